This is an optimization exercise on Yosys and OpenROAD, whose aim is small area, a short achievable clock period and few clock cycles per item, not a production implementation. Where RTL was checked, it was by simulation tests only, not by an equivalence proof against the original. Runs are listed by start time; runs that overlapped did not see each other's results, and the first one shown may already differ from the original design. Some runs may be left out. An edit can pass the tests and still lose a function that they never use. No functional check of the RTL was part of runs 6 to 9, 17 to 20 and 22.

File: flow/config.mk
export PLATFORM = sky130hd
export DESIGN_NAME = midpoint_ellipse_rasterizer_top
export DESIGN_NICKNAME = midpoint_ellipse_rasterizer_top
export VERILOG_FILES = /design/flow/design.v
export SDC_FILE = /design/flow/constraint.sdc
export NUM_CORES = 4
export LEC_CHECK = 0
export CAP_MARGIN = 20
export CORE_MARGIN = 2
export CORE_UTILIZATION = 40
export SLEW_MARGIN = 20
File: flow/constraint.sdc
create_clock -name core_clock -period 10.0 [get_ports {clk_i}]
set_input_delay 2.0000 -clock core_clock [delete_from_list [all_inputs] [get_ports {clk_i}]]
set_output_delay 2.0000 -clock core_clock [all_outputs]
set_load 0.01 [all_outputs]
File: flow/design.v
`timescale 1ns / 1ps
`default_nettype none
package mer_pkg;
  localparam int PIX_W     = 13;
  localparam int CFG_IDX_W = 2;
  localparam logic [CFG_IDX_W-1:0] REG_CENTER_X = 2'd0;
  localparam logic [CFG_IDX_W-1:0] REG_CENTER_Y = 2'd1;
  localparam logic [CFG_IDX_W-1:0] REG_RADIUS_X = 2'd2;
  localparam logic [CFG_IDX_W-1:0] REG_RADIUS_Y = 2'd3;
  localparam logic [1:0] LAST_BEAT = 2'd3;
  typedef enum logic [1:0] {
    PH_DONE = 2'd0,
    PH_REG1 = 2'd1,
    PH_REG2 = 2'd2
  } mer_phase_e;
  typedef enum logic [3:0] {
    ST_IDLE,
    ST_RST_A,
    ST_RST_B,
    ST_RST_C,
    ST_RST_D,
    ST_EMIT,
    ST_FIN,
    ST_ADV,
    ST_CHK,
    ST_SW_A,
    ST_SW_B,
    ST_SW_C,
    ST_SW_D,
    ST_SW_E,
    ST_SW_F
  } mer_state_e;
  typedef enum logic [3:0] {
    OP_NOP,
    OP_MUL_RXRX,
    OP_MUL_RYRY,
    OP_MUL_RX2RY,
    OP_START,
    OP_EMIT,
    OP_FIN,
    OP_ADV,
    OP_MUL_TXTX,
    OP_MUL_RY2P,
    OP_MUL_TYTY,
    OP_MUL_RX2P,
    OP_MUL_RX2RY2,
    OP_SET_DEC
  } mer_op_e;
  typedef struct packed {
    mer_op_e    op;
    logic [1:0] beat;
  } mer_cmd_t;
  typedef struct packed {
    logic       out_free;
    logic       y_zero;
    logic       slope_ge;
    mer_phase_e phase;
  } mer_sts_t;
endpackage
`default_nettype wire
`timescale 1ns / 1ps
`default_nettype none
module mer_ctrl (
  input  wire logic              clk_i,
  input  wire logic              rst_ni,
  input  wire logic              in_valid_i,
  input  wire logic              restart_i,
  output logic                   in_stall_o,
  input  wire mer_pkg::mer_sts_t sts_i,
  output mer_pkg::mer_cmd_t      cmd_o
);
  mer_pkg::mer_state_e state_q, state_d;
  logic [1:0]          beat_q, beat_d;
  always_ff @(posedge clk_i or negedge rst_ni) begin
    if (!rst_ni) begin
      state_q <= mer_pkg::ST_IDLE;
      beat_q  <= '0;
    end else begin
      state_q <= state_d;
      beat_q  <= beat_d;
    end
  end
  always_comb begin
    state_d = state_q;
    beat_d  = beat_q;
    case (state_q)
      mer_pkg::ST_IDLE: begin
        beat_d = '0;
        if (in_valid_i) begin
          if (restart_i) begin
            state_d = mer_pkg::ST_RST_A;
          end else if (sts_i.phase == mer_pkg::PH_DONE) begin
            state_d = mer_pkg::ST_FIN;
          end else begin
            state_d = mer_pkg::ST_EMIT;
          end
        end
      end
      mer_pkg::ST_RST_A: state_d = mer_pkg::ST_RST_B;
      mer_pkg::ST_RST_B: state_d = mer_pkg::ST_RST_C;
      mer_pkg::ST_RST_C: state_d = mer_pkg::ST_RST_D;
      mer_pkg::ST_RST_D: state_d = mer_pkg::ST_EMIT;
      mer_pkg::ST_EMIT: begin
        if (sts_i.out_free) begin
          beat_d = beat_q + 2'd1;
          if (beat_q == mer_pkg::LAST_BEAT) begin
            state_d = sts_i.y_zero ? mer_pkg::ST_IDLE : mer_pkg::ST_ADV;
          end
        end
      end
      mer_pkg::ST_FIN: begin
        if (sts_i.out_free) begin
          state_d = mer_pkg::ST_IDLE;
        end
      end
      mer_pkg::ST_ADV: begin
        state_d = (sts_i.phase == mer_pkg::PH_REG1) ? mer_pkg::ST_CHK : mer_pkg::ST_IDLE;
      end
      mer_pkg::ST_CHK: begin
        state_d = sts_i.slope_ge ? mer_pkg::ST_SW_A : mer_pkg::ST_IDLE;
      end
      mer_pkg::ST_SW_A: state_d = mer_pkg::ST_SW_B;
      mer_pkg::ST_SW_B: state_d = mer_pkg::ST_SW_C;
      mer_pkg::ST_SW_C: state_d = mer_pkg::ST_SW_D;
      mer_pkg::ST_SW_D: state_d = mer_pkg::ST_SW_E;
      mer_pkg::ST_SW_E: state_d = mer_pkg::ST_SW_F;
      mer_pkg::ST_SW_F: state_d = mer_pkg::ST_IDLE;
      default:          state_d = mer_pkg::ST_IDLE;
    endcase
  end
  always_comb begin
    in_stall_o = (state_q != mer_pkg::ST_IDLE);
    cmd_o.beat = beat_q;
    case (state_q)
      mer_pkg::ST_RST_A: cmd_o.op = mer_pkg::OP_MUL_RXRX;
      mer_pkg::ST_RST_B: cmd_o.op = mer_pkg::OP_MUL_RYRY;
      mer_pkg::ST_RST_C: cmd_o.op = mer_pkg::OP_MUL_RX2RY;
      mer_pkg::ST_RST_D: cmd_o.op = mer_pkg::OP_START;
      mer_pkg::ST_EMIT:  cmd_o.op = mer_pkg::OP_EMIT;
      mer_pkg::ST_FIN:   cmd_o.op = mer_pkg::OP_FIN;
      mer_pkg::ST_ADV:   cmd_o.op = mer_pkg::OP_ADV;
      mer_pkg::ST_SW_A:  cmd_o.op = mer_pkg::OP_MUL_TXTX;
      mer_pkg::ST_SW_B:  cmd_o.op = mer_pkg::OP_MUL_RY2P;
      mer_pkg::ST_SW_C:  cmd_o.op = mer_pkg::OP_MUL_TYTY;
      mer_pkg::ST_SW_D:  cmd_o.op = mer_pkg::OP_MUL_RX2P;
      mer_pkg::ST_SW_E:  cmd_o.op = mer_pkg::OP_MUL_RX2RY2;
      mer_pkg::ST_SW_F:  cmd_o.op = mer_pkg::OP_SET_DEC;
      default:           cmd_o.op = mer_pkg::OP_NOP;
    endcase
  end
endmodule
`default_nettype wire
`timescale 1ns / 1ps
`default_nettype none
module mer_datapath #(
  parameter int RADIUS_BITS = 10,
  parameter int COORD_BITS  = 11,
  parameter int CFG_W       = 11
) (
  input  wire logic                           clk_i,
  input  wire logic                           rst_ni,
  input  wire mer_pkg::mer_cmd_t              cmd_i,
  output mer_pkg::mer_sts_t                   sts_o,
  input  wire logic                           cfg_we_i,
  input  wire logic [mer_pkg::CFG_IDX_W-1:0]  cfg_idx_i,
  input  wire logic [CFG_W-1:0]               cfg_data_i,
  input  wire logic                           out_stall_i,
  output logic                                out_valid_o,
  output logic signed [mer_pkg::PIX_W-1:0]    pixel_x_o,
  output logic signed [mer_pkg::PIX_W-1:0]    pixel_y_o,
  output logic                                last_o,
  output logic                                finished_o
);
  localparam int R     = RADIUS_BITS;
  localparam int C     = COORD_BITS;
  localparam int SQ_W  = 2 * R;
  localparam int MA_W  = 2 * R;
  localparam int MB_W  = 2 * R + 2;
  localparam int P_W   = MA_W + MB_W;
  localparam int SL_W  = 3 * R + 2;
  localparam int DEC_W = 4 * R + 4;
  localparam int XW0   = (C > R) ? C : R;
  localparam int EXT_W = (XW0 > mer_pkg::PIX_W) ? XW0 : mer_pkg::PIX_W;
  localparam int PW    = mer_pkg::PIX_W;
  logic [C-1:0]             center_x_q, center_y_q;
  logic [R-1:0]             radius_x_q, radius_y_q;
  logic [R-1:0]             cur_x_q, cur_x_d, cur_y_q, cur_y_d;
  logic [SL_W-1:0]          slope_x_q, slope_x_d, slope_y_q, slope_y_d;
  logic signed [DEC_W-1:0]  dec_q, dec_d, acc_q, acc_d;
  mer_pkg::mer_phase_e      phase_q, phase_d;
  logic [SQ_W-1:0]          rx2_q, rx2_d, ry2_q, ry2_d;
  logic [P_W-1:0]           p_q, p_d;
  logic [MA_W-1:0]          mul_a;
  logic [MB_W-1:0]          mul_b;
  logic                     out_valid_q, out_valid_d;
  logic [PW-1:0]            pix_x_q, pix_x_d, pix_y_q, pix_y_d;
  logic                     last_q, last_d, fin_q, fin_d;
  logic                     out_free, load;
  logic [SL_W-1:0]          sx_n, sy_n;
  logic signed [DEC_W-1:0]  sx_n_e, sy_n_e, rx2_e, ry2_e, p_e;
  logic [R-1:0]             ty_abs;
  logic [EXT_W-1:0]         xp, xm, yp, ym;
  logic                     x_plus, y_plus, dec_neg, dec_pos;
  always_ff @(posedge clk_i or negedge rst_ni) begin
    if (!rst_ni) begin
      center_x_q <= C'(200);
      center_y_q <= C'(200);
      radius_x_q <= R'(150);
      radius_y_q <= R'(50);
    end else if (cfg_we_i) begin
      case (cfg_idx_i)
        mer_pkg::REG_CENTER_X: center_x_q <= cfg_data_i[C-1:0];
        mer_pkg::REG_CENTER_Y: center_y_q <= cfg_data_i[C-1:0];
        mer_pkg::REG_RADIUS_X: radius_x_q <= cfg_data_i[R-1:0];
        mer_pkg::REG_RADIUS_Y: radius_y_q <= cfg_data_i[R-1:0];
        default: ;
      endcase
    end
  end
  always_ff @(posedge clk_i or negedge rst_ni) begin
    if (!rst_ni) begin
      phase_q     <= mer_pkg::PH_DONE;
      cur_x_q     <= '0;
      cur_y_q     <= '0;
      slope_x_q   <= '0;
      slope_y_q   <= '0;
      dec_q       <= '0;
      out_valid_q <= 1'b0;
    end else begin
      phase_q     <= phase_d;
      cur_x_q     <= cur_x_d;
      cur_y_q     <= cur_y_d;
      slope_x_q   <= slope_x_d;
      slope_y_q   <= slope_y_d;
      dec_q       <= dec_d;
      out_valid_q <= out_valid_d;
    end
  end
  always_ff @(posedge clk_i) begin
    p_q     <= p_d;
    acc_q   <= acc_d;
    rx2_q   <= rx2_d;
    ry2_q   <= ry2_d;
    pix_x_q <= pix_x_d;
    pix_y_q <= pix_y_d;
    last_q  <= last_d;
    fin_q   <= fin_d;
  end
  assign ty_abs = (cur_y_q == '0) ? R'(1) : (cur_y_q - R'(1));
  always_comb begin
    mul_a = '0;
    mul_b = '0;
    case (cmd_i.op)
      mer_pkg::OP_MUL_RXRX: begin
        mul_a = MA_W'(radius_x_q);
        mul_b = MB_W'(radius_x_q);
      end
      mer_pkg::OP_MUL_RYRY: begin
        mul_a = MA_W'(radius_y_q);
        mul_b = MB_W'(radius_y_q);
      end
      mer_pkg::OP_MUL_RX2RY: begin
        mul_a = rx2_q;
        mul_b = MB_W'(radius_y_q);
      end
      mer_pkg::OP_MUL_TXTX: begin
        mul_a = MA_W'({cur_x_q, 1'b1});
        mul_b = MB_W'({cur_x_q, 1'b1});
      end
      mer_pkg::OP_MUL_RY2P: begin
        mul_a = ry2_q;
        mul_b = p_q[MB_W-1:0];
      end
      mer_pkg::OP_MUL_TYTY: begin
        mul_a = MA_W'(ty_abs);
        mul_b = MB_W'(ty_abs);
      end
      mer_pkg::OP_MUL_RX2P: begin
        mul_a = rx2_q;
        mul_b = p_q[MB_W-1:0];
      end
      mer_pkg::OP_MUL_RX2RY2: begin
        mul_a = rx2_q;
        mul_b = MB_W'(ry2_q);
      end
      default: ;
    endcase
  end
  assign p_d = mul_a * mul_b;
  assign rx2_e   = DEC_W'(rx2_q);
  assign ry2_e   = DEC_W'(ry2_q);
  assign p_e     = DEC_W'(p_q);
  assign dec_neg = dec_q[DEC_W-1];
  assign dec_pos = !dec_neg && (dec_q != '0);
  assign xp     = EXT_W'(center_x_q) + EXT_W'(cur_x_q);
  assign xm     = EXT_W'(center_x_q) - EXT_W'(cur_x_q);
  assign yp     = EXT_W'(center_y_q) + EXT_W'(cur_y_q);
  assign ym     = EXT_W'(center_y_q) - EXT_W'(cur_y_q);
  assign x_plus = !cmd_i.beat[0];
  assign y_plus = (cmd_i.beat == 2'd0) || (cmd_i.beat == mer_pkg::LAST_BEAT);
  assign out_free = !out_valid_q || !out_stall_i;
  assign load     = out_free &&
                    (cmd_i.op == mer_pkg::OP_EMIT || cmd_i.op == mer_pkg::OP_FIN);
  always_comb begin
    cur_x_d   = cur_x_q;
    cur_y_d   = cur_y_q;
    slope_x_d = slope_x_q;
    slope_y_d = slope_y_q;
    dec_d     = dec_q;
    acc_d     = acc_q;
    phase_d   = phase_q;
    rx2_d     = rx2_q;
    ry2_d     = ry2_q;
    sx_n      = slope_x_q + SL_W'({ry2_q, 1'b0});
    sy_n      = slope_y_q - SL_W'({rx2_q, 1'b0});
    sx_n_e    = DEC_W'(sx_n);
    sy_n_e    = DEC_W'(sy_n);
    case (cmd_i.op)
      mer_pkg::OP_MUL_RYRY: begin
        rx2_d = p_q[SQ_W-1:0];
      end
      mer_pkg::OP_MUL_RX2RY: begin
        ry2_d = p_q[SQ_W-1:0];
      end
      mer_pkg::OP_START: begin
        cur_x_d   = '0;
        cur_y_d   = radius_y_q;
        slope_x_d = '0;
        slope_y_d = {p_q[SL_W-2:0], 1'b0};
        dec_d     = (ry2_e <<< 2) - (p_e <<< 2) + rx2_e;
        phase_d   = mer_pkg::PH_REG1;
      end
      mer_pkg::OP_EMIT: begin
        if (out_free && cmd_i.beat == mer_pkg::LAST_BEAT && cur_y_q == '0) begin
          phase_d = mer_pkg::PH_DONE;
        end
      end
      mer_pkg::OP_ADV: begin
        if (phase_q == mer_pkg::PH_REG1) begin
          cur_x_d   = cur_x_q + R'(1);
          slope_x_d = sx_n;
          if (dec_neg) begin
            dec_d = dec_q + ((sx_n_e + ry2_e) <<< 2);
          end else begin
            cur_y_d   = cur_y_q - R'(1);
            slope_y_d = sy_n;
            dec_d     = dec_q + ((sx_n_e - sy_n_e + ry2_e) <<< 2);
          end
        end else begin
          cur_y_d   = cur_y_q - R'(1);
          slope_y_d = sy_n;
          if (dec_pos) begin
            dec_d = dec_q + ((rx2_e - sy_n_e) <<< 2);
          end else begin
            cur_x_d   = cur_x_q + R'(1);
            slope_x_d = sx_n;
            dec_d     = dec_q + ((sx_n_e - sy_n_e + rx2_e) <<< 2);
          end
        end
      end
      mer_pkg::OP_MUL_TYTY: begin
        acc_d = p_e;
      end
      mer_pkg::OP_MUL_RX2RY2: begin
        acc_d = acc_q + (p_e <<< 2);
      end
      mer_pkg::OP_SET_DEC: begin
        dec_d   = acc_q - (p_e <<< 2);
        phase_d = mer_pkg::PH_REG2;
      end
      default: ;
    endcase
  end
  always_comb begin
    out_valid_d = out_valid_q;
    pix_x_d     = pix_x_q;
    pix_y_d     = pix_y_q;
    last_d      = last_q;
    fin_d       = fin_q;
    if (load) begin
      out_valid_d = 1'b1;
      if (cmd_i.op == mer_pkg::OP_FIN) begin
        pix_x_d = '0;
        pix_y_d = '0;
        last_d  = 1'b1;
        fin_d   = 1'b1;
      end else begin
        pix_x_d = x_plus ? xp[PW-1:0] : xm[PW-1:0];
        pix_y_d = y_plus ? yp[PW-1:0] : ym[PW-1:0];
        last_d  = (cmd_i.beat == mer_pkg::LAST_BEAT);
        fin_d   = 1'b0;
      end
    end else if (!out_stall_i) begin
      out_valid_d = 1'b0;
    end
  end
  assign out_valid_o = out_valid_q;
  assign pixel_x_o   = pix_x_q;
  assign pixel_y_o   = pix_y_q;
  assign last_o      = last_q;
  assign finished_o  = fin_q;
  assign sts_o.out_free = out_free;
  assign sts_o.y_zero   = (cur_y_q == '0);
  assign sts_o.slope_ge = (slope_x_q >= slope_y_q);
  assign sts_o.phase    = phase_q;
endmodule
`default_nettype wire
`timescale 1ns / 1ps
`default_nettype none
module midpoint_ellipse_rasterizer_top #(
  parameter int RADIUS_BITS = 10,
  parameter int COORD_BITS  = 11
) (
  input  wire logic                                   clk_i,
  input  wire logic                                   rst_ni,
  input  wire logic                                   cfg_we_i,
  input  wire logic [mer_pkg::CFG_IDX_W-1:0]          cfg_idx_i,
  input  wire logic [((COORD_BITS > RADIUS_BITS) ? COORD_BITS : RADIUS_BITS)-1:0] cfg_data_i,
  input  wire logic                                   in_valid_i,
  output logic                                        in_stall_o,
  input  wire logic                                   restart_i,
  output logic                                        out_valid_o,
  input  wire logic                                   out_stall_i,
  output logic signed [mer_pkg::PIX_W-1:0]            pixel_x_o,
  output logic signed [mer_pkg::PIX_W-1:0]            pixel_y_o,
  output logic                                        last_o,
  output logic                                        finished_o
);
  localparam int CFG_W = (COORD_BITS > RADIUS_BITS) ? COORD_BITS : RADIUS_BITS;
  mer_pkg::mer_cmd_t cmd;
  mer_pkg::mer_sts_t sts;
  mer_ctrl u_ctrl (
    .clk_i      (clk_i),
    .rst_ni     (rst_ni),
    .in_valid_i (in_valid_i),
    .restart_i  (restart_i),
    .in_stall_o (in_stall_o),
    .sts_i      (sts),
    .cmd_o      (cmd)
  );
  mer_datapath #(
    .RADIUS_BITS (RADIUS_BITS),
    .COORD_BITS  (COORD_BITS),
    .CFG_W       (CFG_W)
  ) u_datapath (
    .clk_i       (clk_i),
    .rst_ni      (rst_ni),
    .cmd_i       (cmd),
    .sts_o       (sts),
    .cfg_we_i    (cfg_we_i),
    .cfg_idx_i   (cfg_idx_i),
    .cfg_data_i  (cfg_data_i),
    .out_stall_i (out_stall_i),
    .out_valid_o (out_valid_o),
    .pixel_x_o   (pixel_x_o),
    .pixel_y_o   (pixel_y_o),
    .last_o      (last_o),
    .finished_o  (finished_o)
  );
endmodule
`default_nettype wire
File: flow/run.sh
#!/bin/bash
# synth_recipe.tcl (not shown) runs the flow's synth.tcl, then flattens the netlist and writes it again
# the make line also repeats each setting of config.mk as NAME=value (left out here)
make -C /OpenROAD-flow-scripts/flow DESIGN_CONFIG=/design/flow/config.mk WORK_HOME=/design/flow/orfs CLKGATE_MAP_FILE= SYNTH_SCRIPT=/design/flow/synth_recipe.tcl finish
==> results of run 1 <==
-- registers in the layout, indices dropped and copies added (netlist names), 2 cells and up --
register	flops
u_datapath.acc_q	44
u_datapath.dec_q	44
u_datapath.p_q	42
u_datapath.slope_x_q	31
u_datapath.slope_y_q	31
u_datapath.rx2_q	20
u_datapath.ry2_q	20
u_datapath.pix_x_q	13
u_datapath.pix_y_q	13
u_datapath.center_x_q	11
u_datapath.center_y_q	11
u_datapath.cur_x_q	10
u_datapath.cur_y_q	10
u_datapath.radius_x_q	10
u_datapath.radius_y_q	10
u_ctrl.state_q	4
u_ctrl.beat_q	2
u_datapath.phase_q	2
-- worst max-delay path by stage --
stage,endpoint,from
2_1_floorplan,u_datapath.p_q[41],u_ctrl.state_q[0]
3_3_place_gp,u_datapath.p_q[39],u_ctrl.state_q[0]
3_5_place_dp,u_datapath.p_q[39],u_ctrl.state_q[1]
4_1_cts,u_datapath.p_q[39],u_ctrl.state_q[0]
5_1_grt,u_datapath.p_q[41],u_ctrl.state_q[0]
6_report,u_datapath.p_q[41],u_ctrl.state_q[0]
-- metrics by stage --
step	util [%]	cell area, µm²	setup slack (ps)	instances	setup TNS (ps)
after global placement	43.6	51600	-31.7	7442	-48.0
after floorplan	-	47800	32.4	5800	0
after CTS	45.0	53200	135	7528	0
after global routing	45.2	53400	-65.1	7535	-73.6
after detailed placement	43.6	51600	-157	7442	-272
final	45.2	53400	437	7536	0
-- cells by family after synthesis --
group | Yosys count | synth area share (%)
buffers and inverters | 943 | 7.43
DFF | 331 | 18.1
AOI/OAI and AO/OA | 1367 | 18.8
xor gates and xnor gates | 392 | 7.32
muxes | 72 | 1.62
other | 2 | 0.0157
and+or+nand+nor | 1775 | 16.6
adders and majority gates | 916 | 30.1
-- per-layer routing --
metal | part of all wire [%] | up-vias
met1 | 47 | 20600
met3 | 7.0 | 214
met2 | 43 | 1330
li1 | - | 20000
met4 | 2.7 | 2
met5 | 0.0078 | -
-- cell usage after synthesis, types with 24 or more instances --
cell type  instances
clkbuf_1         203
o211ai_1          35
and3_1            29
xnor2_1          282
a211oi_1          53
fa_1             387
dfxtp_1           42
edfxtp_1         112
a31oi_1           39
and2_1            39
nand4_1           26
o21ai_0          282
o21a_1            53
mux2i_1           30
nand2b_1          69
a22oi_1           37
o22ai_1           34
xor2_1           104
ha_1             522
a21oi_1          372
nor4_1            28
dfrtp_1          164
o21bai_1          67
o31ai_1           24
nand2_1          636
nor2_1           581
or3_1             25
a21o_1           126
nand3_1          108
inv_1            716
nor2b_1           61
mux2_2            42
nor3_1            95
-- repair_timing --
| item | in CTS | in global routing |
|---|---|---|
| setup buffers | 0 | 7 |
| resized for setup | 2 | 47 |
| hold endpoints to repair | 0 | 0 |
| hold buffers | 0 | 0 |
| pin swaps | 0 | 10 |
| setup endpoints to repair | 3 | 8 |
-- worst reg2reg max path: cells and delay by family, from the launching register on --
kind                     cells  cell delay [ps]
adder cells (fa/ha/maj)      9             3980
AND/OR/NAND/NOR              9             2010
AO/OA/AOI/OAI                8             1530
buffers and inverters       11             1450
flip-flops                   1              390
XOR/XNOR                     1              130
-- cell type report --
| type | count | area [µm²] | share of cell area (%) |
|---|---|---|---|
| Timing Repair Buffer | 339 | 2740 | 5.13 |
| Sequential cell | 331 | 8650 | 16.2 |
| Multi-Input combinational cell | 4526 | 35800 | 67.0 |
| Clock inverter | 26 | 314 | 0.588 |
| Antenna cell | 1 | 2.50 | 0.00468 |
| Tap cell | 1536 | 1920 | 3.60 |
| Inverter | 717 | 2690 | 5.04 |
| Clock buffer | 60 | 1300 | 2.43 |
==> run_results.csv, run 1 <==
group,metric,value,unit
status,status,"timing/DRC/antenna clean",
global_route,overflow,0,
drt,via_count,42200,
drt,ant_nets,0,
cts,cts_buffer_depth,3,
worst_setup_path,critPathSlowestCell,"or4b_2",
final_layout,fillers,11800,
placement,io_buffer_count,48,
logic_synthesis,ys_ff_latch,331,
die,dieArea,122000,µm²
final_layout,final_common_cell,"inv_1",
die,die_h,350,µm
worst_setup_path,r2r_start,"u_ctrl.state_q[0]",
min_path,holdPathEnd,"u_datapath.cur_y_q[9]",
cts,cts.sinks,331,
logic_synthesis,synth-edff-count,112,
logic_synthesis,yosys_warnings,2,
final_layout,final_nets,6889,
global_route,grt_usage,25.0,%
die,core-area,118000,µm²
die,start_util,40.4,%
worst_setup_path,crit_top_cell,"fa_1",
drt,wl_per_cell,20.4,µm
timing,fmax,105,MHz
cts,clk_pin_slew,60,ps
cts,root_buffer,"clkbuf_16",
timing,slew_headroom,20.3,%
global_route,grt_pass1_vias,41500,
die,ios,49,
timing,period_share,95.6,%
final_layout,area_delta_synth_final,11.9,%
logic_synthesis,ys.flop_type,"dfrtp_1",
min_path,hold_class,"reg -> reg",
placement,hpwl,128000,µm
min_path,min_path_cells,2,
worst_setup_path,r2r_end,"u_datapath.p_q[41]",
logic_synthesis,yosys.area.top_type_share,16.2,%
final_layout,mostFrequentLayoutCells,"715 x inv_1, 635 x nand2_1, 573 x nor2_1",
timing,holdWs,519,ps
logic_synthesis,synth_cells,5798,
worst_setup_path,cp_max_fo,10,
final_layout,drive_above_1_share,9.00,%
worst_setup_path,crit_buf_inv,11,
drt,drc,0,
logic_synthesis,yosysSeqAreaShare,18.1,%
cts,cts_tree,"built",
worst_setup_path,max_stage_delay,640,ps
drt,wl,154000,µm
drt,viasPerCell,5.60,
drt,first_pass_iters,7,
timing,fin_crit,9560,ps
worst_setup_path,arrival,10090,ps
timing,hold_viol_final,0,
global_route,grt_max_degree,80,
logic_synthesis,syn_avg_cell_area,8.24,µm²
global_route,met1_usage,36.9,%
worst_setup_path,crit_type,"reg -> reg",
timing,finalMaxSlewViolations,0,
timing,worstMarginPinSlew,1190,ps
die,row_count,126,
die,fp.dieW,350,µm
run,cap_viol_max_count,0,
worst_setup_path,required,10530,ps
worst_setup_path,regToRegSetupSlack,440,ps
global_route,met3_usage,3.28,%
placement,place.gp.congestion,0.977,
timing,setup_viol,0,
global_route,antenna_found_initial,5,
cts,cts_buffers,46,
min_path,min_from,"u_datapath.cur_y_q[9]",
global_route,use_met2,38.3,%
logic_synthesis,yosysTopAreaCell,"fa_1",
global_route,grt_pass1_wl,239000,µm
logic_synthesis,postSynth.asyncResetShare,53.5,%
worst_setup_path,end_kind,"flop",
cts,cts_max_level,2,
logic_synthesis,synth_cell_types,110,
timing,skew,37.5,ps
global_route,grt-busiest-layer,"met2",
logic_synthesis,syn_area,47700,µm²
worst_setup_path,worstSetupPathDepth,38,
worst_setup_path,reg2reg_depth,38,
logic_synthesis,synth_area_leaders,"fa_1 16%, ha_1 14%, dfrtp_1 8.6%, edfxtp_1 7.0%, inv_1 5.6%",
cts,clk_latency,630,ps
worst_setup_path,worstSetupStartpointType,"flop",
drt,drtIter0Drc,3727,
worst_setup_path,crit_family,"adder cells",
Testbench counts, summed over its fixed seeds: cycles 103,037, beats 62,804.
Power of run 1 is not shown: default switching activity piles up to over one toggle a cycle in this logic, so the estimate is an artifact.
==> run 2, diff against run 1 <==
==> flow/design.v (replaced) <==
`timescale 1ns / 1ps
`default_nettype none
package mer_pkg;
  localparam int PIX_W     = 13;
  localparam int CFG_IDX_W = 2;
  localparam logic [CFG_IDX_W-1:0] REG_CENTER_X = 2'd0;
  localparam logic [CFG_IDX_W-1:0] REG_CENTER_Y = 2'd1;
  localparam logic [CFG_IDX_W-1:0] REG_RADIUS_X = 2'd2;
  localparam logic [CFG_IDX_W-1:0] REG_RADIUS_Y = 2'd3;
  localparam logic [1:0] LAST_BEAT = 2'd3;
  typedef enum logic [1:0] {
    PH_DONE = 2'd0,
    PH_REG1 = 2'd1,
    PH_REG2 = 2'd2
  } mer_phase_e;
  typedef enum logic [3:0] {
    ST_IDLE,
    ST_RST_A,
    ST_RST_B,
    ST_RST_C,
    ST_RST_D,
    ST_EMIT,
    ST_FIN,
    ST_ADV,
    ST_CHK,
    ST_SW_A,
    ST_SW_B,
    ST_SW_C,
    ST_SW_D,
    ST_SW_E,
    ST_SW_F
  } mer_state_e;
  typedef enum logic [3:0] {
    OP_NOP,
    OP_MUL_RXRX,
    OP_MUL_RYRY,
    OP_MUL_RX2RY,
    OP_START,
    OP_EMIT,
    OP_FIN,
    OP_ADV,
    OP_MUL_TXTX,
    OP_MUL_RY2P,
    OP_MUL_TYTY,
    OP_MUL_RX2P,
    OP_MUL_RX2RY2,
    OP_SET_DEC
  } mer_op_e;
  typedef struct packed {
    mer_op_e    op;
    logic [1:0] beat;
  } mer_cmd_t;
  typedef struct packed {
    logic       out_free;
    logic       y_zero;
    logic       slope_ge;
    mer_phase_e phase;
  } mer_sts_t;
endpackage
`default_nettype wire
`timescale 1ns / 1ps
`default_nettype none
module midpoint_ellipse_rasterizer_top #(
  parameter int RADIUS_BITS = 10,
  parameter int COORD_BITS  = 11
) (
  input  wire logic                                   clk_i,
  input  wire logic                                   rst_ni,
  input  wire logic                                   cfg_we_i,
  input  wire logic [mer_pkg::CFG_IDX_W-1:0]          cfg_idx_i,
  input  wire logic [((COORD_BITS > RADIUS_BITS) ? COORD_BITS : RADIUS_BITS)-1:0] cfg_data_i,
  input  wire logic                                   in_valid_i,
  output logic                                        in_stall_o,
  input  wire logic                                   restart_i,
  output logic                                        out_valid_o,
  input  wire logic                                   out_stall_i,
  output logic signed [mer_pkg::PIX_W-1:0]            pixel_x_o,
  output logic signed [mer_pkg::PIX_W-1:0]            pixel_y_o,
  output logic                                        last_o,
  output logic                                        finished_o
);
  localparam logic [1:0] PH_NONE = 2'd0;
  localparam logic [1:0] PH_R1   = 2'd1;
  localparam logic [1:0] PH_R2   = 2'd2;
  localparam logic [3:0] E_IDLE = 4'd0;
  localparam logic [3:0] E_RS   = 4'd1;
  localparam logic [3:0] E_M1   = 4'd2;
  localparam logic [3:0] E_M2   = 4'd3;
  localparam logic [3:0] E_I2   = 4'd4;
  localparam logic [3:0] E_A0   = 4'd5;
  localparam logic [3:0] E_A1   = 4'd6;
  localparam logic [3:0] E_A2   = 4'd7;
  localparam logic [3:0] E_A3   = 4'd8;
  logic [10:0] cx_q, cy_q;
  logic [9:0]  rx_q, ry_q;
  always_ff @(posedge clk_i or negedge rst_ni) begin
    if (!rst_ni) begin
      cx_q <= 11'd200;
      cy_q <= 11'd200;
      rx_q <= 10'd150;
      ry_q <= 10'd50;
    end else if (cfg_we_i) begin
      case (cfg_idx_i)
        2'd0: cx_q <= cfg_data_i[10:0];
        2'd1: cy_q <= cfg_data_i[10:0];
        2'd2: rx_q <= cfg_data_i[9:0];
        2'd3: ry_q <= cfg_data_i[9:0];
        default: ;
      endcase
    end
  end
  logic        pend_q, pend_rs_q;      
  logic        step_q;                 
  logic [3:0]  est_q;                  
  logic [3:0]  mcnt_q;                 
  logic        em_q;                   
  logic        em_fin_q;               
  logic [1:0]  bcnt_q;                 
  logic [1:0]  phase_q;
  logic        out_valid_q;
  logic [9:0]  x_q, y_q;
  logic [30:0] sxh_q, syh_q;           
  logic [43:0] d_q;
  logic [19:0] rx2_q, ry2_q;
  logic        a_q, b_q, sw_q;         
  logic [12:0] pix_x_q, pix_y_q;
  logic        last_q, fin_q;
  logic out_free, eng_done, em_final, load, commit, take, accept;
  logic [1:0] phase_c;                 
  assign out_free = !out_valid_q || !out_stall_i;
  assign eng_done = (est_q == E_IDLE) || (est_q == E_A3);
  assign em_final = em_fin_q || (bcnt_q == 2'd3);
  assign load     = em_q && out_free && (!em_final || eng_done);
  assign commit   = load && em_final;
  assign take     = pend_q && (!step_q || commit);
  assign accept   = in_valid_i && !pend_q;
  always_comb begin
    phase_c = phase_q;
    if (commit && !em_fin_q) begin
      if (y_q == 10'd0)                      phase_c = PH_NONE;
      else if (phase_q == PH_R1 && sw_q)     phase_c = PH_R2;
    end
  end
  always_ff @(posedge clk_i or negedge rst_ni) begin
    if (!rst_ni) begin
      pend_q      <= 1'b0;
      pend_rs_q   <= 1'b0;
      step_q      <= 1'b0;
      est_q       <= E_IDLE;
      mcnt_q      <= 4'd0;
      em_q        <= 1'b0;
      em_fin_q    <= 1'b0;
      bcnt_q      <= 2'd0;
      phase_q     <= PH_NONE;
      out_valid_q <= 1'b0;
    end else begin
      out_valid_q <= load || (out_valid_q && out_stall_i);
      phase_q     <= phase_c;
      if (accept) begin
        pend_q    <= 1'b1;
        pend_rs_q <= restart_i;
      end else if (take) begin
        pend_q    <= 1'b0;
      end
      if (load) bcnt_q <= bcnt_q + 2'd1;
      if (commit) begin
        step_q <= 1'b0;
        em_q   <= 1'b0;
      end
      case (est_q)
        E_RS: begin
          est_q    <= E_M1;
          mcnt_q   <= 4'd0;
          em_q     <= 1'b1;
          em_fin_q <= 1'b0;
          bcnt_q   <= 2'd0;
          phase_q  <= PH_R1;
        end
        E_M1: begin
          mcnt_q <= mcnt_q + 4'd1;
          if (mcnt_q == 4'd9) begin
            est_q  <= E_M2;
            mcnt_q <= 4'd0;
          end
        end
        E_M2: begin
          mcnt_q <= mcnt_q + 4'd1;
          if (mcnt_q == 4'd9) est_q <= E_I2;
        end
        E_I2: est_q <= E_A0;
        E_A0: est_q <= E_A1;
        E_A1: est_q <= E_A2;
        E_A2: est_q <= E_A3;
        E_A3: est_q <= E_IDLE;
        default: ;
      endcase
      if (take) begin
        step_q <= 1'b1;
        bcnt_q <= 2'd0;
        if (pend_rs_q) begin
          est_q <= E_RS;
          em_q  <= 1'b0;
        end else begin
          est_q    <= (phase_c == PH_NONE) ? E_IDLE : E_A0;
          em_q     <= 1'b1;
          em_fin_q <= (phase_c == PH_NONE);
        end
      end
    end
  end
  logic [10:0] msx, msy;
  logic [20:0] msp;
  assign msx = {1'b0, rx2_q[19:10]} + (rx2_q[0] ? {1'b0, rx_q} : 11'd0);
  assign msy = {1'b0, ry2_q[19:10]} + (ry2_q[0] ? {1'b0, ry_q} : 11'd0);
  assign msp = {1'b0, syh_q[29:10]} + (syh_q[0] ? {1'b0, rx2_q} : 21'd0);
  logic dneg, dpos, dec_a, dec_b;
  assign dneg  = d_q[43];
  assign dpos  = !d_q[43] && (d_q != 44'd0);
  assign dec_a = (phase_q == PH_R1) || !dpos;
  assign dec_b = (phase_q != PH_R1) || !dneg;
  logic        r1;
  logic [43:0] opx, opy, opz, cs1_s, cs1_c, cs2_s, cs2_c, dsum;
  logic        op_e1, op_e2, op_e3, two_cin;
  logic [19:0] rsel;
  assign r1     = (phase_q == PH_R1);
  assign rsel   = r1 ? ry2_q : rx2_q;
  assign op_e1  = (est_q == E_A1) || (est_q == E_M2 && mcnt_q == 4'd0);
  assign op_e2  = (est_q == E_I2) || (est_q == E_A2);
  assign op_e3  = (est_q == E_A3);
  assign two_cin = !op_e1;
  always_comb begin
    if (op_e1) begin
      opx = {10'd0, a_q ? sxh_q : 31'd0, b_q, 2'b00};
      opy = b_q ? {10'h3ff, ~syh_q, 1'b1, 2'b00} : 44'd0;
      opz = {22'd0, rsel, 2'b00};
    end else if (op_e3) begin
      opx = {23'd0, rx2_q, 1'b0};
      opy = ~{24'd0, ry2_q};
      opz = ~{23'd0, ry2_q, 1'b0};
    end else begin
      opx = ~{11'd0, sxh_q, 2'b00};
      opy = ~{11'd0, syh_q, 2'b00};
      opz = {24'd0, rx2_q};
    end
  end
  assign cs1_s = d_q ^ opx ^ opy;
  assign cs1_c = {(d_q[42:0] & opx[42:0]) | (d_q[42:0] & opy[42:0]) | (opx[42:0] & opy[42:0]), two_cin};
  assign cs2_s = cs1_s ^ cs1_c ^ opz;
  assign cs2_c = {(cs1_s[42:0] & cs1_c[42:0]) | (cs1_s[42:0] & opz[42:0]) | (cs1_c[42:0] & opz[42:0]), two_cin};
  assign dsum  = cs2_s + cs2_c;
  logic [30:0] sxh_n, syh_n;
  assign sxh_n = sxh_q + {11'd0, ry2_q};
  assign syh_n = syh_q - {11'd0, rx2_q};
  always_ff @(posedge clk_i) begin
    case (est_q)
      E_RS: begin
        rx2_q <= {10'd0, rx_q};
        ry2_q <= {10'd0, ry_q};
        sxh_q <= 31'd0;
        d_q   <= 44'd0;
        x_q   <= 10'd0;
        y_q   <= ry_q;
        a_q   <= 1'b1;
        b_q   <= 1'b0;
      end
      E_M1: begin
        rx2_q <= {msx, rx2_q[9:1]};
        ry2_q <= {msy, ry2_q[9:1]};
        if (mcnt_q == 4'd9) syh_q <= {21'd0, ry_q};
      end
      E_M2: begin
        syh_q <= {1'b0, msp, syh_q[9:1]};
        if (mcnt_q == 4'd0) d_q <= dsum;
      end
      E_I2: d_q <= dsum;
      E_A0: begin
        a_q <= dec_a;
        b_q <= dec_b;
        if (dec_a) sxh_q <= sxh_n;
        if (dec_b) syh_q <= syh_n;
      end
      E_A1: begin
        d_q  <= dsum;
        sw_q <= (sxh_q >= syh_q);
      end
      E_A2, E_A3: begin
        if (r1 && sw_q) d_q <= dsum;
      end
      default: ;
    endcase
    if (commit && !em_fin_q) begin
      x_q <= x_q + {9'd0, a_q};
      y_q <= y_q - {9'd0, b_q};
    end
  end
  logic        xplus, yplus;
  logic [12:0] px, py;
  assign xplus = !bcnt_q[0];
  assign yplus = (bcnt_q == 2'd0) || (bcnt_q == 2'd3);
  assign px = {2'b00, cx_q} + (xplus ? {3'b000, x_q} : -{3'b000, x_q});
  assign py = {2'b00, cy_q} + (yplus ? {3'b000, y_q} : -{3'b000, y_q});
  always_ff @(posedge clk_i) begin
    if (load) begin
      pix_x_q <= em_fin_q ? 13'd0 : px;
      pix_y_q <= em_fin_q ? 13'd0 : py;
      last_q  <= em_final;
      fin_q   <= em_fin_q;
    end
  end
  assign in_stall_o  = pend_q;
  assign out_valid_o = out_valid_q;
  assign pixel_x_o   = pix_x_q;
  assign pixel_y_o   = pix_y_q;
  assign last_o      = last_q;
  assign finished_o  = fin_q;
endmodule
`default_nettype wire
==> run_results.csv, run 2 <==
group,metric,value,unit
die,ios,49,
cts,clk_latency,580,ps
global_route,overflow,0,
worst_setup_path,r2r_end,"d_q[40]",
cts,cts_max_level,2,
drt,wl_per_cell,20.3,µm
timing,worstMarginPinSlew,1050,ps
logic_synthesis,postSynth.asyncResetShare,23.3,%
global_route,grt_max_degree,70,
cts,cts_buffer_depth,3,
logic_synthesis,synth_cell_types,83,
drt,met1Wirelength,29700,µm
timing,slew_headroom,30.1,%
timing,period_share,69.3,%
die,dieArea,57800,µm²
placement,hpwl,50400,µm
final_layout,antenna_cells,0,
final_layout,final_common_cell,"nand2_1",
placement,dp_slack,3110,ps
cts,cts_resized,0,
placement,place.gp.congestion,0.957,
die,die_h,240,µm
cts,cts_hold_buf,0,
logic_synthesis,synth_commonest_cells,"259 x nand2_1, 242 x nor2_1, 236 x inv_1",
logic_synthesis,yosysTopAreaCell,"edfxtp_1",
drt,top_layer,"met4",
worst_setup_path,r2r_start,"est_q[2]",
final_layout,area_delta_synth_final,11.1,%
logic_synthesis,yosys.area.top_type_share,26.4,%
timing,setup_viol,0,
final_layout,regMostFlops,"d_q",
drt,first_pass_iters,6,
global_route,grt_usage,23.0,%
worst_setup_path,crit_type,"reg -> reg",
final_layout,fillers,5313,
worst_setup_path,critPathSlowestCell,"dfrtp_1",
worst_setup_path,reg2reg_depth,22,
global_route,antenna_found_initial,1,
worst_setup_path,regToRegSetupSlack,3070,ps
final_layout,mostFrequentLayoutCells,"259 x nand2_1, 241 x nor2_1, 235 x inv_1",
timing,skew,36.8,ps
drt,drc,0,
logic_synthesis,synth_area_leaders,"edfxtp_1 26%, ha_1 11%, fa_1 8.3%, dfrtp_1 5.3%, nand2_1 4.3%",
drt,via_count,18400,
logic_synthesis,yosysSeqAreaShare,33.2,%
logic_synthesis,yosys_warnings,1,
timing,finalMaxSlewViolations,0,
worst_setup_path,cp_max_fo,67,
die,core-area,55200,µm²
final_layout,reg.largest.list,"d_q: 44 flops, sxh_q: 31 flops, syh_q: 31 flops",
logic_synthesis,syn_area,22400,µm²
cts,cts_setup_buffers,0,
worst_setup_path,end_kind,"flop",
logic_synthesis,ys.flop_type,"edfxtp_1",
min_path,hold_class,"reg -> reg",
die,start_util,40.5,%
min_path,holdPathEnd,"step_q",
timing,fmax,144,MHz
drt,wl,66100,µm
drt,viasPerCell,5.65,
timing,hold_viol_final,0,
timing,fin_ws,3070,ps
timing,holdWs,497,ps
final_layout,drive_above_1_share,7.05,%
global_route,grt_pass1_vias,17900,
logic_synthesis,synth-edff-count,197,
run,cap_viol_max_count,0,
worst_setup_path,worstSetupStartpointType,"flop",
worst_setup_path,path_cells,"nor2_1, nand2_1, buf_4, o22ai_4, buf_4, inv_1, nand2_1, buf_4, o221a_2, fa_1, fa_1, inv_1, ha_1, a211oi_1, o21ai_1, o21bai_1, a2111oi_2, nor3_2, o211ai_2, a21boi_2, a31oi_1, mux2_1",
timing,fin_crit,6930,ps
final_layout,final_cells,3260,
cts,clk_pin_slew,60,ps
cts,cts_buffers,34,
min_path,min_path_cells,2,
final_layout,final_nets,2786,
placement,io_buffer_count,48,
status,status,"timing/DRC/antenna clean",
drt,wl_met2,29900,µm
die,row_count,86,
drt,dr_wl_met3,4170,µm
timing,setup_tns,0,ps
cts,cts.sinks,257,
logic_synthesis,synth_cells,2474,
worst_setup_path,max_stage_delay,580,ps
global_route,grt_pass1_wl,103000,µm
min_path,min_from,"step_q",
worst_setup_path,crit_top_cell,"buf_4",
worst_setup_path,required,10320,ps
logic_synthesis,syn_avg_cell_area,9.04,µm²
placement,dp_cells,3198,
final_layout,largest_reg_flops,44,
worst_setup_path,arrival,7250,ps
cts,cts_tree,"built",
logic_synthesis,ys_ff_latch,257,
cts,root_buffer,"clkbuf_16",
logic_synthesis,synth_most_common_cell,"nand2_1",
timing,grt_setup_unrepaired,"no",
drt,drtIter0Drc,1478,
die,fp.dieW,240,µm
drt,ant_nets,0,
==> run 2: cell types whose count changed after synthesis, moves of 62 or more <==
cell,delta
a21oi_1,-192
clkbuf_1,-119
dfrtp_1,-117
edfxtp_1,+85
fa_1,-294
ha_1,-334
inv_1,-480
nand2_1,-377
nand3_1,-68
nor2_1,-339
nor3_1,-62
o21ai_0,-147
xnor2_1,-182
==> run 2: metrics by stage <==
stage               cell area [µm²]  utilization, %
floorplan                     22400               -
global placement              23700            42.8
detailed placement            23700            42.9
CTS                           24800            45.0
global route                  24900            45.0
finish                        24900            45.0
==> run 2: cell type report <==
type	instances	area [µm²]	share of cell area, %
Inverter	236	887	3.57
Sequential cell	257	7430	29.9
Clock inverter	20	226	0.911
Timing Repair Buffer	71	668	2.69
Tap cell	748	936	3.77
Multi-Input combinational cell	1886	13800	55.4
Clock buffer	42	942	3.79
==> run 2: worst max path at each step <==
stage	depth (start not counted)	to	startpoint	slack [ps]
global placement	23	d_q[43]	est_q[2]	3310
finish	22	d_q[40]	est_q[2]	3070
detailed placement	23	d_q[43]	est_q[2]	3110
global route	23	d_q[40]	est_q[2]	2560
floorplan	20	d_q[43]	est_q[0]	3270
CTS	23	d_q[43]	est_q[2]	3120
==> run 2: per-layer routing <==
| metal | up-vias | track usage (%) |
|---|---|---|
| li1 | 8732 | - |
| met1 | 8995 | 31.9 |
| met2 | 542 | 35.9 |
| met3 | 145 | 4.10 |
| met4 | 0 | 8.26 |
| met5 | - | 0 |
==> run 2: worst max-delay path: cells and delay by family (launching register included) <==
family                     cells  cell delay (ps)
AOI/OAI and AO/OA              9             1930
adders and majority gates      3             1390
buffers and inverters          5             1380
and+or+nand+nor                4             1060
DFF                            1              580
muxes                          1              330
==> run 2: logic make-up after synthesis <==
kind of cell | Yosys count | synth area share (%)
flops | 257 | 33.2
compound gates | 617 | 17.5
fa+ha+maj | 281 | 18.8
xor+xnor | 166 | 6.50
simple gates | 771 | 15.8
buf+inv | 331 | 5.61
mux | 51 | 2.53
Testbench counts for the RTL of run 2, summed over its fixed seeds: cycles 64,212, beats 62,804.
Power of run 2 is left out for the same reason.
==> run 3, diff against run 2 <==
--- a/flow/config.mk
+++ b/flow/config.mk
@@ -6,6 +6,8 @@
 export NUM_CORES = 4
 export LEC_CHECK = 0
+export ABC_CLOCK_PERIOD_IN_PS = 4000
 export CAP_MARGIN = 20
 export CORE_MARGIN = 2
 export CORE_UTILIZATION = 40
+export SETUP_SLACK_MARGIN = 5
 export SLEW_MARGIN = 20
==> run_results.csv, run 3 <==
group,metric,value,unit
final_layout,regMostFlops,"d_q",
drt,viasPerCell,5.81,
worst_setup_path,end_kind,"flop",
global_route,grt_max_degree,68,
drt,drc,0,
drt,ant_nets,0,
final_layout,largest_reg_flops,44,
worst_setup_path,crit_top_cell,"buf_6",
logic_synthesis,synth_most_common_cell,"nand2_1",
cts,cts_tree,"built",
worst_setup_path,cp_max_fo,6,
cts,cts_hold_buf,0,
cts,cts_buffer_depth,3,
final_layout,mostFrequentLayoutCells,"252 x nand2_1, 236 x nor2_1, 222 x inv_1",
final_layout,reg.largest.list,"d_q: 44 flops, sxh_q: 31 flops, syh_q: 31 flops",
final_layout,final_nets,2880,
worst_setup_path,worstSetupStartpointType,"flop",
final_layout,final_common_cell,"nand2_1",
logic_synthesis,yosys.area.top_type_share,26.4,%
logic_synthesis,synth_commonest_cells,"259 x nand2_1, 242 x nor2_1, 236 x inv_1",
logic_synthesis,ys_ff_latch,257,
global_route,overflow,0,
final_layout,antenna_cells,0,
worst_setup_path,crit_buf_inv,8,
worst_setup_path,crit_family,"simple AND/OR/NAND/NOR gates",
final_layout,drive_above_1_share,13.9,%
die,row_count,86,
worst_setup_path,required,10310,ps
logic_synthesis,ys.flop_type,"edfxtp_1",
placement,place.gp.congestion,0.939,
logic_synthesis,yosysTopAreaCell,"edfxtp_1",
timing,finalMaxSlewViolations,0,
final_layout,register_area,7440,µm²
timing,period_share,53.3,%
final_layout,fillers,5145,
die,core-area,55200,µm²
global_route,grt_usage,24.1,%
logic_synthesis,synth_cells,2474,
timing,worstMarginPinSlew,1030,ps
global_route,antenna_found_initial,0,
worst_setup_path,crit_type,"reg -> reg",
timing,grt_setup_unrepaired,"yes",
drt,via_count,19500,
timing,slew_headroom,31.0,%
cts,cts_max_level,2,
worst_setup_path,max_stage_delay,590,ps
timing,fmax,188,MHz
placement,io_buffer_count,48,
final_layout,multiInputGateArea,14400,µm²
global_route,grt_pass1_vias,18800,
cts,root_buffer,"clkbuf_16",
drt,drtIter0Drc,1881,
logic_synthesis,yosysSeqAreaShare,33.2,%
min_path,hold_class,"reg -> reg",
drt,wl_per_cell,21.3,µm
timing,skew,20.1,ps
worst_setup_path,path_cells,"buf_6, or4b_4, buf_6, nand2_8, clkinvlp_4, buf_6, a221oi_4, fa_1, inv_2, fa_1, inv_2, ha_4, and3_1, and3_1, nand4_1, buf_6, a211oi_4, nor4_4, a21oi_4, buf_4, a41oi_2, xor2_1, nor2_1",
cts,clk_pin_slew,60,ps
final_layout,area_delta_synth_final,18.4,%
drt,wl,71500,µm
placement,hpwl,50500,µm
timing,setup_tns,0,ps
worst_setup_path,regToRegSetupSlack,4670,ps
worst_setup_path,arrival,5640,ps
logic_synthesis,syn_avg_cell_area,9.04,µm²
timing,fin_crit,5330,ps
die,dieArea,57800,µm²
cts,clk_latency,570,ps
logic_synthesis,yosys_warnings,1,
die,start_util,40.5,%
die,ios,49,
logic_synthesis,synth-edff-count,197,
logic_synthesis,postSynth.asyncResetShare,23.3,%
timing,setup_viol,0,
die,die_h,240,µm
run,cap_viol_max_count,0,
cts,cts.sinks,257,
logic_synthesis,syn_area,22400,µm²
status,status,"timing/DRC/antenna clean",
timing,hold_viol_final,0,
worst_setup_path,critPathSlowestCell,"or4b_4",
die,fp.dieW,240,µm
cts,cts_buffers,34,
logic_synthesis,synth_cell_types,83,
drt,first_pass_iters,6,
logic_synthesis,synth_area_leaders,"edfxtp_1 26%, ha_1 11%, fa_1 8.3%, dfrtp_1 5.3%, nand2_1 4.3%",
global_route,grt_pass1_wl,108000,µm
run 3: changes by cell type in the layout (fill, tap and decap cells not counted), moves of 6 or more:
cell,delta
a221oi_1,-16
a21oi_1,-11
ha_4,+9
ha_1,-11
inv_1,-13
buf_6,+11
buf_4,+61
inv_2,+11
a21oi_2,+9
a221oi_4,+6
o21ai_0,-7
nand2_1,-7
a221oi_2,+10
run 3: logic make-up (layout without fill, tap and decap cells):
logic type | Yosys count | after routing | synth area share (%)
buffers and inverters | 331 | 456 | 5.61
xor gates and xnor gates | 166 | 166 | 6.50
DFF | 257 | 257 | 33.2
adders and majority gates | 281 | 281 | 18.8
AOI/OAI and AO/OA | 617 | 617 | 17.5
and+or+nand+nor | 771 | 777 | 15.8
muxes | 51 | 51 | 2.53
run 3: final timing paths:
| check | start | to | cells past startpoint |
|---|---|---|---|
| worst min-delay path | step_q | step_q | 2 |
| max in group asynchronous | rst_ni | est_q[3] | 2 |
| worst min register to register | step_q | step_q | 2 |
| min in group asynchronous | rst_ni | mcnt_q[2] | 2 |
| worst max-delay path | est_q[1] | d_q[37] | 23 |
| worst max register to register | est_q[1] | d_q[37] | 23 |
run 3: stage by stage:
step / hold slack [ps] / util [%] / instances / area, µm² / setup slack, ps
detailed placement: 482 / 43.1 / 3194 / 23800 / 2730
finish: 489 / 48.0 / 3353 / 26500 / 4670
global placement: 475 / 43.0 / 3193 / 23700 / 2980
global route: 524 / 48.0 / 3353 / 26500 / 4470
floorplan: 456 / - / 2474 / 22600 / 4980
CTS: 495 / 46.9 / 3308 / 25900 / 4690
run 3: worst reg2reg max path: stages, from the launching register on:
cell and delay, ps:
dfrtp_2 430, buf_6 130, or4b_4 590, buf_6 170, nand2_8 70, clkinvlp_4 230
buf_6 230, a221oi_4 240, fa_1 440, inv_2 70, fa_1 390, inv_2 80
ha_4 230, and3_1 200, and3_1 190, nand4_1 100, buf_6 150, a211oi_4 80
nor4_4 390, a21oi_4 140, buf_4 160, a41oi_2 140, xor2_1 190, nor2_1 60
run 3: what timing repair did:
action | 4_1_cts | 5_1_grt
setup buffers | 44 | 38
gates cloned | 9 | 6
pin swaps | 32 | 45
endpoints found under the setup margin | 43 | 53
gates resized for setup | 90 | 49
run 3: routing by layer:
metal / wire length (µm) / GRT usage, % / part of all wire, % / up-vias
li1: - / - / - / 8957
met1: 30700 / 32.6 / 43 / 9587
met2: 33300 / 39.3 / 47 / 799
met3: 5070 / 3.50 / 7.1 / 149
met4: 2400 / 8.39 / 3.4 / 0
met5: 0 / 0 / 0 / -
run 3: cell type report:
cell class              instances  area share [%]
inverters                     236            3.48
clock buffers                  45            3.52
repair inverters                4           0.180
clock inverters                16           0.756
repair buffers                155            5.83
multi-input cells            1892            54.6
flip-flops and latches        257            28.1
well taps                     748            3.54
Power of run 3 is left out for the same reason.
==> run 4, diff against run 3 <==
--- a/flow/config.mk
+++ b/flow/config.mk
@@ -6,5 +6,4 @@
 export NUM_CORES = 4
 export LEC_CHECK = 0
-export ABC_CLOCK_PERIOD_IN_PS = 4000
 export CAP_MARGIN = 20
 export CORE_MARGIN = 2
==> run_results.csv, run 4 <==
group,metric,value,unit
die,fp.dieW,240,µm
timing,finalMaxSlewViolations,0,
final_layout,antenna_cells,0,
timing,setup_tns,0,ps
final_layout,largest_reg_flops,44,
die,dieArea,57800,µm²
timing,skew,20.1,ps
placement,io_buffer_count,48,
final_layout,area_delta_synth_final,18.4,%
drt,drtIter0Drc,1881,
drt,viasPerCell,5.81,
logic_synthesis,synth_area_leaders,"edfxtp_1 26%, ha_1 11%, fa_1 8.3%, dfrtp_1 5.3%, nand2_1 4.3%",
global_route,grt_usage,24.1,%
status,status,"timing/DRC/antenna clean",
worst_setup_path,cp_max_fo,6,
min_path,hold_class,"reg -> reg",
logic_synthesis,synth_fa_ha_area_share,18.8,%
worst_setup_path,r2r_end,"d_q[37]",
logic_synthesis,yosys_warnings,1,
min_path,holdPathEnd,"step_q",
timing,grt_setup_unrepaired,"yes",
final_layout,final_common_cell,"nand2_1",
min_path,min_from,"step_q",
cts,clk_latency,570,ps
cts,cts_buffer_depth,3,
logic_synthesis,syn_area,22400,µm²
worst_setup_path,worstSetupStartpointType,"flop",
final_layout,fin_area,26500,µm²
drt,wl_per_cell,21.3,µm
final_layout,reg.largest.list,"d_q: 44 flops, sxh_q: 31 flops, syh_q: 31 flops",
die,die_h,240,µm
logic_synthesis,synth_simple_gate_area_share,15.8,%
timing,hold_viol_final,0,
worst_setup_path,regToRegSetupSlack,4670,ps
worst_setup_path,end_kind,"flop",
global_route,grt_pass1_wl,108000,µm
logic_synthesis,ys.flop_type,"edfxtp_1",
placement,hpwl,50500,µm
timing,setup_viol,0,
cts,root_buffer,"clkbuf_16",
logic_synthesis,synth_comb_area_leader,"adder cells",
cts,clk_pin_slew,60,ps
final_layout,drive_above_1_share,13.9,%
timing,fmax,188,MHz
cts,cts_max_level,2,
logic_synthesis,yosysSeqAreaShare,33.2,%
timing,fin_crit,5330,ps
drt,first_pass_iters,6,
logic_synthesis,yosysTopAreaCell,"edfxtp_1",
logic_synthesis,ys_ff_latch,257,
die,start_util,40.5,%
drt,via_count,19500,
placement,place.gp.congestion,0.939,
logic_synthesis,synth_mux_area_share,2.53,%
worst_setup_path,required,10310,ps
final_layout,final_nets,2880,
timing,slew_headroom,31.0,%
global_route,antenna_found_initial,0,
final_layout,regMostFlops,"d_q",
logic_synthesis,synth-compound-area-share,17.5,%
logic_synthesis,synth_cells,2474,
global_route,grt_max_degree,68,
final_layout,mostFrequentLayoutCells,"252 x nand2_1, 236 x nor2_1, 222 x inv_1",
min_path,min_path_cells,2,
run,cap_viol_max_count,0,
logic_synthesis,synth_most_common_cell,"nand2_1",
placement,dp_cells,3194,
final_layout,register_area,7440,µm²
global_route,grt_pass1_vias,18800,
global_route,overflow,0,
drt,ant_nets,0,
logic_synthesis,syn_avg_cell_area,9.04,µm²
placement,post_dp_cell_area,23800,µm²
logic_synthesis,postSynth.asyncResetShare,23.3,%
timing,worstMarginPinSlew,1030,ps
die,ios,49,
logic_synthesis,yosys.area.top_type_share,26.4,%
final_layout,fillers,5145,
final_layout,multiInputGateArea,14400,µm²
logic_synthesis,yosys.area_share.xor_xnor,6.50,%
logic_synthesis,synth-edff-count,197,
worst_setup_path,reg2reg_depth,23,
cts,cts.sinks,257,
die,row_count,86,
cts,cts_tree,"built",
worst_setup_path,arrival,5640,ps
drt,wl,71500,µm
cts,cts_buffers,34,
drt,drc,0,
logic_synthesis,synth_cell_types,83,
final_layout,final_cells,3353,
worst_setup_path,crit_type,"reg -> reg",
logic_synthesis,synth_commonest_cells,"259 x nand2_1, 242 x nor2_1, 236 x inv_1",
die,core-area,55200,µm²
timing,period_share,53.3,%
worst_setup_path,r2r_start,"est_q[1]",
run 4: cell counts after synthesis:
Identical to the previous run, type by type.
run 4: worst max path at each step:
stage          slack [ps]  startpoint  cells after the start  endpoint
2_1_floorplan        4980    est_q[2]                     21   d_q[43]
6_report             4670    est_q[1]                     23   d_q[37]
4_1_cts              4690    est_q[0]                     21   d_q[40]
3_5_place_dp         2730    est_q[3]                     21   d_q[40]
3_3_place_gp         2980    est_q[2]                     21   d_q[40]
5_1_grt              4470   mcnt_q[1]                     25   d_q[37]
run 4: per-stage QoR:
step	hold WS, ps	worst slack [ps]	utilization (%)
2_1_floorplan	456	4980	-
3_3_place_gp	475	2980	43.0
3_5_place_dp	482	2730	43.1
4_1_cts	495	4690	46.9
5_1_grt	524	4470	48.0
6_report	489	4670	48.0
run 4: cell families after synthesis:
family,count (synthesis)
muxes,51
buffers and inverters,331
adders and majority gates,281
and+or+nand+nor,771
xor gates and xnor gates,166
DFF,257
AOI/OAI and AO/OA,617
run 4: cell type report:
| class | instances | share of cell area (%) |
|---|---|---|
| clock buffer | 45 | 3.52 |
| clock inverter | 16 | 0.756 |
| inverter | 236 | 3.48 |
| multi-input combinational | 1892 | 54.6 |
| sequential | 257 | 28.1 |
| tap | 748 | 3.54 |
| timing repair buffer | 155 | 5.83 |
| timing repair inverter | 4 | 0.180 |
run 4: what timing repair did:
action                     in CTS  in global routing
setup endpoints to repair      43                 53
gates cloned                    9                  6
gates resized for setup        90                 49
hold buffers                    0                  0
pin swaps                      32                 45
setup buffers                  44                 38
run 4: metal layers:
layer,track usage [%],wire length [µm],up-vias
li1,-,-,8957
met1,32.6,30700,9587
met2,39.3,33300,799
met3,3.50,5070,149
met4,8.39,2400,0
met5,0,0,-
run 4: critical path, cell delays in order, from the launching register on:
cell	delay, ps
dfrtp_2	430
buf_6	130
or4b_4	590
buf_6	170
nand2_8	70
clkinvlp_4	230
buf_6	220
a221oi_4	240
fa_1	440
inv_2	70
fa_1	390
inv_2	80
ha_4	230
and3_1	200
and3_1	190
nand4_1	100
buf_6	150
a211oi_4	70
nor4_4	390
a21oi_4	140
buf_4	160
a41oi_2	140
xor2_1	190
nor2_1	60
Power of run 4 is left out for the same reason.
==> run 5, diff against run 4 <==
==> flow/design.v (replaced) <==
`timescale 1ns / 1ps
`default_nettype none
package mer_pkg;
  localparam int PIX_W     = 13;
  localparam int CFG_IDX_W = 2;
  localparam logic [CFG_IDX_W-1:0] REG_CENTER_X = 2'd0;
  localparam logic [CFG_IDX_W-1:0] REG_CENTER_Y = 2'd1;
  localparam logic [CFG_IDX_W-1:0] REG_RADIUS_X = 2'd2;
  localparam logic [CFG_IDX_W-1:0] REG_RADIUS_Y = 2'd3;
  localparam logic [1:0] LAST_BEAT = 2'd3;
  typedef enum logic [1:0] {
    PH_DONE = 2'd0,
    PH_REG1 = 2'd1,
    PH_REG2 = 2'd2
  } mer_phase_e;
  typedef enum logic [3:0] {
    ST_IDLE,
    ST_RST_A,
    ST_RST_B,
    ST_RST_C,
    ST_RST_D,
    ST_EMIT,
    ST_FIN,
    ST_ADV,
    ST_CHK,
    ST_SW_A,
    ST_SW_B,
    ST_SW_C,
    ST_SW_D,
    ST_SW_E,
    ST_SW_F
  } mer_state_e;
  typedef enum logic [3:0] {
    OP_NOP,
    OP_MUL_RXRX,
    OP_MUL_RYRY,
    OP_MUL_RX2RY,
    OP_START,
    OP_EMIT,
    OP_FIN,
    OP_ADV,
    OP_MUL_TXTX,
    OP_MUL_RY2P,
    OP_MUL_TYTY,
    OP_MUL_RX2P,
    OP_MUL_RX2RY2,
    OP_SET_DEC
  } mer_op_e;
  typedef struct packed {
    mer_op_e    op;
    logic [1:0] beat;
  } mer_cmd_t;
  typedef struct packed {
    logic       out_free;
    logic       y_zero;
    logic       slope_ge;
    mer_phase_e phase;
  } mer_sts_t;
endpackage
`default_nettype wire
`timescale 1ns / 1ps
`default_nettype none
module midpoint_ellipse_rasterizer_top #(
  parameter int RADIUS_BITS = 10,
  parameter int COORD_BITS  = 11
) (
  input  wire logic                                   clk_i,
  input  wire logic                                   rst_ni,
  input  wire logic                                   cfg_we_i,
  input  wire logic [mer_pkg::CFG_IDX_W-1:0]          cfg_idx_i,
  input  wire logic [((COORD_BITS > RADIUS_BITS) ? COORD_BITS : RADIUS_BITS)-1:0] cfg_data_i,
  input  wire logic                                   in_valid_i,
  output logic                                        in_stall_o,
  input  wire logic                                   restart_i,
  output logic                                        out_valid_o,
  input  wire logic                                   out_stall_i,
  output logic signed [mer_pkg::PIX_W-1:0]            pixel_x_o,
  output logic signed [mer_pkg::PIX_W-1:0]            pixel_y_o,
  output logic                                        last_o,
  output logic                                        finished_o
);
  localparam logic [2:0] OP_NOP   = 3'd0;
  localparam logic [2:0] OP_STEP  = 3'd1;
  localparam logic [2:0] OP_SW1   = 3'd2;
  localparam logic [2:0] OP_SW2   = 3'd3;
  localparam logic [2:0] OP_INIT1 = 3'd4;
  localparam logic [2:0] OP_INIT2 = 3'd5;
  localparam logic [1:0] E_IDLE = 2'd0;
  localparam logic [1:0] E_RS   = 2'd1;
  localparam logic [1:0] E_M1   = 2'd2;
  localparam logic [1:0] E_M2   = 2'd3;
  logic [10:0] cx_q, cy_q;
  logic [9:0]  rx_q, ry_q;
  always_ff @(posedge clk_i or negedge rst_ni) begin
    if (!rst_ni) begin
      cx_q <= 11'd200;
      cy_q <= 11'd200;
      rx_q <= 10'd150;
      ry_q <= 10'd50;
    end else if (cfg_we_i) begin
      case (cfg_idx_i)
        2'd0: cx_q <= cfg_data_i[10:0];
        2'd1: cy_q <= cfg_data_i[10:0];
        2'd2: rx_q <= cfg_data_i[9:0];
        2'd3: ry_q <= cfg_data_i[9:0];
        default: ;
      endcase
    end
  end
  logic        pend_q, pend_rs_q;      
  logic        step_q;                 
  logic        em_q;                   
  logic        em_fin_q;               
  logic [1:0]  bcnt_q;                 
  logic        none_q;                 
  logic        reg2_q;                 
  logic        out_valid_q;
  logic        pass_req_q;             
  logic        dec_valid_q;            
  logic        sw2_q, init1_q, init2_q;
  logic [1:0]  est_q;                  
  logic [3:0]  mcnt_q;
  logic [2:0]  opa_q;                  
  logic [1:0]  ka_q, kb_q;             
  logic        step_b, sw1_b, sw2_b, i1_b, act_b, kb0, kb3;  
  logic [9:0]  x_q, y_q;
  logic [32:0] sx_q, sy_q;             
  logic [43:0] d_q;                    
  logic [19:0] rx2_q, ry2_q;
  logic [10:0] sxn_p, syn_p;           
  logic        csx_q, csy_q;           
  logic        c1_q, c2_q, cp_q;       
  logic        cmp_q;
  logic [1:0]  pvx_q, pvy_q;           
  logic        da_q, db_q;             
  logic        ca_q, cb_q;             
  logic [12:0] pix_x_q, pix_y_q;
  logic        last_q, fin_q;
  logic out_free, em_final, load, commit, take, accept, none_next;
  assign out_free  = !out_valid_q || !out_stall_i;
  assign em_final  = em_fin_q || (bcnt_q == 2'd3);
  assign load      = em_q && out_free && (!em_final || em_fin_q || dec_valid_q);
  assign commit    = load && em_final;
  assign take      = pend_q && (!step_q || commit);
  assign accept    = in_valid_i && !pend_q;
  assign none_next = none_q || (commit && !em_fin_q && (y_q == 10'd0));
  logic        free_a, eng_idle;
  logic [10:0] two_ry2_a, two_rx2_a, sxn_a, syn_a;
  logic        csx_a, csy_a;
  assign free_a   = (opa_q == OP_NOP) || (ka_q == 2'd3);
  assign eng_idle = (opa_q == OP_NOP) && !act_b && !sw2_q;
  always_comb begin
    case (ka_q)
      2'd0:    begin two_ry2_a = {ry2_q[9:0], 1'b0};  two_rx2_a = {rx2_q[9:0], 1'b0};  end
      2'd1:    begin two_ry2_a = {1'b0, ry2_q[19:10]}; two_rx2_a = {1'b0, rx2_q[19:10]}; end
      default: begin two_ry2_a = 11'd0;               two_rx2_a = 11'd0;               end
    endcase
  end
  logic [12:0] sxa_w, sya_w;
  assign sxa_w = {1'b0, sx_q[10:0], 1'b1} + {1'b0, two_ry2_a, (ka_q != 2'd0) && csx_q};
  assign sya_w = {1'b0, sy_q[10:0], 1'b1} + {1'b0, ~two_rx2_a, (ka_q == 2'd0) || csy_q};
  assign csx_a = sxa_w[12];
  assign csy_a = sya_w[12];
  assign sxn_a = {sxa_w[11] && (ka_q != 2'd2), sxa_w[10:1]};
  assign syn_a = {sya_w[11] && (ka_q != 2'd2), sya_w[10:1]};
  logic        two_cin;
  logic [10:0] sxo, syo, sxnew, synew;
  logic [1:0]  pvx, pvy;
  logic [19:0] rsel;
  logic [10:0] r4_b, rx2_b, two_rx2_b, ry2_b, two_ry2_b;
  logic [10:0] opx, opy, opz, dop;
  logic [10:0] s1, m1, c1v, s2, m2, c2v, dsum;
  logic [12:0] cpa_w;
  logic        dco;
  assign two_cin = sw1_b || sw2_b;
  assign sxo   = kb3 ? 11'd0 : sx_q[32:22];
  assign syo   = kb3 ? 11'd0 : sy_q[32:22];
  assign sxnew = kb3 ? 11'd0 : (step_b && da_q) ? sxn_p : i1_b ? 11'd0 : sxo;
  assign synew = kb3 ? 11'd0 : (step_b && db_q) ? syn_p : syo;
  assign pvx   = kb0 ? 2'b00 : pvx_q;
  assign pvy   = kb0 ? 2'b00 : pvy_q;
  assign rsel = reg2_q ? rx2_q : ry2_q;
  always_comb begin
    case (kb_q)
      2'd0: begin
        r4_b      = {rsel[8:0], 2'b00};
        rx2_b     = rx2_q[10:0];
        two_rx2_b = {rx2_q[9:0], 1'b0};
        ry2_b     = ry2_q[10:0];
        two_ry2_b = {ry2_q[9:0], 1'b0};
      end
      2'd1: begin
        r4_b      = rsel[19:9];
        rx2_b     = {2'b00, rx2_q[19:11]};
        two_rx2_b = {1'b0, rx2_q[19:10]};
        ry2_b     = {2'b00, ry2_q[19:11]};
        two_ry2_b = {1'b0, ry2_q[19:10]};
      end
      default: begin
        r4_b      = 11'd0;
        rx2_b     = 11'd0;
        two_rx2_b = 11'd0;
        ry2_b     = 11'd0;
        two_ry2_b = 11'd0;
      end
    endcase
  end
  always_comb begin
    if (step_b) begin
      opx = (da_q ? {sxnew[8:0], pvx} : 11'd0) | {8'd0, kb0 && db_q, 2'b00};
      opy = db_q ? (~{synew[8:0], pvy} & {9'h1ff, !kb0, !kb0}) : 11'd0;
      opz = r4_b;
    end else if (sw1_b) begin
      opx = ~{sxnew[9:0], pvx[1]};
      opy = ~{synew[9:0], pvy[1]};
      opz = rx2_b;
    end else if (sw2_b) begin
      opx = two_rx2_b;
      opy = ~ry2_b;
      opz = ~two_ry2_b;
    end else begin
      opx = 11'd0;
      opy = 11'd0;
      opz = r4_b;
    end
  end
  assign dop   = i1_b ? 11'd0 : d_q[10:0];
  assign s1    = dop ^ opx ^ opy;
  assign m1    = (dop & opx) | (dop & opy) | (opx & opy);
  assign c1v   = {m1[9:0], kb0 ? two_cin : c1_q};
  assign s2    = s1 ^ c1v ^ opz;
  assign m2    = (s1 & c1v) | (s1 & opz) | (c1v & opz);
  assign c2v   = {m2[9:0], !kb0 && c2_q};
  assign cpa_w = {1'b0, s2, 1'b1} + {1'b0, c2v, kb0 ? sw1_b : cp_q};
  assign dsum  = cpa_w[11:1];
  assign dco   = cpa_w[12];
  logic [12:0] cmp_w;
  logic        sw_now;
  assign cmp_w  = {1'b0, sxnew, 1'b1} + {1'b0, ~synew, kb0 || cmp_q};
  assign sw_now = step_b && (kb_q == 2'd2) && cmp_w[12] && !reg2_q;
  logic reg2_n;
  logic [2:0] opa_n;
  logic       issue_sw1, issue_sw2, issue_i1, issue_i2, issue_step;
  always_comb begin
    issue_sw1  = 1'b0;
    issue_sw2  = 1'b0;
    issue_i1   = 1'b0;
    issue_i2   = 1'b0;
    issue_step = 1'b0;
    opa_n      = OP_NOP;
    if (free_a) begin
      if (sw_now)          begin issue_sw1  = 1'b1; opa_n = OP_SW1;   end
      else if (sw2_q)      begin issue_sw2  = 1'b1; opa_n = OP_SW2;   end
      else if (init1_q)    begin issue_i1   = 1'b1; opa_n = OP_INIT1; end
      else if (init2_q)    begin issue_i2   = 1'b1; opa_n = OP_INIT2; end
      else if (pass_req_q) begin issue_step = 1'b1; opa_n = OP_STEP;  end
    end else begin
      opa_n = opa_q;
    end
  end
  assign reg2_n = reg2_q || issue_sw1;
  always_ff @(posedge clk_i or negedge rst_ni) begin
    if (!rst_ni) begin
      pend_q      <= 1'b0;
      pend_rs_q   <= 1'b0;
      step_q      <= 1'b0;
      em_q        <= 1'b0;
      em_fin_q    <= 1'b0;
      bcnt_q      <= 2'd0;
      none_q      <= 1'b1;
      reg2_q      <= 1'b0;
      out_valid_q <= 1'b0;
      pass_req_q  <= 1'b0;
      dec_valid_q <= 1'b0;
      sw2_q       <= 1'b0;
      init1_q     <= 1'b0;
      init2_q     <= 1'b0;
      est_q       <= E_IDLE;
      mcnt_q      <= 4'd0;
      opa_q       <= OP_NOP;
      step_b      <= 1'b0;
      sw1_b       <= 1'b0;
      sw2_b       <= 1'b0;
      i1_b        <= 1'b0;
      act_b       <= 1'b0;
      kb0         <= 1'b0;
      kb3         <= 1'b0;
      ka_q        <= 2'd0;
      kb_q        <= 2'd0;
    end else begin
      out_valid_q <= load || (out_valid_q && out_stall_i);
      none_q      <= none_next;
      reg2_q      <= reg2_n;
      opa_q       <= opa_n;
      ka_q        <= free_a ? 2'd0 : ka_q + 2'd1;
      step_b      <= (opa_q == OP_STEP);
      sw1_b       <= (opa_q == OP_SW1) || (opa_q == OP_INIT2);
      sw2_b       <= (opa_q == OP_SW2);
      i1_b        <= (opa_q == OP_INIT1);
      act_b       <= (opa_q != OP_NOP);
      kb_q        <= ka_q;
      kb0         <= (ka_q == 2'd0);
      kb3         <= (ka_q == 2'd3);
      if (accept) begin
        pend_q    <= 1'b1;
        pend_rs_q <= restart_i;
      end else if (take) begin
        pend_q    <= 1'b0;
      end
      if (load) bcnt_q <= bcnt_q + 2'd1;
      if (commit) begin
        step_q <= 1'b0;
        em_q   <= 1'b0;
      end
      if (issue_sw1) sw2_q <= 1'b1;
      if (issue_sw2) sw2_q <= 1'b0;
      if (issue_i1) init1_q <= 1'b0;
      if (issue_i2) begin
        init2_q    <= 1'b0;
        pass_req_q <= 1'b1;
      end
      if (issue_step) pass_req_q <= 1'b0;
      if (step_b && kb0) dec_valid_q <= 1'b1;
      case (est_q)
        E_RS: begin
          if (eng_idle) begin
            est_q    <= E_M1;
            mcnt_q   <= 4'd0;
            em_q     <= 1'b1;
            em_fin_q <= 1'b0;
            bcnt_q   <= 2'd0;
            none_q   <= 1'b0;
            reg2_q   <= 1'b0;
          end
        end
        E_M1: begin
          mcnt_q <= mcnt_q + 4'd1;
          if (mcnt_q == 4'd9) begin
            est_q   <= E_M2;
            mcnt_q  <= 4'd0;
            init1_q <= 1'b1;
          end
        end
        E_M2: begin
          mcnt_q <= mcnt_q + 4'd1;
          if (mcnt_q == 4'd9) begin
            est_q   <= E_IDLE;
            init2_q <= 1'b1;
          end
        end
        default: ;
      endcase
      if (take) begin
        step_q      <= 1'b1;
        bcnt_q      <= 2'd0;
        dec_valid_q <= 1'b0;
        if (pend_rs_q) begin
          est_q      <= E_RS;
          em_q       <= 1'b0;
          pass_req_q <= 1'b0;
          init1_q    <= 1'b0;
          init2_q    <= 1'b0;
        end else begin
          em_q       <= 1'b1;
          em_fin_q   <= none_next;
          pass_req_q <= !none_next;
        end
      end
    end
  end
  logic [10:0] msx, msy;
  logic [22:0] msp;
  assign msx = {1'b0, rx2_q[19:10]} + (rx2_q[0] ? {1'b0, rx_q} : 11'd0);
  assign msy = {1'b0, ry2_q[19:10]} + (ry2_q[0] ? {1'b0, ry_q} : 11'd0);
  assign msp = {1'b0, sy_q[31:10]} + (sy_q[0] ? {2'b00, rx2_q, 1'b0} : 23'd0);
  logic rot_x, wb_x, rot_y, wb_y;
  assign rot_x = (opa_q != OP_NOP) && (ka_q != 2'd3);
  assign wb_x  = act_b && !kb3;
  assign rot_y = rot_x && (opa_q != OP_INIT1);
  assign wb_y  = wb_x && !i1_b;
  logic rs_go;
  assign rs_go = (est_q == E_RS) && eng_idle;
  always_ff @(posedge clk_i) begin
    sxn_p <= sxn_a;
    syn_p <= syn_a;
    csx_q <= csx_a;
    csy_q <= csy_a;
    c1_q  <= m1[10];
    c2_q  <= m2[10];
    cp_q  <= dco;
    cmp_q <= cmp_w[12];
    pvx_q <= sxnew[10:9];
    pvy_q <= synew[10:9];
    if (act_b) d_q <= {dsum, d_q[43:11]};
    if (act_b && kb3) begin
      da_q <= !reg2_n || dsum[10];
      db_q <= reg2_n || !dsum[10];
    end
    if (step_b && kb0) begin
      ca_q <= da_q;
      cb_q <= db_q;
    end
    if (rot_x) begin
      sx_q <= {sx_q[10:0], wb_x ? sxnew : sx_q[32:22], sx_q[21:11]};
    end else if (wb_x) begin
      sx_q[32:22] <= sxnew;
    end
    if (est_q == E_M2) begin
      sy_q <= {1'b0, msp, sy_q[9:1]};
    end else if (est_q == E_M1 && mcnt_q == 4'd9) begin
      sy_q <= {23'd0, ry_q};
    end else if (rot_y) begin
      sy_q <= {sy_q[10:0], wb_y ? synew : sy_q[32:22], sy_q[21:11]};
    end else if (wb_y) begin
      sy_q[32:22] <= synew;
    end
    if (rs_go) begin
      rx2_q <= {10'd0, rx_q};
      ry2_q <= {10'd0, ry_q};
      x_q   <= 10'd0;
      y_q   <= ry_q;
    end else begin
      if (est_q == E_M1) begin
        rx2_q <= {msx, rx2_q[9:1]};
        ry2_q <= {msy, ry2_q[9:1]};
      end
      if (commit && !em_fin_q) begin
        x_q <= x_q + {9'd0, ca_q};
        y_q <= y_q - {9'd0, cb_q};
      end
    end
  end
  logic        xsub, ysub;
  logic [14:0] pxw, pyw;
  assign xsub = bcnt_q[0];
  assign ysub = (bcnt_q == 2'd1) || (bcnt_q == 2'd2);
  assign pxw  = {1'b0, 2'b00, cx_q, 1'b1} + {1'b0, {13{xsub}} ^ {3'b000, x_q}, xsub};
  assign pyw  = {1'b0, 2'b00, cy_q, 1'b1} + {1'b0, {13{ysub}} ^ {3'b000, y_q}, ysub};
  always_ff @(posedge clk_i) begin
    if (load) begin
      pix_x_q <= em_fin_q ? 13'd0 : pxw[13:1];
      pix_y_q <= em_fin_q ? 13'd0 : pyw[13:1];
      last_q  <= em_final;
      fin_q   <= em_fin_q;
    end
  end
  assign in_stall_o  = pend_q;
  assign out_valid_o = out_valid_q;
  assign pixel_x_o   = pix_x_q;
  assign pixel_y_o   = pix_y_q;
  assign last_o      = last_q;
  assign finished_o  = fin_q;
endmodule
`default_nettype wire
==> run_results.csv, run 5 <==
group,metric,value,unit
drt,wl,52400,µm
die,ios,49,
logic_synthesis,yosys.area.top_type_share,24.4,%
final_layout,fillers,4369,
timing,grt_setup_unrepaired,"no",
cts,cts_hold_buf,0,
timing,setup_tns,0,ps
final_layout,area_delta_synth_final,12.0,%
placement,place.gp.congestion,0.945,
logic_synthesis,yosysSeqAreaShare,44.0,%
die,row_count,78,
final_layout,antenna_cells,0,
drt,wl_per_cell,20.5,µm
worst_setup_path,r2r_start,"step_b",
die,fp.dieW,219,µm
logic_synthesis,ys.flop_type,"edfxtp_1",
min_path,min_path_cells,0,
timing,hold_viol_final,0,
final_layout,regMostFlops,"d_q",
timing,period_share,48.0,%
cts,cts.sinks,311,
worst_setup_path,cp_max_fo,17,
logic_synthesis,synth_most_common_cell,"nand2_1",
drt,via_count,14200,
global_route,grt_pass1_wl,81000,µm
min_path,holdPathEnd,"d_q[16]",
worst_setup_path,arrival,5090,ps
worst_setup_path,end_kind,"flop",
die,die_h,219,µm
logic_synthesis,synth-edff-count,150,
cts,cts_max_level,2,
logic_synthesis,synth_commonest_cells,"206 x nand2_1, 191 x nor2_1, 150 x edfxtp_1",
final_layout,mostFrequentLayoutCells,"205 x nand2_1, 188 x nor2_1, 150 x edfxtp_1",
timing,fin_crit,4800,ps
timing,finalMaxSlewViolations,0,
timing,skew,30.0,ps
logic_synthesis,synth_cell_types,78,
worst_setup_path,worstSetupStartpointType,"flop",
cts,clk_pin_slew,60,ps
cts,cts_setup_buffers,0,
final_layout,reg.largest.list,"d_q: 44 flops, sx_q: 33 flops, sy_q: 33 flops",
logic_synthesis,yosysTopAreaCell,"edfxtp_1",
drt,viasPerCell,5.56,
global_route,antenna_found_initial,0,
cts,cts_buffers,37,
global_route,overflow,0,
die,core-area,45500,µm²
worst_setup_path,max_stage_delay,510,ps
drt,first_pass_iters,5,
worst_setup_path,reg2reg_depth,17,
status,status,"timing/DRC/antenna clean",
cts,clk_latency,570,ps
global_route,grt_pass1_vias,13700,
timing,worstMarginPinSlew,1040,ps
cts,root_buffer,"clkbuf_16",
worst_setup_path,critPathSlowestCell,"fa_1",
die,start_util,40.7,%
drt,drtIter0Drc,1112,
global_route,grt_max_degree,70,
worst_setup_path,required,10290,ps
worst_setup_path,path_cells,"buf_4, and2_2, mux2i_1, nor2_1, a21oi_1, a32oi_1, fa_1, inv_1, fa_1, ha_1, a21o_1, a21oi_1, o21bai_1, nand3_1, a21oi_1, a2111oi_0, xnor2_1",
min_path,min_from,"d_q[27]",
cts,cts_tree,"built",
final_layout,final_common_cell,"nand2_1",
worst_setup_path,crit_top_cell,"a21oi_1",
global_route,grt_usage,22.1,%
logic_synthesis,syn_area,18500,µm²
logic_synthesis,synth_area_leaders,"edfxtp_1 24%, dfxtp_1 9.1%, dfrtp_1 8.5%, ha_1 8.1%, nand2_1 4.2%",
logic_synthesis,postSynth.asyncResetShare,24.8,%
drt,drc,0,
die,dieArea,48000,µm²
logic_synthesis,synth_cells,1901,
placement,hpwl,39200,µm
worst_setup_path,crit_type,"reg -> reg",
final_layout,largest_reg_flops,44,
logic_synthesis,ys_ff_latch,311,
worst_setup_path,r2r_end,"d_q[42]",
final_layout,drive_above_1_share,8.32,%
timing,slew_headroom,30.4,%
cts,cts_buffer_depth,3,
timing,setup_viol,0,
run,cap_viol_max_count,0,
logic_synthesis,yosys_warnings,1,
drt,ant_nets,0,
min_path,hold_class,"reg -> reg",
timing,fmax,208,MHz
logic_synthesis,syn_avg_cell_area,9.73,µm²
cts,cts_resized,0,
placement,io_buffer_count,48,
worst_setup_path,regToRegSetupSlack,5200,ps
final_layout,final_nets,2086,
run 5: changes by cell type after synthesis, moves of 51 or more:
cell	previous run	this run
nand2_1	259	206
fa_1	93	28
nor2_1	242	191
ha_1	188	119
inv_1	236	67
xnor2_1	100	49
dfxtp_1	0	84
run 5: worst max-delay path by stage:
stage                     endpoint  startpoint  depth (start not counted)
after detailed placement   d_q[42]       sw1_b                         15
after global placement     d_q[42]     kb_q[0]                         15
final                      d_q[42]      step_b                         17
after floorplan            d_q[42]     kb_q[0]                         17
after CTS                  d_q[42]     kb_q[0]                         15
after global routing       d_q[42]      step_b                         17
run 5: final cells by class:
| type | instances | area (µm²) | area share, % |
|---|---|---|---|
| clock buffer | 52 | 1010 | 4.89 |
| inverter | 68 | 255 | 1.23 |
| timing repair buffer | 63 | 591 | 2.85 |
| tap | 600 | 751 | 3.63 |
| clock inverter | 15 | 155 | 0.749 |
| sequential | 311 | 8130 | 39.3 |
| multi-input combinational | 1439 | 9810 | 47.4 |
run 5: critical path, delay by kind of cell (launching register included):
| family | cells | cell delay (ps) |
|---|---|---|
| muxes | 1 | 290 |
| xor gates and xnor gates | 1 | 110 |
| AOI/OAI and AO/OA | 7 | 1420 |
| adders and majority gates | 3 | 1350 |
| DFF | 1 | 480 |
| and+or+nand+nor | 3 | 550 |
| buffers and inverters | 2 | 350 |
run 5: kinds of logic (layout without fill, tap and decap cells):
logic type | after synthesis | count (layout) | synth area share (%)
simple gates | 623 | 623 | 15.6
fa+ha+maj | 147 | 147 | 11.1
buf+inv | 151 | 198 | 3.09
mux | 94 | 94 | 5.45
compound gates | 466 | 466 | 15.7
xor+xnor | 109 | 109 | 5.16
flops | 311 | 311 | 44.0
run 5: stage by stage:
step           area, µm²  hold WS [ps]  cells  worst slack (ps)  utilization (%)
2_1_floorplan      18500           400   1901              5670                -
3_3_place_gp       19500           401   2481              5160             42.9
3_5_place_dp       19500           405   2481              5170             42.9
4_1_cts            20700           416   2548              5150             45.5
5_1_grt            20700           421   2548              5030             45.5
6_report           20700           414   2548              5200             45.5
run 5: layer usage:
metal / up-vias / part of all wire [%] / global-route usage [%]
met5: - / 0 / 0
met4: 0 / 2.0 / 6.04
met3: 69 / 4.8 / 2.74
met2: 312 / 47 / 35.6
met1: 6972 / 46 / 31.3
li1: 6812 / - / -
Testbench counts for the RTL of run 5, summed over its fixed seeds: cycles 64,740, beats 62,804.
Power of run 5 is left out for the same reason.
==> run 6, diff against run 5 <==
--- a/flow/design.v
+++ b/flow/design.v
@@ -122,5 +122,7 @@
   logic [3:0]  mcnt_q;
   logic [2:0]  opa_q;                  
-  logic [1:0]  ka_q, kb_q;             
+  logic [1:0]  ka_q;                   
+  logic        kb1, kb2;               
+  logic [10:0] zq;                     
   logic        step_b, sw1_b, sw2_b, i1_b, act_b, kb0, kb3;  
   logic [9:0]  x_q, y_q;
@@ -168,5 +170,5 @@
   logic [1:0]  pvx, pvy;
   logic [19:0] rsel;
-  logic [10:0] r4_b, rx2_b, two_rx2_b, ry2_b, two_ry2_b;
+  logic [10:0] two_rx2_b, ry2_b, z_n;
   logic [10:0] opx, opy, opz, dop;
   logic [10:0] s1, m1, c1v, s2, m2, c2v, dsum;
@@ -182,45 +184,41 @@
   assign rsel = reg2_q ? rx2_q : ry2_q;
   always_comb begin
-    case (kb_q)
-      2'd0: begin
-        r4_b      = {rsel[8:0], 2'b00};
-        rx2_b     = rx2_q[10:0];
-        two_rx2_b = {rx2_q[9:0], 1'b0};
-        ry2_b     = ry2_q[10:0];
-        two_ry2_b = {ry2_q[9:0], 1'b0};
+    z_n = 11'd0;
+    case (opa_q)
+      OP_STEP, OP_INIT1: begin
+        if (ka_q == 2'd0) z_n = {rsel[8:0], 2'b00};
+        if (ka_q == 2'd1) z_n = rsel[19:9];
       end
-      2'd1: begin
-        r4_b      = rsel[19:9];
-        rx2_b     = {2'b00, rx2_q[19:11]};
-        two_rx2_b = {1'b0, rx2_q[19:10]};
-        ry2_b     = {2'b00, ry2_q[19:11]};
-        two_ry2_b = {1'b0, ry2_q[19:10]};
+      OP_SW1, OP_INIT2: begin
+        if (ka_q == 2'd0) z_n = rx2_q[10:0];
+        if (ka_q == 2'd1) z_n = {2'b00, rx2_q[19:11]};
       end
-      default: begin
-        r4_b      = 11'd0;
-        rx2_b     = 11'd0;
-        two_rx2_b = 11'd0;
-        ry2_b     = 11'd0;
-        two_ry2_b = 11'd0;
+      OP_SW2: begin
+        z_n = 11'h7ff;
+        if (ka_q == 2'd0) z_n = ~{ry2_q[9:0], 1'b0};
+        if (ka_q == 2'd1) z_n = ~{1'b0, ry2_q[19:10]};
       end
+      default: ;
     endcase
   end
+  assign two_rx2_b = kb0 ? {rx2_q[9:0], 1'b0} : kb1 ? {1'b0, rx2_q[19:10]} : 11'd0;
+  assign ry2_b     = kb0 ? ry2_q[10:0] : kb1 ? {2'b00, ry2_q[19:11]} : 11'd0;
   always_comb begin
     if (step_b) begin
       opx = (da_q ? {sxnew[8:0], pvx} : 11'd0) | {8'd0, kb0 && db_q, 2'b00};
       opy = db_q ? (~{synew[8:0], pvy} & {9'h1ff, !kb0, !kb0}) : 11'd0;
-      opz = r4_b;
+      opz = zq;
     end else if (sw1_b) begin
       opx = ~{sxnew[9:0], pvx[1]};
       opy = ~{synew[9:0], pvy[1]};
-      opz = rx2_b;
+      opz = zq;
     end else if (sw2_b) begin
       opx = two_rx2_b;
       opy = ~ry2_b;
-      opz = ~two_ry2_b;
+      opz = zq;
     end else begin
       opx = 11'd0;
       opy = 11'd0;
-      opz = r4_b;
+      opz = zq;
     end
   end
@@ -238,5 +236,5 @@
   logic        sw_now;
   assign cmp_w  = {1'b0, sxnew, 1'b1} + {1'b0, ~synew, kb0 || cmp_q};
-  assign sw_now = step_b && (kb_q == 2'd2) && cmp_w[12] && !reg2_q;
+  assign sw_now = step_b && kb2 && cmp_w[12] && !reg2_q;
   logic reg2_n;
   logic [2:0] opa_n;
@@ -287,5 +285,6 @@
       kb3         <= 1'b0;
       ka_q        <= 2'd0;
-      kb_q        <= 2'd0;
+      kb1         <= 1'b0;
+      kb2         <= 1'b0;
     end else begin
       out_valid_q <= load || (out_valid_q && out_stall_i);
@@ -299,5 +298,6 @@
       i1_b        <= (opa_q == OP_INIT1);
       act_b       <= (opa_q != OP_NOP);
-      kb_q        <= ka_q;
+      kb1         <= (ka_q == 2'd1);
+      kb2         <= (ka_q == 2'd2);
       kb0         <= (ka_q == 2'd0);
       kb3         <= (ka_q == 2'd3);
@@ -386,4 +386,5 @@
     csx_q <= csx_a;
     csy_q <= csy_a;
+    zq    <= z_n;
     c1_q  <= m1[10];
     c2_q  <= m2[10];
==> run_results.csv, run 6 <==
group,metric,value,unit
status,status,"timing/DRC/antenna clean",
timing,setup_tns,0,ps
timing,grt_setup_unrepaired,"no",
run,cap_viol_max_count,0,
final_layout,final_common_cell,"nand2_1",
final_layout,final_cells,2681,
timing,finalMaxSlewViolations,0,
timing,period_share,46.9,%
die,die_h,224,µm
placement,hpwl,42100,µm
die,core-area,47700,µm²
global_route,grt_pass1_wl,86600,µm
timing,skew,18.3,ps
logic_synthesis,yosys_warnings,1,
logic_synthesis,yosys.area.top_type_share,23.3,%
cts,cts_setup_buffers,0,
final_layout,regMostFlops,"d_q",
logic_synthesis,ys_ff_latch,322,
placement,dp_cells,2609,
die,fp.dieW,224,µm
cts,cts.sinks,322,
worst_setup_path,worstSetupStartpointType,"flop",
die,row_count,80,
drt,drtIter0Drc,1089,
worst_setup_path,required,10440,ps
logic_synthesis,ys.flop_type,"edfxtp_1",
timing,setup_viol,0,
cts,cts_buffer_depth,3,
logic_synthesis,syn_avg_cell_area,9.56,µm²
placement,place.gp.congestion,0.909,
cts,clk_latency,580,ps
final_layout,fin_util,45.2,%
logic_synthesis,postSynth.asyncResetShare,23.9,%
drt,first_pass_iters,5,
final_layout,area_delta_synth_final,11.7,%
timing,slew_headroom,33.6,%
final_layout,final_nets,2201,
final_layout,reg.largest.list,"d_q: 44 flops, sx_q: 33 flops, sy_q: 33 flops",
final_layout,largest_reg_flops,44,
final_layout,mostFrequentLayoutCells,"229 x nand2_1, 187 x nor2_1, 150 x edfxtp_1",
drt,via_count,15100,
cts,cts_tree,"built",
die,dieArea,50100,µm²
drt,wl_per_cell,20.7,µm
logic_synthesis,yosysTopAreaCell,"edfxtp_1",
final_layout,drive_above_1_share,8.37,%
global_route,overflow,0,
logic_synthesis,yosysSeqAreaShare,43.2,%
drt,viasPerCell,5.65,
cts,clk_pin_slew,60,ps
logic_synthesis,synth_cells,2021,
min_path,hold_class,"reg -> reg",
global_route,grt_usage,22.3,%
global_route,antenna_found_initial,0,
logic_synthesis,synth_commonest_cells,"231 x nand2_1, 187 x nor2_1, 150 x edfxtp_1",
placement,io_buffer_count,48,
global_route,grt_pass1_vias,14800,
cts,root_buffer,"clkbuf_16",
cts,cts_buffers,39,
final_layout,fillers,4494,
logic_synthesis,synth_area_leaders,"edfxtp_1 23%, dfxtp_1 9.8%, dfrtp_1 8.2%, ha_1 7.7%, nand2_1 4.5%",
logic_synthesis,synth-edff-count,150,
drt,drc,0,
worst_setup_path,end_kind,"flop",
worst_setup_path,arrival,5130,ps
timing,hold_viol_final,0,
timing,fin_crit,4690,ps
die,start_util,40.5,%
logic_synthesis,synth_most_common_cell,"nand2_1",
die,ios,49,
final_layout,antenna_cells,0,
logic_synthesis,synth_cell_types,82,
worst_setup_path,cp_max_fo,31,
cts,cts_max_level,2,
drt,ant_nets,0,
worst_setup_path,crit_type,"reg -> reg",
drt,wl,55600,µm
logic_synthesis,syn_area,19300,µm²
global_route,grt_max_degree,74,
timing,worstMarginPinSlew,992,ps
timing,fmax,213,MHz
==> run 6: layout make-up <==
class	instances	area [µm²]	area share [%]
tap	615	769	3.57
clock inverter	13	136	0.632
multi-input combinational	1519	10300	47.6
timing repair buffer	63	591	2.74
inverter	90	338	1.57
clock buffer	59	1110	5.15
sequential	322	8350	38.7
==> run 6: metrics by stage <==
step	setup slack [ps]	area (µm²)	hold slack, ps
after floorplan	5750	19300	400
final	5310	21600	413
after detailed placement	5010	20300	405
after CTS	5000	21600	416
after global placement	5080	20300	404
after global routing	5030	21600	420
==> run 6: kinds of logic after synthesis <==
logic type / Yosys count / share of synthesized area, %
buf+inv: 180 / 3.65
compound gates: 523 / 17.4
mux: 77 / 4.35
flops: 322 / 43.2
fa+ha+maj: 147 / 10.6
simple gates: 676 / 16.4
xor+xnor: 96 / 4.35
==> run 6: worst paths after layout <==
check / startpoint / end / slack [ps] / depth (start not counted)
worst max-delay path: step_b / d_q[42] / 5310 / 16
worst min-delay path: sx_q[14] / sx_q[3] / 410 / 0
worst max register to register: step_b / d_q[42] / 5310 / 16
worst min register to register: sx_q[14] / sx_q[3] / 410 / 0
max in group asynchronous: rst_ni / act_b / 7600 / 2
min in group asynchronous: rst_ni / cx_q[2] / 1210 / 1
==> run 6: timing repair <==
action / CTS / global route
endpoints found under the hold margin: 0 / 0
gates resized for setup: 0 / 6
endpoints found under the setup margin: 0 / 8
hold buffers: 0 / 0
==> run 6: critical path, cell delays in order (launching register included) <==
cell	delay [ps]
dfrtp_1	320
buf_4	310
nand2_2	360
nand2_1	200
a21o_1	200
a21oi_1	80
o32a_1	240
fa_1	480
inv_1	50
fa_1	450
ha_1	370
nor2b_1	170
o21ai_1	170
a21boi_1	130
o41a_1	400
or4_1	490
nand4_1	100
==> run 6: layer usage <==
metal	up-vias	share of wire [%]	global-route usage, %
li1	7277	-	-
met1	7336	45	30.8
met2	428	46	35.9
met3	104	4.8	2.49
met4	0	3.6	8.43
met5	-	0	0
Power of run 6 is left out for the same reason.
==> run 7, diff against run 6 <==
--- a/flow/design.v
+++ b/flow/design.v
@@ -134,5 +134,6 @@
   logic        c1_q, c2_q, cp_q;       
   logic        cmp_q;
-  logic [1:0]  pvx_q, pvy_q;           
+  logic [1:0]  pax_q, pay_q;           
+  logic [10:0] xq, yq;                 
   logic        da_q, db_q;             
   logic        ca_q, cb_q;             
@@ -166,9 +167,38 @@
   assign sxn_a = {sxa_w[11] && (ka_q != 2'd2), sxa_w[10:1]};
   assign syn_a = {sya_w[11] && (ka_q != 2'd2), sya_w[10:1]};
+  logic        ka0, ka3;
+  logic [10:0] vx_a, vy_a, x_n, y_n, ry2_a;
+  logic [1:0]  pax, pay;
+  assign ka0   = (ka_q == 2'd0);
+  assign ka3   = (ka_q == 2'd3);
+  assign vx_a  = ka3 ? 11'd0 : (opa_q == OP_STEP) ? sxn_a : sx_q[10:0];
+  assign vy_a  = ka3 ? 11'd0 : (opa_q == OP_STEP) ? syn_a : sy_q[10:0];
+  assign pax   = ka0 ? 2'b00 : pax_q;
+  assign pay   = ka0 ? 2'b00 : pay_q;
+  assign ry2_a = ka0 ? ry2_q[10:0] : (ka_q == 2'd1) ? {2'b00, ry2_q[19:11]} : 11'd0;
+  always_comb begin
+    case (opa_q)
+      OP_STEP: begin
+        x_n = {vx_a[8:0], pax};
+        y_n = ~{vy_a[8:0], pay} & {9'h1ff, !ka0, !ka0};
+      end
+      OP_SW1, OP_INIT2: begin
+        x_n = ~{vx_a[9:0], pax[1]};
+        y_n = ~{vy_a[9:0], pay[1]};
+      end
+      OP_SW2: begin
+        x_n = two_rx2_a;
+        y_n = ~ry2_a;
+      end
+      default: begin
+        x_n = 11'd0;
+        y_n = 11'd0;
+      end
+    endcase
+  end
   logic        two_cin;
-  logic [10:0] sxo, syo, sxnew, synew;
-  logic [1:0]  pvx, pvy;
+  logic [10:0] sxnew, synew;
   logic [19:0] rsel;
-  logic [10:0] two_rx2_b, ry2_b, z_n;
+  logic [10:0] z_n;
   logic [10:0] opx, opy, opz, dop;
   logic [10:0] s1, m1, c1v, s2, m2, c2v, dsum;
@@ -176,10 +206,6 @@
   logic        dco;
   assign two_cin = sw1_b || sw2_b;
-  assign sxo   = kb3 ? 11'd0 : sx_q[32:22];
-  assign syo   = kb3 ? 11'd0 : sy_q[32:22];
-  assign sxnew = kb3 ? 11'd0 : (step_b && da_q) ? sxn_p : i1_b ? 11'd0 : sxo;
-  assign synew = kb3 ? 11'd0 : (step_b && db_q) ? syn_p : syo;
-  assign pvx   = kb0 ? 2'b00 : pvx_q;
-  assign pvy   = kb0 ? 2'b00 : pvy_q;
+  assign sxnew = (step_b && da_q) ? sxn_p : i1_b ? 11'd0 : sx_q[32:22];
+  assign synew = (step_b && db_q) ? syn_p : sy_q[32:22];
   assign rsel = reg2_q ? rx2_q : ry2_q;
   always_comb begin
@@ -202,25 +228,7 @@
     endcase
   end
-  assign two_rx2_b = kb0 ? {rx2_q[9:0], 1'b0} : kb1 ? {1'b0, rx2_q[19:10]} : 11'd0;
-  assign ry2_b     = kb0 ? ry2_q[10:0] : kb1 ? {2'b00, ry2_q[19:11]} : 11'd0;
-  always_comb begin
-    if (step_b) begin
-      opx = (da_q ? {sxnew[8:0], pvx} : 11'd0) | {8'd0, kb0 && db_q, 2'b00};
-      opy = db_q ? (~{synew[8:0], pvy} & {9'h1ff, !kb0, !kb0}) : 11'd0;
-      opz = zq;
-    end else if (sw1_b) begin
-      opx = ~{sxnew[9:0], pvx[1]};
-      opy = ~{synew[9:0], pvy[1]};
-      opz = zq;
-    end else if (sw2_b) begin
-      opx = two_rx2_b;
-      opy = ~ry2_b;
-      opz = zq;
-    end else begin
-      opx = 11'd0;
-      opy = 11'd0;
-      opz = zq;
-    end
-  end
+  assign opx = ((step_b && !da_q) ? 11'd0 : xq) | {8'd0, step_b && kb0 && db_q, 2'b00};
+  assign opy = (step_b && !db_q) ? 11'd0 : yq;
+  assign opz = zq;
   assign dop   = i1_b ? 11'd0 : d_q[10:0];
   assign s1    = dop ^ opx ^ opy;
@@ -391,6 +399,8 @@
     cp_q  <= dco;
     cmp_q <= cmp_w[12];
-    pvx_q <= sxnew[10:9];
-    pvy_q <= synew[10:9];
+    pax_q <= vx_a[10:9];
+    pay_q <= vy_a[10:9];
+    xq    <= x_n;
+    yq    <= y_n;
     if (act_b) d_q <= {dsum, d_q[43:11]};
     if (act_b && kb3) begin
==> run_results.csv, run 7 <==
group,metric,value,unit
global_route,grt_pass1_wl,82200,µm
die,core-area,47600,µm²
placement,hpwl,40100,µm
global_route,overflow,0,
final_layout,final_nets,2111,
cts,cts.sinks,343,
drt,wl,53700,µm
worst_setup_path,path_cells,"nand2b_1, and2_1, fa_1, fa_1, ha_1, a21oi_1, nor2b_1, a41oi_2, a21oi_1, a211o_1, o31ai_2, xnor2_1, or2_1",
final_layout,regMostFlops,"d_q",
logic_synthesis,yosys_warnings,1,
timing,finalMaxSlewViolations,0,
timing,skew,20.9,ps
cts,cts_setup_buffers,0,
placement,dp_cells,2516,
worst_setup_path,required,10320,ps
logic_synthesis,yosys.area.top_type_share,23.4,%
drt,via_count,14400,
timing,hold_viol_final,0,
timing,fin_crit,4130,ps
logic_synthesis,postSynth.asyncResetShare,22.2,%
cts,cts_max_level,2,
cts,clk_latency,580,ps
logic_synthesis,syn_avg_cell_area,10.0,µm²
cts,cts_tree,"built",
timing,fmax,242,MHz
min_path,hold_class,"reg -> reg",
final_layout,final_cells,2590,
drt,ant_nets,0,
final_layout,reg.largest.list,"d_q: 44 flops, sx_q: 33 flops, sy_q: 33 flops",
timing,setup_tns,0,ps
drt,viasPerCell,5.57,
worst_setup_path,max_stage_delay,550,ps
die,start_util,40.4,%
cts,cts_hold_buf,0,
logic_synthesis,yosysSeqAreaShare,45.5,%
worst_setup_path,critPathSlowestCell,"fa_1",
global_route,grt_max_degree,70,
die,ios,49,
logic_synthesis,synth_most_common_cell,"nand2_1",
logic_synthesis,ys.flop_type,"edfxtp_1",
global_route,grt_pass1_vias,14000,
status,status,"timing/DRC/antenna clean",
die,die_h,223,µm
timing,slew_headroom,31.5,%
logic_synthesis,synth_cell_types,77,
die,dieArea,49900,µm²
cts,cts_buffers,40,
final_layout,largest_reg_flops,44,
timing,grt_setup_unrepaired,"no",
worst_setup_path,arrival,4460,ps
logic_synthesis,synth_commonest_cells,"267 x nand2_1, 150 x edfxtp_1, 129 x o21ai_0",
run,cap_viol_max_count,0,
cts,root_buffer,"clkbuf_16",
worst_setup_path,crit_type,"reg -> reg",
final_layout,antenna_cells,0,
final_layout,multiInputGateArea,9960,µm²
final_layout,area_delta_synth_final,12.8,%
logic_synthesis,synth_cells,1920,
logic_synthesis,synth_area_leaders,"edfxtp_1 23%, dfxtp_1 12%, dfrtp_1 8.1%, ha_1 7.9%, nand2_1 5.2%",
die,fp.dieW,223,µm
cts,cts_buffer_depth,3,
die,row_count,80,
worst_setup_path,crit_buf_inv,0,
cts,cts_resized,0,
global_route,grt_usage,21.5,%
final_layout,register_area,8770,µm²
worst_setup_path,worstSetupStartpointType,"flop",
logic_synthesis,synth-edff-count,150,
final_layout,drive_above_1_share,9.42,%
timing,setup_viol,0,
final_layout,final_common_cell,"nand2_1",
logic_synthesis,ys_ff_latch,343,
worst_setup_path,end_kind,"flop",
logic_synthesis,yosysTopAreaCell,"edfxtp_1",
placement,place.gp.congestion,0.929,
final_layout,mostFrequentLayoutCells,"267 x nand2_1, 150 x edfxtp_1, 127 x nor2_1, 127 x o21ai_0, 121 x ha_1",
timing,worstMarginPinSlew,1030,ps
final_layout,fillers,4495,
logic_synthesis,syn_area,19200,µm²
drt,wl_per_cell,20.7,µm
final_layout,fin_util,45.6,%
timing,period_share,41.3,%
drt,drc,0,
global_route,antenna_found_initial,1,
drt,first_pass_iters,6,
worst_setup_path,crit_family,"adder cells",
worst_setup_path,cp_max_fo,11,
drt,drtIter0Drc,1109,
placement,io_buffer_count,48,
cts,clk_pin_slew,60,ps
## run 7: cell types whose count changed after synthesis, moves of 13 or more
cell | before | now
and2_1 | 44 | 62
nor2b_1 | 18 | 42
xor2_1 | 51 | 71
mux2i_1 | 22 | 42
nor2_1 | 187 | 128
nor3_1 | 35 | 22
a21oi_1 | 146 | 111
nand2_1 | 231 | 267
dfxtp_1 | 95 | 117
a21boi_0 | 15 | 1
inv_1 | 87 | 53
## run 7: final timing paths
kind	from	end	slack (ps)	cells after the start
max	db_q	da_q	5870	13
min	d_q[33]	d_q[22]	410	0
max reg2reg	db_q	da_q	5870	13
min reg2reg	d_q[33]	d_q[22]	410	0
max in group asynchronous	rst_ni	cx_q[1]	7610	2
min in group asynchronous	rst_ni	act_b	1250	1
## run 7: cell families after synthesis
logic type | after synthesis | share of synthesized area [%]
compound gates | 432 | 14.2
xor+xnor | 113 | 5.14
fa+ha+maj | 149 | 10.8
buf+inv | 137 | 2.76
flops | 343 | 45.5
mux | 108 | 6.07
simple gates | 638 | 15.5
## run 7: cell type report
class	count	area share [%]
clock buffers	54	5.28
repair buffers	65	2.79
clock inverters	20	1.23
flip-flops and latches	343	40.4
inverters	53	0.916
well taps	615	3.54
multi-input cells	1440	45.9
## run 7: metrics by stage
step | hold slack (ps) | setup slack [ps] | cell area (µm²)
after floorplan | 400 | 6240 | 19200
after global placement | 401 | 5890 | 20300
after detailed placement | 405 | 5810 | 20300
after CTS | 411 | 5900 | 21700
after global routing | 410 | 5620 | 21700
final | 413 | 5870 | 21700
## run 7: worst reg2reg max path, stage by stage, from the launching register on
cell	delay (ps)
edfxtp_1	440
nand2b_1	310
and2_1	250
fa_1	550
fa_1	410
ha_1	370
a21oi_1	180
nor2b_1	70
a41oi_2	230
a21oi_1	130
a211o_1	320
o31ai_2	220
xnor2_1	160
or2_1	250
## run 7: routing by layer
metal  GRT usage (%)  share of wire, %
met1            29.8                46
met3            3.32               5.5
met5               0             0.015
met2            34.1                46
met4            8.09               3.2
Power of run 7 is not shown: the default activity estimate is doubtful for this run.
==> run 8, diff against run 7 <==
==> flow/flow/run.sh (new file) <==
#!/bin/bash
set -euo pipefail
bash standard.sh SETUP_SLACK_MARGIN=6.3 finish > standard_flow.log 2>&1
==> flow/standard.sh (new file) <==
#!/bin/bash
# synth_recipe.tcl (not shown) runs the flow's synth.tcl, then flattens the netlist and writes it again
# the make line also repeats each setting of config.mk as NAME=value (left out here)
make -C /OpenROAD-flow-scripts/flow DESIGN_CONFIG=/design/flow/config.mk WORK_HOME=/design/flow/orfs CLKGATE_MAP_FILE= SYNTH_SCRIPT=/design/flow/synth_recipe.tcl "${@:-finish}"
removed: flow/run.sh
==> run_results.csv, run 8 <==
group,metric,value,unit
die,dieArea,49900,µm²
placement,hpwl,40000,µm
global_route,overflow,0,
final_layout,largest_reg_flops,44,
final_layout,fin_util,46.1,%
logic_synthesis,yosys.area.top_type_share,23.4,%
worst_setup_path,arrival,3980,ps
timing,setup_tns,0,ps
cts,cts_hold_buf,0,
logic_synthesis,yosysTopAreaCell,"edfxtp_1",
global_route,grt_pass1_wl,83300,µm
logic_synthesis,ys.flop_type,"edfxtp_1",
timing,fin_ws,6330,ps
logic_synthesis,synth_cell_types,77,
logic_synthesis,synth_area_leaders,"edfxtp_1 23%, dfxtp_1 12%, dfrtp_1 8.1%, ha_1 7.9%, nand2_1 5.2%",
final_layout,area_delta_synth_final,14.2,%
timing,holdWs,419,ps
cts,cts.sinks,343,
final_layout,antenna_cells,0,
placement,dp_slack,5840,ps
status,status,"timing/DRC/antenna clean",
final_layout,mostFrequentLayoutCells,"266 x nand2_1, 150 x edfxtp_1, 126 x nor2_1, 126 x o21ai_0, 117 x dfxtp_1",
global_route,antenna_found_initial,0,
worst_setup_path,cp-startpoint,"i1_b",
cts,root_buffer,"clkbuf_16",
logic_synthesis,yosysSeqAreaShare,45.5,%
timing,fmax,272,MHz
logic_synthesis,yosys_warnings,1,
die,die_h,223,µm
final_layout,final_common_cell,"nand2_1",
min_path,min_from,"d_q[38]",
timing,hold_viol_final,0,
worst_setup_path,worstSetupStartpointType,"flop",
final_layout,regMostFlops,"d_q",
cts,cts_max_level,2,
timing,slew_headroom,31.9,%
worst_setup_path,end_kind,"flop",
placement,place.gp.congestion,0.939,
timing,worstMarginPinSlew,1020,ps
drt,wl_per_cell,21.1,µm
die,ios,49,
logic_synthesis,synth_cells,1920,
cts,clk_pin_slew,60,ps
global_route,grt_usage,21.7,%
drt,first_pass_iters,10,
drt,drtIter0Drc,1273,
min_path,hold_class,"reg -> reg",
drt,viasPerCell,5.59,
placement,io_buffer_count,48,
drt,wl,54900,µm
cts,clk_latency,570,ps
cts,cts_buffers,39,
logic_synthesis,postSynth.asyncResetShare,22.2,%
worst_setup_path,required,10310,ps
final_layout,final_nets,2127,
logic_synthesis,synth_commonest_cells,"267 x nand2_1, 150 x edfxtp_1, 129 x o21ai_0",
die,row_count,80,
logic_synthesis,synth_most_common_cell,"nand2_1",
worst_setup_path,cp_max_fo,13,
drt,drc,0,
die,fp.dieW,223,µm
timing,skew,18.5,ps
final_layout,fillers,4464,
logic_synthesis,syn_area,19200,µm²
timing,fin_crit,3670,ps
global_route,grt_pass1_vias,14200,
worst_setup_path,crit_type,"reg -> reg",
run,cap_viol_max_count,0,
die,start_util,40.4,%
final_layout,drive_above_1_share,12.2,%
timing,grt_setup_unrepaired,"yes",
drt,ant_nets,0,
logic_synthesis,syn_avg_cell_area,10.0,µm²
cts,cts_tree,"built",
timing,finalMaxSlewViolations,0,
timing,setup_viol,0,
logic_synthesis,synth-edff-count,150,
timing,period_share,36.7,%
logic_synthesis,ys_ff_latch,343,
cts,cts_buffer_depth,3,
die,core-area,47600,µm²
worst_setup_path,r2r_start,"i1_b",
drt,via_count,14600,
final_layout,reg.largest.list,"d_q: 44 flops, sx_q: 33 flops, sy_q: 33 flops",
global_route,grt_max_degree,48,
[run 8: what timing repair did]
| action | CTS | global route |
|---|---|---|
| setup buffers | 2 | 16 |
| gates resized for setup | 19 | 35 |
| gates cloned | 0 | 2 |
| endpoints found under the setup margin | 43 | 22 |
| pin swaps | 1 | 11 |
[run 8: final cells by class]
type                            count  area (µm²)  share of cell area, %
Sequential cell                   343        8780                   39.9
Tap cell                          615         769                   3.50
Timing Repair Buffer               81         768                   3.50
Clock inverter                     16         144                  0.655
Inverter                           53         199                  0.905
Clock buffer                       56        1170                   5.31
Multi-Input combinational cell   1441       10100                   46.2
[run 8: layer usage]
| metal | part of all wire [%] | GRT usage [%] | vias to the layer above |
|---|---|---|---|
| li1 | - | - | 6892 |
| met1 | 45 | 30.2 | 7101 |
| met2 | 45 | 34.1 | 454 |
| met3 | 6.1 | 3.62 | 113 |
| met4 | 3.3 | 7.83 | 0 |
| met5 | 0 | 0 | - |
[run 8: final timing paths]
| kind | end | slack (ps) | cells past startpoint |
|---|---|---|---|
| max reg2reg | da_q | 6330 | 12 |
| max in group asynchronous | i1_b | 7600 | 2 |
| max | da_q | 6330 | 12 |
| min | d_q[27] | 420 | 0 |
| min reg2reg | d_q[27] | 420 | 0 |
| min in group asynchronous | cx_q[5] | 1350 | 1 |
[run 8: worst max-delay path, stage by stage, from the launching register on]
cell      delay [ps]
dfrtp_4          570
nand2b_1         200
fa_1             480
inv_1             50
fa_1             520
ha_4             230
nor2b_1          140
a41oi_2          220
a21oi_2           90
a211o_1          310
o31ai_4          230
xnor2_2          130
or2_1            240
[run 8: per-stage QoR]
| step | area, µm² | std cells |
|---|---|---|
| final | 22000 | 2605 |
| after global routing | 22000 | 2605 |
| after CTS | 21700 | 2587 |
| after detailed placement | 20300 | 2513 |
| after global placement | 20300 | 2513 |
| after floorplan | 19300 | 1920 |
[run 8: kinds of logic after synthesis]
logic type / synth area share, %
AOI/OAI and AO/OA: 14.2
and+or+nand+nor: 15.5
buffers and inverters: 2.76
xor gates and xnor gates: 5.14
DFF: 45.5
muxes: 6.07
adders and majority gates: 10.8
Power of run 8 is not shown: the default activity estimate is doubtful for this run.
==> run 9, diff against run 8 <==
==> flow/flow/run.sh (replaced) <==
#!/bin/bash
set -euo pipefail
bash standard.sh SETUP_SLACK_MARGIN=6.6 finish > standard_flow.log 2>&1
==> run_results.csv, run 9 <==
group,metric,value,unit
status,status,"timing/DRC/antenna clean",
die,ios,49,
placement,place.gp.congestion,0.920,
timing,setup_tns,0,ps
min_path,hold_class,"reg -> reg",
global_route,grt_pass1_vias,14500,
global_route,grt_max_degree,48,
timing,fin_ws,6350,ps
logic_synthesis,syn_area,19200,µm²
final_layout,reg.largest.list,"d_q: 44 flops, sx_q: 33 flops, sy_q: 33 flops",
cts,clk_pin_slew,60,ps
global_route,overflow,0,
timing,fmax,274,MHz
die,die_h,223,µm
logic_synthesis,synth_cells,1920,
cts,cts_buffers,39,
timing,slew_headroom,35.2,%
cts,root_buffer,"clkbuf_16",
logic_synthesis,ys.flop_type,"edfxtp_1",
worst_setup_path,max_stage_delay,570,ps
logic_synthesis,synth_cell_types,77,
logic_synthesis,postSynth.asyncResetShare,22.2,%
die,start_util,40.4,%
cts,cts_hold_buf,0,
logic_synthesis,synth-compound-area-share,14.2,%
drt,drtIter0Drc,1188,
timing,setup_viol,0,
worst_setup_path,required,10310,ps
logic_synthesis,ys_ff_latch,343,
logic_synthesis,synth-edff-count,150,
worst_setup_path,end_kind,"flop",
timing,hold_viol_final,0,
drt,ant_nets,0,
drt,drc,0,
timing,period_share,36.5,%
timing,worstMarginPinSlew,970,ps
cts,cts_max_level,2,
die,dieArea,49900,µm²
final_layout,regMostFlops,"d_q",
cts,clk_latency,570,ps
final_layout,largest_reg_flops,44,
logic_synthesis,synth_most_common_cell,"nand2_1",
final_layout,fin_area,22400,µm²
logic_synthesis,yosysTopAreaCell,"edfxtp_1",
logic_synthesis,synth_simple_gate_area_share,15.5,%
logic_synthesis,yosys.area.top_type_share,23.4,%
run,cap_viol_max_count,0,
final_layout,mostFrequentLayoutCells,"263 x nand2_1, 150 x edfxtp_1, 124 x nor2_1",
die,core-area,47600,µm²
worst_setup_path,arrival,3960,ps
timing,grt_setup_unrepaired,"yes",
worst_setup_path,crit_type,"reg -> reg",
logic_synthesis,synth_mux_area_share,6.07,%
global_route,grt_usage,22.1,%
timing,fin_crit,3650,ps
drt,viasPerCell,5.56,
logic_synthesis,synth_fa_ha_area_share,10.8,%
worst_setup_path,path_cells,"nand2b_4, and2_4, fa_2, fa_2, fa_2, a21o_1, a21oi_2, nor2b_1, o21a_1, o211a_1, o21ai_2, nor2b_2, xnor2_1",
logic_synthesis,syn_avg_cell_area,10.0,µm²
drt,wl_per_cell,20.9,µm
timing,finalMaxSlewViolations,0,
die,fp.dieW,223,µm
placement,dp_slack,5880,ps
placement,io_buffer_count,48,
drt,via_count,14700,
worst_setup_path,critPathSlowestCell,"fa_2",
die,row_count,80,
worst_setup_path,cp_max_fo,7,
global_route,antenna_found_initial,2,
final_layout,antenna_cells,0,
cts,cts_tree,"built",
global_route,grt_pass1_wl,84800,µm
logic_synthesis,synth_commonest_cells,"267 x nand2_1, 150 x edfxtp_1, 129 x o21ai_0",
final_layout,drive_above_1_share,15.1,%
logic_synthesis,yosysSeqAreaShare,45.5,%
logic_synthesis,yosys.area_share.xor_xnor,5.14,%
logic_synthesis,yosys_warnings,1,
logic_synthesis,synth_comb_area_leader,"simple AND/OR/NAND/NOR gates",
worst_setup_path,crit_top_cell,"fa_2",
final_layout,area_delta_synth_final,16.6,%
worst_setup_path,worstSetupStartpointType,"flop",
final_layout,final_nets,2162,
cts,cts_buffer_depth,3,
timing,skew,26.2,ps
cts,cts.sinks,343,
placement,hpwl,39800,µm
final_layout,final_common_cell,"nand2_1",
drt,first_pass_iters,6,
drt,wl,55200,µm
logic_synthesis,synth_area_leaders,"edfxtp_1 23%, dfxtp_1 12%, dfrtp_1 8.1%, ha_1 7.9%, nand2_1 5.2%",
placement,post_dp_cell_area,20300,µm²
==> run 9: cell types whose count changed in the layout (fill, tap and decap cells not counted), moves of 5 or more <==
cell	delta
clkdlybuf4s50_1	-30
ha_1	-6
dlygate4sd2_1	+30
ha_4	+5
buf_4	+32
==> run 9: metrics by stage <==
stage	std cells	util, %	hold slack, ps
after floorplan	1920	-	400
after global placement	2513	42.6	400
after detailed placement	2513	42.6	406
after CTS	2611	46.3	415
after global routing	2640	47.1	424
final	2640	47.1	416
==> run 9: final cells by class <==
class	count	area [µm²]
repair buffers	116	1050
multi-input cells	1441	10300
inverters	53	213
clock buffers	53	1160
well taps	615	769
fillers	4422	25200
clock inverters	19	149
flip-flops and latches	343	8780
==> run 9: cell families after synthesis <==
family | after synthesis
AOI/OAI and AO/OA | 432
xor gates and xnor gates | 113
adders and majority gates | 149
buffers and inverters | 137
DFF | 343
muxes | 108
and+or+nand+nor | 638
==> run 9: per-layer routing <==
layer	GRT usage, %	share of wire, %
met3	4.04	6.4
met1	30.1	45
met4	9.29	3.9
met2	34.7	45
met5	0	0
==> run 9: final timing paths <==
path,slack (ps),from,endpoint,cells after the start
max in group asynchronous,7580,rst_ni,i1_b,2
worst min register to register,420,d_q[14],d_q[3],0
worst min-delay path,420,d_q[14],d_q[3],0
worst max register to register,6350,db_q,d_q[42],13
min in group asynchronous,1350,rst_ni,cx_q[0],1
worst max-delay path,6350,db_q,d_q[42],13
==> run 9: critical path: cells and delay by family, from the launching register on <==
kind            cells  cell delay (ps)
compound gates      5              920
xor+xnor            1               70
fa+ha+maj           3             1440
flops               1              390
simple gates        4              590
==> run 9: repair_timing <==
item                                    in CTS  in global routing
pin swaps                                    8                 17
gates resized for setup                     79                 39
setup buffers                               22                 29
gates cloned                                 4                  0
endpoints found under the setup margin     127                 95
hold endpoints to repair                     0                  0
Power of run 9 is not shown: the default activity estimate is doubtful for this run.
==> run 10, diff against run 9 <==
--- a/flow/design.v
+++ b/flow/design.v
@@ -80,14 +80,4 @@
   output logic                                        finished_o
 );
-  localparam logic [2:0] OP_NOP   = 3'd0;
-  localparam logic [2:0] OP_STEP  = 3'd1;
-  localparam logic [2:0] OP_SW1   = 3'd2;
-  localparam logic [2:0] OP_SW2   = 3'd3;
-  localparam logic [2:0] OP_INIT1 = 3'd4;
-  localparam logic [2:0] OP_INIT2 = 3'd5;
-  localparam logic [1:0] E_IDLE = 2'd0;
-  localparam logic [1:0] E_RS   = 2'd1;
-  localparam logic [1:0] E_M1   = 2'd2;
-  localparam logic [1:0] E_M2   = 2'd3;
   logic [10:0] cx_q, cy_q;
   logic [9:0]  rx_q, ry_q;
@@ -119,9 +109,10 @@
   logic        dec_valid_q;            
   logic        sw2_q, init1_q, init2_q;
-  logic [1:0]  est_q;                  
+  logic        rs_q, m1_q, m2_q;       
   logic [3:0]  mcnt_q;
-  logic [2:0]  opa_q;                  
-  logic [1:0]  ka_q;                   
-  logic        kb1, kb2;               
+  logic        step_a, sw1_a, sw2_a, i1_a, act_a;   
+  logic        ka0, ka1, ka2, ka3;     
+  logic        kb2;                    
+  logic        xen_q, yen_q, b2_q;     
   logic [10:0] zq;                     
   logic        step_b, sw1_b, sw2_b, i1_b, act_b, kb0, kb3;  
@@ -151,49 +142,37 @@
   logic [10:0] two_ry2_a, two_rx2_a, sxn_a, syn_a;
   logic        csx_a, csy_a;
-  assign free_a   = (opa_q == OP_NOP) || (ka_q == 2'd3);
-  assign eng_idle = (opa_q == OP_NOP) && !act_b && !sw2_q;
-  always_comb begin
-    case (ka_q)
-      2'd0:    begin two_ry2_a = {ry2_q[9:0], 1'b0};  two_rx2_a = {rx2_q[9:0], 1'b0};  end
-      2'd1:    begin two_ry2_a = {1'b0, ry2_q[19:10]}; two_rx2_a = {1'b0, rx2_q[19:10]}; end
-      default: begin two_ry2_a = 11'd0;               two_rx2_a = 11'd0;               end
-    endcase
-  end
+  assign free_a   = !act_a || ka3;
+  assign eng_idle = !act_a && !act_b && !sw2_q;
+  assign two_ry2_a = ({11{ka0}} & {ry2_q[9:0], 1'b0}) | ({11{ka1}} & {1'b0, ry2_q[19:10]});
+  assign two_rx2_a = ({11{ka0}} & {rx2_q[9:0], 1'b0}) | ({11{ka1}} & {1'b0, rx2_q[19:10]});
   logic [12:0] sxa_w, sya_w;
-  assign sxa_w = {1'b0, sx_q[10:0], 1'b1} + {1'b0, two_ry2_a, (ka_q != 2'd0) && csx_q};
-  assign sya_w = {1'b0, sy_q[10:0], 1'b1} + {1'b0, ~two_rx2_a, (ka_q == 2'd0) || csy_q};
+  assign sxa_w = {1'b0, sx_q[10:0], 1'b1} + {1'b0, two_ry2_a, !ka0 && csx_q};
+  assign sya_w = {1'b0, sy_q[10:0], 1'b1} + {1'b0, ~two_rx2_a, ka0 || csy_q};
   assign csx_a = sxa_w[12];
   assign csy_a = sya_w[12];
-  assign sxn_a = {sxa_w[11] && (ka_q != 2'd2), sxa_w[10:1]};
-  assign syn_a = {sya_w[11] && (ka_q != 2'd2), sya_w[10:1]};
-  logic        ka0, ka3;
+  assign sxn_a = {sxa_w[11] && !ka2, sxa_w[10:1]};
+  assign syn_a = {sya_w[11] && !ka2, sya_w[10:1]};
   logic [10:0] vx_a, vy_a, x_n, y_n, ry2_a;
   logic [1:0]  pax, pay;
-  assign ka0   = (ka_q == 2'd0);
-  assign ka3   = (ka_q == 2'd3);
-  assign vx_a  = ka3 ? 11'd0 : (opa_q == OP_STEP) ? sxn_a : sx_q[10:0];
-  assign vy_a  = ka3 ? 11'd0 : (opa_q == OP_STEP) ? syn_a : sy_q[10:0];
+  assign vx_a  = ka3 ? 11'd0 : step_a ? sxn_a : sx_q[10:0];
+  assign vy_a  = ka3 ? 11'd0 : step_a ? syn_a : sy_q[10:0];
   assign pax   = ka0 ? 2'b00 : pax_q;
   assign pay   = ka0 ? 2'b00 : pay_q;
-  assign ry2_a = ka0 ? ry2_q[10:0] : (ka_q == 2'd1) ? {2'b00, ry2_q[19:11]} : 11'd0;
+  assign ry2_a = ({11{ka0}} & ry2_q[10:0]) | ({11{ka1}} & {2'b00, ry2_q[19:11]});
   always_comb begin
-    case (opa_q)
-      OP_STEP: begin
+    x_n = 11'd0;
+    y_n = 11'd0;
+    if (step_a) begin
         x_n = {vx_a[8:0], pax};
         y_n = ~{vy_a[8:0], pay} & {9'h1ff, !ka0, !ka0};
-      end
-      OP_SW1, OP_INIT2: begin
+    end
+    if (sw1_a) begin
         x_n = ~{vx_a[9:0], pax[1]};
         y_n = ~{vy_a[9:0], pay[1]};
-      end
-      OP_SW2: begin
+    end
+    if (sw2_a) begin
         x_n = two_rx2_a;
         y_n = ~ry2_a;
-      end
-      default: begin
-        x_n = 11'd0;
-        y_n = 11'd0;
-      end
-    endcase
+    end
   end
   logic        two_cin;
@@ -211,23 +190,16 @@
   always_comb begin
     z_n = 11'd0;
-    case (opa_q)
-      OP_STEP, OP_INIT1: begin
-        if (ka_q == 2'd0) z_n = {rsel[8:0], 2'b00};
-        if (ka_q == 2'd1) z_n = rsel[19:9];
-      end
-      OP_SW1, OP_INIT2: begin
-        if (ka_q == 2'd0) z_n = rx2_q[10:0];
-        if (ka_q == 2'd1) z_n = {2'b00, rx2_q[19:11]};
-      end
-      OP_SW2: begin
-        z_n = 11'h7ff;
-        if (ka_q == 2'd0) z_n = ~{ry2_q[9:0], 1'b0};
-        if (ka_q == 2'd1) z_n = ~{1'b0, ry2_q[19:10]};
-      end
-      default: ;
-    endcase
+    if (step_a || i1_a) begin
+      if (ka0) z_n = {rsel[8:0], 2'b00};
+      if (ka1) z_n = rsel[19:9];
+    end
+    if (sw1_a) begin
+      if (ka0) z_n = rx2_q[10:0];
+      if (ka1) z_n = {2'b00, rx2_q[19:11]};
+    end
+    if (sw2_a) z_n = ~two_ry2_a;
   end
-  assign opx = ((step_b && !da_q) ? 11'd0 : xq) | {8'd0, step_b && kb0 && db_q, 2'b00};
-  assign opy = (step_b && !db_q) ? 11'd0 : yq;
+  assign opx = (xen_q ? xq : 11'd0) | {8'd0, b2_q, 2'b00};
+  assign opy = yen_q ? yq : 11'd0;
   assign opz = zq;
   assign dop   = i1_b ? 11'd0 : d_q[10:0];
@@ -246,5 +218,4 @@
   assign sw_now = step_b && kb2 && cmp_w[12] && !reg2_q;
   logic reg2_n;
-  logic [2:0] opa_n;
   logic       issue_sw1, issue_sw2, issue_i1, issue_i2, issue_step;
   always_comb begin
@@ -254,15 +225,15 @@
     issue_i2   = 1'b0;
     issue_step = 1'b0;
-    opa_n      = OP_NOP;
     if (free_a) begin
-      if (sw_now)          begin issue_sw1  = 1'b1; opa_n = OP_SW1;   end
-      else if (sw2_q)      begin issue_sw2  = 1'b1; opa_n = OP_SW2;   end
-      else if (init1_q)    begin issue_i1   = 1'b1; opa_n = OP_INIT1; end
-      else if (init2_q)    begin issue_i2   = 1'b1; opa_n = OP_INIT2; end
-      else if (pass_req_q) begin issue_step = 1'b1; opa_n = OP_STEP;  end
-    end else begin
-      opa_n = opa_q;
+      if (sw_now)          issue_sw1  = 1'b1;
+      else if (sw2_q)      issue_sw2  = 1'b1;
+      else if (init1_q)    issue_i1   = 1'b1;
+      else if (init2_q)    issue_i2   = 1'b1;
+      else if (pass_req_q) issue_step = 1'b1;
     end
   end
+  logic da_n, db_n;
+  assign da_n = (act_b && kb3) ? (!reg2_n || dsum[10]) : da_q;
+  assign db_n = (act_b && kb3) ? (reg2_n || !dsum[10]) : db_q;
   assign reg2_n = reg2_q || issue_sw1;
   always_ff @(posedge clk_i or negedge rst_ni) begin
@@ -282,7 +253,17 @@
       init1_q     <= 1'b0;
       init2_q     <= 1'b0;
-      est_q       <= E_IDLE;
+      rs_q        <= 1'b0;
+      m1_q        <= 1'b0;
+      m2_q        <= 1'b0;
       mcnt_q      <= 4'd0;
-      opa_q       <= OP_NOP;
+      step_a      <= 1'b0;
+      sw1_a       <= 1'b0;
+      sw2_a       <= 1'b0;
+      i1_a        <= 1'b0;
+      act_a       <= 1'b0;
+      ka0         <= 1'b1;
+      ka1         <= 1'b0;
+      ka2         <= 1'b0;
+      ka3         <= 1'b0;
       step_b      <= 1'b0;
       sw1_b       <= 1'b0;
@@ -292,6 +273,4 @@
       kb0         <= 1'b0;
       kb3         <= 1'b0;
-      ka_q        <= 2'd0;
-      kb1         <= 1'b0;
       kb2         <= 1'b0;
     end else begin
@@ -299,15 +278,23 @@
       none_q      <= none_next;
       reg2_q      <= reg2_n;
-      opa_q       <= opa_n;
-      ka_q        <= free_a ? 2'd0 : ka_q + 2'd1;
-      step_b      <= (opa_q == OP_STEP);
-      sw1_b       <= (opa_q == OP_SW1) || (opa_q == OP_INIT2);
-      sw2_b       <= (opa_q == OP_SW2);
-      i1_b        <= (opa_q == OP_INIT1);
-      act_b       <= (opa_q != OP_NOP);
-      kb1         <= (ka_q == 2'd1);
-      kb2         <= (ka_q == 2'd2);
-      kb0         <= (ka_q == 2'd0);
-      kb3         <= (ka_q == 2'd3);
+      if (free_a) begin
+        step_a <= issue_step;
+        sw1_a  <= issue_sw1 || issue_i2;
+        sw2_a  <= issue_sw2;
+        i1_a   <= issue_i1;
+        act_a  <= issue_sw1 || issue_sw2 || issue_i1 || issue_i2 || issue_step;
+      end
+      ka0         <= free_a;
+      ka1         <= !free_a && ka0;
+      ka2         <= !free_a && ka1;
+      ka3         <= !free_a && ka2;
+      step_b      <= step_a;
+      sw1_b       <= sw1_a;
+      sw2_b       <= sw2_a;
+      i1_b        <= i1_a;
+      act_b       <= act_a;
+      kb2         <= ka2;
+      kb0         <= ka0;
+      kb3         <= ka3;
       if (accept) begin
         pend_q    <= 1'b1;
@@ -330,8 +317,8 @@
       if (issue_step) pass_req_q <= 1'b0;
       if (step_b && kb0) dec_valid_q <= 1'b1;
-      case (est_q)
-        E_RS: begin
+      if (rs_q) begin
           if (eng_idle) begin
-            est_q    <= E_M1;
+            rs_q     <= 1'b0;
+            m1_q     <= 1'b1;
             mcnt_q   <= 4'd0;
             em_q     <= 1'b1;
@@ -341,22 +328,21 @@
             reg2_q   <= 1'b0;
           end
-        end
-        E_M1: begin
+      end
+      if (m1_q) begin
           mcnt_q <= mcnt_q + 4'd1;
           if (mcnt_q == 4'd9) begin
-            est_q   <= E_M2;
+            m1_q    <= 1'b0;
+            m2_q    <= 1'b1;
             mcnt_q  <= 4'd0;
             init1_q <= 1'b1;
           end
-        end
-        E_M2: begin
+      end
+      if (m2_q) begin
           mcnt_q <= mcnt_q + 4'd1;
           if (mcnt_q == 4'd9) begin
-            est_q   <= E_IDLE;
+            m2_q    <= 1'b0;
             init2_q <= 1'b1;
           end
-        end
-        default: ;
-      endcase
+      end
       if (take) begin
         step_q      <= 1'b1;
@@ -364,5 +350,7 @@
         dec_valid_q <= 1'b0;
         if (pend_rs_q) begin
-          est_q      <= E_RS;
+          rs_q       <= 1'b1;
+          m1_q       <= 1'b0;
+          m2_q       <= 1'b0;
           em_q       <= 1'b0;
           pass_req_q <= 1'b0;
@@ -383,10 +371,10 @@
   assign msp = {1'b0, sy_q[31:10]} + (sy_q[0] ? {2'b00, rx2_q, 1'b0} : 23'd0);
   logic rot_x, wb_x, rot_y, wb_y;
-  assign rot_x = (opa_q != OP_NOP) && (ka_q != 2'd3);
+  assign rot_x = act_a && !ka3;
   assign wb_x  = act_b && !kb3;
-  assign rot_y = rot_x && (opa_q != OP_INIT1);
+  assign rot_y = rot_x && !i1_a;
   assign wb_y  = wb_x && !i1_b;
   logic rs_go;
-  assign rs_go = (est_q == E_RS) && eng_idle;
+  assign rs_go = rs_q && eng_idle;
   always_ff @(posedge clk_i) begin
     sxn_p <= sxn_a;
@@ -404,8 +392,9 @@
     yq    <= y_n;
     if (act_b) d_q <= {dsum, d_q[43:11]};
-    if (act_b && kb3) begin
-      da_q <= !reg2_n || dsum[10];
-      db_q <= reg2_n || !dsum[10];
-    end
+    da_q  <= da_n;
+    db_q  <= db_n;
+    xen_q <= !step_a || da_n;
+    yen_q <= !step_a || db_n;
+    b2_q  <= step_a && ka0 && db_n;
     if (step_b && kb0) begin
       ca_q <= da_q;
@@ -417,7 +406,7 @@
       sx_q[32:22] <= sxnew;
     end
-    if (est_q == E_M2) begin
+    if (m2_q) begin
       sy_q <= {1'b0, msp, sy_q[9:1]};
-    end else if (est_q == E_M1 && mcnt_q == 4'd9) begin
+    end else if (m1_q && mcnt_q == 4'd9) begin
       sy_q <= {23'd0, ry_q};
     end else if (rot_y) begin
@@ -432,5 +421,5 @@
       y_q   <= ry_q;
     end else begin
-      if (est_q == E_M1) begin
+      if (m1_q) begin
         rx2_q <= {msx, rx2_q[9:1]};
         ry2_q <= {msy, ry2_q[9:1]};
==> flow/flow/run.sh (replaced) <==
#!/bin/bash
set -euo pipefail
bash standard.sh SETUP_SLACK_MARGIN=6.8 finish > standard_flow.log 2>&1
==> run_results.csv, run 10 <==
group,metric,value,unit
timing,skew,17.7,ps
timing,fmax,290,MHz
final_layout,regMostFlops,"d_q",
drt,via_count,14600,
placement,io_buffer_count,48,
logic_synthesis,yosysSeqAreaShare,46.2,%
logic_synthesis,synth_fa_ha_area_share,10.3,%
final_layout,final_common_cell,"nand2_1",
logic_synthesis,synth-compound-area-share,14.7,%
timing,setup_tns,0,ps
global_route,antenna_found_initial,1,
placement,place.gp.congestion,0.905,
global_route,grt_usage,21.1,%
final_layout,largest_reg_flops,44,
cts,cts_buffer_depth,3,
cts,clk_latency,570,ps
logic_synthesis,yosys.area.top_type_share,23.0,%
drt,ant_nets,0,
timing,grt_setup_unrepaired,"yes",
worst_setup_path,crit_type,"reg -> reg",
cts,root_buffer,"clkbuf_16",
logic_synthesis,ys.flop_type,"edfxtp_1",
drt,viasPerCell,5.59,
worst_setup_path,cp-startpoint,"i1_b",
die,core-area,47700,µm²
timing,holdWs,411,ps
logic_synthesis,synth-edff-count,148,
worst_setup_path,worstSetupStartpointType,"flop",
die,row_count,80,
timing,fin_crit,3450,ps
logic_synthesis,synth_most_common_cell,"nand2_1",
drt,wl_per_cell,20.4,µm
die,ios,49,
cts,cts.sinks,351,
logic_synthesis,postSynth.asyncResetShare,23.1,%
global_route,grt_max_degree,62,
drt,drc,0,
final_layout,antenna_cells,0,
die,start_util,40.5,%
timing,period_share,34.5,%
cts,cts_tree,"built",
logic_synthesis,syn_avg_cell_area,10.1,µm²
final_layout,mostFrequentLayoutCells,"211 x nand2_1, 148 x edfxtp_1, 133 x nor2_1, 133 x o21ai_0, 120 x dfxtp_1",
global_route,overflow,0,
timing,finalMaxSlewViolations,0,
min_path,min_from,"act_a",
worst_setup_path,r2r_start,"i1_b",
die,fp.dieW,224,µm
global_route,grt_pass1_wl,81900,µm
drt,drtIter0Drc,1243,
final_layout,final_nets,2133,
worst_setup_path,end_kind,"flop",
timing,hold_viol_final,0,
logic_synthesis,synth_commonest_cells,"213 x nand2_1, 148 x edfxtp_1, 142 x o21ai_0",
final_layout,drive_above_1_share,14.1,%
timing,setup_viol,0,
logic_synthesis,synth_cells,1919,
logic_synthesis,yosys.area_share.xor_xnor,5.03,%
cts,cts_max_level,2,
cts,clk_pin_slew,70,ps
logic_synthesis,yosys_warnings,1,
logic_synthesis,syn_area,19300,µm²
worst_setup_path,max_stage_delay,580,ps
logic_synthesis,synth_simple_gate_area_share,14.4,%
logic_synthesis,synth_comb_area_leader,"compound AO/OA/AOI/OAI gates",
final_layout,fin_util,46.6,%
worst_setup_path,crit_family,"adder cells",
global_route,grt_pass1_vias,14200,
logic_synthesis,yosysTopAreaCell,"edfxtp_1",
final_layout,area_delta_synth_final,15.1,%
placement,hpwl,38500,µm
timing,worstMarginPinSlew,1110,ps
worst_setup_path,required,10460,ps
final_layout,final_cells,2618,
die,die_h,224,µm
worst_setup_path,arrival,3910,ps
drt,wl,53400,µm
logic_synthesis,synth_mux_area_share,6.34,%
placement,dp_cells,2519,
worst_setup_path,cp_max_fo,5,
worst_setup_path,path_cells,"buf_12, nor2b_4, fa_1, fa_1, ha_4, and3_4, and3_4, a221o_1, xor2_2, a41oi_2, and3_1",
logic_synthesis,synth_area_leaders,"edfxtp_1 23%, dfxtp_1 13%, dfrtp_1 8.5%, ha_1 7.4%, nand2_1 4.1%",
min_path,hold_class,"reg -> reg",
run,cap_viol_max_count,0,
die,dieArea,50100,µm²
drt,first_pass_iters,8,
final_layout,reg.largest.list,"d_q: 44 flops, sx_q: 33 flops, sy_q: 33 flops",
timing,slew_headroom,26.1,%
status,status,"timing/DRC/antenna clean",
worst_setup_path,critPathSlowestCell,"fa_1",
logic_synthesis,synth_cell_types,67,
worst_setup_path,crit_buf_inv,1,
cts,cts_buffers,40,
logic_synthesis,ys_ff_latch,351,
run 10: path summary, 6_finish.rpt:
check                                to  slack (ps)  cells past startpoint
worst max-delay path               b2_q        6550                     11
worst min-delay path              act_b         410                      0
worst max register to register     b2_q        6550                     11
worst min register to register    act_b         410                      0
max in group asynchronous          i1_b        7530                      2
min in group asynchronous       cy_q[9]        1350                      1
run 10: cells by family (layout without fill, tap and decap cells):
group | count (synthesis) | after routing
and+or+nand+nor | 588 | 588
AOI/OAI and AO/OA | 456 | 456
DFF | 351 | 351
buffers and inverters | 155 | 239
adders and majority gates | 143 | 143
muxes | 115 | 115
xor gates and xnor gates | 111 | 111
run 10: what timing repair did:
item,CTS,global route
endpoints found under the setup margin,90,59
setup buffers,8,16
pin swaps,11,17
endpoints found under the hold margin,0,0
hold buffers,0,0
gates resized for setup,144,29
gates cloned,1,0
run 10: cell type report:
cell class / instances / area [µm²]
fill: 4446 / 25500
multi-input combinational: 1413 / 10200
sequential: 351 / 8940
clock buffer: 60 / 1230
tap: 615 / 769
timing repair buffer: 92 / 708
inverter: 72 / 278
clock inverter: 14 / 180
timing repair inverter: 1 / 5.00
run 10: layer usage:
metal	GRT usage, %	up-vias	share of wire [%]
li1	-	6949	-
met1	28.9	7129	45
met2	33.2	444	45
met3	4.04	123	6.7
met4	7.98	0	3.6
met5	0	-	0
run 10: per-stage QoR:
step	instance area (µm²)	worst slack (ps)
3_3_place_gp	20500	6140
3_5_place_dp	20500	6110
2_1_floorplan	19400	6560
4_1_cts	22000	6570
6_report	22300	6550
5_1_grt	22300	6400
Testbench counts for the RTL of run 10, summed over its fixed seeds: cycles 64,740, beats 62,804.
Power of run 10 is not shown: the default activity estimate is doubtful for this run.
==> run 11, diff against run 10 <==
==> flow/flow/run.sh (replaced) <==
#!/bin/bash
set -euo pipefail
bash standard.sh SETUP_SLACK_MARGIN=6.5 finish > standard_flow.log 2>&1
==> run_results.csv, run 11 <==
group,metric,value,unit
status,status,"timing/DRC/antenna clean",
logic_synthesis,yosys.area_share.xor_xnor,5.03,%
drt,first_pass_iters,6,
logic_synthesis,synth_commonest_cells,"213 x nand2_1, 148 x edfxtp_1, 142 x o21ai_0",
logic_synthesis,ys_ff_latch,351,
logic_synthesis,ys.flop_type,"edfxtp_1",
final_layout,largest_reg_flops,44,
die,core-area,47700,µm²
drt,via_count,14500,
worst_setup_path,r2r_start,"i1_b",
global_route,grt_usage,21.0,%
timing,skew,22.7,ps
global_route,met1_usage,28.8,%
timing,fin_crit,3490,ps
cts,cts_hold_buf,0,
run,cap_viol_max_count,0,
timing,hold_viol_final,0,
final_layout,mostFrequentLayoutCells,"212 x nand2_1, 148 x edfxtp_1, 137 x o21ai_0",
worst_setup_path,reg2reg_depth,11,
die,ios,49,
cts,cts_tree,"built",
logic_synthesis,yosysTopAreaCell,"edfxtp_1",
final_layout,final_nets,2117,
logic_synthesis,postSynth.asyncResetShare,23.1,%
cts,cts_buffers,39,
die,row_count,80,
logic_synthesis,synth_simple_gate_area_share,14.4,%
global_route,overflow,0,
cts,root_buffer,"clkbuf_16",
logic_synthesis,syn_avg_cell_area,10.1,µm²
die,start_util,40.5,%
timing,fmax,287,MHz
logic_synthesis,synth-compound-area-share,14.7,%
logic_synthesis,synth_most_common_cell,"nand2_1",
timing,setup_tns,0,ps
global_route,grt-busiest-layer,"met2",
drt,drtIter0Drc,1126,
placement,place.gp.congestion,0.881,
timing,worstMarginPinSlew,983,ps
final_layout,drive_above_1_share,11.5,%
worst_setup_path,crit_type,"in -> reg",
worst_setup_path,endpoint,"y_q[7]",
global_route,grt_pass1_vias,14200,
final_layout,regMostFlops,"d_q",
min_path,hold_class,"reg -> reg",
worst_setup_path,end_kind,"flop",
global_route,grt_pass1_wl,81500,µm
die,dieArea,50100,µm²
worst_setup_path,cp_max_fo,10,
cts,clk_latency,560,ps
logic_synthesis,synth-edff-count,148,
min_path,min_path_cells,0,
placement,hpwl,38600,µm
worst_setup_path,worstSetupStartpointType,"input pin",
logic_synthesis,yosys.area.top_type_share,23.0,%
worst_setup_path,regToRegSetupSlack,6520,ps
final_layout,area_delta_synth_final,14.1,%
final_layout,fillers,4455,
logic_synthesis,synth_fa_ha_area_share,10.3,%
cts,cts.sinks,351,
timing,setup_viol,0,
cts,clk_pin_slew,60,ps
cts,cts_max_level,2,
global_route,grt_max_degree,57,
logic_synthesis,synth_cell_types,67,
worst_setup_path,cp-startpoint,"out_stall_i",
logic_synthesis,synth_cells,1919,
logic_synthesis,yosys_warnings,1,
timing,period_share,34.9,%
global_route,antenna_found_initial,4,
timing,slew_headroom,34.2,%
drt,drc,0,
logic_synthesis,yosysSeqAreaShare,46.2,%
worst_setup_path,arrival,3670,ps
logic_synthesis,syn_area,19300,µm²
cts,cts_buffer_depth,3,
drt,viasPerCell,5.56,
placement,io_buffer_count,48,
timing,grt_setup_unrepaired,"yes",
timing,finalMaxSlewViolations,0,
die,fp.dieW,224,µm
logic_synthesis,synth_mux_area_share,6.34,%
drt,wl_per_cell,20.4,µm
final_layout,reg.largest.list,"d_q: 44 flops, sx_q: 33 flops, sy_q: 33 flops",
drt,wl,53000,µm
final_layout,final_common_cell,"nand2_1",
drt,ant_nets,0,
global_route,met3_usage,4.21,%
logic_synthesis,synth_comb_area_leader,"compound AO/OA/AOI/OAI gates",
worst_setup_path,required,10190,ps
worst_setup_path,r2r_end,"yen_q",
die,die_h,224,µm
logic_synthesis,synth_area_leaders,"edfxtp_1 23%, dfxtp_1 13%, dfrtp_1 8.5%, ha_1 7.4%, nand2_1 4.1%",
global_route,use_met2,33.1,%
run 11: changes by cell type in the layout (fill, tap and decap cells not counted), moves of 4 or more:
| cell | delta |
|---|---|
| buf_4 | -13 |
| o21ai_0 | +4 |
| clkinv_2 | +4 |
| buf_2 | -25 |
| clkbuf_16 | -4 |
| clkdlybuf4s50_1 | +26 |
run 11: what timing repair did:
item                       4_1_cts  5_1_grt
gates resized for setup         30       25
setup buffers                    8        3
pin swaps                        9        5
setup endpoints to repair       21       34
run 11: area by class of cell:
type / instances / area, µm² / area share, %
well taps: 615 / 769 / 3.49
inverters: 72 / 274 / 1.24
clock inverters: 20 / 220 / 0.997
clock buffers: 51 / 1080 / 4.91
multi-input cells: 1413 / 10100 / 45.5
diodes: 1 / 2.50 / 0.0113
flip-flops and latches: 351 / 8950 / 40.5
repair buffers: 78 / 728 / 3.30
run 11: logic make-up after synthesis:
kind of cell,count (synthesis)
DFF,351
buffers and inverters,155
AOI/OAI and AO/OA,456
and+or+nand+nor,588
xor gates and xnor gates,111
muxes,115
adders and majority gates,143
run 11: worst min-delay path by stage:
stage,start,slack [ps],end
6_report,act_a,410,act_b
5_1_grt,act_a,420,act_b
4_1_cts,act_a,410,act_b
3_5_place_dp,act_a,400,act_b
3_3_place_gp,act_a,400,act_b
2_1_floorplan,ka3,350,kb3
run 11: metrics by stage:
stage	utilization (%)	setup slack, ps	instances	cell area, µm²	hold WS, ps
after CTS	45.9	6470	2597	21900	414
after detailed placement	42.8	5930	2518	20500	400
after global routing	46.2	6390	2600	22100	419
after global placement	42.8	5950	2518	20500	400
final	46.2	6510	2601	22100	413
after floorplan	-	6510	1919	19400	349
run 11: layer usage:
layer | up-vias | share of wire (%)
li1 | 6902 | -
met1 | 7018 | 45
met2 | 434 | 45
met3 | 98 | 6.5
met4 | 6 | 2.9
met5 | - | 0.062
run 11: critical path, stage by stage:
cell,delay [ps]
clkdlybuf4s50_1,390
and2_1,170
or2_2,360
o21ai_1,750
Power of run 11 is not shown: the default activity estimate is doubtful for this run.
==> run 12, diff against run 11 <==
==> flow/flow/run.sh (replaced) <==
#!/bin/bash
set -euo pipefail
bash standard.sh SETUP_SLACK_MARGIN=6.8 finish > standard_flow.log 2>&1
--- a/flow/config.mk
+++ b/flow/config.mk
@@ -9,4 +9,5 @@
 export CORE_MARGIN = 2
 export CORE_UTILIZATION = 40
+export CTS_BUF_LIST = sky130_fd_sc_hd__clkbuf_4
 export SETUP_SLACK_MARGIN = 5
 export SLEW_MARGIN = 20
==> run_results.csv, run 12 <==
group,metric,value,unit
drt,via_count,15000,
run,cap_viol_max_count,0,
final_layout,multiInputGateArea,10200,µm²
worst_setup_path,path_cells,"nor2b_4, fa_1, fa_1, ha_4, a21o_1, a211oi_2, a21oi_2, a221o_1, xor2_2, a41oi_2, nand2b_1",
logic_synthesis,yosys.area.top_type_share,23.0,%
drt,wl,53800,µm
logic_synthesis,ys.flop_type,"edfxtp_1",
logic_synthesis,synth_cells,1919,
final_layout,largest_reg_flops,44,
timing,slew_headroom,26.1,%
logic_synthesis,synth_cell_types,67,
final_layout,register_area,8940,µm²
placement,hpwl,38500,µm
timing,fmax,285,MHz
timing,fin_crit,3500,ps
final_layout,mostFrequentLayoutCells,"211 x nand2_1, 148 x edfxtp_1, 146 x clkbuf_4",
drt,viasPerCell,5.49,
drt,ant_nets,0,
timing,period_share,35.0,%
timing,holdWs,412,ps
global_route,overflow,0,
worst_setup_path,worstSetupStartpointType,"flop",
cts,cts_buffer_depth,3,
timing,finalMaxSlewViolations,0,
logic_synthesis,synth_area_leaders,"edfxtp_1 23%, dfxtp_1 13%, dfrtp_1 8.5%, ha_1 7.4%, nand2_1 4.1%",
drt,wl_per_cell,19.7,µm
worst_setup_path,crit_top_cell,"fa_1",
worst_setup_path,arrival,4240,ps
logic_synthesis,postSynth.asyncResetShare,23.1,%
worst_setup_path,cp_max_fo,5,
status,status,"timing/DRC/antenna clean",
drt,drtIter0Drc,1119,
placement,dp_slack,6110,ps
logic_synthesis,synth_commonest_cells,"213 x nand2_1, 148 x edfxtp_1, 142 x o21ai_0",
timing,skew,72.4,ps
final_layout,final_common_cell,"nand2_1",
die,core-area,47700,µm²
global_route,antenna_found_initial,3,
final_layout,drive_above_1_share,18.1,%
timing,fin_ws,6500,ps
final_layout,area_delta_synth_final,14.4,%
die,start_util,40.5,%
placement,io_buffer_count,48,
worst_setup_path,end_kind,"flop",
logic_synthesis,syn_area,19300,µm²
worst_setup_path,critPathSlowestCell,"dfrtp_4",
logic_synthesis,yosysTopAreaCell,"edfxtp_1",
final_layout,reg.largest.list,"d_q: 44 flops, sx_q: 33 flops, sy_q: 33 flops",
placement,place.gp.congestion,0.905,
cts,root_buffer,"clkbuf_4",
global_route,grt_pass1_wl,82900,µm
drt,drc,0,
drt,first_pass_iters,8,
timing,worstMarginPinSlew,1110,ps
global_route,grt_max_degree,62,
die,fp.dieW,224,µm
cts,cts.sinks,351,
cts,cts_max_level,3,
timing,setup_viol,0,
worst_setup_path,crit_type,"reg -> reg",
global_route,grt_pass1_vias,14700,
cts,clk_latency,860,ps
min_path,hold_class,"reg -> reg",
logic_synthesis,yosysSeqAreaShare,46.2,%
cts,clk_pin_slew,70,ps
timing,setup_tns,0,ps
die,row_count,80,
global_route,grt_usage,21.4,%
die,ios,49,
die,die_h,224,µm
timing,grt_setup_unrepaired,"yes",
worst_setup_path,max_stage_delay,540,ps
cts,cts_buffers,95,
logic_synthesis,synth_most_common_cell,"nand2_1",
worst_setup_path,required,10740,ps
final_layout,regMostFlops,"d_q",
final_layout,fillers,4508,
timing,hold_viol_final,0,
logic_synthesis,synth-edff-count,148,
logic_synthesis,yosys_warnings,1,
die,dieArea,50100,µm²
final_layout,final_nets,2189,
logic_synthesis,syn_avg_cell_area,10.1,µm²
cts,cts_tree,"built",
logic_synthesis,ys_ff_latch,351,
[run 12: critical path: cells and delay by family (launching register included)]
family,cells,cell delay [ps]
compound gates,5,1060
simple gates,2,310
fa+ha+maj,3,1200
xor+xnor,1,280
flops,1,540
[run 12: logic make-up (layout without fill, tap and decap cells)]
logic type	count (synthesis)	after routing	synth area share (%)
compound gates	456	456	14.7
xor+xnor	111	111	5.03
fa+ha+maj	143	143	10.3
flops	351	351	46.2
mux	115	115	6.35
other cells	0	2	0
simple gates	588	588	14.4
buf+inv	155	344	3.03
[run 12: worst paths after layout]
check                             start  slack [ps]  depth (start not counted)      end
worst max-delay path               i1_b        6500                         11    yen_q
worst min-delay path            d_q[38]         410                          0  d_q[27]
worst max register to register     i1_b        6500                         11    yen_q
worst min register to register  d_q[38]         410                          0  d_q[27]
max in group asynchronous        rst_ni        7830                          2     i1_b
min in group asynchronous        rst_ni        1060                          1  cy_q[9]
[run 12: per-stage QoR]
step                      cells  utilization (%)  cell area, µm²
after global placement     2518             42.9           20500
after detailed placement   2519             42.9           20500
after floorplan            1919                -           19400
after CTS                  2704             45.7           21800
final                      2725             46.3           22100
after global routing       2725             46.3           22100
[run 12: layout make-up]
| class | count | share of cell area [%] |
|---|---|---|
| Antenna cell | 2 | 0.0226 |
| Clock buffer | 146 | 4.95 |
| Clock inverter | 32 | 0.769 |
| Inverter | 72 | 1.26 |
| Multi-Input combinational cell | 1413 | 45.9 |
| Sequential cell | 351 | 40.4 |
| Tap cell | 615 | 3.48 |
| Timing Repair Buffer | 94 | 3.20 |
[run 12: timing repair]
item | CTS | global route
gates resized for setup | 151 | 40
hold buffers | 0 | 0
setup buffers | 7 | 19
pin swaps | 12 | 16
endpoints found under the setup margin | 78 | 69
[run 12: metal layers]
metal	routed length, µm	vias up	track usage [%]
met5	0	-	0
met4	1310	0	6.99
met3	3230	108	4.77
met2	24700	437	34.0
met1	24600	7292	29.1
li1	-	7124	-
Power of run 12 is not shown: the default activity estimate is doubtful for this run.
==> run 13, diff against run 12 <==
--- a/flow/design.v
+++ b/flow/design.v
@@ -121,9 +121,7 @@
   logic [43:0] d_q;                    
   logic [19:0] rx2_q, ry2_q;
-  logic [10:0] sxn_p, syn_p;           
   logic        csx_q, csy_q;           
   logic        c1_q, c2_q, cp_q;       
   logic        cmp_q;
-  logic [1:0]  pax_q, pay_q;           
   logic [10:0] xq, yq;                 
   logic        da_q, db_q;             
@@ -140,34 +138,36 @@
   assign none_next = none_q || (commit && !em_fin_q && (y_q == 10'd0));
   logic        free_a, eng_idle;
-  logic [10:0] two_ry2_a, two_rx2_a, sxn_a, syn_a;
+  logic [10:0] eight_ry2_a, eight_rx2_a, two_ry2_a, two_rx2_a, ry2_a;
+  logic [10:0] sxn_a, syn_a, x_n, y_n;
   logic        csx_a, csy_a;
   assign free_a   = !act_a || ka3;
   assign eng_idle = !act_a && !act_b && !sw2_q;
-  assign two_ry2_a = ({11{ka0}} & {ry2_q[9:0], 1'b0}) | ({11{ka1}} & {1'b0, ry2_q[19:10]});
-  assign two_rx2_a = ({11{ka0}} & {rx2_q[9:0], 1'b0}) | ({11{ka1}} & {1'b0, rx2_q[19:10]});
+  assign eight_ry2_a = ({11{ka0}} & {ry2_q[7:0], 3'b000}) | ({11{ka1}} & ry2_q[18:8]) |
+                       ({11{ka2}} & {10'd0, ry2_q[19]});
+  assign eight_rx2_a = ({11{ka0}} & {rx2_q[7:0], 3'b000}) | ({11{ka1}} & rx2_q[18:8]) |
+                       ({11{ka2}} & {10'd0, rx2_q[19]});
+  assign two_ry2_a   = ({11{ka0}} & {ry2_q[9:0], 1'b0}) | ({11{ka1}} & {1'b0, ry2_q[19:10]});
+  assign two_rx2_a   = ({11{ka0}} & {rx2_q[9:0], 1'b0}) | ({11{ka1}} & {1'b0, rx2_q[19:10]});
+  assign ry2_a       = ({11{ka0}} & ry2_q[10:0]) | ({11{ka1}} & {2'b00, ry2_q[19:11]});
   logic [12:0] sxa_w, sya_w;
-  assign sxa_w = {1'b0, sx_q[10:0], 1'b1} + {1'b0, two_ry2_a, !ka0 && csx_q};
-  assign sya_w = {1'b0, sy_q[10:0], 1'b1} + {1'b0, ~two_rx2_a, ka0 || csy_q};
+  assign sxa_w = {1'b0, sx_q[10:0], 1'b1} + {1'b0, eight_ry2_a, !ka0 && csx_q};
+  assign sya_w = {1'b0, sy_q[10:0], 1'b1} + {1'b0, ~eight_rx2_a, ka0 || csy_q};
   assign csx_a = sxa_w[12];
   assign csy_a = sya_w[12];
-  assign sxn_a = {sxa_w[11] && !ka2, sxa_w[10:1]};
-  assign syn_a = {sya_w[11] && !ka2, sya_w[10:1]};
-  logic [10:0] vx_a, vy_a, x_n, y_n, ry2_a;
-  logic [1:0]  pax, pay;
-  assign vx_a  = ka3 ? 11'd0 : step_a ? sxn_a : sx_q[10:0];
-  assign vy_a  = ka3 ? 11'd0 : step_a ? syn_a : sy_q[10:0];
-  assign pax   = ka0 ? 2'b00 : pax_q;
-  assign pay   = ka0 ? 2'b00 : pay_q;
-  assign ry2_a = ({11{ka0}} & ry2_q[10:0]) | ({11{ka1}} & {2'b00, ry2_q[19:11]});
+  assign sxn_a = sxa_w[11:1];
+  assign syn_a = sya_w[11:1];
   always_comb begin
     x_n = 11'd0;
     y_n = 11'd0;
-    if (step_a) begin
-        x_n = {vx_a[8:0], pax};
-        y_n = ~{vy_a[8:0], pay} & {9'h1ff, !ka0, !ka0};
+    if (step_a && !ka3) begin
+        x_n = sxn_a;
+        y_n = ~syn_a & {9'h1ff, !ka0, !ka0};
+    end
+    if (step_a && ka3) begin
+        y_n = 11'h7ff;
     end
     if (sw1_a) begin
-        x_n = ~{vx_a[9:0], pax[1]};
-        y_n = ~{vy_a[9:0], pay[1]};
+        x_n = ~({sx_q[11] && !ka2, sx_q[10:1]} & {11{!ka3}});
+        y_n = ~({sy_q[11] && !ka2, sy_q[10:1]} & {11{!ka3}});
     end
     if (sw2_a) begin
@@ -185,6 +185,6 @@
   logic        dco;
   assign two_cin = sw1_b || sw2_b;
-  assign sxnew = (step_b && da_q) ? sxn_p : i1_b ? 11'd0 : sx_q[32:22];
-  assign synew = (step_b && db_q) ? syn_p : sy_q[32:22];
+  assign sxnew = (step_b && da_q) ? xq : i1_b ? 11'd0 : sx_q[32:22];
+  assign synew = (step_b && db_q) ? {~yq[10:2], kb0 ? 2'b00 : ~yq[1:0]} : sy_q[32:22];
   assign rsel = reg2_q ? rx2_q : ry2_q;
   always_comb begin
@@ -366,8 +366,8 @@
   end
   logic [10:0] msx, msy;
-  logic [22:0] msp;
+  logic [23:0] msp;
   assign msx = {1'b0, rx2_q[19:10]} + (rx2_q[0] ? {1'b0, rx_q} : 11'd0);
   assign msy = {1'b0, ry2_q[19:10]} + (ry2_q[0] ? {1'b0, ry_q} : 11'd0);
-  assign msp = {1'b0, sy_q[31:10]} + (sy_q[0] ? {2'b00, rx2_q, 1'b0} : 23'd0);
+  assign msp = {1'b0, sy_q[32:10]} + (sy_q[0] ? {1'b0, rx2_q, 3'b000} : 24'd0);
   logic rot_x, wb_x, rot_y, wb_y;
   assign rot_x = act_a && !ka3;
@@ -378,6 +378,4 @@
   assign rs_go = rs_q && eng_idle;
   always_ff @(posedge clk_i) begin
-    sxn_p <= sxn_a;
-    syn_p <= syn_a;
     csx_q <= csx_a;
     csy_q <= csy_a;
@@ -387,6 +385,4 @@
     cp_q  <= dco;
     cmp_q <= cmp_w[12];
-    pax_q <= vx_a[10:9];
-    pay_q <= vy_a[10:9];
     xq    <= x_n;
     yq    <= y_n;
@@ -407,5 +403,5 @@
     end
     if (m2_q) begin
-      sy_q <= {1'b0, msp, sy_q[9:1]};
+      sy_q <= {msp, sy_q[9:1]};
     end else if (m1_q && mcnt_q == 4'd9) begin
       sy_q <= {23'd0, ry_q};
--- a/flow/config.mk
+++ b/flow/config.mk
@@ -9,5 +9,4 @@
 export CORE_MARGIN = 2
 export CORE_UTILIZATION = 40
-export CTS_BUF_LIST = sky130_fd_sc_hd__clkbuf_4
 export SETUP_SLACK_MARGIN = 5
 export SLEW_MARGIN = 20
==> run_results.csv, run 13 <==
group,metric,value,unit
final_layout,final_common_cell,"nand2_1",
placement,place.gp.congestion,0.909,
worst_setup_path,critPathSlowestCell,"fa_1",
worst_setup_path,arrival,3840,ps
die,row_count,79,
global_route,grt_max_degree,72,
cts,cts_buffers,37,
logic_synthesis,yosys.area_share.xor_xnor,4.88,%
logic_synthesis,synth_fa_ha_area_share,10.7,%
cts,cts_buffer_depth,3,
die,core-area,46300,µm²
timing,slew_headroom,30.3,%
global_route,grt_pass1_vias,14000,
cts,cts_tree,"built",
final_layout,area_delta_synth_final,15.2,%
worst_setup_path,cp_max_fo,6,
drt,viasPerCell,5.57,
logic_synthesis,ys.flop_type,"edfxtp_1",
timing,hold_viol_final,0,
drt,ant_nets,0,
timing,fin_crit,3390,ps
timing,skew,18.0,ps
global_route,grt_pass1_wl,82900,µm
drt,via_count,14300,
logic_synthesis,synth-edff-count,148,
logic_synthesis,yosys_warnings,1,
logic_synthesis,synth_cell_types,81,
global_route,overflow,0,
worst_setup_path,crit_type,"reg -> reg",
drt,wl_per_cell,20.9,µm
min_path,min_from,"act_a",
timing,worstMarginPinSlew,1050,ps
drt,drc,0,
cts,clk_pin_slew,60,ps
die,die_h,220,µm
placement,io_buffer_count,48,
timing,period_share,33.9,%
worst_setup_path,reg2reg_depth,12,
logic_synthesis,ys_ff_latch,325,
final_layout,reg.largest.list,"d_q: 44 flops, sx_q: 33 flops, sy_q: 33 flops",
worst_setup_path,worstSetupStartpointType,"flop",
timing,grt_setup_unrepaired,"yes",
timing,setup_tns,0,ps
cts,clk_latency,560,ps
run,cap_viol_max_count,0,
logic_synthesis,synth_cells,1881,
cts,cts.sinks,325,
min_path,holdPathEnd,"act_b",
logic_synthesis,synth-compound-area-share,15.6,%
worst_setup_path,regToRegSetupSlack,6610,ps
global_route,grt_usage,22.5,%
logic_synthesis,syn_area,18700,µm²
cts,root_buffer,"clkbuf_16",
cts,cts_max_level,2,
final_layout,drive_above_1_share,14.3,%
logic_synthesis,syn_avg_cell_area,9.92,µm²
worst_setup_path,max_stage_delay,550,ps
logic_synthesis,postSynth.asyncResetShare,24.9,%
logic_synthesis,synth_comb_area_leader,"compound AO/OA/AOI/OAI gates",
final_layout,largest_reg_flops,44,
worst_setup_path,end_kind,"flop",
timing,fmax,295,MHz
final_layout,antenna_cells,0,
timing,setup_viol,0,
die,dieArea,48400,µm²
worst_setup_path,r2r_end,"xen_q",
placement,hpwl,39200,µm
die,fp.dieW,220,µm
worst_setup_path,r2r_start,"i1_b",
final_layout,regMostFlops,"d_q",
logic_synthesis,synth_area_leaders,"edfxtp_1 24%, dfxtp_1 10%, dfrtp_1 8.9%, ha_1 7.7%, nand2_1 4.9%",
logic_synthesis,synth_simple_gate_area_share,15.1,%
logic_synthesis,synth_most_common_cell,"nand2_1",
timing,finalMaxSlewViolations,0,
drt,first_pass_iters,5,
global_route,antenna_found_initial,1,
final_layout,final_nets,2095,
min_path,min_path_cells,0,
worst_setup_path,required,10450,ps
die,ios,49,
logic_synthesis,synth_commonest_cells,"244 x nand2_1, 148 x edfxtp_1, 129 x nor2_1",
drt,drtIter0Drc,1011,
logic_synthesis,yosys.area.top_type_share,23.8,%
final_layout,fillers,4363,
logic_synthesis,yosysTopAreaCell,"edfxtp_1",
drt,wl,53700,µm
min_path,hold_class,"reg -> reg",
die,start_util,40.3,%
worst_setup_path,path_cells,"buf_6, nor2b_4, fa_1, fa_1, ha_4, a21oi_4, o21ai_1, a21o_1, a31o_4, a21oi_4, xnor2_4, o32a_1",
logic_synthesis,yosysSeqAreaShare,45.1,%
status,status,"timing/DRC/antenna clean",
final_layout,mostFrequentLayoutCells,"241 x nand2_1, 148 x edfxtp_1, 127 x nor2_1",
logic_synthesis,synth_mux_area_share,5.51,%
-- run 13: cell types whose count changed in the layout (fill, tap and decap cells not counted), moves of 14 or more --
cell / delta
clkbuf_4: -143
clkbuf_16: +43
dfxtp_1: -26
nand2_1: +30
mux2i_1: -20
o21ai_0: -14
buf_2: -18
clkinv_1: -21
-- run 13: stage by stage --
step / area (µm²) / utilization, % / instances / hold slack (ps) / setup WS [ps]
after detailed placement: 19800 / 42.8 / 2470 / 405 / 5900
after global routing: 21500 / 46.4 / 2568 / 415 / 6520
after global placement: 19800 / 42.8 / 2470 / 402 / 6010
after CTS: 21300 / 46.1 / 2552 / 416 / 6650
final: 21500 / 46.4 / 2568 / 413 / 6610
after floorplan: 18800 / - / 1881 / 352 / 6730
-- run 13: cell type report --
type | instances | area [µm²] | share of cell area (%)
clock buffer | 62 | 1230 | 5.72
clock inverter | 5 | 28.8 | 0.134
inverter | 72 | 274 | 1.28
multi-input combinational | 1404 | 10000 | 46.7
sequential | 325 | 8430 | 39.2
tap | 607 | 759 | 3.54
timing repair buffer | 92 | 728 | 3.39
timing repair inverter | 1 | 7.51 | 0.0349
-- run 13: worst max path at each step --
stage                  endpoint  slack, ps      start
floorplan                 xen_q       6730       i1_b
global placement    pix_y_q[12]       6010  bcnt_q[0]
detailed placement  pix_y_q[12]       5900  bcnt_q[0]
global route              xen_q       6520       i1_b
CTS                  pass_req_q       6650       i1_b
finish                    xen_q       6610       i1_b
-- run 13: critical path, delay by kind of cell, from the launching register on --
| kind | cells | cell delay [ps] |
|---|---|---|
| xor+xnor | 1 | 140 |
| compound gates | 6 | 1130 |
| simple gates | 1 | 110 |
| flops | 1 | 540 |
| fa+ha+maj | 3 | 1190 |
| buf+inv | 1 | 170 |
-- run 13: cells by family after synthesis --
family	count (synthesis)
simple gates	604
mux	95
xor+xnor	104
fa+ha+maj	143
compound gates	458
buf+inv	152
flops	325
-- run 13: timing repair --
action,in CTS,in global routing
setup buffers,14,16
hold endpoints to repair,0,0
pin swaps,13,17
setup endpoints to repair,127,111
gates cloned,1,0
hold buffers,0,0
resized for setup,124,50
-- run 13: metal layers --
| metal | vias to the layer above | wire, µm | GRT usage [%] |
|---|---|---|---|
| met2 | 429 | 25300 | 36.8 |
| met4 | 2 | 2320 | 10.4 |
| met3 | 105 | 2820 | 3.00 |
| met1 | 6922 | 23200 | 29.7 |
| met5 | - | 16 | 0 |
| li1 | 6852 | - | - |
Testbench counts for the RTL of run 13, summed over its fixed seeds: cycles 64,740, beats 62,804.
Power of run 13 is not shown: the default activity estimate is doubtful for this run.
==> run 14, diff against run 13 <==
--- a/flow/config.mk
+++ b/flow/config.mk
@@ -9,4 +9,6 @@
 export CORE_MARGIN = 2
 export CORE_UTILIZATION = 40
+export CTS_CLUSTER_DIAMETER = 60
+export CTS_CLUSTER_SIZE = 26
 export SETUP_SLACK_MARGIN = 5
 export SLEW_MARGIN = 20
==> run_results.csv, run 14 <==
group,metric,value,unit
logic_synthesis,synth_area_leaders,"edfxtp_1 24%, dfxtp_1 10%, dfrtp_1 8.9%, ha_1 7.7%, nand2_1 4.9%",
die,core-area,46300,µm²
timing,period_share,33.8,%
final_layout,final_nets,2089,
timing,slew_headroom,30.4,%
worst_setup_path,crit_type,"reg -> reg",
drt,drtIter0Drc,1036,
global_route,grt_pass1_vias,13900,
logic_synthesis,syn_avg_cell_area,9.92,µm²
drt,wl_per_cell,20.8,µm
timing,fin_crit,3380,ps
final_layout,drive_above_1_share,14.9,%
timing,grt_setup_unrepaired,"yes",
global_route,overflow,0,
logic_synthesis,synth-edff-count,148,
logic_synthesis,synth_most_common_cell,"nand2_1",
logic_synthesis,synth_commonest_cells,"244 x nand2_1, 148 x edfxtp_1, 129 x nor2_1",
final_layout,area_delta_synth_final,13.9,%
cts,clk_latency,580,ps
placement,io_buffer_count,48,
placement,place.gp.congestion,0.909,
worst_setup_path,end_kind,"flop",
global_route,grt_pass1_wl,82400,µm
final_layout,multiInputGateArea,10100,µm²
logic_synthesis,synth_cell_types,81,
logic_synthesis,yosysSeqAreaShare,45.1,%
timing,setup_tns,0,ps
drt,wl,53200,µm
cts,cts_max_level,1,
drt,viasPerCell,5.58,
worst_setup_path,worstSetupStartpointType,"flop",
final_layout,antenna_cells,0,
timing,skew,15.3,ps
logic_synthesis,syn_area,18700,µm²
drt,first_pass_iters,5,
worst_setup_path,arrival,3850,ps
timing,setup_viol,0,
logic_synthesis,ys.flop_type,"edfxtp_1",
placement,hpwl,39200,µm
die,die_h,220,µm
die,start_util,40.3,%
timing,finalMaxSlewViolations,0,
min_path,hold_class,"reg -> reg",
cts,cts_buffer_depth,3,
logic_synthesis,yosysTopAreaCell,"edfxtp_1",
run,cap_viol_max_count,0,
worst_setup_path,required,10470,ps
die,fp.dieW,220,µm
cts,cts.sinks,325,
logic_synthesis,yosys.area.top_type_share,23.8,%
final_layout,final_common_cell,"nand2_1",
timing,fmax,296,MHz
worst_setup_path,cp_max_fo,6,
cts,cts_tree,"built",
global_route,grt_usage,22.2,%
die,dieArea,48400,µm²
final_layout,regMostFlops,"d_q",
global_route,grt_max_degree,72,
drt,drc,0,
logic_synthesis,yosys_warnings,1,
drt,via_count,14300,
final_layout,register_area,8430,µm²
drt,ant_nets,0,
status,status,"timing/DRC/antenna clean",
cts,root_buffer,"clkbuf_16",
cts,cts_buffers,27,
logic_synthesis,synth_cells,1881,
die,row_count,79,
final_layout,largest_reg_flops,44,
timing,hold_viol_final,0,
cts,clk_pin_slew,90,ps
final_layout,reg.largest.list,"d_q: 44 flops, sx_q: 33 flops, sy_q: 33 flops",
final_layout,mostFrequentLayoutCells,"241 x nand2_1, 148 x edfxtp_1, 127 x nor2_1",
final_layout,fillers,4388,
logic_synthesis,postSynth.asyncResetShare,24.9,%
die,ios,49,
global_route,antenna_found_initial,1,
timing,worstMarginPinSlew,1040,ps
logic_synthesis,ys_ff_latch,325,
-- run 14: cell types whose count changed in the layout (fill, tap and decap cells not counted), moves of 5 or more --
cell | previous run | this run
buf_2 | 11 | 31
clkbuf_16 | 43 | 27
clkbuf_1 | 9 | 0
clkdlybuf4s15_1 | 9 | 0
clkbuf_2 | 9 | 1
clkbuf_8 | 7 | 0
clkinv_8 | 0 | 5
inv_12 | 0 | 5
-- run 14: stage by stage --
| step | cell area (µm²) | hold WS, ps | setup WS, ps | util [%] | std cells |
|---|---|---|---|---|---|
| floorplan | 18800 | 352 | 6730 | - | 1881 |
| global placement | 19800 | 402 | 6010 | 42.8 | 2470 |
| detailed placement | 19800 | 405 | 5900 | 42.8 | 2470 |
| CTS | 20900 | 421 | 6650 | 45.2 | 2535 |
| global route | 21200 | 420 | 6530 | 45.9 | 2555 |
| finish | 21200 | 420 | 6620 | 45.9 | 2555 |
-- run 14: final cells by class --
cell class                 instances  share of cell area, %
multi-input combinational       1404                   47.4
sequential                       325                   39.7
tap                              607                   3.58
timing repair buffer              96                   3.35
clock buffer                      28                   3.20
clock inverter                    22                   1.43
inverter                          72                   1.29
timing repair inverter             1                 0.0353
-- run 14: kinds of logic (layout without fill, tap and decap cells) --
group	after synthesis	count (layout)	synth area share, %
xor gates and xnor gates	104	104	4.88
and+or+nand+nor	604	604	15.1
adders and majority gates	143	143	10.7
muxes	95	95	5.51
buffers and inverters	152	219	3.12
AOI/OAI and AO/OA	458	458	15.6
DFF	325	325	45.1
-- run 14: timing repair --
action                                  CTS  global route
endpoints found under the setup margin  126           100
setup buffers                            14            20
endpoints found under the hold margin     0             0
gates resized for setup                 165            50
cloned                                    1             0
hold buffers                              0             0
pin swaps                                12            25
-- run 14: layer usage --
metal  up-vias  routed length [µm]  GRT usage [%]
met4         2                1910           7.49
met1      6910               23100           29.6
met3        99                2610           2.64
met5         -                  15              0
met2       396               25600           37.3
li1       6846                   -              -
-- run 14: final timing paths --
check	from	endpoint	slack, ps	cells after the start
worst min-delay path	sx_q[14]	sx_q[3]	420	0
max in group asynchronous	rst_ni	i1_b	7500	2
worst max register to register	i1_b	xen_q	6620	12
min in group asynchronous	rst_ni	cx_q[1]	1230	1
worst max-delay path	i1_b	xen_q	6620	12
worst min register to register	sx_q[14]	sx_q[3]	420	0
-- run 14: critical path, stage by stage, from the launching register on --
cell and delay (ps):
dfrtp_4 550, buf_6 170, nor2b_4 110, fa_1 410
fa_1 550, ha_4 230, a21oi_4 150, o21ai_1 80
a21o_1 170, a31o_4 220, a21oi_4 200, xnor2_4 140
o32a_1 310
Power of run 14 is not shown: the default activity estimate is doubtful for this run.
==> run 15, diff against run 14 <==
--- a/flow/config.mk
+++ b/flow/config.mk
@@ -9,6 +9,6 @@
 export CORE_MARGIN = 2
 export CORE_UTILIZATION = 40
-export CTS_CLUSTER_DIAMETER = 60
-export CTS_CLUSTER_SIZE = 26
+export CTS_CLUSTER_DIAMETER = 70
+export CTS_CLUSTER_SIZE = 20
 export SETUP_SLACK_MARGIN = 5
 export SLEW_MARGIN = 20
==> run_results.csv, run 15 <==
group,metric,value,unit
status,status,"timing/DRC/antenna clean",
final_layout,drive_above_1_share,14.2,%
timing,fin_crit,3400,ps
cts,clk_pin_slew,90,ps
cts,clk_latency,590,ps
min_path,min_from,"sx_q[14]",
placement,place.gp.congestion,0.909,
worst_setup_path,end_kind,"flop",
die,fp.dieW,220,µm
worst_setup_path,crit_buf_inv,1,
placement,hpwl,39200,µm
global_route,grt_pass1_vias,14000,
worst_setup_path,crit_type,"reg -> reg",
cts,cts_tree,"built",
worst_setup_path,arrival,3860,ps
die,dieArea,48400,µm²
timing,worstMarginPinSlew,1040,ps
worst_setup_path,crit_family,"adder cells",
timing,slew_headroom,30.7,%
logic_synthesis,synth_most_common_cell,"nand2_1",
worst_setup_path,r2r_start,"i1_b",
die,die_h,220,µm
final_layout,mostFrequentLayoutCells,"241 x nand2_1, 148 x edfxtp_1, 127 x nor2_1",
timing,skew,27.9,ps
final_layout,final_nets,2087,
drt,drtIter0Drc,1043,
logic_synthesis,yosysSeqAreaShare,45.1,%
worst_setup_path,cp_max_fo,6,
final_layout,largest_reg_flops,44,
worst_setup_path,worstSetupStartpointType,"flop",
timing,setup_viol,0,
worst_setup_path,max_stage_delay,560,ps
logic_synthesis,synth_cell_types,81,
die,core-area,46300,µm²
drt,wl,53300,µm
final_layout,antenna_cells,0,
cts,cts_buffer_depth,3,
drt,first_pass_iters,5,
timing,grt_setup_unrepaired,"yes",
logic_synthesis,yosysTopAreaCell,"edfxtp_1",
worst_setup_path,path_cells,"buf_8, nor2b_4, fa_1, fa_1, ha_4, a21oi_4, o21ai_2, a21o_1, a31o_4, a21oi_4, xnor2_4, o32a_1",
logic_synthesis,synth_commonest_cells,"244 x nand2_1, 148 x edfxtp_1, 129 x nor2_1",
worst_setup_path,regToRegSetupSlack,6600,ps
logic_synthesis,synth-edff-count,148,
global_route,grt_max_degree,72,
cts,cts_buffers,25,
logic_synthesis,ys.flop_type,"edfxtp_1",
run,cap_viol_max_count,0,
logic_synthesis,syn_area,18700,µm²
die,ios,49,
timing,setup_tns,0,ps
timing,fmax,294,MHz
final_layout,area_delta_synth_final,13.0,%
drt,viasPerCell,5.60,
timing,period_share,34.0,%
final_layout,regMostFlops,"d_q",
cts,cts.sinks,325,
drt,ant_nets,0,
timing,hold_viol_final,0,
logic_synthesis,ys_ff_latch,325,
drt,wl_per_cell,20.9,µm
worst_setup_path,cp-startpoint,"i1_b",
drt,drc,0,
logic_synthesis,synth_cells,1881,
die,row_count,79,
global_route,antenna_found_initial,1,
cts,cts_hold_buf,0,
worst_setup_path,critPathSlowestCell,"dfrtp_4",
placement,io_buffer_count,48,
logic_synthesis,postSynth.asyncResetShare,24.9,%
die,start_util,40.3,%
logic_synthesis,syn_avg_cell_area,9.92,µm²
global_route,overflow,0,
min_path,hold_class,"reg -> reg",
worst_setup_path,required,10450,ps
cts,root_buffer,"clkbuf_16",
drt,via_count,14300,
timing,finalMaxSlewViolations,0,
logic_synthesis,yosys.area.top_type_share,23.8,%
global_route,grt_pass1_wl,82300,µm
global_route,grt_usage,22.2,%
final_layout,final_common_cell,"nand2_1",
final_layout,reg.largest.list,"d_q: 44 flops, sx_q: 33 flops, sy_q: 33 flops",
logic_synthesis,yosys_warnings,1,
logic_synthesis,synth_area_leaders,"edfxtp_1 24%, dfxtp_1 10%, dfrtp_1 8.9%, ha_1 7.7%, nand2_1 4.9%",
cts,cts_max_level,1,
==> run 15: cell types whose count changed in the layout (fill, tap and decap cells not counted), moves of 2 or more <==
| cell | delta |
|---|---|
| clkbuf_8 | +2 |
| nand2b_1 | +2 |
| nand2b_4 | -2 |
| o21ai_1 | -2 |
| nor2b_4 | +2 |
| ha_1 | +3 |
| clkinv_4 | -3 |
| o21ai_0 | +2 |
| clkbuf_1 | +5 |
| and3_1 | +2 |
| ha_4 | -2 |
| inv_12 | -4 |
==> run 15: final cells by class <==
| cell class | count | area [µm²] |
|---|---|---|
| clock inverter | 12 | 153 |
| fill | 4424 | 25200 |
| timing repair inverter | 1 | 7.51 |
| multi-input combinational | 1404 | 10000 |
| timing repair buffer | 96 | 708 |
| inverter | 72 | 274 |
| clock buffer | 34 | 722 |
| sequential | 325 | 8430 |
| tap | 607 | 759 |
==> run 15: metrics by stage <==
| stage | setup slack (ps) | util [%] | hold slack, ps | cell area, µm² | instances |
|---|---|---|---|---|---|
| floorplan | 6730 | - | 352 | 18800 | 1881 |
| global placement | 6010 | 42.8 | 402 | 19800 | 2470 |
| detailed placement | 5900 | 42.8 | 405 | 19800 | 2470 |
| CTS | 6640 | 45.1 | 411 | 20900 | 2535 |
| global route | 6510 | 45.6 | 406 | 21100 | 2551 |
| finish | 6600 | 45.6 | 412 | 21100 | 2551 |
==> run 15: path summary, 6_finish.rpt <==
path                                 to  cells past startpoint
worst min register to register  sx_q[3]                      0
worst max-delay path              xen_q                     12
worst max register to register    xen_q                     12
worst min-delay path            sx_q[3]                      0
max in group asynchronous          i1_b                      2
min in group asynchronous       cx_q[4]                      1
==> run 15: kinds of logic after synthesis <==
kind of cell,Yosys count,share of synthesized area [%]
multiplexers,95,5.51
adder cells (fa/ha/maj),143,10.7
XOR/XNOR,104,4.88
AO/OA/AOI/OAI,458,15.6
AND/OR/NAND/NOR,604,15.1
flip-flops,325,45.1
buffers and inverters,152,3.12
==> run 15: routing by layer <==
layer  share of wire [%]  global-route usage [%]  up-vias
met4                 4.5                    8.81        2
li1                    -                       -     6827
met2                  47                    36.8      405
met5               0.024                       0        -
met1                  44                    29.5     6933
met3                 4.4                    2.59      108
==> run 15: repair_timing <==
action                     4_1_cts  5_1_grt
setup buffers                   18       16
cloned                           1        0
pin swaps                       26       19
gates resized for setup        176       29
setup endpoints to repair      126       92
Power of run 15 is not shown: the default activity estimate is doubtful for this run.
==> run 16, diff against run 15 <==
--- a/flow/config.mk
+++ b/flow/config.mk
@@ -8,5 +8,5 @@
 export CAP_MARGIN = 20
 export CORE_MARGIN = 2
-export CORE_UTILIZATION = 40
+export CORE_UTILIZATION = 60
 export CTS_CLUSTER_DIAMETER = 70
 export CTS_CLUSTER_SIZE = 20
==> run_results.csv, run 16 <==
group,metric,value,unit
status,status,"timing/DRC/antenna clean",
logic_synthesis,synth_comb_area_leader,"compound AO/OA/AOI/OAI gates",
logic_synthesis,synth_commonest_cells,"244 x nand2_1, 148 x edfxtp_1, 129 x nor2_1",
run,cap_viol_max_count,0,
worst_setup_path,crit_type,"reg -> reg",
timing,period_share,33.8,%
timing,setup_viol,0,
final_layout,final_common_cell,"nand2_1",
drt,drtIter0Drc,1406,
logic_synthesis,syn_area,18700,µm²
timing,fin_crit,3380,ps
worst_setup_path,worstSetupStartpointType,"flop",
timing,hold_viol_final,0,
timing,setup_tns,0,ps
final_layout,drive_above_1_share,13.8,%
logic_synthesis,yosys.area.top_type_share,23.8,%
logic_synthesis,synth-edff-count,148,
final_layout,antenna_cells,0,
placement,place.gp.congestion,0.941,
final_layout,mostFrequentLayoutCells,"241 x nand2_1, 148 x edfxtp_1, 125 x nor2_1",
cts,cts_buffers,25,
cts,cts_tree,"built",
timing,slew_headroom,32.1,%
cts,clk_latency,550,ps
cts,cts.sinks,325,
timing,grt_setup_unrepaired,"yes",
worst_setup_path,cp_max_fo,7,
drt,ant_nets,0,
timing,fmax,296,MHz
global_route,grt_pass1_vias,13900,
logic_synthesis,postSynth.asyncResetShare,24.9,%
cts,cts_buffer_depth,3,
logic_synthesis,synth_cells,1881,
die,start_util,61.0,%
logic_synthesis,synth_simple_gate_area_share,15.1,%
die,die_h,180,µm
logic_synthesis,yosysTopAreaCell,"edfxtp_1",
logic_synthesis,yosysSeqAreaShare,45.1,%
logic_synthesis,yosys.area_share.xor_xnor,4.88,%
drt,first_pass_iters,5,
die,row_count,64,
logic_synthesis,ys.flop_type,"edfxtp_1",
die,ios,49,
global_route,antenna_found_initial,0,
final_layout,reg.largest.list,"d_q: 44 flops, sx_q: 33 flops, sy_q: 33 flops",
cts,clk_pin_slew,80,ps
global_route,grt_usage,31.8,%
final_layout,largest_reg_flops,44,
cts,cts_max_level,1,
timing,finalMaxSlewViolations,0,
logic_synthesis,synth_area_leaders,"edfxtp_1 24%, dfxtp_1 10%, dfrtp_1 8.9%, ha_1 7.7%, nand2_1 4.9%",
global_route,grt_max_degree,58,
placement,hpwl,38300,µm
worst_setup_path,arrival,3800,ps
logic_synthesis,yosys_warnings,1,
logic_synthesis,synth_most_common_cell,"nand2_1",
timing,worstMarginPinSlew,1020,ps
drt,wl_per_cell,22.4,µm
final_layout,area_delta_synth_final,11.9,%
drt,via_count,14500,
worst_setup_path,required,10430,ps
drt,drc,0,
die,core-area,30600,µm²
logic_synthesis,ys_ff_latch,325,
placement,io_buffer_count,48,
drt,wl,52300,µm
die,dieArea,32500,µm²
min_path,hold_class,"reg -> reg",
worst_setup_path,end_kind,"flop",
drt,viasPerCell,6.19,
die,fp.dieW,180,µm
global_route,grt_pass1_wl,80900,µm
global_route,overflow,0,
logic_synthesis,synth_mux_area_share,5.51,%
final_layout,regMostFlops,"d_q",
logic_synthesis,synth-compound-area-share,15.6,%
logic_synthesis,synth_fa_ha_area_share,10.7,%
final_layout,final_nets,2085,
timing,skew,16.1,ps
logic_synthesis,synth_cell_types,81,
logic_synthesis,syn_avg_cell_area,9.92,µm²
cts,root_buffer,"clkbuf_16",
[run 16: cell types whose count changed in the layout (fill, tap and decap cells not counted), sizes merged]
cell / before / now
bufinv: 0 / 1
buf: 79 / 55
clkdlybuf4s15: 0 / 12
clkinv: 7 / 5
inv: 76 / 79
clkbuf: 34 / 41
[run 16: layout make-up]
cell class / instances / area [µm²]
Timing Repair Buffer: 94 / 754
Inverter: 72 / 274
Multi-Input combinational cell: 1404 / 10000
Sequential cell: 325 / 8430
Fill cell: 2354 / 9710
Tap cell: 396 / 495
Clock inverter: 14 / 154
Clock buffer: 31 / 716
Timing Repair inverter: 1 / 7.51
[run 16: logic make-up (layout without fill, tap and decap cells)]
kind of cell	after synthesis	in the layout
buffers and inverters	152	212
muxes	95	95
AOI/OAI and AO/OA	458	458
and+or+nand+nor	604	604
DFF	325	325
xor gates and xnor gates	104	104
adders and majority gates	143	143
[run 16: layer usage]
metal / vias to the layer above / track usage (%) / wire (µm)
met5: - / 0 / 0
met1: 7008 / 43.5 / 21900
met3: 105 / 3.56 / 3370
li1: 6806 / - / -
met4: 0 / 12.0 / 2340
met2: 538 / 52.5 / 24600
[run 16: final timing paths]
path / startpoint / cells after the start / endpoint / slack, ps
setup / recovery: i1_b / 12 / xen_q / 6620
max in group asynchronous: rst_ni / 2 / i1_b / 7510
setup reg to reg: i1_b / 12 / xen_q / 6620
min in group asynchronous: rst_ni / 1 / rx_q[5] / 1340
hold / removal: sx_q[20] / 0 / sx_q[9] / 420
hold reg to reg: sx_q[20] / 0 / sx_q[9] / 420
[run 16: stage by stage]
stage / area, µm² / utilization (%) / cells / worst slack (ps) / hold slack [ps]
after floorplan: 18800 / - / 1881 / 6730 / 352
after global routing: 20900 / 68.3 / 2337 / 6550 / 430
after detailed placement: 19500 / 63.8 / 2261 / 5960 / 405
final: 20900 / 68.3 / 2337 / 6620 / 421
after CTS: 20800 / 67.9 / 2325 / 6660 / 422
after global placement: 19500 / 63.8 / 2261 / 6070 / 400
[run 16: timing repair]
action | 4_1_cts | 5_1_grt
cloned | 1 | 0
setup buffers | 18 | 12
resized for setup | 124 | 49
pin swaps | 15 | 14
setup endpoints to repair | 141 | 83
hold buffers | 0 | 0
[run 16: worst max-delay path: stages, from the launching register on]
cell and delay [ps]:
dfrtp_4 570, buf_12 160, nor2b_2 120, fa_1 440
fa_2 570, ha_4 220, nand2_1 130, o21ai_2 70
a21o_1 170, a31o_4 220, a21oi_4 170, xnor2_4 120
o32a_1 300
Power of run 16 is left out: the tool's default activity adds up to more than one toggle a clock period on the data nets, which glitch-free logic cannot reach.
==> run 17, diff against run 16 <==
--- a/flow/design.v
+++ b/flow/design.v
@@ -114,6 +114,4 @@
   logic        ka0, ka1, ka2, ka3;     
   logic        kb2;                    
-  logic        xen_q, yen_q, b2_q;     
-  logic [10:0] zq;                     
   logic        step_b, sw1_b, sw2_b, i1_b, act_b, kb0, kb3;  
   logic [9:0]  x_q, y_q;
@@ -122,7 +120,10 @@
   logic [19:0] rx2_q, ry2_q;
   logic        csx_q, csy_q;           
-  logic        c1_q, c2_q, cp_q;       
+  logic        c1_q, cp_q;             
   logic        cmp_q;
-  logic [10:0] xq, yq;                 
+  logic [10:0] wq, vq;                 
+  logic        cw1_q, cw2_q;           
+  logic        r1b, r2b;               
+  logic        ven_q, cb0_q;           
   logic        da_q, db_q;             
   logic        ca_q, cb_q;             
@@ -137,10 +138,14 @@
   assign accept    = in_valid_i && !pend_q;
   assign none_next = none_q || (commit && !em_fin_q && (y_q == 10'd0));
-  logic        free_a, eng_idle;
-  logic [10:0] eight_ry2_a, eight_rx2_a, two_ry2_a, two_rx2_a, ry2_a;
-  logic [10:0] sxn_a, syn_a, x_n, y_n;
+  logic        free_a, eng_idle, r1a, r2a;
+  logic [19:0] rsel;
+  logic [10:0] eight_ry2_a, eight_rx2_a, two_ry2_a, two_rx2_a, ry2_a, rx2_a, r4_a;
+  logic [10:0] sxn_a, syn_a, sxh_a, syh_a;
   logic        csx_a, csy_a;
   assign free_a   = !act_a || ka3;
   assign eng_idle = !act_a && !act_b && !sw2_q;
+  assign r1a      = step_a && !reg2_q;
+  assign r2a      = step_a && reg2_q;
+  assign rsel     = reg2_q ? rx2_q : ry2_q;
   assign eight_ry2_a = ({11{ka0}} & {ry2_q[7:0], 3'b000}) | ({11{ka1}} & ry2_q[18:8]) |
                        ({11{ka2}} & {10'd0, ry2_q[19]});
@@ -150,4 +155,6 @@
   assign two_rx2_a   = ({11{ka0}} & {rx2_q[9:0], 1'b0}) | ({11{ka1}} & {1'b0, rx2_q[19:10]});
   assign ry2_a       = ({11{ka0}} & ry2_q[10:0]) | ({11{ka1}} & {2'b00, ry2_q[19:11]});
+  assign rx2_a       = ({11{ka0}} & rx2_q[10:0]) | ({11{ka1}} & {2'b00, rx2_q[19:11]});
+  assign r4_a        = ({11{ka0}} & {rsel[8:0], 2'b00}) | ({11{ka1}} & rsel[19:9]);
   logic [12:0] sxa_w, sya_w;
   assign sxa_w = {1'b0, sx_q[10:0], 1'b1} + {1'b0, eight_ry2_a, !ka0 && csx_q};
@@ -157,58 +164,61 @@
   assign sxn_a = sxa_w[11:1];
   assign syn_a = sya_w[11:1];
+  assign sxh_a = {sx_q[11] && !ka2, sx_q[10:1]} & {11{!ka3}};
+  assign syh_a = {sy_q[11] && !ka2, sy_q[10:1]} & {11{!ka3}};
+  logic [10:0] pa, qa, ra, v_n, w_n, ws, wm, wc;
+  logic        wcin, cw_a;
   always_comb begin
-    x_n = 11'd0;
-    y_n = 11'd0;
-    if (step_a && !ka3) begin
-        x_n = sxn_a;
-        y_n = ~syn_a & {9'h1ff, !ka0, !ka0};
+    pa   = 11'd0;
+    qa   = 11'd0;
+    ra   = 11'd0;
+    wcin = 1'b0;
+    v_n  = 11'd0;
+    if (r1a) begin
+      pa  = sx_q[10:0] & {11{!ka3}};
+      qa  = eight_ry2_a;
+      ra  = r4_a;
+      v_n = ka3 ? 11'h7ff : ~syn_a;
     end
-    if (step_a && ka3) begin
-        y_n = 11'h7ff;
+    if (r2a) begin
+      pa   = ~(sy_q[10:0] & {11{!ka3}});
+      qa   = eight_rx2_a;
+      ra   = r4_a;
+      wcin = 1'b1;
+      v_n  = ka3 ? 11'd0 : sxn_a;
     end
     if (sw1_a) begin
-        x_n = ~({sx_q[11] && !ka2, sx_q[10:1]} & {11{!ka3}});
-        y_n = ~({sy_q[11] && !ka2, sy_q[10:1]} & {11{!ka3}});
+      pa   = ~sxh_a;
+      qa   = rx2_a;
+      wcin = 1'b1;
+      v_n  = ~syh_a;
     end
     if (sw2_a) begin
-        x_n = two_rx2_a;
-        y_n = ~ry2_a;
+      pa   = two_rx2_a;
+      qa   = ~two_ry2_a;
+      wcin = 1'b1;
+      v_n  = ~ry2_a;
+    end
+    if (i1_a) begin
+      ra  = r4_a;
     end
   end
-  logic        two_cin;
-  logic [10:0] sxnew, synew;
-  logic [19:0] rsel;
-  logic [10:0] z_n;
-  logic [10:0] opx, opy, opz, dop;
-  logic [10:0] s1, m1, c1v, s2, m2, c2v, dsum;
+  logic [12:0] w_w;
+  assign ws   = pa ^ qa ^ ra;
+  assign wm   = (pa & qa) | (pa & ra) | (qa & ra);
+  assign wc   = {wm[9:0], ka0 ? wcin : cw1_q};
+  assign w_w  = {1'b0, ws, 1'b1} + {1'b0, wc, !ka0 && cw2_q};
+  assign w_n  = w_w[11:1];
+  assign cw_a = w_w[12];
+  logic [10:0] sxnew, synew, opv, dop, s1, m1, c1v, dsum;
   logic [12:0] cpa_w;
   logic        dco;
-  assign two_cin = sw1_b || sw2_b;
-  assign sxnew = (step_b && da_q) ? xq : i1_b ? 11'd0 : sx_q[32:22];
-  assign synew = (step_b && db_q) ? {~yq[10:2], kb0 ? 2'b00 : ~yq[1:0]} : sy_q[32:22];
-  assign rsel = reg2_q ? rx2_q : ry2_q;
-  always_comb begin
-    z_n = 11'd0;
-    if (step_a || i1_a) begin
-      if (ka0) z_n = {rsel[8:0], 2'b00};
-      if (ka1) z_n = rsel[19:9];
-    end
-    if (sw1_a) begin
-      if (ka0) z_n = rx2_q[10:0];
-      if (ka1) z_n = {2'b00, rx2_q[19:11]};
-    end
-    if (sw2_a) z_n = ~two_ry2_a;
-  end
-  assign opx = (xen_q ? xq : 11'd0) | {8'd0, b2_q, 2'b00};
-  assign opy = yen_q ? yq : 11'd0;
-  assign opz = zq;
+  assign sxnew = (r2b && da_q) ? vq : sx_q[32:22];
+  assign synew = (r1b && db_q) ? ~vq : sy_q[32:22];
+  assign opv   = ven_q ? vq : 11'd0;
   assign dop   = i1_b ? 11'd0 : d_q[10:0];
-  assign s1    = dop ^ opx ^ opy;
-  assign m1    = (dop & opx) | (dop & opy) | (opx & opy);
-  assign c1v   = {m1[9:0], kb0 ? two_cin : c1_q};
-  assign s2    = s1 ^ c1v ^ opz;
-  assign m2    = (s1 & c1v) | (s1 & opz) | (c1v & opz);
-  assign c2v   = {m2[9:0], !kb0 && c2_q};
-  assign cpa_w = {1'b0, s2, 1'b1} + {1'b0, c2v, kb0 ? sw1_b : cp_q};
+  assign s1    = dop ^ wq ^ opv;
+  assign m1    = (dop & wq) | (dop & opv) | (wq & opv);
+  assign c1v   = {m1[9:0], kb0 ? cb0_q : c1_q};
+  assign cpa_w = {1'b0, s1, 1'b1} + {1'b0, c1v, !kb0 && cp_q};
   assign dsum  = cpa_w[11:1];
   assign dco   = cpa_w[12];
@@ -216,5 +226,5 @@
   logic        sw_now;
   assign cmp_w  = {1'b0, sxnew, 1'b1} + {1'b0, ~synew, kb0 || cmp_q};
-  assign sw_now = step_b && kb2 && cmp_w[12] && !reg2_q;
+  assign sw_now = r1b && kb2 && cmp_w[12];
   logic reg2_n;
   logic       issue_sw1, issue_sw2, issue_i1, issue_i2, issue_step;
@@ -267,4 +277,6 @@
       ka3         <= 1'b0;
       step_b      <= 1'b0;
+      r1b         <= 1'b0;
+      r2b         <= 1'b0;
       sw1_b       <= 1'b0;
       sw2_b       <= 1'b0;
@@ -290,4 +302,6 @@
       ka3         <= !free_a && ka2;
       step_b      <= step_a;
+      r1b         <= r1a;
+      r2b         <= r2a;
       sw1_b       <= sw1_a;
       sw2_b       <= sw2_a;
@@ -370,9 +384,13 @@
   assign msy = {1'b0, ry2_q[19:10]} + (ry2_q[0] ? {1'b0, ry_q} : 11'd0);
   assign msp = {1'b0, sy_q[32:10]} + (sy_q[0] ? {1'b0, rx2_q, 3'b000} : 24'd0);
-  logic rot_x, wb_x, rot_y, wb_y;
-  assign rot_x = act_a && !ka3;
-  assign wb_x  = act_b && !kb3;
-  assign rot_y = rot_x && !i1_a;
-  assign wb_y  = wb_x && !i1_b;
+  logic rot_x, wb_x, rot_y, wb_y, ins_x, ins_y;
+  logic [10:0] insv_x;
+  assign rot_x  = act_a && !ka3;
+  assign wb_x   = act_b && !kb3;
+  assign rot_y  = rot_x && !i1_a;
+  assign wb_y   = wb_x && !i1_b;
+  assign ins_x  = r1a || i1_a;
+  assign ins_y  = r2a;
+  assign insv_x = i1_a ? 11'd0 : sxn_a;
   logic rs_go;
   assign rs_go = rs_q && eng_idle;
@@ -380,17 +398,16 @@
     csx_q <= csx_a;
     csy_q <= csy_a;
-    zq    <= z_n;
+    cw1_q <= wm[10];
+    cw2_q <= cw_a;
+    wq    <= w_n;
+    vq    <= v_n;
     c1_q  <= m1[10];
-    c2_q  <= m2[10];
     cp_q  <= dco;
     cmp_q <= cmp_w[12];
-    xq    <= x_n;
-    yq    <= y_n;
     if (act_b) d_q <= {dsum, d_q[43:11]};
     da_q  <= da_n;
     db_q  <= db_n;
-    xen_q <= !step_a || da_n;
-    yen_q <= !step_a || db_n;
-    b2_q  <= step_a && ka0 && db_n;
+    ven_q <= r1a ? db_n : r2a ? da_n : 1'b1;
+    cb0_q <= (r1a && db_n) || sw1_a;
     if (step_b && kb0) begin
       ca_q <= da_q;
@@ -398,5 +415,5 @@
     end
     if (rot_x) begin
-      sx_q <= {sx_q[10:0], wb_x ? sxnew : sx_q[32:22], sx_q[21:11]};
+      sx_q <= {ins_x ? insv_x : sx_q[10:0], wb_x ? sxnew : sx_q[32:22], sx_q[21:11]};
     end else if (wb_x) begin
       sx_q[32:22] <= sxnew;
@@ -407,5 +424,5 @@
       sy_q <= {23'd0, ry_q};
     end else if (rot_y) begin
-      sy_q <= {sy_q[10:0], wb_y ? synew : sy_q[32:22], sy_q[21:11]};
+      sy_q <= {ins_y ? syn_a : sy_q[10:0], wb_y ? synew : sy_q[32:22], sy_q[21:11]};
     end else if (wb_y) begin
       sy_q[32:22] <= synew;
--- a/flow/config.mk
+++ b/flow/config.mk
@@ -8,5 +8,5 @@
 export CAP_MARGIN = 20
 export CORE_MARGIN = 2
-export CORE_UTILIZATION = 60
+export CORE_UTILIZATION = 40
 export CTS_CLUSTER_DIAMETER = 70
 export CTS_CLUSTER_SIZE = 20
==> run_results.csv, run 17 <==
group,metric,value,unit
timing,worstMarginPinSlew,1120,ps
placement,io_buffer_count,48,
cts,cts.sinks,314,
worst_setup_path,max_stage_delay,550,ps
timing,setup_tns,0,ps
logic_synthesis,ys_ff_latch,314,
die,start_util,40.7,%
die,ios,49,
drt,wl,60500,µm
timing,slew_headroom,25.2,%
worst_setup_path,worstSetupPathDepth,12,
run,cap_viol_max_count,0,
min_path,hold_class,"reg -> reg",
final_layout,fillers,4513,
die,die_h,225,µm
logic_synthesis,synth_cell_types,82,
cts,root_buffer,"clkbuf_16",
timing,fin_crit,3510,ps
global_route,grt_usage,23.7,%
logic_synthesis,synth_cells,2062,
final_layout,drive_above_1_share,15.6,%
drt,ant_nets,0,
logic_synthesis,synth_area_leaders,"edfxtp_1 23%, dfxtp_1 8.7%, dfrtp_1 8.5%, ha_1 8.1%, nand2_1 4.9%",
die,core-area,47900,µm²
drt,drtIter0Drc,1545,
final_layout,reg.largest.list,"d_q: 44 flops, sx_q: 33 flops, sy_q: 33 flops",
final_layout,final_common_cell,"nand2_1",
final_layout,regMostFlops,"d_q",
worst_setup_path,reg2reg_depth,12,
worst_setup_path,crit_family,"adder cells",
global_route,met3_usage,3.31,%
cts,clk_latency,630,ps
global_route,grt_pass1_vias,15300,
worst_setup_path,critPathSlowestCell,"fa_1",
cts,cts_max_level,1,
timing,skew,39.3,ps
logic_synthesis,syn_avg_cell_area,9.46,µm²
global_route,grt-busiest-layer,"met2",
logic_synthesis,postSynth.asyncResetShare,25.8,%
cts,cts_buffer_depth,3,
cts,clk_pin_slew,80,ps
logic_synthesis,yosysTopAreaCell,"edfxtp_1",
cts,cts_tree,"built",
final_layout,multiInputGateArea,11000,µm²
global_route,antenna_found_initial,0,
worst_setup_path,arrival,4050,ps
logic_synthesis,synth-edff-count,148,
worst_setup_path,cp_max_fo,14,
logic_synthesis,yosys.area.top_type_share,22.8,%
final_layout,final_nets,2295,
global_route,grt_max_degree,65,
logic_synthesis,yosysSeqAreaShare,42.0,%
global_route,grt_pass1_wl,92200,µm
placement,place.gp.congestion,0.982,
timing,setup_viol,0,
global_route,met1_usage,32.1,%
logic_synthesis,yosys_warnings,1,
worst_setup_path,required,10540,ps
status,status,"timing/DRC/antenna clean",
final_layout,mostFrequentLayoutCells,"249 x nand2_1, 164 x nor2_1, 148 x edfxtp_1",
timing,period_share,35.1,%
die,dieArea,50500,µm²
logic_synthesis,syn_area,19500,µm²
global_route,use_met2,39.4,%
cts,cts_buffers,29,
placement,hpwl,43900,µm
timing,holdWs,419,ps
drt,via_count,15900,
timing,finalMaxSlewViolations,0,
drt,drc,0,
final_layout,register_area,8220,µm²
final_layout,area_delta_synth_final,14.9,%
cts,cts_hold_buf,0,
timing,grt_setup_unrepaired,"yes",
worst_setup_path,end_kind,"flop",
worst_setup_path,crit_type,"reg -> reg",
min_path,min_path_cells,0,
logic_synthesis,ys.flop_type,"edfxtp_1",
die,fp.dieW,225,µm
final_layout,largest_reg_flops,44,
worst_setup_path,worstSetupStartpointType,"flop",
logic_synthesis,synth_most_common_cell,"nand2_1",
worst_setup_path,crit_buf_inv,3,
drt,wl_per_cell,21.9,µm
timing,fmax,285,MHz
die,row_count,80,
timing,hold_viol_final,0,
global_route,overflow,0,
worst_setup_path,path_cells,"buf_6, buf_4, a22o_1, and2_1, o21bai_1, fa_1, inv_1, ha_1, a21oi_1, a21oi_2, or4_1, nand4_1",
logic_synthesis,synth_commonest_cells,"253 x nand2_1, 168 x nor2_1, 150 x o21ai_0",
drt,first_pass_iters,6,
drt,viasPerCell,5.77,
-- run 17: cell types whose count changed after synthesis, sizes merged, moves of 12 or more --
cell and change:
o211ai +13, nor2 +39, clkbuf +12, o21a +15
and2 -13, inv +55, o21ai +22
-- run 17: what timing repair did --
item | CTS | global route
resized for setup | 206 | 49
cloned | 3 | 0
setup buffers | 39 | 13
pin swaps | 23 | 14
endpoints found under the setup margin | 139 | 75
-- run 17: path summary, 6_finish.rpt --
path                          from  slack [ps]         to
max                            ka1        6490     wq[10]
min                        d_q[38]         420    d_q[27]
max reg2reg                    ka1        6490     wq[10]
min reg2reg                d_q[38]         420    d_q[27]
max in group asynchronous   rst_ni        7560  bcnt_q[0]
min in group asynchronous   rst_ni        1300    rx_q[5]
-- run 17: layout make-up --
cell class | instances | area share [%]
multi-input cells | 1535 | 49.1
clock inverters | 23 | 1.23
diodes | 1 | 0.0112
flip-flops and latches | 314 | 36.7
clock buffers | 31 | 3.27
repair buffers | 114 | 4.02
well taps | 615 | 3.43
repair inverters | 2 | 0.0558
inverters | 125 | 2.17
-- run 17: through the flow --
stage	std cells	utilization [%]	worst slack, ps	area, µm²
after floorplan	2062	-	6710	19600
after global placement	2650	42.9	5650	20500
after detailed placement	2650	42.9	5590	20500
after CTS	2746	46.1	6510	22100
after global routing	2759	46.7	6340	22400
final	2760	46.7	6490	22400
-- run 17: per-layer routing --
layer	wire [µm]	share of wire [%]
met5	0	0
met4	2000	3.3
met3	3600	5.9
met2	28400	47
met1	26400	44
-- run 17: cell families (layout without fill, tap and decap cells) --
| logic type | Yosys count | count (layout) | synth area share [%] |
|---|---|---|---|
| other cells | 0 | 1 | 0 |
| simple gates | 657 | 657 | 15.7 |
| xor+xnor | 101 | 101 | 4.54 |
| buf+inv | 213 | 295 | 4.15 |
| fa+ha+maj | 155 | 155 | 11.1 |
| mux | 93 | 93 | 5.15 |
| compound gates | 529 | 529 | 17.4 |
| flops | 314 | 314 | 42.0 |
Power of run 17 is not shown: the default activity estimate is doubtful for this run.
==> run 18, diff against run 17 <==
--- a/flow/design.v
+++ b/flow/design.v
@@ -114,4 +114,7 @@
   logic        ka0, ka1, ka2, ka3;     
   logic        kb2;                    
+  logic        xen_q, yen_q, b2_q;     
+  logic        den_q;                  
+  logic [10:0] zq;                     
   logic        step_b, sw1_b, sw2_b, i1_b, act_b, kb0, kb3;  
   logic [9:0]  x_q, y_q;
@@ -120,10 +123,7 @@
   logic [19:0] rx2_q, ry2_q;
   logic        csx_q, csy_q;           
-  logic        c1_q, cp_q;             
+  logic        c1_q, c2_q, cp_q;       
   logic        cmp_q;
-  logic [10:0] wq, vq;                 
-  logic        cw1_q, cw2_q;           
-  logic        r1b, r2b;               
-  logic        ven_q, cb0_q;           
+  logic [10:0] xq, yq;                 
   logic        da_q, db_q;             
   logic        ca_q, cb_q;             
@@ -138,14 +138,10 @@
   assign accept    = in_valid_i && !pend_q;
   assign none_next = none_q || (commit && !em_fin_q && (y_q == 10'd0));
-  logic        free_a, eng_idle, r1a, r2a;
-  logic [19:0] rsel;
-  logic [10:0] eight_ry2_a, eight_rx2_a, two_ry2_a, two_rx2_a, ry2_a, rx2_a, r4_a;
-  logic [10:0] sxn_a, syn_a, sxh_a, syh_a;
+  logic        free_a, eng_idle;
+  logic [10:0] eight_ry2_a, eight_rx2_a, two_ry2_a, two_rx2_a, ry2_a;
+  logic [10:0] sxn_a, syn_a, x_n, y_n;
   logic        csx_a, csy_a;
   assign free_a   = !act_a || ka3;
   assign eng_idle = !act_a && !act_b && !sw2_q;
-  assign r1a      = step_a && !reg2_q;
-  assign r2a      = step_a && reg2_q;
-  assign rsel     = reg2_q ? rx2_q : ry2_q;
   assign eight_ry2_a = ({11{ka0}} & {ry2_q[7:0], 3'b000}) | ({11{ka1}} & ry2_q[18:8]) |
                        ({11{ka2}} & {10'd0, ry2_q[19]});
@@ -155,6 +151,4 @@
   assign two_rx2_a   = ({11{ka0}} & {rx2_q[9:0], 1'b0}) | ({11{ka1}} & {1'b0, rx2_q[19:10]});
   assign ry2_a       = ({11{ka0}} & ry2_q[10:0]) | ({11{ka1}} & {2'b00, ry2_q[19:11]});
-  assign rx2_a       = ({11{ka0}} & rx2_q[10:0]) | ({11{ka1}} & {2'b00, rx2_q[19:11]});
-  assign r4_a        = ({11{ka0}} & {rsel[8:0], 2'b00}) | ({11{ka1}} & rsel[19:9]);
   logic [12:0] sxa_w, sya_w;
   assign sxa_w = {1'b0, sx_q[10:0], 1'b1} + {1'b0, eight_ry2_a, !ka0 && csx_q};
@@ -164,61 +158,58 @@
   assign sxn_a = sxa_w[11:1];
   assign syn_a = sya_w[11:1];
-  assign sxh_a = {sx_q[11] && !ka2, sx_q[10:1]} & {11{!ka3}};
-  assign syh_a = {sy_q[11] && !ka2, sy_q[10:1]} & {11{!ka3}};
-  logic [10:0] pa, qa, ra, v_n, w_n, ws, wm, wc;
-  logic        wcin, cw_a;
   always_comb begin
-    pa   = 11'd0;
-    qa   = 11'd0;
-    ra   = 11'd0;
-    wcin = 1'b0;
-    v_n  = 11'd0;
-    if (r1a) begin
-      pa  = sx_q[10:0] & {11{!ka3}};
-      qa  = eight_ry2_a;
-      ra  = r4_a;
-      v_n = ka3 ? 11'h7ff : ~syn_a;
+    x_n = 11'd0;
+    y_n = 11'd0;
+    if (step_a && !ka3) begin
+        x_n = sxn_a;
+        y_n = ~syn_a & {9'h1ff, !ka0, !ka0};
     end
-    if (r2a) begin
-      pa   = ~(sy_q[10:0] & {11{!ka3}});
-      qa   = eight_rx2_a;
-      ra   = r4_a;
-      wcin = 1'b1;
-      v_n  = ka3 ? 11'd0 : sxn_a;
+    if (step_a && ka3) begin
+        y_n = 11'h7ff;
     end
     if (sw1_a) begin
-      pa   = ~sxh_a;
-      qa   = rx2_a;
-      wcin = 1'b1;
-      v_n  = ~syh_a;
+        x_n = ~({sx_q[11] && !ka2, sx_q[10:1]} & {11{!ka3}});
+        y_n = ~({sy_q[11] && !ka2, sy_q[10:1]} & {11{!ka3}});
     end
     if (sw2_a) begin
-      pa   = two_rx2_a;
-      qa   = ~two_ry2_a;
-      wcin = 1'b1;
-      v_n  = ~ry2_a;
-    end
-    if (i1_a) begin
-      ra  = r4_a;
+        x_n = two_rx2_a;
+        y_n = ~ry2_a;
     end
   end
-  logic [12:0] w_w;
-  assign ws   = pa ^ qa ^ ra;
-  assign wm   = (pa & qa) | (pa & ra) | (qa & ra);
-  assign wc   = {wm[9:0], ka0 ? wcin : cw1_q};
-  assign w_w  = {1'b0, ws, 1'b1} + {1'b0, wc, !ka0 && cw2_q};
-  assign w_n  = w_w[11:1];
-  assign cw_a = w_w[12];
-  logic [10:0] sxnew, synew, opv, dop, s1, m1, c1v, dsum;
+  logic        two_cin;
+  logic [10:0] sxnew, synew;
+  logic [19:0] rsel;
+  logic [10:0] z_n;
+  logic [10:0] opx, opy, opz, dop;
+  logic [10:0] s1, m1, c1v, s2, m2, c2v, dsum;
   logic [12:0] cpa_w;
   logic        dco;
-  assign sxnew = (r2b && da_q) ? vq : sx_q[32:22];
-  assign synew = (r1b && db_q) ? ~vq : sy_q[32:22];
-  assign opv   = ven_q ? vq : 11'd0;
-  assign dop   = i1_b ? 11'd0 : d_q[10:0];
-  assign s1    = dop ^ wq ^ opv;
-  assign m1    = (dop & wq) | (dop & opv) | (wq & opv);
-  assign c1v   = {m1[9:0], kb0 ? cb0_q : c1_q};
-  assign cpa_w = {1'b0, s1, 1'b1} + {1'b0, c1v, !kb0 && cp_q};
+  assign two_cin = sw1_b || sw2_b;
+  assign sxnew = (step_b && da_q) ? xq : i1_b ? 11'd0 : sx_q[32:22];
+  assign synew = (step_b && db_q) ? {~yq[10:2], kb0 ? 2'b00 : ~yq[1:0]} : sy_q[32:22];
+  assign rsel = reg2_q ? rx2_q : ry2_q;
+  always_comb begin
+    z_n = 11'd0;
+    if (step_a || i1_a) begin
+      if (ka0) z_n = {rsel[8:0], 2'b00};
+      if (ka1) z_n = rsel[19:9];
+    end
+    if (sw1_a) begin
+      if (ka0) z_n = rx2_q[10:0];
+      if (ka1) z_n = {2'b00, rx2_q[19:11]};
+    end
+    if (sw2_a) z_n = ~two_ry2_a;
+  end
+  assign opx = (xen_q ? xq : 11'd0) | {8'd0, b2_q, 2'b00};
+  assign opy = yen_q ? yq : 11'd0;
+  assign opz = zq;
+  assign dop   = den_q ? d_q[10:0] : 11'd0;
+  assign s1    = dop ^ opx ^ opy;
+  assign m1    = (dop & opx) | (dop & opy) | (opx & opy);
+  assign c1v   = {m1[9:0], kb0 ? two_cin : c1_q};
+  assign s2    = s1 ^ c1v ^ opz;
+  assign m2    = (s1 & c1v) | (s1 & opz) | (c1v & opz);
+  assign c2v   = {m2[9:0], !kb0 && c2_q};
+  assign cpa_w = {1'b0, s2, 1'b1} + {1'b0, c2v, kb0 ? sw1_b : cp_q};
   assign dsum  = cpa_w[11:1];
   assign dco   = cpa_w[12];
@@ -226,5 +217,5 @@
   logic        sw_now;
   assign cmp_w  = {1'b0, sxnew, 1'b1} + {1'b0, ~synew, kb0 || cmp_q};
-  assign sw_now = r1b && kb2 && cmp_w[12];
+  assign sw_now = step_b && kb2 && cmp_w[12] && !reg2_q;
   logic reg2_n;
   logic       issue_sw1, issue_sw2, issue_i1, issue_i2, issue_step;
@@ -243,7 +234,8 @@
     end
   end
-  logic da_n, db_n;
-  assign da_n = (act_b && kb3) ? (!reg2_n || dsum[10]) : da_q;
-  assign db_n = (act_b && kb3) ? (reg2_n || !dsum[10]) : db_q;
+  logic da_n, db_n, dfin;
+  assign dfin = act_b && kb3;
+  assign da_n = dfin ? (!reg2_q || dsum[10]) : da_q;
+  assign db_n = dfin ? (reg2_q || !dsum[10]) : db_q;
   assign reg2_n = reg2_q || issue_sw1;
   always_ff @(posedge clk_i or negedge rst_ni) begin
@@ -277,6 +269,4 @@
       ka3         <= 1'b0;
       step_b      <= 1'b0;
-      r1b         <= 1'b0;
-      r2b         <= 1'b0;
       sw1_b       <= 1'b0;
       sw2_b       <= 1'b0;
@@ -302,6 +292,4 @@
       ka3         <= !free_a && ka2;
       step_b      <= step_a;
-      r1b         <= r1a;
-      r2b         <= r2a;
       sw1_b       <= sw1_a;
       sw2_b       <= sw2_a;
@@ -384,13 +372,9 @@
   assign msy = {1'b0, ry2_q[19:10]} + (ry2_q[0] ? {1'b0, ry_q} : 11'd0);
   assign msp = {1'b0, sy_q[32:10]} + (sy_q[0] ? {1'b0, rx2_q, 3'b000} : 24'd0);
-  logic rot_x, wb_x, rot_y, wb_y, ins_x, ins_y;
-  logic [10:0] insv_x;
-  assign rot_x  = act_a && !ka3;
-  assign wb_x   = act_b && !kb3;
-  assign rot_y  = rot_x && !i1_a;
-  assign wb_y   = wb_x && !i1_b;
-  assign ins_x  = r1a || i1_a;
-  assign ins_y  = r2a;
-  assign insv_x = i1_a ? 11'd0 : sxn_a;
+  logic rot_x, wb_x, rot_y, wb_y;
+  assign rot_x = act_a && !ka3;
+  assign wb_x  = act_b && !kb3;
+  assign rot_y = rot_x && !i1_a;
+  assign wb_y  = wb_x && !i1_b;
   logic rs_go;
   assign rs_go = rs_q && eng_idle;
@@ -398,16 +382,18 @@
     csx_q <= csx_a;
     csy_q <= csy_a;
-    cw1_q <= wm[10];
-    cw2_q <= cw_a;
-    wq    <= w_n;
-    vq    <= v_n;
+    zq    <= z_n;
     c1_q  <= m1[10];
+    c2_q  <= m2[10];
     cp_q  <= dco;
     cmp_q <= cmp_w[12];
+    xq    <= x_n;
+    yq    <= y_n;
     if (act_b) d_q <= {dsum, d_q[43:11]};
     da_q  <= da_n;
     db_q  <= db_n;
-    ven_q <= r1a ? db_n : r2a ? da_n : 1'b1;
-    cb0_q <= (r1a && db_n) || sw1_a;
+    xen_q <= (dfin ? (!step_a || !reg2_q) : (!step_a || da_q)) || (dfin && dsum[10]);
+    yen_q <= (dfin ? (!step_a || reg2_q) : (!step_a || db_q)) || (dfin && !dsum[10]);
+    b2_q  <= step_a && ka0 && db_n;
+    den_q <= !i1_a;
     if (step_b && kb0) begin
       ca_q <= da_q;
@@ -415,5 +401,5 @@
     end
     if (rot_x) begin
-      sx_q <= {ins_x ? insv_x : sx_q[10:0], wb_x ? sxnew : sx_q[32:22], sx_q[21:11]};
+      sx_q <= {sx_q[10:0], wb_x ? sxnew : sx_q[32:22], sx_q[21:11]};
     end else if (wb_x) begin
       sx_q[32:22] <= sxnew;
@@ -424,5 +410,5 @@
       sy_q <= {23'd0, ry_q};
     end else if (rot_y) begin
-      sy_q <= {ins_y ? syn_a : sy_q[10:0], wb_y ? synew : sy_q[32:22], sy_q[21:11]};
+      sy_q <= {sy_q[10:0], wb_y ? synew : sy_q[32:22], sy_q[21:11]};
     end else if (wb_y) begin
       sy_q[32:22] <= synew;
==> run_results.csv, run 18 <==
group,metric,value,unit
timing,skew,23.5,ps
timing,slew_headroom,31.4,%
global_route,grt_max_degree,66,
min_path,hold_class,"reg -> reg",
logic_synthesis,postSynth.asyncResetShare,24.8,%
logic_synthesis,syn_area,18700,µm²
logic_synthesis,synth_cells,1881,
final_layout,regMostFlops,"d_q",
die,fp.dieW,220,µm
timing,fmax,283,MHz
drt,drtIter0Drc,1139,
timing,finalMaxSlewViolations,0,
die,dieArea,48600,µm²
final_layout,final_nets,2080,
placement,io_buffer_count,48,
global_route,grt_pass1_vias,14100,
timing,period_share,35.3,%
placement,hpwl,38200,µm
final_layout,antenna_cells,0,
logic_synthesis,synth_commonest_cells,"202 x nand2_1, 149 x edfxtp_1, 142 x nor2_1",
final_layout,drive_above_1_share,13.2,%
logic_synthesis,yosys_warnings,1,
final_layout,mostFrequentLayoutCells,"200 x nand2_1, 149 x edfxtp_1, 140 x nor2_1",
final_layout,final_cells,2546,
logic_synthesis,ys.flop_type,"edfxtp_1",
placement,dp_cells,2473,
worst_setup_path,arrival,3970,ps
drt,via_count,14300,
worst_setup_path,cp_max_fo,4,
cts,root_buffer,"clkbuf_16",
cts,cts_buffers,27,
worst_setup_path,path_cells,"and2_4, fa_1, fa_1, ha_1, and3_1, a2111o_1, o221ai_2, o211ai_2, xnor2_4, and3_4, o21ai_1",
timing,hold_viol_final,0,
cts,cts.sinks,326,
drt,viasPerCell,5.63,
run,cap_viol_max_count,0,
drt,ant_nets,0,
final_layout,largest_reg_flops,44,
timing,worstMarginPinSlew,1030,ps
global_route,grt_usage,21.5,%
logic_synthesis,yosysSeqAreaShare,45.0,%
logic_synthesis,syn_avg_cell_area,9.97,µm²
timing,fin_crit,3530,ps
logic_synthesis,synth_most_common_cell,"nand2_1",
global_route,grt_pass1_wl,80400,µm
die,start_util,40.4,%
cts,cts_max_level,1,
logic_synthesis,synth-edff-count,149,
worst_setup_path,max_stage_delay,490,ps
die,row_count,79,
final_layout,fin_area,21000,µm²
die,core-area,46400,µm²
status,status,"timing/DRC/antenna clean",
worst_setup_path,crit_top_cell,"fa_1",
final_layout,fin_util,45.3,%
worst_setup_path,critPathSlowestCell,"fa_1",
cts,cts_tree,"built",
timing,setup_tns,0,ps
final_layout,final_common_cell,"nand2_1",
logic_synthesis,yosys.area.top_type_share,23.9,%
worst_setup_path,crit_type,"reg -> reg",
drt,first_pass_iters,8,
worst_setup_path,worstSetupStartpointType,"flop",
drt,wl_per_cell,20.5,µm
drt,wl,52200,µm
logic_synthesis,yosysTopAreaCell,"edfxtp_1",
final_layout,area_delta_synth_final,12.0,%
placement,post_dp_cell_area,19900,µm²
cts,clk_pin_slew,80,ps
placement,place.gp.congestion,0.893,
cts,clk_latency,590,ps
logic_synthesis,synth_area_leaders,"edfxtp_1 24%, dfxtp_1 10%, dfrtp_1 8.8%, ha_1 7.7%, nand2_1 4.0%",
timing,grt_setup_unrepaired,"yes",
cts,cts_hold_buf,0,
drt,drc,0,
cts,cts_buffer_depth,3,
timing,setup_viol,0,
logic_synthesis,ys_ff_latch,326,
die,ios,49,
global_route,overflow,0,
global_route,antenna_found_initial,1,
worst_setup_path,end_kind,"flop",
logic_synthesis,synth_cell_types,81,
final_layout,reg.largest.list,"d_q: 44 flops, sx_q: 33 flops, sy_q: 33 flops",
worst_setup_path,required,10440,ps
die,die_h,220,µm
==> run 18: changes by cell type after synthesis, sizes merged, moves of 8 or more <==
cell   delta
o21ai    -12
or3       +9
inv      -46
nor2b     -8
and2     +20
dfxtp    +11
xnor2    -10
nor2     -25
nand2    -51
ha       -11
a21oi    -10
==> run 18: layout make-up <==
cell class / count / area (µm²)
tap: 607 / 759
inverter: 81 / 308
timing repair buffer: 87 / 632
fill: 4324 / 25400
clock inverter: 15 / 164
timing repair inverter: 1 / 7.51
sequential: 326 / 8460
clock buffer: 35 / 792
multi-input combinational: 1394 / 9870
==> run 18: per-layer routing <==
layer	routed length (µm)	global-route usage, %	up-vias	part of all wire (%)
met1	23300	29.2	6978	45
met5	0	0	-	0
met3	2960	2.74	93	5.7
li1	-	-	6840	-
met4	1830	7.27	0	3.5
met2	24100	35.4	418	46
==> run 18: critical path: cells and delay by family (launching register included) <==
family / cells / cell delay (ps)
adder cells (fa/ha/maj): 3 / 1240
AO/OA/AOI/OAI: 4 / 890
AND/OR/NAND/NOR: 3 / 580
flip-flops: 1 / 400
XOR/XNOR: 1 / 270
==> run 18: final timing paths <==
kind	cells past startpoint	startpoint	end	slack (ps)
min reg2reg	0	sx_q[20]	sx_q[9]	420
min	0	sx_q[20]	sx_q[9]	420
max reg2reg	11	d_q[0]	xen_q	6470
max	11	d_q[0]	xen_q	6470
max in group asynchronous	2	rst_ni	bcnt_q[0]	7530
min in group asynchronous	1	rst_ni	cx_q[9]	1270
==> run 18: cell families (layout without fill, tap and decap cells) <==
family | after synthesis | after routing | synth area share [%]
fa+ha+maj | 143 | 143 | 10.7
xor+xnor | 89 | 89 | 4.20
mux | 103 | 103 | 5.96
flops | 326 | 326 | 45.0
buf+inv | 161 | 219 | 3.28
compound gates | 471 | 471 | 15.9
simple gates | 588 | 588 | 15.0
==> run 18: stage by stage <==
step	hold WS (ps)	worst slack (ps)
floorplan	352	6640
global placement	402	6020
detailed placement	405	5950
CTS	419	6450
global route	429	6320
finish	419	6470
==> run 18: timing repair <==
action                     CTS  global route
pin swaps                   12             9
cloned                       1             0
setup endpoints to repair  114            39
gates resized for setup    149            25
setup buffers               13             9
Power of run 18 is not shown: the default activity estimate is doubtful for this run.
==> run 19, diff against run 18 <==
==> flow/flow/run.sh (replaced) <==
#!/bin/bash
set -euo pipefail
bash standard.sh SETUP_SLACK_MARGIN=7.0 finish > standard_flow.log 2>&1
--- a/flow/config.mk
+++ b/flow/config.mk
@@ -9,4 +9,5 @@
 export CORE_MARGIN = 2
 export CORE_UTILIZATION = 40
+export CTS_BUF_LIST = sky130_fd_sc_hd__clkbuf_8
 export CTS_CLUSTER_DIAMETER = 70
 export CTS_CLUSTER_SIZE = 20
==> run_results.csv, run 19 <==
group,metric,value,unit
worst_setup_path,required,10530,ps
logic_synthesis,yosys.area.top_type_share,23.9,%
placement,hpwl,38600,µm
drt,drc,0,
die,fp.dieW,220,µm
placement,io_buffer_count,48,
worst_setup_path,reg2reg_depth,11,
cts,clk_pin_slew,120,ps
final_layout,largest_reg_flops,44,
final_layout,antenna_cells,0,
drt,wl_per_cell,20.7,µm
logic_synthesis,synth_most_common_cell,"nand2_1",
cts,cts_buffers,27,
logic_synthesis,synth_area_leaders,"edfxtp_1 24%, dfxtp_1 10%, dfrtp_1 8.8%, ha_1 7.7%, nand2_1 4.0%",
logic_synthesis,yosys_warnings,1,
final_layout,regMostFlops,"d_q",
timing,skew,30.3,ps
logic_synthesis,synth-edff-count,149,
drt,drtIter0Drc,1083,
logic_synthesis,ys_ff_latch,326,
worst_setup_path,worstSetupStartpointType,"flop",
global_route,antenna_found_initial,0,
timing,finalMaxSlewViolations,0,
min_path,min_path_cells,0,
timing,setup_tns,0,ps
cts,cts.sinks,326,
logic_synthesis,synth_commonest_cells,"202 x nand2_1, 149 x edfxtp_1, 142 x nor2_1",
worst_setup_path,crit_top_cell,"fa_1",
min_path,hold_class,"reg -> reg",
placement,place.gp.congestion,0.909,
logic_synthesis,synth_cells,1881,
worst_setup_path,cp_max_fo,7,
final_layout,fin_area,21100,µm²
worst_setup_path,critPathSlowestCell,"fa_1",
final_layout,final_common_cell,"nand2_1",
timing,worstMarginPinSlew,1040,ps
logic_synthesis,postSynth.asyncResetShare,24.8,%
cts,cts_buffer_depth,3,
timing,hold_viol_final,0,
timing,period_share,34.9,%
cts,cts_hold_buf,0,
timing,fmax,286,MHz
final_layout,fin_util,45.6,%
cts,clk_latency,650,ps
die,ios,49,
drt,first_pass_iters,5,
drt,wl,53300,µm
global_route,overflow,0,
logic_synthesis,syn_area,18700,µm²
logic_synthesis,synth_cell_types,81,
drt,viasPerCell,5.60,
cts,root_buffer,"clkbuf_8",
timing,fin_crit,3490,ps
drt,ant_nets,0,
global_route,grt_pass1_wl,80400,µm
die,row_count,79,
final_layout,reg.largest.list,"d_q: 44 flops, sx_q: 33 flops, sy_q: 33 flops",
final_layout,drive_above_1_share,16.6,%
global_route,grt_max_degree,72,
timing,slew_headroom,30.8,%
run,cap_viol_max_count,0,
die,start_util,40.4,%
logic_synthesis,yosysTopAreaCell,"edfxtp_1",
die,die_h,220,µm
timing,grt_setup_unrepaired,"yes",
logic_synthesis,syn_avg_cell_area,9.97,µm²
status,status,"timing/DRC/antenna clean",
global_route,grt_pass1_vias,13800,
die,core-area,46400,µm²
worst_setup_path,max_stage_delay,560,ps
worst_setup_path,crit_type,"reg -> reg",
placement,dp_slack,6090,ps
worst_setup_path,path_cells,"and2_4, fa_1, fa_1, ha_1, and3_1, a2111o_1, o221ai_2, o211ai_2, xnor2_2, nor3b_2, o21ai_1",
timing,fin_ws,6510,ps
final_layout,mostFrequentLayoutCells,"198 x nand2_1, 149 x edfxtp_1, 138 x nor2_1",
drt,via_count,14400,
die,dieArea,48600,µm²
global_route,grt_usage,21.6,%
timing,setup_viol,0,
placement,post_dp_cell_area,19900,µm²
logic_synthesis,ys.flop_type,"edfxtp_1",
worst_setup_path,end_kind,"flop",
cts,cts_tree,"built",
final_layout,final_nets,2103,
worst_setup_path,arrival,4020,ps
cts,cts_max_level,1,
logic_synthesis,yosysSeqAreaShare,45.0,%
final_layout,area_delta_synth_final,12.8,%
-- run 19: changes by cell type in the layout (fill, tap and decap cells not counted), sizes merged --
cell / delta
buf: +21
clkbuf: -5
clkinvlp: +4
and2: +1
bufinv: +1
clkdlybuf4s50: -1
clkinv: +1
dlymetal6s2s: +1
inv: -1
nand2: +1
-- run 19: cell type report --
type | instances | area (µm²)
sequential | 326 | 8470
clock inverter | 20 | 234
clock buffer | 30 | 413
multi-input combinational | 1396 | 10100
timing repair buffer | 108 | 808
inverter | 81 | 312
timing repair inverter | 1 | 7.51
fill | 4337 | 25200
tap | 607 | 759
-- run 19: kinds of logic after synthesis --
kind of cell    share of synthesized area, %
compound gates                          15.9
xor+xnor                                4.20
fa+ha+maj                               10.7
buf+inv                                 3.28
flops                                   45.0
mux                                     5.96
simple gates                            15.0
-- run 19: timing repair --
item                       4_1_cts  5_1_grt
pin swaps                       18       21
setup endpoints to repair      130       79
gates cloned                     1        2
gates resized for setup        162       62
setup buffers                   25       20
-- run 19: per-layer routing --
layer | share of wire [%] | track usage (%) | vias to the layer above
met4 | 3.1 | 5.79 | 0
met1 | 45 | 29.7 | 7060
met5 | 0 | 0 | -
met3 | 4.2 | 2.21 | 78
met2 | 47 | 36.3 | 371
li1 | - | - | 6867
-- run 19: metrics by stage --
stage	std cells	hold WS [ps]
6_report	2569	416
5_1_grt	2569	438
4_1_cts	2547	428
3_5_place_dp	2471	405
3_3_place_gp	2471	401
2_1_floorplan	1881	352
-- run 19: critical path: cells and delay by family (launching register included) --
kind                       cells  cell delay [ps]
adders and majority gates      3             1340
AOI/OAI and AO/OA              4              840
and+or+nand+nor                3              600
DFF                            1              380
xor gates and xnor gates       1              200
-- run 19: final timing paths --
| check | start | slack [ps] | end |
|---|---|---|---|
| max | yen_q | 6510 | yen_q |
| max reg2reg | yen_q | 6510 | yen_q |
| min reg2reg | sx_q[15] | 420 | sx_q[4] |
| min | sx_q[15] | 420 | sx_q[4] |
| min in group asynchronous | rst_ni | 1160 | cx_q[1] |
| max in group asynchronous | rst_ni | 7620 | ka1 |
Power of run 19 is not shown: the default activity estimate is doubtful for this run.
==> run 20, diff against run 19 <==
--- a/flow/design.v
+++ b/flow/design.v
@@ -211,7 +211,13 @@
   assign m2    = (s1 & c1v) | (s1 & opz) | (c1v & opz);
   assign c2v   = {m2[9:0], !kb0 && c2_q};
-  assign cpa_w = {1'b0, s2, 1'b1} + {1'b0, c2v, kb0 ? sw1_b : cp_q};
-  assign dsum  = cpa_w[11:1];
-  assign dco   = cpa_w[12];
+  logic [6:0] cpa_lo;
+  logic [6:0] cpa_h0;
+  logic [7:0] cpa_h1;
+  assign cpa_lo = {1'b0, s2[4:0], 1'b1} + {1'b0, c2v[4:0], kb0 ? sw1_b : cp_q};
+  assign cpa_h0 = {1'b0, s2[10:5]} + {1'b0, c2v[10:5]};
+  assign cpa_h1 = {1'b0, s2[10:5], 1'b1} + {1'b0, c2v[10:5], 1'b1};
+  assign cpa_w  = 13'd0;
+  assign dsum   = {cpa_lo[6] ? cpa_h1[6:1] : cpa_h0[5:0], cpa_lo[5:1]};
+  assign dco    = cpa_lo[6] ? cpa_h1[7] : cpa_h0[6];
   logic [12:0] cmp_w;
   logic        sw_now;
--- a/flow/config.mk
+++ b/flow/config.mk
@@ -9,5 +9,4 @@
 export CORE_MARGIN = 2
 export CORE_UTILIZATION = 40
-export CTS_BUF_LIST = sky130_fd_sc_hd__clkbuf_8
 export CTS_CLUSTER_DIAMETER = 70
 export CTS_CLUSTER_SIZE = 20
==> run_results.csv, run 20 <==
group,metric,value,unit
status,status,"timing/DRC/antenna clean",
logic_synthesis,synth-edff-count,149,
cts,cts_buffers,26,
logic_synthesis,yosys.area.top_type_share,23.7,%
cts,cts_buffer_depth,3,
cts,cts_tree,"built",
final_layout,area_delta_synth_final,14.8,%
die,row_count,79,
drt,first_pass_iters,5,
cts,cts_max_level,1,
worst_setup_path,crit_family,"adder cells",
final_layout,fillers,4330,
worst_setup_path,r2r_end,"d_q[42]",
global_route,grt_pass1_wl,83200,µm
worst_setup_path,max_stage_delay,610,ps
logic_synthesis,yosys_warnings,1,
min_path,holdPathEnd,"d_q[17]",
global_route,antenna_found_initial,0,
logic_synthesis,ys.flop_type,"edfxtp_1",
worst_setup_path,r2r_start,"yen_q",
cts,clk_pin_slew,80,ps
logic_synthesis,ys_ff_latch,326,
global_route,overflow,0,
timing,finalMaxSlewViolations,0,
cts,cts_hold_buf,0,
drt,viasPerCell,5.64,
final_layout,regMostFlops,"d_q",
worst_setup_path,arrival,3780,ps
final_layout,largest_reg_flops,44,
drt,drtIter0Drc,1309,
worst_setup_path,crit_buf_inv,1,
logic_synthesis,synth_cells,1911,
worst_setup_path,crit_type,"reg -> reg",
worst_setup_path,cp_max_fo,7,
final_layout,reg.largest.list,"d_q: 44 flops, sx_q: 33 flops, sy_q: 33 flops",
logic_synthesis,synth_commonest_cells,"223 x nand2_1, 149 x edfxtp_1, 135 x o21ai_0",
drt,wl,54300,µm
timing,setup_tns,0,ps
final_layout,final_nets,2139,
worst_setup_path,crit_top_cell,"fa_1",
timing,setup_viol,0,
final_layout,drive_above_1_share,16.4,%
min_path,min_path_cells,0,
final_layout,final_common_cell,"nand2_1",
die,core-area,46600,µm²
timing,worstMarginPinSlew,1010,ps
placement,hpwl,39000,µm
final_layout,register_area,8480,µm²
timing,skew,18.0,ps
placement,place.gp.congestion,0.909,
cts,clk_latency,580,ps
timing,slew_headroom,33.0,%
worst_setup_path,worstSetupStartpointType,"flop",
cts,cts.sinks,326,
worst_setup_path,end_kind,"flop",
timing,period_share,34.5,%
logic_synthesis,synth_area_leaders,"edfxtp_1 24%, dfxtp_1 10%, dfrtp_1 8.7%, ha_1 7.7%, nand2_1 4.4%",
die,fp.dieW,221,µm
timing,hold_viol_final,0,
timing,fmax,290,MHz
drt,via_count,14700,
final_layout,multiInputGateArea,10300,µm²
logic_synthesis,synth_cell_types,71,
placement,io_buffer_count,48,
logic_synthesis,syn_avg_cell_area,9.88,µm²
logic_synthesis,syn_area,18900,µm²
global_route,grt_usage,21.6,%
logic_synthesis,postSynth.asyncResetShare,24.8,%
die,die_h,221,µm
global_route,grt_pass1_vias,14100,
logic_synthesis,yosysTopAreaCell,"edfxtp_1",
worst_setup_path,reg2reg_depth,12,
logic_synthesis,synth_most_common_cell,"nand2_1",
worst_setup_path,regToRegSetupSlack,6550,ps
cts,root_buffer,"clkbuf_16",
min_path,min_from,"d_q[28]",
drt,ant_nets,0,
logic_synthesis,yosysSeqAreaShare,44.7,%
min_path,hold_class,"reg -> reg",
die,start_util,40.6,%
global_route,grt_max_degree,82,
run,cap_viol_max_count,0,
drt,drc,0,
timing,fin_crit,3450,ps
worst_setup_path,required,10330,ps
final_layout,antenna_cells,0,
final_layout,mostFrequentLayoutCells,"221 x nand2_1, 149 x edfxtp_1, 126 x nor2_1",
timing,grt_setup_unrepaired,"yes",
die,ios,49,
drt,wl_per_cell,20.9,µm
worst_setup_path,critPathSlowestCell,"fa_1",
worst_setup_path,path_cells,"and2_4, fa_1, fa_1, inv_2, fa_2, nor2b_4, o31a_1, o21a_4, mux2i_4, a21o_1, a21oi_2, xnor2_1",
die,dieArea,49000,µm²
==> run 20: worst reg2reg max path, delay by kind of cell, from the launching register on <==
kind	cells	cell delay [ps]
adders and majority gates	3	1500
and+or+nand+nor	2	260
DFF	1	370
AOI/OAI and AO/OA	4	630
xor gates and xnor gates	1	120
muxes	1	260
buffers and inverters	1	50
==> run 20: what timing repair did <==
action	CTS	global route
gates resized for setup	180	66
setup endpoints to repair	126	69
pin swaps	18	28
gates cloned	3	3
setup buffers	29	20
==> run 20: worst max path at each step <==
stage	from	endpoint	slack (ps)	cells past startpoint
after global routing	xen_q	d_q[42]	6420	12
after CTS	d_q[0]	d_q[42]	6590	12
final	yen_q	d_q[42]	6550	12
after detailed placement	cfg_we_i	cx_q[8]	6120	3
after floorplan	yen_q	d_q[42]	6600	14
after global placement	out_stall_i	pix_x_q[2]	6170	4
==> run 20: metrics by stage <==
| step | hold slack (ps) | cells | util [%] | area, µm² | setup WS [ps] |
|---|---|---|---|---|---|
| global route | 416 | 2601 | 46.5 | 21700 | 6420 |
| floorplan | 352 | 1911 | - | 19000 | 6600 |
| global placement | 399 | 2498 | 43.0 | 20000 | 6170 |
| CTS | 411 | 2578 | 45.5 | 21200 | 6590 |
| finish | 415 | 2601 | 46.5 | 21700 | 6550 |
| detailed placement | 396 | 2498 | 43.0 | 20000 | 6120 |
==> run 20: kinds of logic after synthesis <==
group	synth area share, %
adder cells (fa/ha/maj)	10.9
flip-flops	44.7
XOR/XNOR	4.36
AND/OR/NAND/NOR	15.7
multiplexers	5.75
buffers and inverters	3.35
AO/OA/AOI/OAI	15.3
==> run 20: routing by layer <==
| metal | global-route usage, % | share of wire, % |
|---|---|---|
| met1 | 30.6 | 45 |
| met2 | 33.9 | 45 |
| met3 | 3.90 | 6.6 |
| met4 | 6.00 | 3.0 |
| met5 | 0 | 0 |
==> run 20: layout make-up <==
cell class / instances / share of cell area (%)
inverter: 79 / 1.39
tap: 607 / 3.50
sequential: 326 / 39.1
timing repair inverter: 1 / 0.0346
multi-input combinational: 1426 / 47.7
timing repair buffer: 114 / 4.17
clock inverter: 16 / 0.837
clock buffer: 32 / 3.30
Power of run 20 is not shown: the default activity estimate is doubtful for this run.
==> run 21, diff against run 20 <==
--- a/flow/design.v
+++ b/flow/design.v
@@ -115,5 +115,4 @@
   logic        kb2;                    
   logic        xen_q, yen_q, b2_q;     
-  logic        den_q;                  
   logic [10:0] zq;                     
   logic        step_b, sw1_b, sw2_b, i1_b, act_b, kb0, kb3;  
@@ -204,5 +203,5 @@
   assign opy = yen_q ? yq : 11'd0;
   assign opz = zq;
-  assign dop   = den_q ? d_q[10:0] : 11'd0;
+  assign dop   = i1_b ? 11'd0 : d_q[10:0];
   assign s1    = dop ^ opx ^ opy;
   assign m1    = (dop & opx) | (dop & opy) | (opx & opy);
@@ -211,13 +210,7 @@
   assign m2    = (s1 & c1v) | (s1 & opz) | (c1v & opz);
   assign c2v   = {m2[9:0], !kb0 && c2_q};
-  logic [6:0] cpa_lo;
-  logic [6:0] cpa_h0;
-  logic [7:0] cpa_h1;
-  assign cpa_lo = {1'b0, s2[4:0], 1'b1} + {1'b0, c2v[4:0], kb0 ? sw1_b : cp_q};
-  assign cpa_h0 = {1'b0, s2[10:5]} + {1'b0, c2v[10:5]};
-  assign cpa_h1 = {1'b0, s2[10:5], 1'b1} + {1'b0, c2v[10:5], 1'b1};
-  assign cpa_w  = 13'd0;
-  assign dsum   = {cpa_lo[6] ? cpa_h1[6:1] : cpa_h0[5:0], cpa_lo[5:1]};
-  assign dco    = cpa_lo[6] ? cpa_h1[7] : cpa_h0[6];
+  assign cpa_w = {1'b0, s2, 1'b1} + {1'b0, c2v, kb0 ? sw1_b : cp_q};
+  assign dsum  = cpa_w[11:1];
+  assign dco   = cpa_w[12];
   logic [12:0] cmp_w;
   logic        sw_now;
@@ -240,8 +233,7 @@
     end
   end
-  logic da_n, db_n, dfin;
-  assign dfin = act_b && kb3;
-  assign da_n = dfin ? (!reg2_q || dsum[10]) : da_q;
-  assign db_n = dfin ? (reg2_q || !dsum[10]) : db_q;
+  logic da_n, db_n;
+  assign da_n = (act_b && kb3) ? (!reg2_n || dsum[10]) : da_q;
+  assign db_n = (act_b && kb3) ? (reg2_n || !dsum[10]) : db_q;
   assign reg2_n = reg2_q || issue_sw1;
   always_ff @(posedge clk_i or negedge rst_ni) begin
@@ -398,8 +390,7 @@
     da_q  <= da_n;
     db_q  <= db_n;
-    xen_q <= (dfin ? (!step_a || !reg2_q) : (!step_a || da_q)) || (dfin && dsum[10]);
-    yen_q <= (dfin ? (!step_a || reg2_q) : (!step_a || db_q)) || (dfin && !dsum[10]);
+    xen_q <= !step_a || da_n;
+    yen_q <= !step_a || db_n;
     b2_q  <= step_a && ka0 && db_n;
-    den_q <= !i1_a;
     if (step_b && kb0) begin
       ca_q <= da_q;
==> run_results.csv, run 21 <==
group,metric,value,unit
global_route,grt_pass1_vias,14100,
run,cap_viol_max_count,0,
status,status,"timing/DRC/antenna clean",
worst_setup_path,path_cells,"buf_6, nor2b_4, fa_1, fa_1, ha_4, a21oi_4, o21ai_1, a21o_1, a31o_4, a21oi_4, xnor2_4, o32a_1",
timing,setup_viol,0,
die,dieArea,48400,µm²
logic_synthesis,yosysSeqAreaShare,45.1,%
logic_synthesis,yosys_warnings,1,
logic_synthesis,syn_avg_cell_area,9.92,µm²
drt,wl_per_cell,21.1,µm
timing,holdWs,424,ps
die,row_count,79,
drt,drtIter0Drc,874,
final_layout,final_cells,2555,
cts,cts.sinks,325,
worst_setup_path,required,10450,ps
timing,fmax,298,MHz
final_layout,regMostFlops,"d_q",
timing,skew,24.1,ps
cts,root_buffer,"clkbuf_16",
timing,setup_tns,0,ps
worst_setup_path,arrival,3810,ps
drt,drc,0,
cts,clk_pin_slew,80,ps
logic_synthesis,postSynth.asyncResetShare,24.9,%
die,fp.dieW,220,µm
cts,cts_buffer_depth,3,
global_route,grt_max_degree,73,
logic_synthesis,synth_area_leaders,"edfxtp_1 24%, dfxtp_1 10%, dfrtp_1 8.9%, ha_1 7.7%, nand2_1 4.9%",
worst_setup_path,max_stage_delay,550,ps
cts,cts_hold_buf,0,
timing,hold_viol_final,0,
logic_synthesis,yosys.area.top_type_share,23.8,%
final_layout,area_delta_synth_final,13.9,%
final_layout,final_nets,2090,
worst_setup_path,cp_max_fo,6,
placement,io_buffer_count,48,
global_route,overflow,0,
logic_synthesis,ys.flop_type,"edfxtp_1",
timing,slew_headroom,34.3,%
die,core-area,46300,µm²
drt,viasPerCell,5.62,
final_layout,register_area,8430,µm²
timing,period_share,33.6,%
logic_synthesis,yosysTopAreaCell,"edfxtp_1",
global_route,grt_usage,22.2,%
timing,fin_crit,3360,ps
logic_synthesis,synth-edff-count,148,
final_layout,final_common_cell,"nand2_1",
cts,cts_buffers,25,
logic_synthesis,ys_ff_latch,325,
cts,cts_tree,"built",
final_layout,largest_reg_flops,44,
logic_synthesis,synth_cells,1881,
drt,ant_nets,0,
final_layout,mostFrequentLayoutCells,"239 x nand2_1, 148 x edfxtp_1, 125 x nor2_1",
final_layout,multiInputGateArea,10200,µm²
final_layout,fillers,4438,
logic_synthesis,synth_commonest_cells,"244 x nand2_1, 148 x edfxtp_1, 129 x nor2_1",
worst_setup_path,end_kind,"flop",
drt,first_pass_iters,5,
cts,clk_latency,580,ps
die,ios,49,
timing,grt_setup_unrepaired,"yes",
timing,finalMaxSlewViolations,0,
worst_setup_path,critPathSlowestCell,"dfrtp_4",
die,die_h,220,µm
final_layout,drive_above_1_share,16.1,%
cts,cts_max_level,1,
final_layout,reg.largest.list,"d_q: 44 flops, sx_q: 33 flops, sy_q: 33 flops",
global_route,antenna_found_initial,2,
placement,hpwl,39700,µm
placement,place.gp.congestion,0.903,
timing,worstMarginPinSlew,985,ps
logic_synthesis,syn_area,18700,µm²
worst_setup_path,crit_type,"reg -> reg",
worst_setup_path,worstSetupStartpointType,"flop",
die,start_util,40.3,%
global_route,grt_pass1_wl,82400,µm
logic_synthesis,synth_most_common_cell,"nand2_1",
drt,via_count,14400,
logic_synthesis,synth_cell_types,81,
drt,wl,53900,µm
placement,dp_cells,2470,
min_path,hold_class,"reg -> reg",
[run 21: changes by cell type in the layout (fill, tap and decap cells not counted), moves of 7 or more]
cell	change
inv_1	-8
buf_4	-11
and2_4	-8
o21a_1	-10
nand2b_1	-8
nand2_1	+18
o21bai_1	+7
o21ai_0	-10
and3_1	-7
a21o_1	-8
[run 21: worst max-delay path: cells and delay by family, from the launching register on]
kind,cells,cell delay (ps)
buffers and inverters,1,170
AO/OA/AOI/OAI,6,1120
XOR/XNOR,1,130
AND/OR/NAND/NOR,1,110
adder cells (fa/ha/maj),3,1170
flip-flops,1,550
[run 21: repair_timing]
item,in CTS,in global routing
resized for setup,186,56
setup buffers,27,9
pin swaps,20,23
endpoints found under the hold margin,0,0
gates cloned,0,2
setup endpoints to repair,163,107
[run 21: per-layer routing]
layer	vias up	global-route usage, %	part of all wire [%]
met1	6999	29.2	43
met2	401	37.5	48
met4	2	8.08	4.1
met3	109	2.68	5.0
li1	6841	-	-
met5	-	0	0.024
[run 21: cell type report]
class,count,area share (%)
Clock buffer,32,3.23
Clock inverter,14,0.665
Timing Repair inverter,1,0.0353
Antenna cell,1,0.0118
Multi-Input combinational cell,1405,47.9
Timing Repair Buffer,98,3.56
Sequential cell,325,39.7
Inverter,72,1.31
Tap cell,607,3.57
[run 21: path summary, 6_finish.rpt]
path	from	to	slack, ps	depth (start not counted)
max	i1_b	xen_q	6640	12
min	sx_q[18]	sx_q[7]	420	0
max reg2reg	i1_b	xen_q	6640	12
min reg2reg	sx_q[18]	sx_q[7]	420	0
max in group asynchronous	rst_ni	i1_b	7490	2
min in group asynchronous	rst_ni	cx_q[2]	1240	1
[run 21: metrics by stage]
step	utilization [%]	instance area (µm²)	worst slack, ps
floorplan	-	18800	6730
global placement	42.8	19800	5980
detailed placement	42.8	19800	5860
CTS	45.3	20900	6690
global route	45.9	21200	6570
finish	45.9	21200	6640
[run 21: cell families after synthesis]
logic type	synth area share (%)
multiplexers	5.51
adder cells (fa/ha/maj)	10.7
AND/OR/NAND/NOR	15.1
AO/OA/AOI/OAI	15.6
flip-flops	45.1
buffers and inverters	3.12
XOR/XNOR	4.88
Testbench counts for the RTL of run 21, summed over its fixed seeds: cycles 64,740, beats 62,804.
Power of run 21 is not shown: the default activity estimate is doubtful for this run.
==> run 22, diff against run 21 <==
--- a/flow/design.v
+++ b/flow/design.v
@@ -115,4 +115,5 @@
   logic        kb2;                    
   logic        xen_q, yen_q, b2_q;     
+  logic        den_q;                  
   logic [10:0] zq;                     
   logic        step_b, sw1_b, sw2_b, i1_b, act_b, kb0, kb3;  
@@ -203,5 +204,5 @@
   assign opy = yen_q ? yq : 11'd0;
   assign opz = zq;
-  assign dop   = i1_b ? 11'd0 : d_q[10:0];
+  assign dop   = den_q ? d_q[10:0] : 11'd0;
   assign s1    = dop ^ opx ^ opy;
   assign m1    = (dop & opx) | (dop & opy) | (opx & opy);
@@ -233,7 +234,14 @@
     end
   end
-  logic da_n, db_n;
-  assign da_n = (act_b && kb3) ? (!reg2_n || dsum[10]) : da_q;
-  assign db_n = (act_b && kb3) ? (reg2_n || !dsum[10]) : db_q;
+  logic [2:0]  cin3, k3;
+  logic [10:0] top_w;
+  logic        sgn, dfin, da_n, db_n;
+  assign cin3  = {2'b00, c1_q} + {2'b00, c2_q} + {2'b00, cp_q};
+  assign k3    = cin3 - ((step_b && yen_q) ? 3'd1 : (sw1_b || sw2_b) ? 3'd2 : 3'd0);
+  assign top_w = dop + {{8{k3[2]}}, k3};
+  assign sgn   = top_w[10];
+  assign dfin  = act_b && kb3;
+  assign da_n  = dfin ? (!reg2_q || sgn) : da_q;
+  assign db_n  = dfin ? (reg2_q || !sgn) : db_q;
   assign reg2_n = reg2_q || issue_sw1;
   always_ff @(posedge clk_i or negedge rst_ni) begin
@@ -393,4 +401,5 @@
     yen_q <= !step_a || db_n;
     b2_q  <= step_a && ka0 && db_n;
+    den_q <= !i1_a;
     if (step_b && kb0) begin
       ca_q <= da_q;
==> run_results.csv, run 22 <==
group,metric,value,unit
timing,grt_setup_unrepaired,"yes",
logic_synthesis,yosys_warnings,1,
worst_setup_path,critPathSlowestCell,"fa_1",
global_route,grt_pass1_vias,14700,
drt,ant_nets,0,
worst_setup_path,end_kind,"flop",
logic_synthesis,yosysSeqAreaShare,44.2,%
final_layout,mostFrequentLayoutCells,"249 x nand2_1, 148 x edfxtp_1, 139 x nor2_1",
logic_synthesis,syn_avg_cell_area,9.81,µm²
status,status,"timing/DRC/antenna clean",
logic_synthesis,synth_mux_area_share,5.73,%
logic_synthesis,synth-compound-area-share,15.5,%
timing,setup_viol,0,
final_layout,fillers,4514,
timing,worstMarginPinSlew,884,ps
drt,viasPerCell,5.65,
logic_synthesis,syn_area,19100,µm²
logic_synthesis,yosys.area.top_type_share,23.3,%
worst_setup_path,crit_family,"adder cells",
placement,hpwl,39700,µm
cts,cts_buffer_depth,3,
cts,cts_buffers,27,
logic_synthesis,yosysTopAreaCell,"edfxtp_1",
logic_synthesis,synth_comb_area_leader,"simple AND/OR/NAND/NOR gates",
worst_setup_path,crit_top_cell,"fa_1",
timing,hold_viol_final,0,
run,cap_viol_max_count,0,
final_layout,antenna_cells,0,
drt,drc,0,
timing,setup_tns,0,ps
die,row_count,80,
drt,wl,56000,µm
cts,cts_tree,"built",
global_route,overflow,0,
logic_synthesis,postSynth.asyncResetShare,24.8,%
timing,fmax,291,MHz
worst_setup_path,r2r_start,"xen_q",
die,ios,49,
drt,first_pass_iters,7,
global_route,grt_max_degree,57,
logic_synthesis,yosys.area_share.xor_xnor,4.31,%
timing,skew,32.2,ps
final_layout,area_delta_synth_final,16.0,%
placement,io_buffer_count,48,
cts,cts_hold_buf,0,
logic_synthesis,synth_simple_gate_area_share,16.2,%
placement,place.gp.congestion,0.890,
worst_setup_path,cp_max_fo,11,
logic_synthesis,synth_cells,1946,
timing,period_share,34.3,%
worst_setup_path,r2r_end,"cp_q",
worst_setup_path,reg2reg_depth,12,
worst_setup_path,arrival,3900,ps
drt,via_count,15100,
worst_setup_path,path_cells,"and2_1, fa_1, fa_1, fa_2, a21o_1, a21oi_2, nor2b_1, o21a_2, o41ai_4, buf_4, o21ai_1, o22a_1",
global_route,grt_pass1_wl,84700,µm
drt,drtIter0Drc,1261,
final_layout,drive_above_1_share,17.7,%
cts,clk_latency,590,ps
logic_synthesis,synth_cell_types,84,
worst_setup_path,required,10470,ps
final_layout,reg.largest.list,"d_q: 44 flops, sx_q: 33 flops, sy_q: 33 flops",
logic_synthesis,synth_most_common_cell,"nand2_1",
die,core-area,47400,µm²
global_route,antenna_found_initial,1,
die,die_h,222,µm
logic_synthesis,synth-edff-count,148,
worst_setup_path,max_stage_delay,530,ps
worst_setup_path,worstSetupStartpointType,"flop",
worst_setup_path,cp-startpoint,"xen_q",
final_layout,final_common_cell,"nand2_1",
timing,finalMaxSlewViolations,0,
global_route,grt_usage,21.9,%
worst_setup_path,worstSetupPathDepth,12,
logic_synthesis,synth_fa_ha_area_share,11.0,%
timing,fin_crit,3430,ps
logic_synthesis,synth_area_leaders,"edfxtp_1 23%, dfxtp_1 10%, dfrtp_1 8.7%, ha_1 8.0%, nand2_1 5.1%",
logic_synthesis,ys.flop_type,"edfxtp_1",
worst_setup_path,crit_type,"reg -> reg",
final_layout,largest_reg_flops,44,
drt,wl_per_cell,21.0,µm
final_layout,regMostFlops,"d_q",
cts,cts.sinks,326,
worst_setup_path,crit_buf_inv,1,
logic_synthesis,ys_ff_latch,326,
timing,slew_headroom,41.0,%
die,dieArea,49500,µm²
min_path,hold_class,"reg -> reg",
final_layout,final_nets,2200,
die,start_util,40.2,%
cts,cts_max_level,1,
die,fp.dieW,222,µm
cts,root_buffer,"clkbuf_16",
worst_setup_path,endpoint,"cp_q",
logic_synthesis,synth_commonest_cells,"258 x nand2_1, 148 x edfxtp_1, 144 x nor2_1",
worst_setup_path,regToRegSetupSlack,6570,ps
cts,clk_pin_slew,80,ps
==> run 22: cell count changes after synthesis, sizes merged, moves of 7 or more <==
cell,previous run,this run
nand2b,29,22
o21a,8,20
nand2,244,258
nor3,27,40
and2,65,73
nor2,129,144
ha,115,122
xnor2,43,31
==> run 22: routing by layer <==
| metal | vias up | track usage (%) | share of wire, % |
|---|---|---|---|
| li1 | 7160 | - | - |
| met1 | 7315 | 30.4 | 45 |
| met2 | 470 | 35.4 | 46 |
| met3 | 120 | 2.68 | 5.5 |
| met4 | 0 | 7.47 | 4.0 |
| met5 | - | 0 | 0 |
==> run 22: worst min-delay path by stage <==
stage / start / endpoint / slack [ps] / cells after the start
floorplan: ka3 / kb3 / 350 / 0
global placement: sx_q[21] / sx_q[10] / 400 / 0
CTS: d_q[13] / d_q[2] / 420 / 0
detailed placement: d_q[19] / d_q[8] / 400 / 0
finish: d_q[13] / d_q[2] / 420 / 0
global route: sx_q[12] / sx_q[1] / 430 / 0
==> run 22: cell families (layout without fill, tap and decap cells) <==
| kind of cell | after synthesis | in the layout |
|---|---|---|
| simple gates | 658 | 661 |
| xor+xnor | 94 | 94 |
| compound gates | 462 | 462 |
| flops | 326 | 326 |
| buf+inv | 154 | 255 |
| mux | 101 | 101 |
| fa+ha+maj | 151 | 151 |
==> run 22: layout make-up <==
type                       count  area [µm²]  share of cell area (%)
timing repair buffer         129         991                    4.47
sequential                   326        8470                    38.2
clock inverter                19         196                   0.887
clock buffer                  30         718                    3.24
multi-input combinational   1469       10700                    48.3
timing repair inverter         2        12.5                  0.0565
inverter                      75         295                    1.33
tap                          615         769                    3.47
==> run 22: stage by stage <==
stage	worst slack [ps]	hold WS (ps)	instance area (µm²)	util, %	std cells
3_3_place_gp	6140	400	20200	42.6	2542
2_1_floorplan	6610	349	19200	-	1946
5_1_grt	6430	431	22200	46.7	2665
4_1_cts	6630	419	21400	45.2	2624
6_report	6570	416	22200	46.7	2665
3_5_place_dp	6100	405	20200	42.6	2542
==> run 22: worst reg2reg max path, stage by stage, from the launching register on <==
cell	delay, ps
dfxtp_4	400
and2_1	170
fa_1	450
fa_1	530
fa_2	420
a21o_1	180
a21oi_2	160
nor2b_1	60
o21a_2	230
o41ai_4	280
buf_4	170
o21ai_1	50
o22a_1	210
==> run 22: repair_timing <==
item                                    4_1_cts  5_1_grt
resized for setup                           187       92
setup buffers                                31       38
endpoints found under the setup margin      199      140
gates cloned                                  2        3
pin swaps                                    23       28
Power of run 22 is not shown: the default activity estimate is doubtful for this run.
==> run 23, diff against run 22 <==
--- a/flow/design.v
+++ b/flow/design.v
@@ -114,5 +114,5 @@
   logic        ka0, ka1, ka2, ka3;     
   logic        kb2;                    
-  logic        xen_q, yen_q, b2_q;     
+  logic        yen_q, b2_q;            
   logic        den_q;                  
   logic [10:0] zq;                     
@@ -201,6 +201,6 @@
     if (sw2_a) z_n = ~two_ry2_a;
   end
-  assign opx = (xen_q ? xq : 11'd0) | {8'd0, b2_q, 2'b00};
-  assign opy = yen_q ? yq : 11'd0;
+  assign opx = xq | {8'd0, b2_q, 2'b00};
+  assign opy = yq;
   assign opz = zq;
   assign dop   = den_q ? d_q[10:0] : 11'd0;
@@ -393,10 +393,9 @@
     cp_q  <= dco;
     cmp_q <= cmp_w[12];
-    xq    <= x_n;
-    yq    <= y_n;
+    xq    <= (!step_a || da_n) ? x_n : 11'd0;
+    yq    <= (!step_a || db_n) ? y_n : 11'd0;
     if (act_b) d_q <= {dsum, d_q[43:11]};
     da_q  <= da_n;
     db_q  <= db_n;
-    xen_q <= !step_a || da_n;
     yen_q <= !step_a || db_n;
     b2_q  <= step_a && ka0 && db_n;
==> run_results.csv, run 23 <==
group,metric,value,unit
global_route,antenna_found_initial,0,
drt,drtIter0Drc,1122,
logic_synthesis,synth-edff-count,148,
worst_setup_path,r2r_start,"xq[0]",
timing,skew,23.7,ps
worst_setup_path,arrival,3630,ps
placement,post_dp_cell_area,20300,µm²
worst_setup_path,r2r_end,"d_q[42]",
global_route,grt_max_degree,74,
final_layout,largest_reg_flops,44,
worst_setup_path,max_stage_delay,520,ps
drt,viasPerCell,5.60,
final_layout,register_area,8430,µm²
cts,clk_latency,570,ps
logic_synthesis,synth_area_leaders,"edfxtp_1 23%, dfxtp_1 10%, dfrtp_1 8.6%, ha_1 8.0%, nand2_1 4.8%",
die,start_util,40.4,%
logic_synthesis,yosys_warnings,1,
worst_setup_path,reg2reg_depth,12,
cts,cts_buffer_depth,3,
die,core-area,47500,µm²
final_layout,final_nets,2192,
logic_synthesis,ys.flop_type,"edfxtp_1",
drt,wl_per_cell,20.8,µm
global_route,grt_pass1_vias,14600,
global_route,grt_usage,22.0,%
worst_setup_path,worstSetupStartpointType,"flop",
final_layout,antenna_cells,0,
final_layout,reg.largest.list,"d_q: 44 flops, sx_q: 33 flops, sy_q: 33 flops",
logic_synthesis,synth_most_common_cell,"nand2_1",
final_layout,fin_area,22000,µm²
global_route,overflow,0,
placement,hpwl,40900,µm
die,row_count,80,
worst_setup_path,required,10330,ps
timing,fmax,303,MHz
min_path,holdPathEnd,"act_b",
die,dieArea,49800,µm²
worst_setup_path,crit_family,"adder cells",
cts,cts_max_level,1,
timing,setup_viol,0,
timing,finalMaxSlewViolations,0,
final_layout,fillers,4413,
logic_synthesis,ys_ff_latch,325,
cts,cts.sinks,325,
logic_synthesis,yosys.area.top_type_share,23.1,%
final_layout,regMostFlops,"d_q",
logic_synthesis,syn_avg_cell_area,9.79,µm²
die,die_h,223,µm
worst_setup_path,crit_type,"reg -> reg",
timing,grt_setup_unrepaired,"yes",
worst_setup_path,critPathSlowestCell,"fa_1",
timing,slew_headroom,34.6,%
final_layout,multiInputGateArea,10700,µm²
logic_synthesis,postSynth.asyncResetShare,24.9,%
timing,hold_viol_final,0,
worst_setup_path,regToRegSetupSlack,6700,ps
final_layout,area_delta_synth_final,14.4,%
global_route,grt_pass1_wl,84800,µm
logic_synthesis,synth_cell_types,81,
timing,period_share,33.0,%
drt,first_pass_iters,6,
logic_synthesis,yosysSeqAreaShare,43.8,%
worst_setup_path,path_cells,"inv_2, fa_1, inv_1, fa_1, fa_2, a21o_1, a21oi_2, nor2b_1, o21a_1, o41ai_2, o211a_1, xnor2_1",
min_path,hold_class,"reg -> reg",
cts,cts_buffers,26,
worst_setup_path,cp_max_fo,2,
timing,fin_crit,3300,ps
status,status,"timing/DRC/antenna clean",
worst_setup_path,crit_buf_inv,2,
run,cap_viol_max_count,0,
logic_synthesis,synth_cells,1961,
die,fp.dieW,223,µm
timing,setup_tns,0,ps
min_path,min_from,"act_a",
final_layout,drive_above_1_share,17.0,%
placement,io_buffer_count,48,
logic_synthesis,syn_area,19200,µm²
drt,via_count,14900,
drt,ant_nets,0,
logic_synthesis,synth_commonest_cells,"245 x nand2_1, 149 x nor2_1, 148 x edfxtp_1",
timing,worstMarginPinSlew,982,ps
cts,cts_tree,"built",
worst_setup_path,crit_top_cell,"fa_1",
min_path,min_path_cells,0,
logic_synthesis,yosysTopAreaCell,"edfxtp_1",
final_layout,mostFrequentLayoutCells,"236 x nand2_1, 148 x edfxtp_1, 145 x nor2_1",
cts,clk_pin_slew,80,ps
placement,place.gp.congestion,0.923,
worst_setup_path,end_kind,"flop",
die,ios,49,
drt,drc,0,
final_layout,final_common_cell,"nand2_1",
final_layout,fin_util,46.2,%
cts,root_buffer,"clkbuf_16",
drt,wl,55200,µm
## run 23: changes by cell type in the layout (fill, tap and decap cells not counted), moves of 14 or more
| cell | delta |
|---|---|
| buf_4 | -28 |
| and2_1 | -23 |
| inv_1 | +19 |
| a21oi_1 | -18 |
| xnor2_1 | +15 |
| a21o_1 | +14 |
| a21oi_2 | +14 |
## run 23: repair_timing
item / 4_1_cts / 5_1_grt
hold buffers: 0 / 0
pin swaps: 33 / 18
resized for setup: 219 / 35
cloned: 6 / 0
setup endpoints to repair: 192 / 103
setup buffers: 31 / 10
## run 23: kinds of logic after synthesis
logic type                 after synthesis  synth area share (%)
AOI/OAI and AO/OA                      481                  16.1
buffers and inverters                  171                  3.45
muxes                                   96                  5.40
adders and majority gates              152                  11.0
xor gates and xnor gates               105                  4.83
DFF                                    325                  43.8
and+or+nand+nor                        631                  15.4
## run 23: metal layers
metal | routed length [µm] | GRT usage (%) | vias up
met5 | 0 | 0 | -
met4 | 2670 | 9.85 | 0
met3 | 2640 | 2.81 | 119
met2 | 25500 | 35.5 | 394
met1 | 24500 | 29.5 | 7238
li1 | - | - | 7133
## run 23: area by class of cell
cell class / count / share of cell area [%]
clock buffers: 34 / 3.38
clock inverters: 14 / 0.666
inverters: 94 / 1.64
multi-input cells: 1469 / 48.7
flip-flops and latches: 325 / 38.4
well taps: 615 / 3.50
repair buffers: 103 / 3.65
repair inverters: 2 / 0.0683
## run 23: how the worst max path moves through the flow
stage                start  cells past startpoint    endpoint
2_1_floorplan        den_q                     14     d_q[42]
3_3_place_gp   out_stall_i                      7      x_q[5]
3_5_place_dp   out_stall_i                      4  pix_y_q[7]
4_1_cts             d_q[0]                     12     d_q[42]
5_1_grt             d_q[0]                     12     d_q[42]
6_report             xq[0]                     12     d_q[42]
## run 23: stage by stage
| step | setup WS (ps) | std cells | hold slack (ps) |
|---|---|---|---|
| finish | 6700 | 2656 | 413 |
| detailed placement | 6160 | 2561 | 397 |
| CTS | 6720 | 2646 | 411 |
| floorplan | 6750 | 1961 | 352 |
| global placement | 6200 | 2561 | 396 |
| global route | 6590 | 2656 | 424 |
## run 23: worst reg2reg max path: cells and delay by family, from the launching register on
family | cells | cell delay, ps
compound gates | 5 | 1040
xor+xnor | 1 | 60
fa+ha+maj | 3 | 1450
buf+inv | 2 | 90
flops | 1 | 340
simple gates | 1 | 70
Testbench counts for the RTL of run 23, summed over its fixed seeds: cycles 64,740, beats 62,804.
Power of run 23 is not shown: the default activity estimate is doubtful for this run.
==> run 24, diff against run 23 <==
==> flow/flow/run.sh (replaced) <==
#!/bin/bash
set -euo pipefail
bash standard.sh SETUP_SLACK_MARGIN=6.8 finish > standard_flow.log 2>&1
==> run_results.csv, run 24 <==
group,metric,value,unit
status,status,"timing/DRC/antenna clean",
die,dieArea,49800,µm²
die,ios,49,
die,die_h,223,µm
worst_setup_path,crit_family,"adder cells",
logic_synthesis,synth_most_common_cell,"nand2_1",
logic_synthesis,synth_cells,1961,
drt,viasPerCell,5.69,
die,row_count,80,
worst_setup_path,crit_buf_inv,1,
cts,clk_latency,580,ps
global_route,overflow,0,
logic_synthesis,yosys_warnings,1,
cts,root_buffer,"clkbuf_16",
die,fp.dieW,223,µm
worst_setup_path,path_cells,"nand2_2, fa_1, inv_2, fa_1, fa_2, a21o_1, a21oi_4, nor2b_1, o21a_1, o41ai_4, o211a_1, xnor2_1",
timing,setup_viol,0,
worst_setup_path,max_stage_delay,520,ps
final_layout,final_common_cell,"nand2_1",
global_route,grt_usage,21.6,%
timing,fin_crit,3260,ps
placement,hpwl,40700,µm
timing,setup_tns,0,ps
die,core-area,47500,µm²
cts,cts_buffers,26,
logic_synthesis,yosysTopAreaCell,"edfxtp_1",
timing,hold_viol_final,0,
global_route,grt_max_degree,74,
logic_synthesis,yosys.area.top_type_share,23.1,%
worst_setup_path,cp-startpoint,"d_q[0]",
drt,first_pass_iters,6,
logic_synthesis,synth_commonest_cells,"245 x nand2_1, 149 x nor2_1, 148 x edfxtp_1",
cts,clk_pin_slew,80,ps
drt,drtIter0Drc,1182,
drt,via_count,15000,
final_layout,final_nets,2175,
final_layout,mostFrequentLayoutCells,"240 x nand2_1, 148 x edfxtp_1, 147 x nor2_1",
placement,dp_cells,2561,
global_route,grt_pass1_wl,83800,µm
logic_synthesis,syn_avg_cell_area,9.79,µm²
logic_synthesis,synth-edff-count,148,
die,start_util,40.4,%
timing,fmax,307,MHz
cts,cts.sinks,325,
worst_setup_path,arrival,3590,ps
final_layout,final_cells,2639,
final_layout,largest_reg_flops,44,
timing,period_share,32.6,%
timing,fin_ws,6740,ps
final_layout,fillers,4448,
worst_setup_path,crit_top_cell,"fa_1",
drt,wl,55400,µm
placement,io_buffer_count,48,
placement,dp_slack,6160,ps
min_path,hold_class,"reg -> reg",
worst_setup_path,required,10330,ps
logic_synthesis,synth_area_leaders,"edfxtp_1 23%, dfxtp_1 10%, dfrtp_1 8.6%, ha_1 8.0%, nand2_1 4.8%",
worst_setup_path,end_kind,"flop",
worst_setup_path,crit_type,"reg -> reg",
cts,cts_buffer_depth,3,
final_layout,drive_above_1_share,14.9,%
logic_synthesis,syn_area,19200,µm²
drt,drc,0,
worst_setup_path,critPathSlowestCell,"fa_1",
final_layout,area_delta_synth_final,13.3,%
drt,wl_per_cell,21.0,µm
worst_setup_path,r2r_start,"d_q[0]",
timing,grt_setup_unrepaired,"yes",
logic_synthesis,synth_cell_types,81,
drt,ant_nets,0,
worst_setup_path,worstSetupStartpointType,"flop",
timing,slew_headroom,36.6,%
final_layout,fin_util,45.8,%
logic_synthesis,yosysSeqAreaShare,43.8,%
placement,place.gp.congestion,0.909,
final_layout,antenna_cells,0,
cts,cts_max_level,1,
logic_synthesis,postSynth.asyncResetShare,24.9,%
timing,skew,26.9,ps
min_path,min_from,"act_a",
cts,cts_tree,"built",
logic_synthesis,ys.flop_type,"edfxtp_1",
run,cap_viol_max_count,0,
global_route,antenna_found_initial,0,
global_route,grt_pass1_vias,14400,
final_layout,reg.largest.list,"d_q: 44 flops, sx_q: 33 flops, sy_q: 33 flops",
timing,worstMarginPinSlew,951,ps
final_layout,regMostFlops,"d_q",
logic_synthesis,ys_ff_latch,325,
worst_setup_path,cp_max_fo,2,
timing,finalMaxSlewViolations,0,
## run 24: cell counts after synthesis
No cell type changed its count.
## run 24: kinds of logic after synthesis
group	share of synthesized area, %
simple gates	15.4
compound gates	16.1
flops	43.8
buf+inv	3.45
fa+ha+maj	11.0
xor+xnor	4.83
mux	5.40
## run 24: final cells by class
cell class | instances | area, µm² | area share (%)
sequential | 325 | 8430 | 38.7
timing repair inverter | 2 | 12.5 | 0.0575
timing repair buffer | 86 | 687 | 3.16
inverter | 94 | 360 | 1.66
clock buffer | 29 | 662 | 3.04
multi-input combinational | 1469 | 10600 | 48.7
tap | 615 | 769 | 3.54
clock inverter | 19 | 236 | 1.09
## run 24: final timing paths
path                             end  depth (start not counted)  slack, ps
max in group asynchronous  bcnt_q[0]                          2       7540
hold reg to reg                act_b                          0        410
setup reg to reg             d_q[42]                         12       6740
hold / removal                 act_b                          0        410
min in group asynchronous    cx_q[4]                          1       1230
setup / recovery             d_q[42]                         12       6740
## run 24: layer usage
metal / GRT usage [%] / up-vias / routed length (µm) / part of all wire [%]
li1: - / 7083 / - / -
met1: 29.2 / 7344 / 24500 / 44
met2: 35.4 / 476 / 25700 / 46
met3: 2.63 / 123 / 2880 / 5.2
met4: 8.08 / 0 / 2360 / 4.2
met5: 0 / - / 0 / 0
## run 24: metrics by stage
step / cell area (µm²) / hold slack [ps]
4_1_cts: 21300 / 414
3_5_place_dp: 20300 / 396
6_report: 21800 / 413
2_1_floorplan: 19200 / 352
3_3_place_gp: 20300 / 388
5_1_grt: 21800 / 421
## run 24: timing repair
item,CTS,global route
endpoints found under the setup margin,91,102
setup buffers,13,10
gates resized for setup,159,61
pin swaps,8,21
endpoints found under the hold margin,0,0
hold buffers,0,0
cloned,0,7
Power of run 24 is not shown: the default activity estimate is doubtful for this run.
==> run 25, diff against run 24 <==
--- a/flow/config.mk
+++ b/flow/config.mk
@@ -6,5 +6,5 @@
 export NUM_CORES = 4
 export LEC_CHECK = 0
-export CAP_MARGIN = 20
+export CAP_MARGIN = 5
 export CORE_MARGIN = 2
 export CORE_UTILIZATION = 40
@@ -12,3 +12,3 @@
 export CTS_CLUSTER_SIZE = 20
 export SETUP_SLACK_MARGIN = 5
-export SLEW_MARGIN = 20
+export SLEW_MARGIN = 5
==> run_results.csv, run 25 <==
group,metric,value,unit
status,status,"timing/DRC/antenna clean",
logic_synthesis,syn_avg_cell_area,9.79,µm²
drt,via_count,15000,
placement,hpwl,40700,µm
cts,clk_latency,590,ps
logic_synthesis,yosysSeqAreaShare,43.8,%
timing,slew_headroom,18.4,%
final_layout,mostFrequentLayoutCells,"241 x nand2_1, 148 x edfxtp_1, 147 x nor2_1",
final_layout,final_nets,2181,
final_layout,largest_reg_flops,44,
worst_setup_path,required,10330,ps
drt,wl,55500,µm
logic_synthesis,synth_cell_types,81,
worst_setup_path,regToRegSetupSlack,6740,ps
timing,hold_viol_final,0,
logic_synthesis,synth_comb_area_leader,"compound AO/OA/AOI/OAI gates",
worst_setup_path,end_kind,"flop",
global_route,grt-busiest-layer,"met2",
die,row_count,80,
drt,drc,0,
logic_synthesis,synth_mux_area_share,5.40,%
worst_setup_path,r2r_end,"d_q[42]",
final_layout,antenna_cells,0,
logic_synthesis,yosysTopAreaCell,"edfxtp_1",
final_layout,regMostFlops,"d_q",
logic_synthesis,syn_area,19200,µm²
final_layout,final_cells,2645,
logic_synthesis,postSynth.asyncResetShare,24.9,%
cts,cts_buffers,26,
die,start_util,40.4,%
die,core-area,47500,µm²
worst_setup_path,max_stage_delay,520,ps
final_layout,final_common_cell,"nand2_1",
drt,first_pass_iters,6,
timing,setup_viol,0,
die,ios,49,
worst_setup_path,worstSetupStartpointType,"flop",
cts,cts_hold_buf,0,
worst_setup_path,crit_type,"reg -> reg",
placement,io_buffer_count,48,
worst_setup_path,crit_buf_inv,2,
logic_synthesis,ys_ff_latch,325,
placement,dp_slack,6160,ps
global_route,grt_usage,21.6,%
timing,fin_crit,3260,ps
cts,cts_max_level,1,
run,cap_viol_max_count,0,
worst_setup_path,endpoint,"d_q[42]",
cts,cts_tree,"built",
die,dieArea,49800,µm²
logic_synthesis,synth-compound-area-share,16.1,%
drt,viasPerCell,5.66,
logic_synthesis,synth-edff-count,148,
cts,cts.sinks,325,
worst_setup_path,r2r_start,"den_q",
timing,grt_setup_unrepaired,"yes",
logic_synthesis,yosys.area.top_type_share,23.1,%
logic_synthesis,synth_cells,1961,
timing,worstMarginPinSlew,1220,ps
min_path,hold_class,"reg -> reg",
cts,root_buffer,"clkbuf_16",
drt,ant_nets,0,
logic_synthesis,synth_area_leaders,"edfxtp_1 23%, dfxtp_1 10%, dfrtp_1 8.6%, ha_1 8.0%, nand2_1 4.8%",
global_route,grt_max_degree,74,
global_route,met1_usage,29.4,%
cts,clk_pin_slew,80,ps
global_route,use_met2,36.1,%
timing,fin_ws,6740,ps
logic_synthesis,synth_simple_gate_area_share,15.4,%
drt,drtIter0Drc,1289,
worst_setup_path,cp_max_fo,4,
worst_setup_path,path_cells,"and2_4, inv_1, fa_1, inv_1, fa_1, ha_4, a21o_1, a21oi_2, nor2b_1, o21a_1, o41ai_4, o211a_1, xnor2_1",
global_route,met3_usage,2.42,%
worst_setup_path,crit_family,"adder cells",
timing,skew,34.7,ps
worst_setup_path,reg2reg_depth,13,
timing,finalMaxSlewViolations,0,
final_layout,reg.largest.list,"d_q: 44 flops, sx_q: 33 flops, sy_q: 33 flops",
worst_setup_path,critPathSlowestCell,"fa_1",
final_layout,fin_area,21800,µm²
logic_synthesis,synth_fa_ha_area_share,11.0,%
worst_setup_path,worstSetupPathDepth,13,
die,fp.dieW,223,µm
global_route,grt_pass1_wl,83800,µm
die,die_h,223,µm
timing,period_share,32.6,%
global_route,overflow,0,
logic_synthesis,synth_commonest_cells,"245 x nand2_1, 149 x nor2_1, 148 x edfxtp_1",
logic_synthesis,synth_most_common_cell,"nand2_1",
logic_synthesis,yosys.area_share.xor_xnor,4.83,%
placement,post_dp_cell_area,20300,µm²
logic_synthesis,yosys_warnings,1,
logic_synthesis,ys.flop_type,"edfxtp_1",
placement,place.gp.congestion,0.909,
global_route,antenna_found_initial,0,
global_route,grt_pass1_vias,14400,
timing,setup_tns,0,ps
final_layout,area_delta_synth_final,13.3,%
worst_setup_path,arrival,3590,ps
cts,cts_buffer_depth,3,
timing,fmax,306,MHz
worst_setup_path,cp-startpoint,"den_q",
drt,wl_per_cell,21.0,µm
placement,dp_cells,2561,
final_layout,drive_above_1_share,14.9,%
## run 25: what timing repair did
item	CTS	global route
resized for setup	150	67
endpoints found under the setup margin	90	100
gates cloned	0	7
setup buffers	15	14
pin swaps	9	26
## run 25: cells by family (layout without fill, tap and decap cells)
group           count (synthesis)  count (layout)
flops                         325             325
fa+ha+maj                     152             152
buf+inv                       171             237
simple gates                  631             633
mux                            96              96
compound gates                481             482
xor+xnor                      105             105
## run 25: area by class of cell
| class | count | area (µm²) |
|---|---|---|
| clock buffer | 30 | 687 |
| clock inverter | 18 | 184 |
| fill | 4481 | 25800 |
| inverter | 94 | 360 |
| multi-input combinational | 1468 | 10600 |
| sequential | 325 | 8430 |
| tap | 615 | 769 |
| timing repair buffer | 93 | 748 |
| timing repair inverter | 2 | 12.5 |
## run 25: worst min-delay path by stage
stage,endpoint,slack (ps),cells after the start,from
finish,act_b,410,0,act_a
global route,act_b,420,0,act_a
CTS,act_b,410,0,act_a
detailed placement,act_b,400,0,act_a
global placement,act_b,390,0,act_a
floorplan,sw2_b,350,0,sw2_a
## run 25: metal layers
metal,vias up,wire length [µm]
li1,7088,-
met1,7353,24900
met2,435,26000
met3,91,2680
met4,0,1990
met5,-,0
## run 25: per-stage QoR
| step | hold WS, ps | util (%) |
|---|---|---|
| after CTS | 414 | 44.8 |
| after floorplan | 352 | - |
| after global routing | 421 | 45.8 |
| after global placement | 388 | 42.7 |
| after detailed placement | 396 | 42.7 |
| final | 414 | 45.8 |
Power of run 25 is not shown: the default activity estimate is doubtful for this run.
==> run 26, diff against run 25 <==
--- a/flow/config.mk
+++ b/flow/config.mk
@@ -6,9 +6,9 @@
 export NUM_CORES = 4
 export LEC_CHECK = 0
-export CAP_MARGIN = 5
+export CAP_MARGIN = 20
 export CORE_MARGIN = 2
 export CORE_UTILIZATION = 40
-export CTS_CLUSTER_DIAMETER = 70
-export CTS_CLUSTER_SIZE = 20
+export CTS_CLUSTER_DIAMETER = 80
+export CTS_CLUSTER_SIZE = 24
 export SETUP_SLACK_MARGIN = 5
-export SLEW_MARGIN = 5
+export SLEW_MARGIN = 20
==> run_results.csv, run 26 <==
group,metric,value,unit
cts,clk_pin_slew,100,ps
worst_setup_path,max_stage_delay,520,ps
global_route,grt_pass1_vias,14400,
placement,place.gp.congestion,0.909,
logic_synthesis,synth_comb_area_leader,"compound AO/OA/AOI/OAI gates",
drt,dr_wl_met3,2660,µm
timing,fin_crit,3270,ps
global_route,grt_pass1_wl,83900,µm
worst_setup_path,path_cells,"nand2_2, fa_1, inv_2, fa_1, fa_2, a21o_1, a21oi_2, nor2b_1, o21a_1, o41ai_4, o211a_1, xnor2_1",
drt,wl,55500,µm
cts,root_buffer,"clkbuf_16",
worst_setup_path,cp_max_fo,2,
placement,hpwl,40700,µm
timing,grt_setup_unrepaired,"yes",
drt,wl_met2,25500,µm
timing,finalMaxSlewViolations,0,
logic_synthesis,syn_avg_cell_area,9.79,µm²
global_route,overflow,0,
die,row_count,80,
drt,wl_per_cell,21.1,µm
logic_synthesis,synth_simple_gate_area_share,15.4,%
logic_synthesis,synth-compound-area-share,16.1,%
drt,drtIter0Drc,1251,
worst_setup_path,regToRegSetupSlack,6730,ps
run,cap_viol_max_count,0,
cts,cts_hold_buf,0,
worst_setup_path,arrival,3580,ps
drt,via_count,15000,
final_layout,multiInputGateArea,10600,µm²
worst_setup_path,worstSetupPathDepth,12,
die,core-area,47500,µm²
min_path,min_from,"act_a",
final_layout,area_delta_synth_final,12.8,%
cts,cts_max_level,1,
final_layout,regMostFlops,"d_q",
cts,cts_buffers,23,
final_layout,largest_reg_flops,44,
drt,ant_nets,0,
global_route,antenna_found_initial,0,
status,status,"timing/DRC/antenna clean",
worst_setup_path,r2r_start,"d_q[0]",
logic_synthesis,ys.flop_type,"edfxtp_1",
logic_synthesis,ys_ff_latch,325,
timing,period_share,32.7,%
worst_setup_path,crit_top_cell,"fa_1",
timing,setup_viol,0,
logic_synthesis,synth_commonest_cells,"245 x nand2_1, 149 x nor2_1, 148 x edfxtp_1",
final_layout,reg.largest.list,"d_q: 44 flops, sx_q: 33 flops, sy_q: 33 flops",
worst_setup_path,end_kind,"flop",
timing,setup_tns,0,ps
logic_synthesis,synth-edff-count,148,
worst_setup_path,crit_family,"adder cells",
timing,slew_headroom,35.4,%
cts,cts_buffer_depth,3,
final_layout,drive_above_1_share,14.5,%
logic_synthesis,synth_cell_types,81,
die,die_h,223,µm
placement,io_buffer_count,48,
final_layout,mostFrequentLayoutCells,"240 x nand2_1, 148 x edfxtp_1, 147 x nor2_1",
worst_setup_path,crit_type,"reg -> reg",
cts,clk_latency,580,ps
cts,cts_tree,"built",
worst_setup_path,required,10310,ps
worst_setup_path,critPathSlowestCell,"fa_1",
logic_synthesis,synth_area_leaders,"edfxtp_1 23%, dfxtp_1 10%, dfrtp_1 8.6%, ha_1 8.0%, nand2_1 4.8%",
timing,hold_viol_final,0,
die,start_util,40.4,%
logic_synthesis,postSynth.asyncResetShare,24.9,%
logic_synthesis,yosys.area.top_type_share,23.1,%
final_layout,final_common_cell,"nand2_1",
timing,fmax,306,MHz
worst_setup_path,cp-startpoint,"d_q[0]",
logic_synthesis,synth_mux_area_share,5.40,%
final_layout,antenna_cells,0,
drt,top_layer,"met4",
die,dieArea,49800,µm²
drt,viasPerCell,5.69,
min_path,holdPathEnd,"act_b",
timing,skew,39.6,ps
min_path,hold_class,"reg -> reg",
drt,met1Wirelength,24900,µm
worst_setup_path,reg2reg_depth,12,
drt,drc,0,
global_route,grt_usage,21.6,%
global_route,grt_max_degree,74,
logic_synthesis,yosysTopAreaCell,"edfxtp_1",
logic_synthesis,yosysSeqAreaShare,43.8,%
final_layout,final_nets,2175,
die,ios,49,
timing,worstMarginPinSlew,969,ps
final_layout,fillers,4475,
logic_synthesis,yosys.area_share.xor_xnor,4.83,%
worst_setup_path,crit_buf_inv,1,
logic_synthesis,syn_area,19200,µm²
worst_setup_path,r2r_end,"d_q[42]",
drt,first_pass_iters,5,
logic_synthesis,synth_fa_ha_area_share,11.0,%
die,fp.dieW,223,µm
logic_synthesis,synth_most_common_cell,"nand2_1",
worst_setup_path,worstSetupStartpointType,"flop",
final_layout,register_area,8430,µm²
min_path,min_path_cells,0,
logic_synthesis,synth_cells,1961,
cts,cts.sinks,325,
logic_synthesis,yosys_warnings,1,
[run 26: area by class of cell]
type / count / share of cell area (%)
Inverter: 94 / 1.66
Clock inverter: 15 / 0.896
Timing Repair Buffer: 88 / 3.19
Tap cell: 615 / 3.55
Sequential cell: 325 / 38.9
Clock buffer: 27 / 2.83
Multi-Input combinational cell: 1470 / 48.9
Timing Repair inverter: 2 / 0.0578
[run 26: how the worst max path moves through the flow]
stage          endpoint
4_1_cts         d_q[42]
3_3_place_gp     x_q[5]
3_5_place_dp    cx_q[1]
6_report        d_q[42]
5_1_grt         d_q[42]
2_1_floorplan   d_q[42]
[run 26: per-layer routing]
metal / vias to the layer above / global-route usage (%)
met4: 0 / 8.10
li1: 7088 / -
met1: 7354 / 29.6
met5: - / 0
met2: 442 / 35.2
met3: 113 / 2.74
[run 26: kinds of logic (layout without fill, tap and decap cells)]
kind of cell | after synthesis | in the layout
adder cells (fa/ha/maj) | 152 | 152
multiplexers | 96 | 96
buffers and inverters | 171 | 226
XOR/XNOR | 105 | 105
AND/OR/NAND/NOR | 631 | 634
AO/OA/AOI/OAI | 481 | 483
flip-flops | 325 | 325
[run 26: timing repair]
action | in CTS | in global routing
setup endpoints to repair | 120 | 80
endpoints found under the hold margin | 0 | 0
cloned | 2 | 5
resized for setup | 142 | 72
pin swaps | 8 | 24
setup buffers | 17 | 9
[run 26: stage by stage]
stage,area (µm²),cells,worst slack (ps),hold WS (ps),utilization [%]
final,21700,2636,6730,414,45.5
after global routing,21700,2636,6600,423,45.5
after CTS,21300,2622,6670,416,44.8
after detailed placement,20300,2561,6160,396,42.7
after global placement,20300,2561,6190,388,42.7
after floorplan,19200,1961,6700,352,-
Power of run 26 is not shown: the default activity estimate is doubtful for this run.

[re-timing with driven ports]
How much do the figures lean on ideal ports? The routed layouts below were timed once more, with nothing changed but the port constraints.
Step 1 assumes that a clkbuf_16 drives the clock port and a buf_2 every other input.
Step 2 adds t to the input delays and takes it off the output delays; t is the mean of the earliest and latest rising clock arrival at the registers after step 1. Input paths then give back, and output paths get back, about the clock's delay inside the block.
a / b / c = no drivers / after step 1 / after step 2; a / b = the first two.
| run | shift t [ns] | setup WS [ns] | worst setup path at the end | worst register clock-pin slew, ns |
|---|---|---|---|---|
| run 1 | 0.682 | 0.437 / 0.437 / 0.437 | register to register | 0.06 / 0.06 |
| run 2 | 0.621 | 3.066 / 3.066 / 3.066 | register to register | 0.07 / 0.07 |
| run 3 | 0.619 | 4.670 / 4.670 / 4.670 | register to register | 0.06 / 0.06 |
| run 4 | 0.619 | 4.670 / 4.670 / 4.670 | register to register | 0.06 / 0.06 |
| run 5 | 0.603 | 5.202 / 5.202 / 5.202 | register to register | 0.07 / 0.07 |
| run 6 | 0.630 | 5.309 / 5.309 / 5.309 | register to register | 0.06 / 0.06 |
| run 7 | 0.623 | 5.866 / 5.866 / 5.866 | register to register | 0.06 / 0.06 |
| run 8 | 0.621 | 6.329 / 6.329 / 6.008 | input to register | 0.07 / 0.07 |
| run 9 | 0.617 | 6.352 / 6.352 / 6.237 | input to register | 0.07 / 0.07 |
| run 10 | 0.615 | 6.547 / 6.547 / 6.361 | input to register | 0.07 / 0.07 |
| run 11 | 0.609 | 6.513 / 6.489 / 5.934 | input to register | 0.07 / 0.07 |
| run 12 | 0.875 | 6.496 / 6.496 / 6.077 | input to register | 0.08 / 0.08 |
| run 13 | 0.611 | 6.609 / 6.609 / 6.259 | input to register | 0.06 / 0.06 |
| run 14 | 0.631 | 6.620 / 6.620 / 6.335 | input to register | 0.09 / 0.09 |
| run 15 | 0.627 | 6.599 / 6.599 / 6.260 | input to register | 0.09 / 0.09 |
| run 16 | 0.590 | 6.622 / 6.622 / 6.323 | input to register | 0.09 / 0.09 |
| run 17 | 0.661 | 6.488 / 6.488 / 6.329 | input to register | 0.09 / 0.09 |
| run 18 | 0.635 | 6.468 / 6.468 / 6.310 | input to register | 0.09 / 0.09 |
| run 19 | 0.695 | 6.507 / 6.507 / 6.396 | input to register | 0.12 / 0.12 |
| run 20 | 0.631 | 6.547 / 6.547 / 6.438 | input to register | 0.09 / 0.09 |
| run 21 | 0.617 | 6.641 / 6.641 / 6.549 | input to register | 0.09 / 0.09 |
| run 22 | 0.627 | 6.567 / 6.567 / 6.451 | input to register | 0.09 / 0.09 |
| run 23 | 0.627 | 6.702 / 6.702 / 6.562 | input to register | 0.09 / 0.09 |
| run 24 | 0.625 | 6.738 / 6.738 / 6.310 | input to register | 0.09 / 0.09 |
| run 25 | 0.631 | 6.736 / 6.736 / 6.323 | input to register | 0.09 / 0.09 |
| run 26 | 0.613 | 6.731 / 6.731 / 6.321 | input to register | 0.10 / 0.10 |
After both steps every run listed still meets setup and hold. The setup slack of run 11, which loses most, moves by -0.024 ns with the drivers and by -0.579 ns with both steps.
